Context: an optimization exercise on an open-source flow, tuned for small area and a short achievable clock period. The choices shown serve that exercise and are no tape-out recipe. At most, simulation tests tie the RTL to the original design; equivalence was not proved. Runs are listed by start time; runs that overlapped did not see each other's results, and the first one shown may already differ from the original design. Not every run is shown, and edits may drop behaviour that the tests do not exercise. For runs 7 and 18 to 24, only the layout was checked, not whether the RTL still works. Power is estimated from default activity; no workload was simulated.

`config.mk`:
```
export PLATFORM = sky130hd
export DESIGN_NAME = obi_rvalid_delay
export DESIGN_NICKNAME = obi_rvalid_delay
export VERILOG_FILES = /design/flow/design.v
export SDC_FILE = /design/flow/constraint.sdc
export NUM_CORES = 4
export LEC_CHECK = 0
export CAP_MARGIN = 20
export CORE_MARGIN = 2
export CORE_UTILIZATION = 40
export SLEW_MARGIN = 20
```
`constraint.sdc`:
```
create_clock -name core_clock -period 100.0 [get_ports {clk_i}]
set_input_delay 20.0000 -clock core_clock [delete_from_list [all_inputs] [get_ports {clk_i}]]
set_output_delay 20.0000 -clock core_clock [all_outputs]
set_load 0.01 [all_outputs]
```
`design.v`:
```
package perturbation_defines;
  localparam logic [31:0] STANDARD  = 32'd0;
  localparam logic [31:0] RANDOM    = 32'd1;
  localparam logic [31:0] LFSR_POLY = 32'h8020_0003;
  localparam int unsigned ENTRY_DATA_W = 32;
  typedef struct packed {
    logic [ENTRY_DATA_W-1:0] data;
    logic                    err;
    logic [31:0]             delay;
  } rvalid_entry_t;
endpackage
module obi_delay_lfsr #(
  parameter logic [31:0] SEED = 32'h1,
  parameter logic [31:0] POLY = perturbation_defines::LFSR_POLY
) (
  input  logic        clk_i,
  input  logic        rst_ni,
  input  logic        advance_i,
  output logic [31:0] state_o
);
  logic [31:0] state_r;
  always_ff @(posedge clk_i) begin
    if (!rst_ni) begin
      state_r <= SEED;
    end else if (advance_i) begin
      state_r <= {1'b0, state_r[31:1]} ^ (state_r[0] ? POLY : 32'd0);
    end
  end
  assign state_o = state_r;
endmodule
import perturbation_defines::*;
module obi_rvalid_delay #(
  parameter int unsigned FIFO_DEPTH = 4,
  parameter int unsigned DATA_WIDTH = 32,
  parameter logic [31:0] LFSR_SEED  = 32'h1
) (
  input  logic                              clk_i,
  input  logic                              rst_ni,
  input  logic                              req_i,
  input  logic                              gnt_i,
  input  logic                              mem_rvalid_i,
  input  logic [DATA_WIDTH-1:0]             mem_rdata_i,
  input  logic                              mem_err_i,
  output logic                              rvalid_core_o,
  output logic [DATA_WIDTH-1:0]             rdata_core_o,
  output logic                              err_core_o,
  input  logic                              en_stall_i,
  input  logic [31:0]                       stall_mode_i,
  input  logic [31:0]                       max_stall_i,
  input  logic [31:0]                       rvalid_stall_i,
  output logic [$clog2(FIFO_DEPTH+1)-1:0]   outstanding_o,
  output logic                              gnt_block_o,
  output logic                              overflow_o,
  output logic                              protocol_err_o
);
  localparam int unsigned PTR_W = $clog2(FIFO_DEPTH);
  localparam int unsigned CNT_W = $clog2(FIFO_DEPTH + 1);
  localparam logic [CNT_W-1:0] DEPTH_C = CNT_W'(FIFO_DEPTH);
  localparam logic [CNT_W-1:0] ONE_C   = CNT_W'(1'b1);
  localparam logic [PTR_W-1:0] PTR_ONE = PTR_W'(1'b1);
  logic [ENTRY_DATA_W+32:0] mem_r [0:FIFO_DEPTH-1];
  logic [PTR_W-1:0] wptr_r;
  logic [PTR_W-1:0] rptr_r;
  logic [PTR_W-1:0] rptr_inc_s;
  logic [CNT_W-1:0] count_r;
  logic [CNT_W-1:0] count_nxt_s;
  logic [CNT_W-1:0] outstanding_r;
  logic [CNT_W-1:0] outstanding_nxt_s;
  logic [31:0]      head_cnt_r;
  logic [31:0]      head_cnt_nxt_s;
  logic [31:0]      lfsr_s;
  logic [31:0]      delay_s;
  logic             overflow_r;
  logic             overflow_nxt_s;
  logic             protocol_err_r;
  logic             protocol_err_nxt_s;
  logic             empty_s;
  logic             full_s;
  logic             rvalid_s;
  logic             pop_s;
  logic             push_s;
  logic             grant_s;
  perturbation_defines::rvalid_entry_t    push_entry_s;
  perturbation_defines::rvalid_entry_t    head_entry_s;
  perturbation_defines::rvalid_entry_t    next_entry_s;
  assign empty_s    = (count_r == '0);
  assign full_s     = (count_r == DEPTH_C);
  assign rvalid_s   = !empty_s && (head_cnt_r == 32'd0);
  assign pop_s      = rvalid_s;
  assign push_s     = mem_rvalid_i && (!full_s || pop_s);
  assign grant_s    = req_i && gnt_i;
  assign rptr_inc_s = rptr_r + PTR_ONE;
  assign head_entry_s = mem_r[rptr_r];
  assign next_entry_s = mem_r[rptr_inc_s];
  obi_delay_lfsr #(
    .SEED (LFSR_SEED),
    .POLY (LFSR_POLY)
  ) u_lfsr (
    .clk_i     (clk_i),
    .rst_ni    (rst_ni),
    .advance_i (push_s),
    .state_o   (lfsr_s)
  );
  always_comb begin
    delay_s = 32'd0;
    if (!en_stall_i) begin
      delay_s = 32'd0;
    end else begin
      case (stall_mode_i)
        STANDARD: delay_s = rvalid_stall_i;
        RANDOM: begin
          if (max_stall_i == 32'hFFFF_FFFF) begin
            delay_s = lfsr_s;
          end else begin
            delay_s = lfsr_s % (max_stall_i + 32'd1);
          end
        end
        default: delay_s = 32'd0;
      endcase
    end
  end
  always_comb begin
    push_entry_s       = '0;
    push_entry_s.data  = ENTRY_DATA_W'(mem_rdata_i);
    push_entry_s.err   = mem_err_i;
    push_entry_s.delay = delay_s;
  end
  always_comb begin
    count_nxt_s = count_r;
    case ({push_s, pop_s})
      2'b10:   count_nxt_s = count_r + ONE_C;
      2'b01:   count_nxt_s = count_r - ONE_C;
      default: count_nxt_s = count_r;
    endcase
  end
  always_comb begin
    head_cnt_nxt_s = head_cnt_r;
    if (push_s && (empty_s || (pop_s && (count_r == ONE_C)))) begin
      head_cnt_nxt_s = delay_s;
    end else if (pop_s && (count_r != ONE_C)) begin
      head_cnt_nxt_s = next_entry_s.delay;
    end else if (head_cnt_r != 32'd0) begin
      head_cnt_nxt_s = head_cnt_r - 32'd1;
    end else begin
      head_cnt_nxt_s = head_cnt_r;
    end
  end
  always_comb begin
    outstanding_nxt_s  = outstanding_r;
    protocol_err_nxt_s = protocol_err_r;
    case ({grant_s, pop_s})
      2'b10: begin
        if (outstanding_r != DEPTH_C) begin
          outstanding_nxt_s = outstanding_r + ONE_C;
        end else begin
          outstanding_nxt_s = outstanding_r;
        end
      end
      2'b01: begin
        if (outstanding_r == '0) begin
          protocol_err_nxt_s = 1'b1;
        end else begin
          outstanding_nxt_s = outstanding_r - ONE_C;
        end
      end
      default: outstanding_nxt_s = outstanding_r;
    endcase
  end
  always_comb begin
    if (mem_rvalid_i && full_s && !pop_s) begin
      overflow_nxt_s = 1'b1;
    end else begin
      overflow_nxt_s = overflow_r;
    end
  end
  always_ff @(posedge clk_i) begin
    if (push_s) begin
      mem_r[wptr_r] <= push_entry_s;
    end
  end
  always_ff @(posedge clk_i) begin
    if (!rst_ni) begin
      wptr_r         <= '0;
      rptr_r         <= '0;
      count_r        <= '0;
      head_cnt_r     <= 32'd0;
      outstanding_r  <= '0;
      overflow_r     <= 1'b0;
      protocol_err_r <= 1'b0;
    end else begin
      if (push_s) begin
        wptr_r <= wptr_r + PTR_ONE;
      end
      if (pop_s) begin
        rptr_r <= rptr_inc_s;
      end
      count_r        <= count_nxt_s;
      head_cnt_r     <= head_cnt_nxt_s;
      outstanding_r  <= outstanding_nxt_s;
      overflow_r     <= overflow_nxt_s;
      protocol_err_r <= protocol_err_nxt_s;
    end
  end
  assign rvalid_core_o  = rvalid_s;
  assign rdata_core_o   = rvalid_s ? DATA_WIDTH'(head_entry_s.data) : '0;
  assign err_core_o     = rvalid_s ? head_entry_s.err : 1'b0;
  assign outstanding_o  = outstanding_r;
  assign gnt_block_o    = (outstanding_r >= DEPTH_C);
  assign overflow_o     = overflow_r;
  assign protocol_err_o = protocol_err_r;
endmodule
```
`run.sh`:
```
#!/bin/bash
# synth_recipe.tcl (not shown) runs the flow's synth.tcl, then flattens the netlist and writes it again
# the make line also repeats each setting of config.mk as NAME=value (left out here)
make -C /OpenROAD-flow-scripts/flow DESIGN_CONFIG=/design/flow/config.mk WORK_HOME=/design/flow/orfs CLKGATE_MAP_FILE= SYNTH_SCRIPT=/design/flow/synth_recipe.tcl finish
```
==> results of run 1 <==
## where the power goes
part,total [W],leakage (nW),internal [W],switching (W)
logic,0.000238,19.6,0.0000905,0.000147
registers,0.000170,3.19,0.000163,0.00000681
clock network,0.000131,0.562,0.0000744,0.0000565
total,0.000539,23.3,0.000328,0.000211
## logic make-up after synthesis
family | after synthesis
compound gates | 1772
buf+inv | 413
xor+xnor | 431
mux | 138
fa+ha+maj | 543
flops | 338
simple gates | 2139
## critical path: cells and delay by family
| kind | cells | cell delay, ns |
|---|---|---|
| AOI/OAI and AO/OA | 162 | 35.40 |
| adders and majority gates | 31 | 10.26 |
| buffers and inverters | 40 | 8.30 |
| muxes | 4 | 1.49 |
| and+or+nand+nor | 103 | 21.29 |
## per-layer routing
metal / GRT usage / share of wire / vias to the layer above
li1: - / - / 22280
met1: 0.4485 / 0.41 / 23306
met2: 0.5131 / 0.43 / 2593
met3: 0.05042 / 0.093 / 558
met4: 0.1859 / 0.065 / 2
met5: 0 / 0.000063 / -
## sequential cells by signal (all words and copies together) (netlist names), named ones only
signal and cells:
outstanding_r 3, overflow_r 1, mem_r 260, protocol_err_r 1, head_cnt_r 32, rptr_r 2
wptr_r 2, count_r 3, u_lfsr.state_r 32
## path summary, 6_finish.rpt
path,cells past startpoint,start,to
worst max register to register,337,u_lfsr.state_r[31],mem_r[2][12]
worst min register to register,1,protocol_err_r,protocol_err_r
worst max-delay path,340,max_stall_i[11],mem_r[2][12]
worst min-delay path,1,protocol_err_r,protocol_err_r
## repair_timing
item | in CTS | in global routing
pin swaps | 1 | 22
endpoints found under the setup margin | 160 | 160
endpoints found under the hold margin | 0 | 0
setup buffers | 1 | 32
gates cloned | 0 | 2
resized for setup | 25 | 164
## cells in the final DEF (no fill, tap or decap), drive strengths merged, types with 24 or more instances in the layout
master,synthesis,final
a211o,24,24
a211oi,39,39
a21boi,55,55
a21o,191,191
a21oi,452,453
a31oi,84,84
and2,55,55
and3,79,80
and4,24,24
buf,49,283
clkbuf,175,54
clkdlybuf4s50,0,163
dfxtp,78,78
edfxtp,260,260
ha,541,541
inv,189,192
mux2,46,46
mux2i,27,27
mux4,65,65
nand2,612,612
nand2b,51,51
nand3,154,154
nand4,91,91
nor2,574,574
nor2b,69,69
nor3,194,194
nor4,71,71
o211ai,73,73
o21a,137,137
o21ai,319,319
o21bai,43,43
o22ai,34,34
o31ai,38,38
or2,46,46
or3,56,56
xnor2,273,273
xor2,158,158
## cell type report
class | instances | area [sq um] | area share
Inverter | 189 | 709.4 | 0.01340
Timing Repair Buffer | 455 | 3882 | 0.07335
Antenna cell | 5 | 12.51 | 0.0002364
Multi-Input combinational cell | 5025 | 35910 | 0.6784
Clock inverter | 10 | 128.9 | 0.002435
Tap cell | 1512 | 1892 | 0.03574
Clock buffer | 54 | 1022 | 0.01931
Sequential cell | 338 | 9373 | 0.1771
## stage by stage
| step | setup TNS (ns) | utilization | setup slack [ns] |
|---|---|---|---|
| after floorplan | 0 | - | 3.105 |
| after global placement | -163.52 | 0.4454 | -1.504 |
| after detailed placement | -211.62 | 0.4454 | -1.843 |
| after CTS | 0 | 0.4563 | 0.006779 |
| after global routing | -16.21 | 0.4641 | -0.3129 |
| final | 0 | 0.4642 | 3.298 |
==> reports/metrics.cfg, run 1 <==
[synthesis]
synth.most_common_cell = nand2_1
synth_cells = 5774
yosysTopAreaCellShare = 0.1700
synth_seq_area_share = 0.2040
synth_xor_area_frac = 0.08219
yosys.area.top_type = edfxtp_1
synthArstFlopShare = 0
synth-edff-count = 260
synth_compound_area_frac = 0.2564
muxShareOfSynthArea = 0.04904
synth_area_leaders = edfxtp_1 (17%), ha_1 (15%), xnor2_1 (5.2%), nand2_1 (5.0%), a21oi_1 (4.9%)
synth.distinct_cells = 109
ys_ff_latch = 338
synth_common_cells = nand2_1 (611), nor2_1 (573), ha_1 (541)
synth_comb_area_leader = compound AO/OA/AOI/OAI gates
avgSynthCellArea_sq_um = 7.954
synth_flop_cell = edfxtp_1
synthSimpleGateAreaFrac = 0.2250
yosys.area_share.adder = 0.1483
syn-cell-area_sq_um = 45930
ys_warn_count = 2

[sta]
min_period_ns = 96.70
hold_viol_final = 0
drv_slew = 0
worst_hold_slack_ns = 0.4662
clock_skew_ns = 0.01654
setup_violations = 0
relSlewSlack = 0.2212
tightest_slew_ns = 1.139
period_share = 0.9670
max_freq_mhz = 10.34

[routing]
drtAntennaViolNets = 0
firstDrtPassIters = 7
via_count = 48739
vias_per_cell = 6.423
wl_per_cell_microns = 26.99
wl_microns = 204800
drtIter0Drc = 5065
drc = 0

[die]
die_area_sq_um = 117500
initial_utilization = 0.4027
die_h_microns = 342.8
core_area_sq_um = 114000
fp.dieW_microns = 342.8
ioPinCount = 175
num_rows = 124

[placed_design]
routabilityCongestion = 1.063
dpl-instance-area_sq_um = 50790
dp_hpwl_microns = 158300
dp.cells = 7483
portBuffers = 174

[clocking]
clk-insertion-delay-late_ns = 0.55
cts_tree = built
clkSinkCount = 338
clk_pin_slew_ns = 0.06
clock_path_buffers = 3
clockRootBuffer = clkbuf_16
htreeDepth = 2
ctsHoldBuffers = 0
numCtsBuffers = 35

[setup_path]
rrSetupSlack_ns = 24.39
worstPathMaxFanout = 25
cp_slowest_cell = dlygate4sd2_1
max_stage_delay_ns = 0.69
end_kind = flip-flop
criticalPathCategory = input port to flip-flop
crit_top_cell = ha_1
worstPathArrival_ns = 96.98
required_ns = 100.28
worstSetupStartpointType = input port

[pwr]
report.power.total_w = 0.0005385
p_leak_nw = 23.35
ir_drop_v = 0.00001465
powerDensity_nw_per_um2 = 10.17

[outcome]
outcome = timing/DRC/antenna clean

[finish]
postLayoutCellArea_sq_um = 52930
area_growth_pct = 15.25
drive_gt1_frac = 0.1211
fillers = 11399
finalNetCount = 6722
finalNonFillerCells = 7588

[hold_path]
min_path_type = flip-flop to flip-flop

[global_route]
globalRouteOverflowTotal = 0
grt_use_total = 0.3341
grt_max_degree = 66
grt_pass1_vias = 45695
antenna_found_initial = 3
grt_pass1_wl_microns = 297700

[flow_run]
maxCapViolCount = 0

==> run 2: changes to the inputs <==
==> design.v (replaced) <==
package perturbation_defines;
  localparam logic [31:0] STANDARD  = 32'd0;
  localparam logic [31:0] RANDOM    = 32'd1;
  localparam logic [31:0] LFSR_POLY = 32'h8020_0003;
  localparam int unsigned ENTRY_DATA_W = 32;
  typedef struct packed {
    logic [ENTRY_DATA_W-1:0] data;
    logic                    err;
    logic [31:0]             delay;
  } rvalid_entry_t;
endpackage
module obi_delay_lfsr #(
  parameter logic [31:0] SEED = 32'h1,
  parameter logic [31:0] POLY = perturbation_defines::LFSR_POLY
) (
  input  logic        clk_i,
  input  logic        rst_ni,
  input  logic        advance_i,
  output logic [31:0] state_o
);
  logic [31:0] state_r;
  always_ff @(posedge clk_i) begin
    if (!rst_ni) begin
      state_r <= SEED;
    end else if (advance_i) begin
      state_r <= {1'b0, state_r[31:1]} ^ (state_r[0] ? POLY : 32'd0);
    end
  end
  assign state_o = state_r;
endmodule
import perturbation_defines::*;
module obi_rem_stages #(
  parameter int K0 = 0,
  parameter int K1 = 31
) (
  input  logic [31:0] mx,
  input  logic [31:0] x,
  input  logic [31:0] rin,
  output logic [31:0] rout
);
  logic [31:0] hz;
  always_comb begin
    hz[31] = 1'b1;
    for (int k = 30; k >= 0; k--) hz[k] = hz[k+1] & ~mx[k+1];
  end
  logic [31:0] rem [K0:K1+1];
  assign rem[K0] = rin;
  for (genvar k = K0; k <= K1; k++) begin : g_st
    logic [k:0]   rp;
    logic [k+1:0] s;
    logic         sel;
    if (k == 0) begin : g_first
      assign rp = x[31];
    end else begin : g_rest
      assign rp = {rem[k][k-1:0], x[31-k]};
    end
    assign s   = {1'b0, rp} + {1'b0, ~mx[k:0]};
    assign sel = hz[k] & s[k+1];
    assign rem[k+1] = 32'(sel ? s[k:0] : rp);
  end
  assign rout = rem[K1+1];
endmodule
module obi_rvalid_delay #(
  parameter int unsigned FIFO_DEPTH = 4,
  parameter int unsigned DATA_WIDTH = 32,
  parameter logic [31:0] LFSR_SEED  = 32'h1
) (
  input  logic                              clk_i,
  input  logic                              rst_ni,
  input  logic                              req_i,
  input  logic                              gnt_i,
  input  logic                              mem_rvalid_i,
  input  logic [DATA_WIDTH-1:0]             mem_rdata_i,
  input  logic                              mem_err_i,
  output logic                              rvalid_core_o,
  output logic [DATA_WIDTH-1:0]             rdata_core_o,
  output logic                              err_core_o,
  input  logic                              en_stall_i,
  input  logic [31:0]                       stall_mode_i,
  input  logic [31:0]                       max_stall_i,
  input  logic [31:0]                       rvalid_stall_i,
  output logic [$clog2(FIFO_DEPTH+1)-1:0]   outstanding_o,
  output logic                              gnt_block_o,
  output logic                              overflow_o,
  output logic                              protocol_err_o
);
  localparam int SPLIT = 17;   
  logic [DATA_WIDTH:0] dat_r [0:3];
  logic [1:0]  wptr_r, rptr_r;
  logic [2:0]  cnt_r;
  logic [31:0] dq_r [0:2];
  logic [1:0]  dqw_r, dqr_r;
  logic [31:0] hcnt_r;
  logic        pend_r, phead_r, pdiv_r;
  logic [31:0] pmx_r;
  logic [SPLIT:0] prem_r;
  logic [2:0]  outst_r;
  logic        ovf_r, perr_r;
  logic [31:0] lfsr_s, xprev_s;
  logic        push_s, rv_s, empty_s, full_s, one_s, pendq_s, newhead_s, take_next_s;
  logic        is_div_s, is_std_s;
  logic [31:0] rem1_s, rem2_s, dly_s, hc_s, nd_s;
  logic        dly_zero_s, hc_zero_s;
  obi_delay_lfsr #(
    .SEED (LFSR_SEED),
    .POLY (LFSR_POLY)
  ) u_lfsr (
    .clk_i     (clk_i),
    .rst_ni    (rst_ni),
    .advance_i (push_s),
    .state_o   (lfsr_s)
  );
  always_comb begin
    xprev_s[0] = lfsr_s[31];
    for (int i = 0; i < 31; i++)
      xprev_s[i+1] = lfsr_s[i] ^ (lfsr_s[31] & LFSR_POLY[i]);
  end
  obi_rem_stages #(.K0(0), .K1(SPLIT)) u_rem1 (
    .mx   (max_stall_i),
    .x    (lfsr_s),
    .rin  (32'd0),
    .rout (rem1_s)
  );
  obi_rem_stages #(.K0(SPLIT+1), .K1(31)) u_rem2 (
    .mx   (pmx_r),
    .x    (xprev_s),
    .rin  (32'(prem_r)),
    .rout (rem2_s)
  );
  assign is_div_s = en_stall_i && (stall_mode_i == RANDOM);
  assign is_std_s = en_stall_i && (stall_mode_i == STANDARD);
  assign dly_s      = pdiv_r ? rem2_s : pmx_r;
  assign dly_zero_s = (dly_s == 32'd0);
  assign hc_s       = phead_r ? dly_s : hcnt_r;
  assign hc_zero_s  = phead_r ? dly_zero_s : (hcnt_r == 32'd0);
  assign empty_s   = (cnt_r == 3'd0);
  assign full_s    = cnt_r[2];
  assign one_s     = (cnt_r == 3'd1);
  assign rv_s      = !empty_s && hc_zero_s;
  assign push_s    = mem_rvalid_i && (!full_s || rv_s);
  assign pendq_s   = pend_r && !phead_r;
  assign newhead_s = push_s && (empty_s || (rv_s && one_s));
  assign take_next_s = rv_s && !one_s;
  assign nd_s = (pendq_s && cnt_r == 3'd2) ? dly_s : dq_r[dqr_r];
  always_ff @(posedge clk_i) begin
    if (!rst_ni) begin
      wptr_r  <= '0;
      rptr_r  <= '0;
      cnt_r   <= '0;
      dqw_r   <= '0;
      dqr_r   <= '0;
      hcnt_r  <= '0;
      pend_r  <= 1'b0;
      phead_r <= 1'b0;
      outst_r <= '0;
      ovf_r   <= 1'b0;
      perr_r  <= 1'b0;
    end else begin
      if (push_s) wptr_r <= wptr_r + 2'd1;
      if (rv_s)   rptr_r <= rptr_r + 2'd1;
      cnt_r <= cnt_r + {2'b0, push_s} - {2'b0, rv_s};
      if (pendq_s) dqw_r <= (dqw_r == 2'd2) ? 2'd0 : dqw_r + 2'd1;
      if (take_next_s) dqr_r <= (dqr_r == 2'd2) ? 2'd0 : dqr_r + 2'd1;
      if (take_next_s)     hcnt_r <= nd_s;
      else if (!hc_zero_s) hcnt_r <= hc_s - 32'd1;
      else                 hcnt_r <= 32'd0;
      pend_r  <= push_s;
      phead_r <= newhead_s;
      case ({req_i && gnt_i, rv_s})
        2'b10: if (outst_r != 3'd4) outst_r <= outst_r + 3'd1;
        2'b01: if (outst_r == 3'd0) perr_r <= 1'b1;
               else outst_r <= outst_r - 3'd1;
        default: ;
      endcase
      if (mem_rvalid_i && full_s && !rv_s) ovf_r <= 1'b1;
    end
  end
  always_ff @(posedge clk_i) begin
    if (push_s) dat_r[wptr_r] <= {mem_rdata_i, mem_err_i};
    if (pendq_s) dq_r[dqw_r] <= dly_s;
    pdiv_r <= is_div_s;
    pmx_r  <= is_div_s ? max_stall_i : (is_std_s ? rvalid_stall_i : 32'd0);
    prem_r <= rem1_s[SPLIT:0];
  end
  assign rvalid_core_o  = rv_s;
  assign rdata_core_o   = rv_s ? dat_r[rptr_r][DATA_WIDTH:1] : '0;
  assign err_core_o     = rv_s ? dat_r[rptr_r][0] : 1'b0;
  assign outstanding_o  = outst_r;
  assign gnt_block_o    = outst_r[2];
  assign overflow_o     = ovf_r;
  assign protocol_err_o = perr_r;
endmodule
==> run 2 against run 1 <==
Effect of this change:
- clock-buffer cell count increased by 3
- sequential share of layout area fell by 0.15 points
- core utilization is 1.6 points lower
- design area rose by 3.2%
- first-iteration DRC count up 8.0%
- worst setup slack improved by 28 ns
- highest routed layer unchanged
==> reports/metrics.cfg, run 2 <==
[clocking]
ctsHoldBuffers = 0  ; unchanged
clkSinkCount = 365  ; +8.0%
cts_setup_buffers = 0  ; -1
cts_tree = built
post_cts_resized = 0  ; -100%
htreeDepth = 2  ; unchanged
clock_path_buffers = 3  ; unchanged
clk-insertion-delay-late_ns = 0.65  ; +0.10 ns
numCtsBuffers = 43  ; +23%
clockRootBuffer = clkbuf_16
clk_pin_slew_ns = 0.06  ; about the same

[placed_design]
routabilityCongestion = 1.047  ; -1.5%
dp_hpwl_microns = 162800  ; +2.8%
portBuffers = 174  ; unchanged

[sta]
tightest_slew_ns = 1.140  ; +0.0009921 ns
clock_skew_ns = 0.07060  ; +0.05405 ns
setup_violations = 0  ; unchanged
rsz0062_at_grt = false
max_freq_mhz = 14.52  ; +40%
tns_ns = 0  ; unchanged
drv_slew = 0  ; unchanged
relSlewSlack = 0.2321  ; +0.01094
min_period_ns = 68.86  ; -27.85 ns
hold_viol_final = 0  ; unchanged
period_share = 0.6886  ; -0.2785

[global_route]
grt_pass1_vias = 47412  ; +3.8%
grt_use_total = 0.3149  ; -0.01919
grt_max_degree = 63  ; -4.5%
globalRouteOverflowTotal = 0  ; unchanged
grt_pass1_wl_microns = 304000  ; +2.1%
antenna_found_initial = 6  ; +3

[routing]
via_count = 51158  ; +5.0%
drtIter0Drc = 5468  ; +8.0%
firstDrtPassIters = 8  ; +1
vias_per_cell = 6.350  ; -1.1%
wl_per_cell_microns = 25.69  ; -4.8%
drc = 0  ; unchanged
drtAntennaViolNets = 0  ; unchanged
wl_microns = 207000  ; +1.1%

[hold_path]
min-delay-start = perr_r
hold_depth = 1  ; unchanged
whs_endpoint = perr_r
min_path_type = flip-flop to flip-flop

[synthesis]
synth_comb_area_leader = compound AO/OA/AOI/OAI gates
synth-edff-count = 228  ; -12%
synth_compound_area_frac = 0.2862  ; +0.02978
yosys.area_share.adder = 0.1493  ; +0.001004
avgSynthCellArea_sq_um = 7.834  ; -1.5%
synth_common_cells = nor2_1 (624), a21oi_1 (587), nand2_1 (551)
synth_xor_area_frac = 0.07122  ; -0.01097
synth_seq_area_share = 0.1949  ; -0.009051
synth.distinct_cells = 90  ; -17%
yosys.area.top_type = edfxtp_1
ys_ff_latch = 365  ; +8.0%
synth_cells = 6279  ; +8.7%
synth_area_leaders = edfxtp_1 (14%), ha_1 (14%), a21oi_1 (6.0%), dfxtp_1 (5.6%), xnor2_1 (4.9%)
yosysTopAreaCellShare = 0.1392  ; -0.03081
synthArstFlopShare = 0  ; unchanged
muxShareOfSynthArea = 0.06461  ; +0.01557
synth_flop_cell = edfxtp_1
ys_warn_count = 6  ; +4
syn-cell-area_sq_um = 49190  ; +7.1%
synth.most_common_cell = nor2_1
synthSimpleGateAreaFrac = 0.1934  ; -0.03161

[setup_path]
crit_top_cell = o21ai_0
r2r-start = pmx_r[10]
rrSetupSlack_ns = 51.04  ; +26.65 ns
end_kind = output pin
worstPathArrival_ns = 48.86  ; -48.12 ns
worstSetupStartpointType = flip-flop
worstPathMaxFanout = 49  ; +96%
critPathTopFamily = compound AO/OA/AOI/OAI gates
cp_slowest_cell = o32ai_1
criticalPathCategory = flip-flop to output pin
max_stage_delay_ns = 0.86  ; +0.17 ns
reg2reg_depth = 146  ; -57%
required_ns = 80.00  ; -20.28 ns
r2r-end = outst_r[1]
path_buf_inv = 17  ; -57%

[finish]
largest_register_ffs = 132  ; -49%
regMostFlops = dat_r
drive_gt1_frac = 0.06315  ; -0.05792
finalNetCount = 7099  ; +5.6%
area_growth_pct = 11.09
mostFrequentLayoutCells = nor2_1 (615), a21oi_1 (587), nand2_1 (551), ha_1 (534), o21ai_0 (395)
fillers = 12279  ; +7.7%
largestRegisters = dat_r: 132 flops, dq_r: 96 flops
final_util = 0.4483  ; -0.01582
final_common_cell = nor2_1

[die]
die_area_sq_um = 125800  ; +7.0%
core_area_sq_um = 121900  ; +6.9%
die_h_microns = 354.7  ; +3.4%
ioPinCount = 175  ; unchanged
initial_utilization = 0.4036  ; +0.0008481
num_rows = 128  ; +3.2%
fp.dieW_microns = 354.7  ; +3.4%

[flow_run]
maxCapViolCount = 0  ; unchanged

[outcome]
outcome = timing/DRC/antenna clean

## run 2: cell types whose count changed in the layout (fill, tap and decap cells not counted), moves of 52 or more
| cell | previous run | this run |
|---|---|---|
| nand2_1 | 603 | 551 |
| nor2_1 | 560 | 615 |
| a211oi_1 | 31 | 115 |
| buf_4 | 273 | 101 |
| o21ai_0 | 285 | 395 |
| inv_1 | 189 | 311 |
| mux2i_1 | 25 | 160 |
| dfxtp_1 | 75 | 132 |
| a21oi_1 | 434 | 587 |
## run 2: metrics by stage
stage | worst slack, ns | hold slack [ns] | instances | cell area (sq um)
floorplan | 42.51 | 0.4601 | 6279 | 49190
global placement | 34.55 | 0.4501 | 7973 | 53030
detailed placement | 33.70 | 0.4519 | 7976 | 53090
CTS | 32.92 | 0.4756 | 8053 | 54590
global route | 29.10 | 0.5100 | 8054 | 54630
finish | 31.14 | 0.4768 | 8057 | 54640
## run 2: layout make-up
type                    count  area [sq um]  area share
flip-flops and latches    365          9595      0.1756
inverters                 313          1175     0.02150
diodes                      3         7.507   0.0001374
clock buffers              57          1221     0.02235
repair buffers            278          2570     0.04703
clock inverters            20         277.8    0.005083
well taps                1625          2033     0.03721
multi-input cells        5396         37760      0.6911
## run 2: routing by layer
| metal | global-route usage | up-vias | share of wire |
|---|---|---|---|
| li1 | - | 23882 | - |
| met1 | 0.4354 | 24477 | 0.44 |
| met2 | 0.4817 | 2341 | 0.43 |
| met3 | 0.05928 | 454 | 0.088 |
| met4 | 0.1254 | 4 | 0.047 |
| met5 | 0 | - | 0.000097 |
## run 2: how the worst max path moves through the flow
stage	startpoint	depth (start not counted)	end	slack, ns
global placement	pmx_r[1]	142	rdata_core_o[19]	34.55
finish	pmx_r[10]	142	rdata_core_o[13]	31.14
floorplan	pmx_r[1]	156	rdata_core_o[10]	42.51
CTS	pmx_r[1]	142	rdata_core_o[13]	32.92
global route	pmx_r[1]	142	rdata_core_o[13]	29.10
detailed placement	pmx_r[1]	142	rdata_core_o[13]	33.70
## run 2: worst register-to-register path, delay by kind of cell (launching register included)
kind / cells / cell delay [ns]
compound gates: 71 / 24.44
simple gates: 41 / 13.16
fa+ha+maj: 15 / 5.55
buf+inv: 16 / 4.01
mux: 3 / 1.46
flops: 1 / 0.33
## run 2: cells by family (layout without fill, tap and decap cells)
group / count (synthesis) / in the layout
simple gates: 2020 / 2020
compound gates: 2142 / 2142
flops: 365 / 365
other cells: 0 / 3
mux: 267 / 267
fa+ha+maj: 567 / 567
xor+xnor: 400 / 400
buf+inv: 518 / 668
Power of run 2 is not shown: default switching activity piles up to over one toggle a cycle in this logic, so the estimate is an artifact.
--- run 3: outline of the changes from run 2 ---
design.v: 192 -> 3499 lines; modules unchanged: 1
  obi_rem_lo: new, 867 lines, not shown
  obi_rem_hi: new, 2471 lines, shown in part
  obi_rvalid_delay: edited, 130 -> 130 lines
  removed: obi_rem_stages
==> module obi_rem_hi as of run 3, first 53 of 2471 lines <==
module obi_rem_hi (input logic [31:0] mx, input logic [31:0] x, input logic [31:0] rin, output logic [31:0] rout);
logic [31:0] nm; assign nm = ~mx;
logic [31:0] hz;
assign hz[31] = 1'b1;
assign hz[30] = hz[31] & ~mx[31];
assign hz[29] = hz[30] & ~mx[30];
assign hz[28] = hz[29] & ~mx[29];
assign hz[27] = hz[28] & ~mx[28];
assign hz[26] = hz[27] & ~mx[27];
assign hz[25] = hz[26] & ~mx[26];
assign hz[24] = hz[25] & ~mx[25];
assign hz[23] = hz[24] & ~mx[24];
assign hz[22] = hz[23] & ~mx[23];
assign hz[21] = hz[22] & ~mx[22];
assign hz[20] = hz[21] & ~mx[21];
assign hz[19] = hz[20] & ~mx[20];
assign hz[18] = hz[19] & ~mx[19];
assign hz[17] = hz[18] & ~mx[18];
assign hz[16] = hz[17] & ~mx[17];
assign hz[15] = hz[16] & ~mx[16];
assign hz[14] = hz[15] & ~mx[15];
assign hz[13] = hz[14] & ~mx[14];
assign hz[12] = hz[13] & ~mx[13];
assign hz[11] = hz[12] & ~mx[12];
assign hz[10] = hz[11] & ~mx[11];
assign hz[9] = hz[10] & ~mx[10];
assign hz[8] = hz[9] & ~mx[9];
assign hz[7] = hz[8] & ~mx[8];
assign hz[6] = hz[7] & ~mx[7];
assign hz[5] = hz[6] & ~mx[6];
assign hz[4] = hz[5] & ~mx[5];
assign hz[3] = hz[4] & ~mx[4];
assign hz[2] = hz[3] & ~mx[3];
assign hz[1] = hz[2] & ~mx[2];
assign hz[0] = hz[1] & ~mx[1];
wire s17_g0b = x[14] & nm[0];
wire s17_p0b = x[14] ^ nm[0];
wire s17_g1b = rin[0] & nm[1];
wire s17_p1b = rin[0] ^ nm[1];
wire s17_g2b = rin[1] & nm[2];
wire s17_p2b = rin[1] ^ nm[2];
wire s17_g3b = rin[2] & nm[3];
wire s17_p3b = rin[2] ^ nm[3];
wire s17_g4b = rin[3] & nm[4];
wire s17_p4b = rin[3] ^ nm[4];
wire s17_g5b = rin[4] & nm[5];
wire s17_p5b = rin[4] ^ nm[5];
wire s17_g6b = rin[5] & nm[6];
wire s17_p6b = rin[5] ^ nm[6];
wire s17_g7b = rin[6] & nm[7];
wire s17_p7b = rin[6] ^ nm[7];
wire s17_g8b = rin[7] & nm[8];
wire s17_p8b = rin[7] ^ nm[8];
==> module obi_rvalid_delay, changes in run 3 <==
@@ -23,5 +23,5 @@
   output logic                              protocol_err_o
 );
-  localparam int SPLIT = 17;   
+  localparam int SPLIT = 16;   
   logic [DATA_WIDTH:0] dat_r [0:3];
   logic [1:0]  wptr_r, rptr_r;
@@ -54,5 +54,5 @@
       xprev_s[i+1] = lfsr_s[i] ^ (lfsr_s[31] & LFSR_POLY[i]);
   end
-  obi_rem_stages #(.K0(0), .K1(SPLIT)) u_rem1 (
+  obi_rem_lo u_rem1 (
     .mx   (max_stall_i),
     .x    (lfsr_s),
@@ -60,5 +60,5 @@
     .rout (rem1_s)
   );
-  obi_rem_stages #(.K0(SPLIT+1), .K1(31)) u_rem2 (
+  obi_rem_hi u_rem2 (
     .mx   (pmx_r),
     .x    (xprev_s),
--- a/config.mk
+++ b/config.mk
@@ -6,4 +6,5 @@
 export NUM_CORES = 4
 export LEC_CHECK = 0
+export ABC_AREA = 1
 export CAP_MARGIN = 20
 export CORE_MARGIN = 2
==> run 3 against run 2 <==
Effect of this change:
- still clean on timing, DRC and antenna
- maximum frequency rose by 13%
- sequential cell count fell by 1
- core utilization is 0.51 points lower
- via count fell by 24%
- cell count decreased by 7.4%
- wire length is 41% lower
- worst hold slack got worse by 0.016 ns
- global-route usage down 9.4 points
- die area shrank 12%
- critical path type unchanged
- highest routed layer unchanged
==> reports/metrics.cfg, run 3 <==
[die]
num_rows = 120  ; -6.3%
die_h_microns = 331.8  ; -6.4%
fp.dieW_microns = 331.8  ; -6.4%
die_area_sq_um = 110100  ; -12%
ioPinCount = 175  ; unchanged
core_area_sq_um = 106900  ; -12%
initial_utilization = 0.4022  ; -0.001426

[clocking]
ctsHoldBuffers = 0  ; unchanged
clockRootBuffer = clkbuf_16
cts_setup_buffers = 0  ; unchanged
clock_path_buffers = 3  ; unchanged
clk_pin_slew_ns = 0.06  ; about the same
clk-insertion-delay-late_ns = 0.60  ; -0.05 ns
post_cts_resized = 0  ; unchanged
htreeDepth = 2  ; unchanged
cts_tree = built
numCtsBuffers = 40  ; -7.0%
clkSinkCount = 364  ; -0.27%

[setup_path]
worstPathArrival_ns = 40.70  ; -8.16 ns
crit_top_cell = nand2_1
max_stage_delay_ns = 0.86  ; about the same
worstPathMaxFanout = 40  ; -18%
criticalPathCategory = flip-flop to output pin
end_kind = output pin
rrSetupSlack_ns = 59.06  ; +8.02 ns
cp_slowest_cell = clkinv_1
worstSetupStartpointType = flip-flop
required_ns = 80.00  ; about the same

[synthesis]
synth-edff-count = 228  ; unchanged
synth_cells = 5917  ; -5.8%
ys_ff_latch = 364  ; -0.27%
synth_common_cells = nand2_1 (1,587), inv_1 (674), nand3_1 (523)
synthArstFlopShare = 0  ; unchanged
synth_compound_area_frac = 0.1213  ; -0.1648
synth_xor_area_frac = 0.05460  ; -0.01663
synth_flop_cell = edfxtp_1
synth_area_leaders = edfxtp_1 (16%), ha_1 (15%), nand2_1 (14%), dfxtp_1 (6.3%), fa_1 (6.1%)
synth_comb_area_leader = simple AND/OR/NAND/NOR gates
synth.most_common_cell = nand2_1
yosys.area.top_type = edfxtp_1
yosysTopAreaCellShare = 0.1593  ; +0.02006
synth_seq_area_share = 0.2226  ; +0.02763
muxShareOfSynthArea = 0.0004656  ; -0.06414
syn-cell-area_sq_um = 42990  ; -13%
ys_warn_count = 2  ; -4
synthSimpleGateAreaFrac = 0.3106  ; +0.1172
synth.distinct_cells = 71  ; -21%
avgSynthCellArea_sq_um = 7.266  ; -7.2%
yosys.area_share.adder = 0.2065  ; +0.05725

[finish]
drive_gt1_frac = 0.08795  ; +0.02480
fillers = 10968  ; -11%
largest_register_ffs = 132  ; unchanged
regArea_sq_um = 9573  ; -0.23%
regMostFlops = dat_r
mostFrequentLayoutCells = nand2_1 (1,586), inv_1 (668), nand3_1 (523), ha_1 (500), a21oi_1 (372)
largestRegisters = dat_r: 132 flops, dq_r: 96 flops
finalNetCount = 6794  ; -4.3%
area_growth_pct = 10.21
final_common_cell = nand2_1
multi_input_area_sq_um = 29870  ; -21%

[global_route]
use_met3 = 0.03620  ; -0.02308
globalRouteOverflowTotal = 0  ; unchanged
antenna_found_initial = 6  ; unchanged
grt_pass1_vias = 37428  ; -21%
grt_max_degree = 67  ; +6.3%
gr-max-usage-layer = met2
gr-usage-met1 = 0.3007  ; -0.1347
grt_pass1_wl_microns = 197400  ; -35%
grt_use_total = 0.2205  ; -0.09441
grt_util_met2 = 0.3647  ; -0.1170

[sta]
max_freq_mhz = 16.47  ; +13%
relSlewSlack = 0.2229  ; -0.009189
hold_viol_final = 0  ; unchanged
tightest_slew_ns = 1.166  ; +0.02583 ns
period_share = 0.6070  ; -0.08152
min_period_ns = 60.70  ; -8.152 ns
drv_slew = 0  ; unchanged
clock_skew_ns = 0.04108  ; -0.02952 ns
tns_ns = 0  ; unchanged
rsz0062_at_grt = false
setup_violations = 0  ; unchanged

[routing]
wl_per_cell_microns = 16.46  ; -36%
drtIter0Drc = 2537  ; -54%
drtAntennaViolNets = 0  ; unchanged
via_count = 38931  ; -24%
firstDrtPassIters = 8  ; unchanged
vias_per_cell = 5.216  ; -18%
wl_microns = 122800  ; -41%
drc = 0  ; unchanged

[placed_design]
portBuffers = 174  ; unchanged
dp_hpwl_microns = 95360  ; -41%
routabilityCongestion = 0.8936  ; -15%

[outcome]
outcome = timing/DRC/antenna clean

[flow_run]
maxCapViolCount = 0  ; unchanged

[hold_path]
min_path_type = flip-flop to flip-flop

[run 3: layer usage]
metal  vias up  wire, microns
li1      19917              -
met1     18001          57060
met2       847          55720
met3       164           7360
met4         2           2664
met5         -             13
[run 3: kinds of logic (layout without fill, tap and decap cells)]
logic type,Yosys count,in the layout
flops,364,364
simple gates,2877,2877
compound gates,904,904
mux,2,2
xor+xnor,268,268
fa+ha+maj,631,631
other cells,0,1
buf+inv,871,1014
[run 3: worst max-delay path: cells and delay by family, from the launching register on]
family          cells  cell delay (ns)
compound gates     32             5.77
fa+ha+maj          15             5.79
buf+inv            25             7.74
flops               1             0.31
simple gates      168            20.23
[run 3: layout make-up]
class,instances,area share
Antenna cell,1,0.00005281
Clock buffer,51,0.02242
Clock inverter,23,0.004621
Inverter,704,0.05601
Multi-Input combinational cell,4682,0.6305
Sequential cell,364,0.2020
Tap cell,1403,0.03705
Timing Repair Buffer,236,0.04732
[run 3: final timing paths]
path | cells after the start | startpoint | end
worst max-delay path | 240 | pmx_r[15] | rdata_core_o[0]
worst min-delay path | 2 | rptr_r[1] | flip-flop
worst max register to register | 246 | pmx_r[15] | cnt_r[2]
worst min register to register | 2 | rptr_r[1] | flip-flop
[run 3: stage by stage]
stage	area [sq um]	hold slack, ns	utilization	instances	worst slack, ns
after floorplan	42990	0.4363	-	5917	50.75
after global placement	46030	0.4454	0.4306	7387	41.22
after detailed placement	46060	0.4544	0.4309	7388	39.88
after CTS	47340	0.4622	0.4429	7462	39.19
after global routing	47380	0.5022	0.4432	7464	34.38
final	47380	0.4612	0.4432	7464	39.30
Power of run 3 is left out for the same reason.
==> run 4: changes to the inputs <==
--- a/config.mk
+++ b/config.mk
@@ -9,4 +9,5 @@
 export CAP_MARGIN = 20
 export CORE_MARGIN = 2
-export CORE_UTILIZATION = 40
+export CORE_UTILIZATION = 65
+export PLACE_DENSITY = 0.75
 export SLEW_MARGIN = 20
==> run 4 against run 3 <==
Effect of this change:
- cell count down 7.2%
- clock-buffer cell count down 8
- area after synthesis unchanged
- worst hold slack better by 0.0070 ns
- synthesized cell count unchanged
==> reports/metrics.cfg, run 4 <==
[sta]
min_period_ns = 59.74  ; -0.9634 ns
drv_slew = 0  ; unchanged
worst_hold_slack_ns = 0.4682  ; +0.006984 ns
setup_violations = 0  ; unchanged
rsz0062_at_grt = false
period_share = 0.5974  ; -0.009634
max_freq_mhz = 16.74  ; +1.6%
hold_viol_final = 0  ; unchanged
clock_skew_ns = 0.06350  ; +0.02243 ns
tns_ns = 0  ; unchanged
tightest_slew_ns = 1.117  ; -0.04875 ns
relSlewSlack = 0.2546  ; +0.03168

[routing]
vias_per_cell = 5.746  ; +10%
wl_per_cell_microns = 17.10  ; +3.9%
drc = 0  ; unchanged
drtIter0Drc = 3126  ; +23%
firstDrtPassIters = 6  ; -2
wl_microns = 118400  ; -3.6%
via_count = 39782  ; +2.2%
drtAntennaViolNets = 0  ; unchanged

[synthesis]
ys_ff_latch = 364  ; unchanged
synthArstFlopShare = 0  ; unchanged
synth.most_common_cell = nand2_1
synth.distinct_cells = 71  ; unchanged
syn-cell-area_sq_um = 42990  ; unchanged
yosysTopAreaCellShare = 0.1593  ; unchanged
synth_seq_area_share = 0.2226  ; unchanged
yosys.area.top_type = edfxtp_1
synth_flop_cell = edfxtp_1
synth_area_leaders = edfxtp_1 (16%), ha_1 (15%), nand2_1 (14%), dfxtp_1 (6.3%), fa_1 (6.1%)
synth_common_cells = nand2_1 (1,587), inv_1 (674), nand3_1 (523)
synth-edff-count = 228  ; unchanged
avgSynthCellArea_sq_um = 7.266  ; unchanged
synth_cells = 5917  ; unchanged
ys_warn_count = 2  ; unchanged

[finish]
area_growth_pct = 8.635
largestRegisters = dat_r: 132 flops, dq_r: 96 flops
largest_register_ffs = 132  ; unchanged
finalNetCount = 6788  ; -0.088%
mostFrequentLayoutCells = nand2_1 (1,587), inv_1 (670), nand3_1 (523), ha_1 (500), a21oi_1 (372)
final_common_cell = nand2_1
drive_gt1_frac = 0.08706  ; -0.0008895
fillers = 5588  ; -49%
regMostFlops = dat_r
final_util = 0.7117  ; +0.2684
multi_input_area_sq_um = 29870  ; about the same
regArea_sq_um = 9573  ; unchanged

[setup_path]
worstPathArrival_ns = 39.74  ; -0.96 ns
critPathTopFamily = simple AND/OR/NAND/NOR gates
path_buf_inv = 28  ; +12%
required_ns = 80.00  ; about the same
worstSetupStartpointType = flip-flop
max_stage_delay_ns = 0.73  ; -0.13 ns
cp_slowest_cell = inv_1
criticalPathCategory = flip-flop to output pin
worstPathMaxFanout = 47  ; +18%
crit_top_cell = nand2_1
end_kind = output pin

[flow_run]
maxCapViolCount = 0  ; unchanged

[clocking]
htreeDepth = 2  ; unchanged
cts_tree = built
post_cts_resized = 0  ; unchanged
clk_pin_slew_ns = 0.06  ; about the same
ctsHoldBuffers = 0  ; unchanged
clk-insertion-delay-late_ns = 0.61  ; about the same
clock_path_buffers = 3  ; unchanged
clkSinkCount = 364  ; unchanged
cts_setup_buffers = 0  ; unchanged
clockRootBuffer = clkbuf_16
numCtsBuffers = 40  ; unchanged

[die]
initial_utilization = 0.6551  ; +0.2529
ioPinCount = 175  ; unchanged
die_area_sq_um = 68220  ; -38%
fp.dieW_microns = 261.2  ; -21%
die_h_microns = 261.2  ; -21%
core_area_sq_um = 65630  ; -39%
num_rows = 94  ; -22%

[placed_design]
portBuffers = 174  ; unchanged
routabilityCongestion = 0.9255  ; +3.6%
dp_hpwl_microns = 92550  ; -2.9%

[global_route]
globalRouteOverflowTotal = 0  ; unchanged
grt_pass1_wl_microns = 189900  ; -3.8%
grt_max_degree = 67  ; unchanged
grt_pass1_vias = 37817  ; +1.0%
grt_use_total = 0.3462  ; +0.1257
antenna_found_initial = 7  ; +1

[hold_path]
min_path_type = flip-flop to flip-flop

[outcome]
outcome = timing/DRC/antenna clean

-- run 4: area by class of cell --
class,instances,area share
flip-flops and latches,364,0.2050
diodes,6,0.0003215
repair buffers,230,0.04747
clock inverters,30,0.006054
well taps,864,0.02315
multi-input cells,4682,0.6395
inverters,704,0.05685
clock buffers,43,0.02167
-- run 4: kinds of logic (layout without fill, tap and decap cells) --
group	after synthesis	count (layout)	share of synthesized area
adder cells (fa/ha/maj)	631	631	0.2065
buffers and inverters	871	1007	0.08387
AND/OR/NAND/NOR	2877	2877	0.3106
AO/OA/AOI/OAI	904	904	0.1213
XOR/XNOR	268	268	0.05460
flip-flops	364	364	0.2226
other	0	6	0
multiplexers	2	2	0.0004657
-- run 4: path summary, 6_finish.rpt --
path / from / end / slack, ns / cells past startpoint
hold / removal: perr_r / perr_r / 0.47 / 1
setup / recovery: pmx_r[15] / rdata_core_o[19] / 40.26 / 251
setup reg to reg: pmx_r[15] / cnt_r[2] / 60.04 / 257
hold reg to reg: perr_r / perr_r / 0.47 / 1
-- run 4: per-layer routing --
layer / vias to the layer above / wire, microns / global-route usage
li1: 19938 / - / -
met1: 18434 / 52000 / 0.4606
met2: 1171 / 54850 / 0.5791
met3: 235 / 7511 / 0.04568
met4: 4 / 4019 / 0.1220
met5: - / 27 / 0
-- run 4: stage by stage --
stage / worst slack [ns] / area (sq um) / cells
after floorplan: 50.75 / 42990 / 5917
after global placement: 42.37 / 45300 / 6840
after detailed placement: 41.28 / 45320 / 6841
after CTS: 40.53 / 46610 / 6914
after global routing: 35.72 / 46700 / 6920
final: 40.26 / 46700 / 6923
Power of run 4 is left out for the same reason.
==> run 5: changes to the inputs <==
==> flow/run.sh (new file) <==
#!/bin/bash
export SETUP_SLACK_MARGIN=48
bash standard.sh > standard.log 2>&1
==> standard.sh (new file) <==
#!/bin/bash
# synth_recipe.tcl (not shown) runs the flow's synth.tcl, then flattens the netlist and writes it again
# the make line also repeats each setting of config.mk as NAME=value (left out here)
make -C /OpenROAD-flow-scripts/flow DESIGN_CONFIG=/design/flow/config.mk WORK_HOME=/design/flow/orfs CLKGATE_MAP_FILE= SYNTH_SCRIPT=/design/flow/synth_recipe.tcl "${@:-finish}"
removed: run.sh
==> run 5 against run 4 <==
Effect of this change:
- still clean on timing, DRC and antenna
- largest cell class unchanged
- non-clock buffer count grew 284
- via count up 9.8%
- clock skew up 0.0025 ns
- sequential cell count unchanged
- register-to-register slack improved by 8.1 ns
- highest routed layer unchanged
- synthesized cell count unchanged
- clock-buffer cell count is the same
- die area unchanged
- sequential share of layout area decreased by 2.5 points
- wire length rose by 18%
- cell count rose by 4.6%
- critical path depth decreased by 16
==> reports/metrics.cfg, run 5 <==
[outcome]
outcome = timing/DRC/antenna clean

[synthesis]
synth_area_leaders = edfxtp_1 (16%), ha_1 (15%), nand2_1 (14%), dfxtp_1 (6.3%), fa_1 (6.1%)
synth-edff-count = 228  ; unchanged
synth_cells = 5917  ; unchanged
synth_seq_area_share = 0.2226  ; unchanged
yosysTopAreaCellShare = 0.1593  ; unchanged
synth_flop_cell = edfxtp_1
synthArstFlopShare = 0  ; unchanged
ys_warn_count = 2  ; unchanged
avgSynthCellArea_sq_um = 7.266  ; unchanged
yosys.area.top_type = edfxtp_1
ys_ff_latch = 364  ; unchanged
syn-cell-area_sq_um = 42990  ; unchanged
synth_common_cells = nand2_1 (1,587), inv_1 (674), nand3_1 (523)
synth.most_common_cell = nand2_1
synth.distinct_cells = 71  ; unchanged

[sta]
rsz0062_at_grt = false
drv_slew = 0  ; unchanged
min_period_ns = 51.24  ; -8.497 ns
tns_ns = 0  ; unchanged
max_freq_mhz = 19.51  ; +17%
relSlewSlack = 0.2396  ; -0.01505
hold_viol_final = 0  ; unchanged
setup_violations = 0  ; unchanged
tightest_slew_ns = 1.134  ; +0.01762 ns
clock_skew_ns = 0.06598  ; +0.002474 ns
period_share = 0.5124  ; -0.08497

[placed_design]
portBuffers = 174  ; unchanged
dp_hpwl_microns = 92550  ; unchanged
routabilityCongestion = 0.9255  ; unchanged

[routing]
wl_per_cell_microns = 19.36  ; +13%
vias_per_cell = 6.036  ; +5.0%
drc = 0  ; unchanged
drtAntennaViolNets = 0  ; unchanged
firstDrtPassIters = 6  ; unchanged
drtIter0Drc = 4128  ; +32%
wl_microns = 140100  ; +18%
via_count = 43691  ; +9.8%

[finish]
mostFrequentLayoutCells = nand2_1 (1,415), inv_1 (625), nand3_1 (465), ha_1 (417), a21oi_1 (305)
final_common_cell = nand2_1
finalNetCount = 7102  ; +4.6%
regMostFlops = dat_r
drive_gt1_frac = 0.2324  ; +0.1454
largest_register_ffs = 132  ; unchanged
area_growth_pct = 24.21
largestRegisters = dat_r: 132 flops, dq_r: 96 flops

[setup_path]
criticalPathCategory = flip-flop to output pin
worstPathArrival_ns = 31.24  ; -8.50 ns
worstPathMaxFanout = 26  ; -45%
r2r-start = pmx_r[31]
required_ns = 80.00  ; about the same
worstSetupStartpointType = flip-flop
rrSetupSlack_ns = 68.09  ; +8.05 ns
reg2reg_depth = 241  ; -6.2%
end_kind = output pin
max_stage_delay_ns = 0.42  ; -0.31 ns
crit_top_cell = nand2_2
r2r-end = cnt_r[2]
cp_slowest_cell = a21oi_1

[hold_path]
whs_endpoint = perr_r
min_path_type = flip-flop to flip-flop
min-delay-start = perr_r
hold_depth = 1  ; unchanged

[clocking]
clkSinkCount = 364  ; unchanged
ctsHoldBuffers = 0  ; unchanged
clockRootBuffer = clkbuf_16
htreeDepth = 2  ; unchanged
clk-insertion-delay-late_ns = 0.61  ; about the same
numCtsBuffers = 40  ; unchanged
clk_pin_slew_ns = 0.06  ; about the same
cts_tree = built
clock_path_buffers = 3  ; unchanged

[global_route]
grt_pass1_wl_microns = 200600  ; +5.6%
use_met3 = 0.05072  ; +0.005033
gr-usage-met1 = 0.4849  ; +0.02429
grt_use_total = 0.3671  ; +0.02092
grt_pass1_vias = 39500  ; +4.5%
antenna_found_initial = 10  ; +3
globalRouteOverflowTotal = 0  ; unchanged
grt_util_met2 = 0.6119  ; +0.03285
grt_max_degree = 67  ; unchanged
gr-max-usage-layer = met2

[flow_run]
maxCapViolCount = 0  ; unchanged

[die]
ioPinCount = 175  ; unchanged
fp.dieW_microns = 261.2  ; unchanged
die_area_sq_um = 68220  ; unchanged
die_h_microns = 261.2  ; unchanged
num_rows = 94  ; unchanged
core_area_sq_um = 65630  ; unchanged
initial_utilization = 0.6551  ; unchanged

-- run 5: cell counts after synthesis --
No cell type changed its count.
-- run 5: cells by family (layout without fill, tap and decap cells) --
family          after synthesis  count (layout)  synth area share
flops                       364             364            0.2226
other cells                   0               7                 0
compound gates              904             904            0.1213
mux                           2               2         0.0004657
buf+inv                     871            1297           0.08387
fa+ha+maj                   631             631            0.2065
simple gates               2877            2901            0.3106
xor+xnor                    268             268           0.05460
-- run 5: worst max-delay path by stage --
stage | slack (ns) | from | endpoint | cells past startpoint
6_report | 48.76 | pmx_r[31] | rdata_core_o[2] | 235
5_1_grt | 46.95 | pmx_r[0] | rdata_core_o[2] | 246
2_1_floorplan | 50.75 | pmx_r[2] | rdata_core_o[11] | 236
4_1_cts | 48.00 | pmx_r[9] | rdata_core_o[0] | 262
3_3_place_gp | 42.37 | pmx_r[14] | rdata_core_o[10] | 252
3_5_place_dp | 41.28 | pmx_r[15] | rdata_core_o[19] | 252
-- run 5: layout make-up --
| type | count | area (sq um) |
|---|---|---|
| well taps | 864 | 1081 |
| flip-flops and latches | 364 | 9585 |
| clock inverters | 30 | 282.8 |
| fillers | 4419 | 12230 |
| diodes | 7 | 17.52 |
| clock buffers | 43 | 1012 |
| repair inverters | 6 | 42.54 |
| multi-input cells | 4706 | 33570 |
| repair buffers | 514 | 4986 |
| inverters | 704 | 2820 |
-- run 5: metal layers --
metal / vias to the layer above / part of all wire
met3: 469 / 0.085
met5: - / 0.00019
li1: 20637 / -
met1: 20609 / 0.40
met4: 4 / 0.047
met2: 1972 / 0.47
-- run 5: critical path, delay by kind of cell, from the launching register on --
family | cells | cell delay, ns
buffers and inverters | 36 | 4.42
AOI/OAI and AO/OA | 30 | 5.46
DFF | 1 | 0.40
adders and majority gates | 14 | 3.80
xor gates and xnor gates | 1 | 0.08
and+or+nand+nor | 154 | 16.36
-- run 5: stage by stage --
step	hold WS, ns	util	instance area (sq um)	std cells	setup slack (ns)
2_1_floorplan	0.4363	-	42990	5917	50.75
3_3_place_gp	0.4423	0.6903	45300	6840	42.37
3_5_place_dp	0.4558	0.6905	45320	6841	41.28
4_1_cts	0.4631	0.7392	48510	7013	48.00
5_1_grt	0.5026	0.8135	53390	7234	46.95
6_report	0.4684	0.8137	53400	7238	48.76
-- run 5: repair_timing --
action                                  in CTS  in global routing
gates resized for setup                    286                742
pin swaps                                   55                291
endpoints found under the setup margin      51                 51
setup buffers                               76                190
gates cloned                                23                 25
endpoints found under the hold margin        0                  0
Power of run 5 is left out for the same reason.
==> run 6: changes to the inputs <==
==> flow/run.sh (replaced) <==
#!/bin/bash
export SETUP_SLACK_MARGIN=40
bash standard.sh > standard.log 2>&1
==> run 6 against run 5 <==
Effect of this change:
- still clean
- design area fell by 12%
- maximum frequency fell by 9.8%
- cell count fell by 4.1%
- worst setup slack got worse by 5.6 ns
==> reports/metrics.cfg, run 6 <==
[placed_design]
post-place-ws_ns = 41.28  ; unchanged
routabilityCongestion = 0.9255  ; unchanged
dp_hpwl_microns = 92550  ; unchanged
portBuffers = 174  ; unchanged

[sta]
period_share = 0.5680  ; +0.05556
drv_slew = 0  ; unchanged
setup_violations = 0  ; unchanged
rsz0062_at_grt = true
max_freq_mhz = 17.61  ; -9.8%
clock_skew_ns = 0.06494  ; -0.001038 ns
hold_viol_final = 0  ; unchanged
tns_ns = 0  ; unchanged
min_period_ns = 56.80  ; +5.556 ns
relSlewSlack = 0.2632  ; +0.02361
finalWorstSetupSlack_ns = 43.20  ; -5.556 ns
tightest_slew_ns = 1.104  ; -0.03045 ns

[clocking]
numCtsBuffers = 40  ; unchanged
clk_pin_slew_ns = 0.07  ; about the same
clock_path_buffers = 3  ; unchanged
clk-insertion-delay-late_ns = 0.61  ; about the same
htreeDepth = 2  ; unchanged
clkSinkCount = 364  ; unchanged
ctsHoldBuffers = 0  ; unchanged
clockRootBuffer = clkbuf_16
cts_tree = built

[setup_path]
end_kind = flip-flop
criticalPathCategory = input port to flip-flop
max_stage_delay_ns = 0.61  ; +0.19 ns
cp_slowest_cell = nor4_2
path_buf_inv = 18  ; -50%
required_ns = 100.48  ; +20.48 ns
worstSetupStartpointType = input port
worstPathMaxFanout = 29  ; +12%
worstPathArrival_ns = 57.28  ; +26.04 ns
crit_top_cell = nand2_1
critPathTopFamily = simple AND/OR/NAND/NOR gates

[global_route]
grt_max_degree = 67  ; unchanged
grt_use_total = 0.3462  ; -0.02092
globalRouteOverflowTotal = 0  ; unchanged
antenna_found_initial = 7  ; -3
grt_pass1_wl_microns = 189900  ; -5.3%
grt_pass1_vias = 37817  ; -4.3%

[die]
initial_utilization = 0.6551  ; unchanged
die_h_microns = 261.2  ; unchanged
num_rows = 94  ; unchanged
die_area_sq_um = 68220  ; unchanged
fp.dieW_microns = 261.2  ; unchanged
ioPinCount = 175  ; unchanged
core_area_sq_um = 65630  ; unchanged

[synthesis]
synth_common_cells = nand2_1 (1,587), inv_1 (674), nand3_1 (523)
yosysTopAreaCellShare = 0.1593  ; unchanged
synth_area_leaders = edfxtp_1 (16%), ha_1 (15%), nand2_1 (14%), dfxtp_1 (6.3%), fa_1 (6.1%)
yosys.area.top_type = edfxtp_1
ys_ff_latch = 364  ; unchanged
synth.distinct_cells = 71  ; unchanged
syn-cell-area_sq_um = 42990  ; unchanged
synth_seq_area_share = 0.2226  ; unchanged
synth_flop_cell = edfxtp_1
synth-edff-count = 228  ; unchanged
ys_warn_count = 2  ; unchanged
synth_cells = 5917  ; unchanged
synthArstFlopShare = 0  ; unchanged
avgSynthCellArea_sq_um = 7.266  ; unchanged
synth.most_common_cell = nand2_1

[finish]
fillers = 5560  ; +26%
area_growth_pct = 9.482
drive_gt1_frac = 0.09254  ; -0.1399
regMostFlops = dat_r
finalNetCount = 6808  ; -4.1%
final_common_cell = nand2_1
final_util = 0.7172  ; -0.09647
mostFrequentLayoutCells = nand2_1 (1,584), inv_1 (665), nand3_1 (523), ha_1 (500), a21oi_1 (371)
largest_register_ffs = 132  ; unchanged
largestRegisters = dat_r: 132 flops, dq_r: 96 flops

[routing]
drtIter0Drc = 2979  ; -28%
vias_per_cell = 5.774  ; -4.3%
via_count = 40089  ; -8.2%
wl_microns = 119800  ; -14%
drtAntennaViolNets = 0  ; unchanged
drc = 0  ; unchanged
wl_per_cell_microns = 17.26  ; -11%
firstDrtPassIters = 6  ; unchanged

[hold_path]
min_path_type = flip-flop to flip-flop

[flow_run]
maxCapViolCount = 0  ; unchanged

[outcome]
outcome = timing/DRC/antenna clean

-- run 6: cell counts after synthesis --
No cell type changed its count.
-- run 6: final cells by class --
type                    instances  area [sq um]  share of cell area
repair inverters                1         5.005           0.0001063
clock buffers                  43          1012             0.02151
diodes                          6         15.01           0.0003190
flip-flops and latches        364          9573              0.2034
well taps                     864          1081             0.02297
inverters                     704          2690             0.05715
repair buffers                246          2371             0.05037
clock inverters                30         282.8            0.006008
multi-input cells            4685         30040              0.6382
-- run 6: path summary, 6_finish.rpt --
kind	startpoint	endpoint	slack [ns]	cells past startpoint
hold / removal	perr_r	perr_r	0.47	1
setup reg to reg	pmx_r[31]	cnt_r[2]	63.51	265
setup / recovery	max_stall_i[25]	prem_r[14]	43.20	222
hold reg to reg	perr_r	perr_r	0.47	1
-- run 6: routing by layer --
metal | GRT usage | up-vias | part of all wire
li1 | - | 19988 | -
met1 | 0.4606 | 18585 | 0.44
met2 | 0.5791 | 1277 | 0.46
met3 | 0.04568 | 235 | 0.067
met4 | 0.1220 | 4 | 0.033
met5 | 0 | - | 0.00023
-- run 6: logic make-up (layout without fill, tap and decap cells) --
logic type / Yosys count / in the layout / share of synthesized area
AND/OR/NAND/NOR: 2877 / 2880 / 0.3106
AO/OA/AOI/OAI: 904 / 904 / 0.1213
buffers and inverters: 871 / 1024 / 0.08387
adder cells (fa/ha/maj): 631 / 631 / 0.2065
flip-flops: 364 / 364 / 0.2226
XOR/XNOR: 268 / 268 / 0.05460
multiplexers: 2 / 2 / 0.0004657
other: 0 / 6 / 0
-- run 6: repair_timing --
action | in CTS | in global routing
setup buffers | 0 | 16
resized for setup | 0 | 48
endpoints found under the setup margin | 0 | 50
-- run 6: stage by stage --
stage / hold WS, ns / std cells / instance area [sq um]
final: 0.4683 / 6943 / 47070
after global routing: 0.5026 / 6940 / 47060
after CTS: 0.4631 / 6914 / 46610
after detailed placement: 0.4558 / 6841 / 45320
after global placement: 0.4423 / 6840 / 45300
after floorplan: 0.4363 / 5917 / 42990
Power of run 6 is left out for the same reason.
==> run 7: changes to the inputs <==
--- a/design.v
+++ b/design.v
@@ -897,5 +897,5 @@
 assign rout = {1'b0, 1'b0, 1'b0, 1'b0, 1'b0, 1'b0, 1'b0, 1'b0, 1'b0, 1'b0, 1'b0, 1'b0, 1'b0, 1'b0, 1'b0, r16_16, r16_15, r16_14, r16_13, r16_12, r16_11, r16_10, r16_9, r16_8, r16_7, r16_6, r16_5, r16_4, r16_3, r16_2, r16_1, r16_0};
 endmodule
-module obi_rem_hi (input logic [31:0] mx, input logic [31:0] x, input logic [31:0] rin, output logic [31:0] rout);
+module obi_rem_hi (input logic [31:0] mx, input logic [31:0] x, input logic [31:0] rin, output logic [31:0] rout, output logic zout);
 logic [31:0] nm; assign nm = ~mx;
 logic [31:0] hz;
@@ -3204,4 +3204,7 @@
 wire s31_g31b = r30_30 & nm[31];
 wire s31_p31b = r30_30 ^ nm[31];
+wire s31_rz = ~|{r30_30, r30_29, r30_28, r30_27, r30_26, r30_25, r30_24, r30_23, r30_22, r30_21, r30_20, r30_19, r30_18, r30_17, r30_16, r30_15, r30_14, r30_13, r30_12, r30_11, r30_10, r30_9, r30_8, r30_7, r30_6, r30_5, r30_4, r30_3, r30_2, r30_1, r30_0, x[0]};
+wire s31_sz = ~s31_p0b & ~(s31_p1b ^ (x[0] | nm[0])) & ~(s31_p2b ^ (r30_0 | nm[1])) & ~(s31_p3b ^ (r30_1 | nm[2])) & ~(s31_p4b ^ (r30_2 | nm[3])) & ~(s31_p5b ^ (r30_3 | nm[4])) & ~(s31_p6b ^ (r30_4 | nm[5])) & ~(s31_p7b ^ (r30_5 | nm[6])) & ~(s31_p8b ^ (r30_6 | nm[7])) & ~(s31_p9b ^ (r30_7 | nm[8])) & ~(s31_p10b ^ (r30_8 | nm[9])) & ~(s31_p11b ^ (r30_9 | nm[10])) & ~(s31_p12b ^ (r30_10 | nm[11])) & ~(s31_p13b ^ (r30_11 | nm[12])) & ~(s31_p14b ^ (r30_12 | nm[13])) & ~(s31_p15b ^ (r30_13 | nm[14])) & ~(s31_p16b ^ (r30_14 | nm[15])) & ~(s31_p17b ^ (r30_15 | nm[16])) & ~(s31_p18b ^ (r30_16 | nm[17])) & ~(s31_p19b ^ (r30_17 | nm[18])) & ~(s31_p20b ^ (r30_18 | nm[19])) & ~(s31_p21b ^ (r30_19 | nm[20])) & ~(s31_p22b ^ (r30_20 | nm[21])) & ~(s31_p23b ^ (r30_21 | nm[22])) & ~(s31_p24b ^ (r30_22 | nm[23])) & ~(s31_p25b ^ (r30_23 | nm[24])) & ~(s31_p26b ^ (r30_24 | nm[25])) & ~(s31_p27b ^ (r30_25 | nm[26])) & ~(s31_p28b ^ (r30_26 | nm[27])) & ~(s31_p29b ^ (r30_27 | nm[28])) & ~(s31_p30b ^ (r30_28 | nm[29])) & ~(s31_p31b ^ (r30_29 | nm[30]));
+assign zout = s31_rz | s31_sz;
 wire s31_g1 = s31_g1b | (s31_p1b & s31_g0b);
 wire s31_g2 = s31_g3b | (s31_p3b & s31_g2b);
@@ -3408,5 +3411,5 @@
   logic        is_div_s, is_std_s;
   logic [31:0] rem1_s, rem2_s, dly_s, hc_s, nd_s;
-  logic        dly_zero_s, hc_zero_s;
+  logic        dly_zero_s, hc_zero_s, rem2z_s;
   obi_delay_lfsr #(
     .SEED (LFSR_SEED),
@@ -3433,10 +3436,11 @@
     .x    (xprev_s),
     .rin  (32'(prem_r)),
-    .rout (rem2_s)
+    .rout (rem2_s),
+    .zout (rem2z_s)
   );
   assign is_div_s = en_stall_i && (stall_mode_i == RANDOM);
   assign is_std_s = en_stall_i && (stall_mode_i == STANDARD);
   assign dly_s      = pdiv_r ? rem2_s : pmx_r;
-  assign dly_zero_s = (dly_s == 32'd0);
+  assign dly_zero_s = pdiv_r ? rem2z_s : (pmx_r == 32'd0);
   assign hc_s       = phead_r ? dly_s : hcnt_r;
   assign hc_zero_s  = phead_r ? dly_zero_s : (hcnt_r == 32'd0);
==> flow/run.sh (replaced) <==
#!/bin/bash
export SETUP_SLACK_MARGIN=42
bash standard.sh > standard.log 2>&1
==> run 7 against run 6 <==
Effect of this change:
- worst setup slack better by 1.6 ns
- critical path depth is 15 lower
- synthesized cell count is 4.6% higher
- highest routed layer unchanged
==> reports/metrics.cfg, run 7 <==
[finish]
final_common_cell = nand2_1
postLayoutCellArea_sq_um = 48360  ; +2.7%
area_growth_pct = 9.785
largestRegisters = dat_r: 132 flops, dq_r: 96 flops
regMostFlops = dat_r
finalNetCount = 7109  ; +4.4%
fillers = 5633  ; +1.3%
drive_gt1_frac = 0.08166  ; -0.01088
regArea_sq_um = 9572  ; about the same
multi_input_area_sq_um = 30990  ; +3.2%
mostFrequentLayoutCells = nand2_1 (1,707), inv_1 (742), nand3_1 (569), ha_1 (532), a21oi_1 (383)
largest_register_ffs = 132  ; unchanged

[routing]
wl_microns = 131000  ; +9.3%
firstDrtPassIters = 7  ; +1
drtAntennaViolNets = 0  ; unchanged
vias_per_cell = 5.886  ; +1.9%
via_count = 42485  ; +6.0%
wl_per_cell_microns = 18.15  ; +5.1%
drtIter0Drc = 3419  ; +15%
drc = 0  ; unchanged

[setup_path]
end_kind = output pin
worstPathArrival_ns = 35.16  ; -22.12 ns
r2r-start = pmx_r[0]
cp_slowest_cell = clkdlybuf4s50_1
r2r-end = hcnt_r[26]
rrSetupSlack_ns = 63.08  ; -0.43 ns
max_stage_delay_ns = 0.63  ; +0.02 ns
worstSetupEndpoint = rdata_core_o[20]
criticalPathCategory = flip-flop to output pin
worstSetupStartpointType = flip-flop
required_ns = 80.00  ; -20.48 ns
reg2reg_depth = 228  ; -14%
worstPathMaxFanout = 37  ; +28%
crit_top_cell = nand2_1
critPathLaunch = pmx_r[0]

[die]
num_rows = 95  ; +1.1%
core_area_sq_um = 67160  ; +2.3%
initial_utilization = 0.6559  ; +0.0008164
die_h_microns = 264.3  ; +1.2%
fp.dieW_microns = 264.3  ; +1.2%
die_area_sq_um = 69870  ; +2.4%
ioPinCount = 175  ; unchanged

[sta]
period_share = 0.5516  ; -0.01639
rsz0062_at_grt = false
min_period_ns = 55.16  ; -1.639 ns
finalWorstSetupSlack_ns = 44.84  ; +1.639 ns
max_freq_mhz = 18.13  ; +3.0%
hold_viol_final = 0  ; unchanged
clock_skew_ns = 0.04622  ; -0.01872 ns
relSlewSlack = 0.3175  ; +0.05437
tightest_slew_ns = 1.023  ; -0.08146 ns
worst_hold_slack_ns = 0.4478  ; -0.02053 ns
tns_ns = 0  ; unchanged
drv_slew = 0  ; unchanged
setup_violations = 0  ; unchanged

[clocking]
clk-insertion-delay-late_ns = 0.60  ; about the same
ctsHoldBuffers = 0  ; unchanged
htreeDepth = 2  ; unchanged
clock_path_buffers = 3  ; unchanged
cts_tree = built
clk_pin_slew_ns = 0.06  ; about the same
numCtsBuffers = 40  ; unchanged
clkSinkCount = 364  ; unchanged
clockRootBuffer = clkbuf_16

[synthesis]
synthArstFlopShare = 0  ; unchanged
ys_warn_count = 2  ; unchanged
synthSimpleGateAreaFrac = 0.3124  ; +0.001804
synth_comb_area_leader = simple AND/OR/NAND/NOR gates
ys_ff_latch = 364  ; unchanged
synth-edff-count = 228  ; unchanged
yosys.area.top_type = edfxtp_1
synth_compound_area_frac = 0.1216  ; +0.0002692
muxShareOfSynthArea = 0.0006817  ; +0.0002161
synth_area_leaders = edfxtp_1 (16%), ha_1 (15%), nand2_1 (15%), nand3_1 (6.5%), inv_1 (6.4%)
yosysTopAreaCellShare = 0.1554  ; -0.003822
syn-cell-area_sq_um = 44050  ; +2.5%
synth.most_common_cell = nand2_1
yosys.area_share.adder = 0.2106  ; +0.004133
synth_cells = 6187  ; +4.6%
synth_flop_cell = edfxtp_1
synth_common_cells = nand2_1 (1,714), inv_1 (748), nand3_1 (571)
synth.distinct_cells = 76  ; +7.0%
avgSynthCellArea_sq_um = 7.120  ; -2.0%
synth_seq_area_share = 0.2172  ; -0.005342
synth_xor_area_frac = 0.05229  ; -0.002305

[global_route]
grt_pass1_vias = 40139  ; +6.1%
globalRouteOverflowTotal = 0  ; unchanged
grt_use_total = 0.3695  ; +0.02331
antenna_found_initial = 3  ; -4
grt_max_degree = 67  ; unchanged
grt_pass1_wl_microns = 208000  ; +9.5%

[placed_design]
dp_hpwl_microns = 98460  ; +6.4%
post-place-ws_ns = 40.39  ; -0.8863 ns
dpl-instance-area_sq_um = 46460  ; +2.5%
routabilityCongestion = 1.005  ; +8.6%
portBuffers = 174  ; unchanged

[outcome]
outcome = timing/DRC/antenna clean

[flow_run]
maxCapViolCount = 0  ; unchanged

[hold_path]
min_path_type = flip-flop to flip-flop

## run 7: changes by cell type after synthesis, moves of 13 or more
cell	previous run	this run
nand3_2	128	99
xor2_1	135	161
inv_1	674	748
a21oi_2	24	6
and2_1	68	51
a21oi_1	373	386
nor2_1	249	269
or2_2	119	144
nand2_1	1587	1714
nand3_1	523	571
o211ai_1	17	34
ha_1	500	532
xnor2_1	133	102
## run 7: cell families after synthesis
logic type / count (synthesis)
buffers and inverters: 932
flip-flops: 364
multiplexers: 3
AND/OR/NAND/NOR: 3036
adder cells (fa/ha/maj): 663
XOR/XNOR: 263
AO/OA/AOI/OAI: 926
## run 7: routing by layer
| metal | track usage | vias up | part of all wire | wire length (microns) |
|---|---|---|---|---|
| li1 | - | 20791 | - | - |
| met1 | 0.4881 | 19746 | 0.42 | 54520 |
| met2 | 0.6220 | 1613 | 0.47 | 61000 |
| met3 | 0.04092 | 333 | 0.075 | 9790 |
| met4 | 0.1417 | 2 | 0.043 | 5657 |
| met5 | 0 | - | 0.000084 | 11 |
## run 7: cell type report
class | instances | area share
inverter | 767 | 0.06041
timing repair buffer | 245 | 0.04836
sequential | 364 | 0.1979
clock buffer | 54 | 0.02329
clock inverter | 20 | 0.006313
timing repair inverter | 1 | 0.0001552
antenna | 2 | 0.0001035
tap | 873 | 0.02259
multi-input combinational | 4892 | 0.6409
## run 7: how the worst min path moves through the flow
stage / from / to / depth (start not counted)
4_1_cts: rptr_r[1] / flip-flop / 2
2_1_floorplan: rptr_r[1] / flip-flop / 2
3_5_place_dp: rptr_r[1] / flip-flop / 2
5_1_grt: rptr_r[1] / flip-flop / 2
6_report: rptr_r[1] / flip-flop / 2
3_3_place_gp: rptr_r[1] / flip-flop / 2
## run 7: per-stage QoR
stage | instances | utilization
after floorplan | 6187 | -
after global placement | 7122 | 0.6918
after detailed placement | 7122 | 0.6918
after CTS | 7196 | 0.7136
after global routing | 7218 | 0.7201
final | 7218 | 0.7201
## run 7: repair_timing
action                     in CTS  in global routing
setup buffers                   0                 14
gates resized for setup        10                 51
setup endpoints to repair      34                 51
cloned                          0                  2
pin swaps                       0                  2
## run 7: worst max-delay path: cells and delay by family (launching register included)
kind | cells | cell delay, ns
flip-flops | 1 | 0.45
adder cells (fa/ha/maj) | 16 | 5.23
XOR/XNOR | 1 | 0.55
buffers and inverters | 24 | 4.14
AND/OR/NAND/NOR | 129 | 16.38
AO/OA/AOI/OAI | 37 | 7.54
Power of run 7 is left out for the same reason.
==> run 8: too many edits to list; what changed since run 7 <==
design.v: 3503 -> 3821 lines; modules unchanged: 1
  obi_rem_st0: new, 6 lines
  obi_rem_st1: new, 10 lines
  obi_rem_st2: new, 14 lines
  obi_rem_st3: new, 20 lines
  obi_rem_st4: new, 24 lines
  obi_rem_st5: new, 30 lines
  obi_rem_st6: new, 36 lines
  obi_rem_st7: new, 44 lines
  obi_rem_st8: new, 48 lines
  obi_rem_st9: new, 54 lines
  obi_rem_st10: new, 60 lines
  obi_rem_st11: new, 68 lines
  obi_rem_st12: new, 74 lines
  obi_rem_st13: new, 82 lines
  obi_rem_st14: new, 90 lines
  obi_rem_st15: new, 100 lines, not shown
  obi_rem_st16: new, 104 lines, not shown
  obi_rem_st17: new, 110 lines, not shown
  obi_rem_st18: new, 116 lines, not shown
  obi_rem_st19: new, 124 lines, not shown
  obi_rem_st20: new, 130 lines, not shown
  obi_rem_st21: new, 138 lines, not shown
  obi_rem_st22: new, 146 lines, not shown
  obi_rem_st23: new, 156 lines, not shown
  obi_rem_st24: new, 162 lines, not shown
  obi_rem_st25: new, 170 lines, not shown
  obi_rem_st26: new, 178 lines, not shown
  obi_rem_st27: new, 188 lines, not shown
  obi_rem_st28: new, 196 lines, not shown
  obi_rem_st29: new, 206 lines, not shown
  obi_rem_st31: new, 228 lines, shown in part
  and 4 more new or edited modules, 1 of them shown
==> module obi_rem_st0 as of run 8 <==
module obi_rem_st0 (input logic [0:0] rp, input logic [0:0] mx, input logic hz, output logic [0:0] ro);
wire g0b = rp[0] & ~mx[0];
wire p0b = ~(rp[0] ^ mx[0]);
wire sel = hz & g0b;
assign ro[0] = sel ? p0b : rp[0];
endmodule
==> module obi_rem_st1 as of run 8 <==
module obi_rem_st1 (input logic [1:0] rp, input logic [1:0] mx, input logic hz, output logic [1:0] ro);
wire g0b = rp[0] & ~mx[0];
wire p0b = ~(rp[0] ^ mx[0]);
wire g1b = rp[1] & ~mx[1];
wire p1b = ~(rp[1] ^ mx[1]);
wire t_g1 = g1b | (p1b & g0b);
wire sel = hz & t_g1;
assign ro[0] = sel ? p0b : rp[0];
assign ro[1] = sel ? (p1b ^ g0b) : rp[1];
endmodule
==> module obi_rem_st2 as of run 8 <==
module obi_rem_st2 (input logic [2:0] rp, input logic [2:0] mx, input logic hz, output logic [2:0] ro);
wire g0b = rp[0] & ~mx[0];
wire p0b = ~(rp[0] ^ mx[0]);
wire g1b = rp[1] & ~mx[1];
wire p1b = ~(rp[1] ^ mx[1]);
wire g2b = rp[2] & ~mx[2];
wire p2b = ~(rp[2] ^ mx[2]);
wire t_g1 = g1b | (p1b & g0b);
wire t_g2 = g2b | (p2b & t_g1);
wire sel = hz & t_g2;
assign ro[0] = sel ? p0b : rp[0];
assign ro[1] = sel ? (p1b ^ g0b) : rp[1];
assign ro[2] = sel ? (p2b ^ t_g1) : rp[2];
endmodule
==> module obi_rem_st3 as of run 8 <==
module obi_rem_st3 (input logic [3:0] rp, input logic [3:0] mx, input logic hz, output logic [3:0] ro);
wire g0b = rp[0] & ~mx[0];
wire p0b = ~(rp[0] ^ mx[0]);
wire g1b = rp[1] & ~mx[1];
wire p1b = ~(rp[1] ^ mx[1]);
wire g2b = rp[2] & ~mx[2];
wire p2b = ~(rp[2] ^ mx[2]);
wire g3b = rp[3] & ~mx[3];
wire p3b = ~(rp[3] ^ mx[3]);
wire t_g1 = g1b | (p1b & g0b);
wire t_g2 = g3b | (p3b & g2b);
wire t_p2 = p3b & p2b;
wire t_g3 = g2b | (p2b & t_g1);
wire t_g4 = t_g2 | (t_p2 & t_g1);
wire sel = hz & t_g4;
assign ro[0] = sel ? p0b : rp[0];
assign ro[1] = sel ? (p1b ^ g0b) : rp[1];
assign ro[2] = sel ? (p2b ^ t_g1) : rp[2];
assign ro[3] = sel ? (p3b ^ t_g3) : rp[3];
endmodule
==> module obi_rem_st4 as of run 8 <==
module obi_rem_st4 (input logic [4:0] rp, input logic [4:0] mx, input logic hz, output logic [4:0] ro);
wire g0b = rp[0] & ~mx[0];
wire p0b = ~(rp[0] ^ mx[0]);
wire g1b = rp[1] & ~mx[1];
wire p1b = ~(rp[1] ^ mx[1]);
wire g2b = rp[2] & ~mx[2];
wire p2b = ~(rp[2] ^ mx[2]);
wire g3b = rp[3] & ~mx[3];
wire p3b = ~(rp[3] ^ mx[3]);
wire g4b = rp[4] & ~mx[4];
wire p4b = ~(rp[4] ^ mx[4]);
wire t_g1 = g1b | (p1b & g0b);
wire t_g2 = g3b | (p3b & g2b);
wire t_p2 = p3b & p2b;
wire t_g3 = g2b | (p2b & t_g1);
wire t_g4 = t_g2 | (t_p2 & t_g1);
wire t_g5 = g4b | (p4b & t_g4);
wire sel = hz & t_g5;
assign ro[0] = sel ? p0b : rp[0];
assign ro[1] = sel ? (p1b ^ g0b) : rp[1];
assign ro[2] = sel ? (p2b ^ t_g1) : rp[2];
assign ro[3] = sel ? (p3b ^ t_g3) : rp[3];
assign ro[4] = sel ? (p4b ^ t_g4) : rp[4];
endmodule
==> module obi_rem_st5 as of run 8 <==
module obi_rem_st5 (input logic [5:0] rp, input logic [5:0] mx, input logic hz, output logic [5:0] ro);
wire g0b = rp[0] & ~mx[0];
wire p0b = ~(rp[0] ^ mx[0]);
wire g1b = rp[1] & ~mx[1];
wire p1b = ~(rp[1] ^ mx[1]);
wire g2b = rp[2] & ~mx[2];
wire p2b = ~(rp[2] ^ mx[2]);
wire g3b = rp[3] & ~mx[3];
wire p3b = ~(rp[3] ^ mx[3]);
wire g4b = rp[4] & ~mx[4];
wire p4b = ~(rp[4] ^ mx[4]);
wire g5b = rp[5] & ~mx[5];
wire p5b = ~(rp[5] ^ mx[5]);
wire t_g1 = g1b | (p1b & g0b);
wire t_g2 = g3b | (p3b & g2b);
wire t_p2 = p3b & p2b;
wire t_g3 = g5b | (p5b & g4b);
wire t_p3 = p5b & p4b;
wire t_g4 = g2b | (p2b & t_g1);
wire t_g5 = t_g2 | (t_p2 & t_g1);
wire t_g6 = g4b | (p4b & t_g5);
wire t_g7 = t_g3 | (t_p3 & t_g5);
wire sel = hz & t_g7;
assign ro[0] = sel ? p0b : rp[0];
assign ro[1] = sel ? (p1b ^ g0b) : rp[1];
assign ro[2] = sel ? (p2b ^ t_g1) : rp[2];
assign ro[3] = sel ? (p3b ^ t_g4) : rp[3];
assign ro[4] = sel ? (p4b ^ t_g5) : rp[4];
assign ro[5] = sel ? (p5b ^ t_g6) : rp[5];
endmodule
==> module obi_rem_st6 as of run 8 <==
module obi_rem_st6 (input logic [6:0] rp, input logic [6:0] mx, input logic hz, output logic [6:0] ro);
wire g0b = rp[0] & ~mx[0];
wire p0b = ~(rp[0] ^ mx[0]);
wire g1b = rp[1] & ~mx[1];
wire p1b = ~(rp[1] ^ mx[1]);
wire g2b = rp[2] & ~mx[2];
wire p2b = ~(rp[2] ^ mx[2]);
wire g3b = rp[3] & ~mx[3];
wire p3b = ~(rp[3] ^ mx[3]);
wire g4b = rp[4] & ~mx[4];
wire p4b = ~(rp[4] ^ mx[4]);
wire g5b = rp[5] & ~mx[5];
wire p5b = ~(rp[5] ^ mx[5]);
wire g6b = rp[6] & ~mx[6];
wire p6b = ~(rp[6] ^ mx[6]);
wire t_g1 = g1b | (p1b & g0b);
wire t_g2 = g3b | (p3b & g2b);
wire t_p2 = p3b & p2b;
wire t_g3 = g5b | (p5b & g4b);
wire t_p3 = p5b & p4b;
wire t_g4 = g2b | (p2b & t_g1);
wire t_g5 = t_g2 | (t_p2 & t_g1);
wire t_g6 = g6b | (p6b & t_g3);
wire t_p6 = p6b & t_p3;
wire t_g7 = g4b | (p4b & t_g5);
wire t_g8 = t_g3 | (t_p3 & t_g5);
wire t_g9 = t_g6 | (t_p6 & t_g5);
wire sel = hz & t_g9;
assign ro[0] = sel ? p0b : rp[0];
assign ro[1] = sel ? (p1b ^ g0b) : rp[1];
assign ro[2] = sel ? (p2b ^ t_g1) : rp[2];
assign ro[3] = sel ? (p3b ^ t_g4) : rp[3];
assign ro[4] = sel ? (p4b ^ t_g5) : rp[4];
assign ro[5] = sel ? (p5b ^ t_g7) : rp[5];
assign ro[6] = sel ? (p6b ^ t_g8) : rp[6];
endmodule
==> module obi_rem_st7 as of run 8 <==
module obi_rem_st7 (input logic [7:0] rp, input logic [7:0] mx, input logic hz, output logic [7:0] ro);
wire g0b = rp[0] & ~mx[0];
wire p0b = ~(rp[0] ^ mx[0]);
wire g1b = rp[1] & ~mx[1];
wire p1b = ~(rp[1] ^ mx[1]);
wire g2b = rp[2] & ~mx[2];
wire p2b = ~(rp[2] ^ mx[2]);
wire g3b = rp[3] & ~mx[3];
wire p3b = ~(rp[3] ^ mx[3]);
wire g4b = rp[4] & ~mx[4];
wire p4b = ~(rp[4] ^ mx[4]);
wire g5b = rp[5] & ~mx[5];
wire p5b = ~(rp[5] ^ mx[5]);
wire g6b = rp[6] & ~mx[6];
wire p6b = ~(rp[6] ^ mx[6]);
wire g7b = rp[7] & ~mx[7];
wire p7b = ~(rp[7] ^ mx[7]);
wire t_g1 = g1b | (p1b & g0b);
wire t_g2 = g3b | (p3b & g2b);
wire t_p2 = p3b & p2b;
wire t_g3 = g5b | (p5b & g4b);
wire t_p3 = p5b & p4b;
wire t_g4 = g7b | (p7b & g6b);
wire t_p4 = p7b & p6b;
wire t_g5 = g2b | (p2b & t_g1);
wire t_g6 = t_g2 | (t_p2 & t_g1);
wire t_g7 = g6b | (p6b & t_g3);
wire t_p7 = p6b & t_p3;
wire t_g8 = t_g4 | (t_p4 & t_g3);
wire t_p8 = t_p4 & t_p3;
wire t_g9 = g4b | (p4b & t_g6);
wire t_g10 = t_g3 | (t_p3 & t_g6);
wire t_g11 = t_g7 | (t_p7 & t_g6);
wire t_g12 = t_g8 | (t_p8 & t_g6);
wire sel = hz & t_g12;
assign ro[0] = sel ? p0b : rp[0];
assign ro[1] = sel ? (p1b ^ g0b) : rp[1];
assign ro[2] = sel ? (p2b ^ t_g1) : rp[2];
assign ro[3] = sel ? (p3b ^ t_g5) : rp[3];
assign ro[4] = sel ? (p4b ^ t_g6) : rp[4];
assign ro[5] = sel ? (p5b ^ t_g9) : rp[5];
assign ro[6] = sel ? (p6b ^ t_g10) : rp[6];
assign ro[7] = sel ? (p7b ^ t_g11) : rp[7];
endmodule
==> module obi_rem_st8 as of run 8 <==
module obi_rem_st8 (input logic [8:0] rp, input logic [8:0] mx, input logic hz, output logic [8:0] ro);
wire g0b = rp[0] & ~mx[0];
wire p0b = ~(rp[0] ^ mx[0]);
wire g1b = rp[1] & ~mx[1];
wire p1b = ~(rp[1] ^ mx[1]);
wire g2b = rp[2] & ~mx[2];
wire p2b = ~(rp[2] ^ mx[2]);
wire g3b = rp[3] & ~mx[3];
wire p3b = ~(rp[3] ^ mx[3]);
wire g4b = rp[4] & ~mx[4];
wire p4b = ~(rp[4] ^ mx[4]);
wire g5b = rp[5] & ~mx[5];
wire p5b = ~(rp[5] ^ mx[5]);
wire g6b = rp[6] & ~mx[6];
wire p6b = ~(rp[6] ^ mx[6]);
wire g7b = rp[7] & ~mx[7];
wire p7b = ~(rp[7] ^ mx[7]);
wire g8b = rp[8] & ~mx[8];
wire p8b = ~(rp[8] ^ mx[8]);
wire t_g1 = g1b | (p1b & g0b);
wire t_g2 = g3b | (p3b & g2b);
wire t_p2 = p3b & p2b;
wire t_g3 = g5b | (p5b & g4b);
wire t_p3 = p5b & p4b;
wire t_g4 = g7b | (p7b & g6b);
wire t_p4 = p7b & p6b;
wire t_g5 = g2b | (p2b & t_g1);
wire t_g6 = t_g2 | (t_p2 & t_g1);
wire t_g7 = g6b | (p6b & t_g3);
wire t_p7 = p6b & t_p3;
wire t_g8 = t_g4 | (t_p4 & t_g3);
wire t_p8 = t_p4 & t_p3;
wire t_g9 = g4b | (p4b & t_g6);
wire t_g10 = t_g3 | (t_p3 & t_g6);
wire t_g11 = t_g7 | (t_p7 & t_g6);
wire t_g12 = t_g8 | (t_p8 & t_g6);
wire t_g13 = g8b | (p8b & t_g12);
wire sel = hz & t_g13;
assign ro[0] = sel ? p0b : rp[0];
assign ro[1] = sel ? (p1b ^ g0b) : rp[1];
assign ro[2] = sel ? (p2b ^ t_g1) : rp[2];
assign ro[3] = sel ? (p3b ^ t_g5) : rp[3];
assign ro[4] = sel ? (p4b ^ t_g6) : rp[4];
assign ro[5] = sel ? (p5b ^ t_g9) : rp[5];
assign ro[6] = sel ? (p6b ^ t_g10) : rp[6];
assign ro[7] = sel ? (p7b ^ t_g11) : rp[7];
assign ro[8] = sel ? (p8b ^ t_g12) : rp[8];
endmodule
==> module obi_rem_st9 as of run 8 <==
module obi_rem_st9 (input logic [9:0] rp, input logic [9:0] mx, input logic hz, output logic [9:0] ro);
wire g0b = rp[0] & ~mx[0];
wire p0b = ~(rp[0] ^ mx[0]);
wire g1b = rp[1] & ~mx[1];
wire p1b = ~(rp[1] ^ mx[1]);
wire g2b = rp[2] & ~mx[2];
wire p2b = ~(rp[2] ^ mx[2]);
wire g3b = rp[3] & ~mx[3];
wire p3b = ~(rp[3] ^ mx[3]);
wire g4b = rp[4] & ~mx[4];
wire p4b = ~(rp[4] ^ mx[4]);
wire g5b = rp[5] & ~mx[5];
wire p5b = ~(rp[5] ^ mx[5]);
wire g6b = rp[6] & ~mx[6];
wire p6b = ~(rp[6] ^ mx[6]);
wire g7b = rp[7] & ~mx[7];
wire p7b = ~(rp[7] ^ mx[7]);
wire g8b = rp[8] & ~mx[8];
wire p8b = ~(rp[8] ^ mx[8]);
wire g9b = rp[9] & ~mx[9];
wire p9b = ~(rp[9] ^ mx[9]);
wire t_g1 = g1b | (p1b & g0b);
wire t_g2 = g3b | (p3b & g2b);
wire t_p2 = p3b & p2b;
wire t_g3 = g5b | (p5b & g4b);
wire t_p3 = p5b & p4b;
wire t_g4 = g7b | (p7b & g6b);
wire t_p4 = p7b & p6b;
wire t_g5 = g9b | (p9b & g8b);
wire t_p5 = p9b & p8b;
wire t_g6 = g2b | (p2b & t_g1);
wire t_g7 = t_g2 | (t_p2 & t_g1);
wire t_g8 = g6b | (p6b & t_g3);
wire t_p8 = p6b & t_p3;
wire t_g9 = t_g4 | (t_p4 & t_g3);
wire t_p9 = t_p4 & t_p3;
wire t_g10 = g4b | (p4b & t_g7);
wire t_g11 = t_g3 | (t_p3 & t_g7);
wire t_g12 = t_g8 | (t_p8 & t_g7);
wire t_g13 = t_g9 | (t_p9 & t_g7);
wire t_g14 = g8b | (p8b & t_g13);
wire t_g15 = t_g5 | (t_p5 & t_g13);
wire sel = hz & t_g15;
assign ro[0] = sel ? p0b : rp[0];
assign ro[1] = sel ? (p1b ^ g0b) : rp[1];
assign ro[2] = sel ? (p2b ^ t_g1) : rp[2];
assign ro[3] = sel ? (p3b ^ t_g6) : rp[3];
assign ro[4] = sel ? (p4b ^ t_g7) : rp[4];
assign ro[5] = sel ? (p5b ^ t_g10) : rp[5];
assign ro[6] = sel ? (p6b ^ t_g11) : rp[6];
assign ro[7] = sel ? (p7b ^ t_g12) : rp[7];
assign ro[8] = sel ? (p8b ^ t_g13) : rp[8];
assign ro[9] = sel ? (p9b ^ t_g14) : rp[9];
endmodule
==> module obi_rem_st10 as of run 8 <==
module obi_rem_st10 (input logic [10:0] rp, input logic [10:0] mx, input logic hz, output logic [10:0] ro);
wire g0b = rp[0] & ~mx[0];
wire p0b = ~(rp[0] ^ mx[0]);
wire g1b = rp[1] & ~mx[1];
wire p1b = ~(rp[1] ^ mx[1]);
wire g2b = rp[2] & ~mx[2];
wire p2b = ~(rp[2] ^ mx[2]);
wire g3b = rp[3] & ~mx[3];
wire p3b = ~(rp[3] ^ mx[3]);
wire g4b = rp[4] & ~mx[4];
wire p4b = ~(rp[4] ^ mx[4]);
wire g5b = rp[5] & ~mx[5];
wire p5b = ~(rp[5] ^ mx[5]);
wire g6b = rp[6] & ~mx[6];
wire p6b = ~(rp[6] ^ mx[6]);
wire g7b = rp[7] & ~mx[7];
wire p7b = ~(rp[7] ^ mx[7]);
wire g8b = rp[8] & ~mx[8];
wire p8b = ~(rp[8] ^ mx[8]);
wire g9b = rp[9] & ~mx[9];
wire p9b = ~(rp[9] ^ mx[9]);
wire g10b = rp[10] & ~mx[10];
wire p10b = ~(rp[10] ^ mx[10]);
wire t_g1 = g1b | (p1b & g0b);
wire t_g2 = g3b | (p3b & g2b);
wire t_p2 = p3b & p2b;
wire t_g3 = g5b | (p5b & g4b);
wire t_p3 = p5b & p4b;
wire t_g4 = g7b | (p7b & g6b);
wire t_p4 = p7b & p6b;
wire t_g5 = g9b | (p9b & g8b);
wire t_p5 = p9b & p8b;
wire t_g6 = g2b | (p2b & t_g1);
wire t_g7 = t_g2 | (t_p2 & t_g1);
wire t_g8 = g6b | (p6b & t_g3);
wire t_p8 = p6b & t_p3;
wire t_g9 = t_g4 | (t_p4 & t_g3);
wire t_p9 = t_p4 & t_p3;
wire t_g10 = g10b | (p10b & t_g5);
wire t_p10 = p10b & t_p5;
wire t_g11 = g4b | (p4b & t_g7);
wire t_g12 = t_g3 | (t_p3 & t_g7);
wire t_g13 = t_g8 | (t_p8 & t_g7);
wire t_g14 = t_g9 | (t_p9 & t_g7);
wire t_g15 = g8b | (p8b & t_g14);
wire t_g16 = t_g5 | (t_p5 & t_g14);
wire t_g17 = t_g10 | (t_p10 & t_g14);
wire sel = hz & t_g17;
assign ro[0] = sel ? p0b : rp[0];
assign ro[1] = sel ? (p1b ^ g0b) : rp[1];
assign ro[2] = sel ? (p2b ^ t_g1) : rp[2];
assign ro[3] = sel ? (p3b ^ t_g6) : rp[3];
assign ro[4] = sel ? (p4b ^ t_g7) : rp[4];
assign ro[5] = sel ? (p5b ^ t_g11) : rp[5];
assign ro[6] = sel ? (p6b ^ t_g12) : rp[6];
assign ro[7] = sel ? (p7b ^ t_g13) : rp[7];
assign ro[8] = sel ? (p8b ^ t_g14) : rp[8];
assign ro[9] = sel ? (p9b ^ t_g15) : rp[9];
assign ro[10] = sel ? (p10b ^ t_g16) : rp[10];
endmodule
==> module obi_rem_st11 as of run 8 <==
module obi_rem_st11 (input logic [11:0] rp, input logic [11:0] mx, input logic hz, output logic [11:0] ro);
wire g0b = rp[0] & ~mx[0];
wire p0b = ~(rp[0] ^ mx[0]);
wire g1b = rp[1] & ~mx[1];
wire p1b = ~(rp[1] ^ mx[1]);
wire g2b = rp[2] & ~mx[2];
wire p2b = ~(rp[2] ^ mx[2]);
wire g3b = rp[3] & ~mx[3];
wire p3b = ~(rp[3] ^ mx[3]);
wire g4b = rp[4] & ~mx[4];
wire p4b = ~(rp[4] ^ mx[4]);
wire g5b = rp[5] & ~mx[5];
wire p5b = ~(rp[5] ^ mx[5]);
wire g6b = rp[6] & ~mx[6];
wire p6b = ~(rp[6] ^ mx[6]);
wire g7b = rp[7] & ~mx[7];
wire p7b = ~(rp[7] ^ mx[7]);
wire g8b = rp[8] & ~mx[8];
wire p8b = ~(rp[8] ^ mx[8]);
wire g9b = rp[9] & ~mx[9];
wire p9b = ~(rp[9] ^ mx[9]);
wire g10b = rp[10] & ~mx[10];
wire p10b = ~(rp[10] ^ mx[10]);
wire g11b = rp[11] & ~mx[11];
wire p11b = ~(rp[11] ^ mx[11]);
wire t_g1 = g1b | (p1b & g0b);
wire t_g2 = g3b | (p3b & g2b);
wire t_p2 = p3b & p2b;
wire t_g3 = g5b | (p5b & g4b);
wire t_p3 = p5b & p4b;
wire t_g4 = g7b | (p7b & g6b);
wire t_p4 = p7b & p6b;
wire t_g5 = g9b | (p9b & g8b);
wire t_p5 = p9b & p8b;
wire t_g6 = g11b | (p11b & g10b);
wire t_p6 = p11b & p10b;
wire t_g7 = g2b | (p2b & t_g1);
wire t_g8 = t_g2 | (t_p2 & t_g1);
wire t_g9 = g6b | (p6b & t_g3);
wire t_p9 = p6b & t_p3;
wire t_g10 = t_g4 | (t_p4 & t_g3);
wire t_p10 = t_p4 & t_p3;
wire t_g11 = g10b | (p10b & t_g5);
wire t_p11 = p10b & t_p5;
wire t_g12 = t_g6 | (t_p6 & t_g5);
wire t_p12 = t_p6 & t_p5;
wire t_g13 = g4b | (p4b & t_g8);
wire t_g14 = t_g3 | (t_p3 & t_g8);
wire t_g15 = t_g9 | (t_p9 & t_g8);
wire t_g16 = t_g10 | (t_p10 & t_g8);
wire t_g17 = g8b | (p8b & t_g16);
wire t_g18 = t_g5 | (t_p5 & t_g16);
wire t_g19 = t_g11 | (t_p11 & t_g16);
wire t_g20 = t_g12 | (t_p12 & t_g16);
wire sel = hz & t_g20;
assign ro[0] = sel ? p0b : rp[0];
assign ro[1] = sel ? (p1b ^ g0b) : rp[1];
assign ro[2] = sel ? (p2b ^ t_g1) : rp[2];
assign ro[3] = sel ? (p3b ^ t_g7) : rp[3];
assign ro[4] = sel ? (p4b ^ t_g8) : rp[4];
assign ro[5] = sel ? (p5b ^ t_g13) : rp[5];
assign ro[6] = sel ? (p6b ^ t_g14) : rp[6];
assign ro[7] = sel ? (p7b ^ t_g15) : rp[7];
assign ro[8] = sel ? (p8b ^ t_g16) : rp[8];
assign ro[9] = sel ? (p9b ^ t_g17) : rp[9];
assign ro[10] = sel ? (p10b ^ t_g18) : rp[10];
assign ro[11] = sel ? (p11b ^ t_g19) : rp[11];
endmodule
==> module obi_rem_st12 as of run 8 <==
module obi_rem_st12 (input logic [12:0] rp, input logic [12:0] mx, input logic hz, output logic [12:0] ro);
wire g0b = rp[0] & ~mx[0];
wire p0b = ~(rp[0] ^ mx[0]);
wire g1b = rp[1] & ~mx[1];
wire p1b = ~(rp[1] ^ mx[1]);
wire g2b = rp[2] & ~mx[2];
wire p2b = ~(rp[2] ^ mx[2]);
wire g3b = rp[3] & ~mx[3];
wire p3b = ~(rp[3] ^ mx[3]);
wire g4b = rp[4] & ~mx[4];
wire p4b = ~(rp[4] ^ mx[4]);
wire g5b = rp[5] & ~mx[5];
wire p5b = ~(rp[5] ^ mx[5]);
wire g6b = rp[6] & ~mx[6];
wire p6b = ~(rp[6] ^ mx[6]);
wire g7b = rp[7] & ~mx[7];
wire p7b = ~(rp[7] ^ mx[7]);
wire g8b = rp[8] & ~mx[8];
wire p8b = ~(rp[8] ^ mx[8]);
wire g9b = rp[9] & ~mx[9];
wire p9b = ~(rp[9] ^ mx[9]);
wire g10b = rp[10] & ~mx[10];
wire p10b = ~(rp[10] ^ mx[10]);
wire g11b = rp[11] & ~mx[11];
wire p11b = ~(rp[11] ^ mx[11]);
wire g12b = rp[12] & ~mx[12];
wire p12b = ~(rp[12] ^ mx[12]);
wire t_g1 = g1b | (p1b & g0b);
wire t_g2 = g3b | (p3b & g2b);
wire t_p2 = p3b & p2b;
wire t_g3 = g5b | (p5b & g4b);
wire t_p3 = p5b & p4b;
wire t_g4 = g7b | (p7b & g6b);
wire t_p4 = p7b & p6b;
wire t_g5 = g9b | (p9b & g8b);
wire t_p5 = p9b & p8b;
wire t_g6 = g11b | (p11b & g10b);
wire t_p6 = p11b & p10b;
wire t_g7 = g2b | (p2b & t_g1);
wire t_g8 = t_g2 | (t_p2 & t_g1);
wire t_g9 = g6b | (p6b & t_g3);
wire t_p9 = p6b & t_p3;
wire t_g10 = t_g4 | (t_p4 & t_g3);
wire t_p10 = t_p4 & t_p3;
wire t_g11 = g10b | (p10b & t_g5);
wire t_p11 = p10b & t_p5;
wire t_g12 = t_g6 | (t_p6 & t_g5);
wire t_p12 = t_p6 & t_p5;
wire t_g13 = g4b | (p4b & t_g8);
wire t_g14 = t_g3 | (t_p3 & t_g8);
wire t_g15 = t_g9 | (t_p9 & t_g8);
wire t_g16 = t_g10 | (t_p10 & t_g8);
wire t_g17 = g12b | (p12b & t_g12);
wire t_p17 = p12b & t_p12;
wire t_g18 = g8b | (p8b & t_g16);
wire t_g19 = t_g5 | (t_p5 & t_g16);
wire t_g20 = t_g11 | (t_p11 & t_g16);
wire t_g21 = t_g12 | (t_p12 & t_g16);
wire t_g22 = t_g17 | (t_p17 & t_g16);
wire sel = hz & t_g22;
assign ro[0] = sel ? p0b : rp[0];
assign ro[1] = sel ? (p1b ^ g0b) : rp[1];
assign ro[2] = sel ? (p2b ^ t_g1) : rp[2];
assign ro[3] = sel ? (p3b ^ t_g7) : rp[3];
assign ro[4] = sel ? (p4b ^ t_g8) : rp[4];
assign ro[5] = sel ? (p5b ^ t_g13) : rp[5];
assign ro[6] = sel ? (p6b ^ t_g14) : rp[6];
assign ro[7] = sel ? (p7b ^ t_g15) : rp[7];
assign ro[8] = sel ? (p8b ^ t_g16) : rp[8];
assign ro[9] = sel ? (p9b ^ t_g18) : rp[9];
assign ro[10] = sel ? (p10b ^ t_g19) : rp[10];
assign ro[11] = sel ? (p11b ^ t_g20) : rp[11];
assign ro[12] = sel ? (p12b ^ t_g21) : rp[12];
endmodule
==> module obi_rem_st13 as of run 8 <==
module obi_rem_st13 (input logic [13:0] rp, input logic [13:0] mx, input logic hz, output logic [13:0] ro);
wire g0b = rp[0] & ~mx[0];
wire p0b = ~(rp[0] ^ mx[0]);
wire g1b = rp[1] & ~mx[1];
wire p1b = ~(rp[1] ^ mx[1]);
wire g2b = rp[2] & ~mx[2];
wire p2b = ~(rp[2] ^ mx[2]);
wire g3b = rp[3] & ~mx[3];
wire p3b = ~(rp[3] ^ mx[3]);
wire g4b = rp[4] & ~mx[4];
wire p4b = ~(rp[4] ^ mx[4]);
wire g5b = rp[5] & ~mx[5];
wire p5b = ~(rp[5] ^ mx[5]);
wire g6b = rp[6] & ~mx[6];
wire p6b = ~(rp[6] ^ mx[6]);
wire g7b = rp[7] & ~mx[7];
wire p7b = ~(rp[7] ^ mx[7]);
wire g8b = rp[8] & ~mx[8];
wire p8b = ~(rp[8] ^ mx[8]);
wire g9b = rp[9] & ~mx[9];
wire p9b = ~(rp[9] ^ mx[9]);
wire g10b = rp[10] & ~mx[10];
wire p10b = ~(rp[10] ^ mx[10]);
wire g11b = rp[11] & ~mx[11];
wire p11b = ~(rp[11] ^ mx[11]);
wire g12b = rp[12] & ~mx[12];
wire p12b = ~(rp[12] ^ mx[12]);
wire g13b = rp[13] & ~mx[13];
wire p13b = ~(rp[13] ^ mx[13]);
wire t_g1 = g1b | (p1b & g0b);
wire t_g2 = g3b | (p3b & g2b);
wire t_p2 = p3b & p2b;
wire t_g3 = g5b | (p5b & g4b);
wire t_p3 = p5b & p4b;
wire t_g4 = g7b | (p7b & g6b);
wire t_p4 = p7b & p6b;
wire t_g5 = g9b | (p9b & g8b);
wire t_p5 = p9b & p8b;
wire t_g6 = g11b | (p11b & g10b);
wire t_p6 = p11b & p10b;
wire t_g7 = g13b | (p13b & g12b);
wire t_p7 = p13b & p12b;
wire t_g8 = g2b | (p2b & t_g1);
wire t_g9 = t_g2 | (t_p2 & t_g1);
wire t_g10 = g6b | (p6b & t_g3);
wire t_p10 = p6b & t_p3;
wire t_g11 = t_g4 | (t_p4 & t_g3);
wire t_p11 = t_p4 & t_p3;
wire t_g12 = g10b | (p10b & t_g5);
wire t_p12 = p10b & t_p5;
wire t_g13 = t_g6 | (t_p6 & t_g5);
wire t_p13 = t_p6 & t_p5;
wire t_g14 = g4b | (p4b & t_g9);
wire t_g15 = t_g3 | (t_p3 & t_g9);
wire t_g16 = t_g10 | (t_p10 & t_g9);
wire t_g17 = t_g11 | (t_p11 & t_g9);
wire t_g18 = g12b | (p12b & t_g13);
wire t_p18 = p12b & t_p13;
wire t_g19 = t_g7 | (t_p7 & t_g13);
wire t_p19 = t_p7 & t_p13;
wire t_g20 = g8b | (p8b & t_g17);
wire t_g21 = t_g5 | (t_p5 & t_g17);
wire t_g22 = t_g12 | (t_p12 & t_g17);
wire t_g23 = t_g13 | (t_p13 & t_g17);
wire t_g24 = t_g18 | (t_p18 & t_g17);
wire t_g25 = t_g19 | (t_p19 & t_g17);
wire sel = hz & t_g25;
assign ro[0] = sel ? p0b : rp[0];
assign ro[1] = sel ? (p1b ^ g0b) : rp[1];
assign ro[2] = sel ? (p2b ^ t_g1) : rp[2];
assign ro[3] = sel ? (p3b ^ t_g8) : rp[3];
assign ro[4] = sel ? (p4b ^ t_g9) : rp[4];
assign ro[5] = sel ? (p5b ^ t_g14) : rp[5];
assign ro[6] = sel ? (p6b ^ t_g15) : rp[6];
assign ro[7] = sel ? (p7b ^ t_g16) : rp[7];
assign ro[8] = sel ? (p8b ^ t_g17) : rp[8];
assign ro[9] = sel ? (p9b ^ t_g20) : rp[9];
assign ro[10] = sel ? (p10b ^ t_g21) : rp[10];
assign ro[11] = sel ? (p11b ^ t_g22) : rp[11];
assign ro[12] = sel ? (p12b ^ t_g23) : rp[12];
assign ro[13] = sel ? (p13b ^ t_g24) : rp[13];
endmodule
==> module obi_rem_st14 as of run 8 <==
module obi_rem_st14 (input logic [14:0] rp, input logic [14:0] mx, input logic hz, output logic [14:0] ro);
wire g0b = rp[0] & ~mx[0];
wire p0b = ~(rp[0] ^ mx[0]);
wire g1b = rp[1] & ~mx[1];
wire p1b = ~(rp[1] ^ mx[1]);
wire g2b = rp[2] & ~mx[2];
wire p2b = ~(rp[2] ^ mx[2]);
wire g3b = rp[3] & ~mx[3];
wire p3b = ~(rp[3] ^ mx[3]);
wire g4b = rp[4] & ~mx[4];
wire p4b = ~(rp[4] ^ mx[4]);
wire g5b = rp[5] & ~mx[5];
wire p5b = ~(rp[5] ^ mx[5]);
wire g6b = rp[6] & ~mx[6];
wire p6b = ~(rp[6] ^ mx[6]);
wire g7b = rp[7] & ~mx[7];
wire p7b = ~(rp[7] ^ mx[7]);
wire g8b = rp[8] & ~mx[8];
wire p8b = ~(rp[8] ^ mx[8]);
wire g9b = rp[9] & ~mx[9];
wire p9b = ~(rp[9] ^ mx[9]);
wire g10b = rp[10] & ~mx[10];
wire p10b = ~(rp[10] ^ mx[10]);
wire g11b = rp[11] & ~mx[11];
wire p11b = ~(rp[11] ^ mx[11]);
wire g12b = rp[12] & ~mx[12];
wire p12b = ~(rp[12] ^ mx[12]);
wire g13b = rp[13] & ~mx[13];
wire p13b = ~(rp[13] ^ mx[13]);
wire g14b = rp[14] & ~mx[14];
wire p14b = ~(rp[14] ^ mx[14]);
wire t_g1 = g1b | (p1b & g0b);
wire t_g2 = g3b | (p3b & g2b);
wire t_p2 = p3b & p2b;
wire t_g3 = g5b | (p5b & g4b);
wire t_p3 = p5b & p4b;
wire t_g4 = g7b | (p7b & g6b);
wire t_p4 = p7b & p6b;
wire t_g5 = g9b | (p9b & g8b);
wire t_p5 = p9b & p8b;
wire t_g6 = g11b | (p11b & g10b);
wire t_p6 = p11b & p10b;
wire t_g7 = g13b | (p13b & g12b);
wire t_p7 = p13b & p12b;
wire t_g8 = g2b | (p2b & t_g1);
wire t_g9 = t_g2 | (t_p2 & t_g1);
wire t_g10 = g6b | (p6b & t_g3);
wire t_p10 = p6b & t_p3;
wire t_g11 = t_g4 | (t_p4 & t_g3);
wire t_p11 = t_p4 & t_p3;
wire t_g12 = g10b | (p10b & t_g5);
wire t_p12 = p10b & t_p5;
wire t_g13 = t_g6 | (t_p6 & t_g5);
wire t_p13 = t_p6 & t_p5;
wire t_g14 = g14b | (p14b & t_g7);
wire t_p14 = p14b & t_p7;
wire t_g15 = g4b | (p4b & t_g9);
wire t_g16 = t_g3 | (t_p3 & t_g9);
wire t_g17 = t_g10 | (t_p10 & t_g9);
wire t_g18 = t_g11 | (t_p11 & t_g9);
wire t_g19 = g12b | (p12b & t_g13);
wire t_p19 = p12b & t_p13;
wire t_g20 = t_g7 | (t_p7 & t_g13);
wire t_p20 = t_p7 & t_p13;
wire t_g21 = t_g14 | (t_p14 & t_g13);
wire t_p21 = t_p14 & t_p13;
wire t_g22 = g8b | (p8b & t_g18);
wire t_g23 = t_g5 | (t_p5 & t_g18);
wire t_g24 = t_g12 | (t_p12 & t_g18);
wire t_g25 = t_g13 | (t_p13 & t_g18);
wire t_g26 = t_g19 | (t_p19 & t_g18);
wire t_g27 = t_g20 | (t_p20 & t_g18);
wire t_g28 = t_g21 | (t_p21 & t_g18);
wire sel = hz & t_g28;
assign ro[0] = sel ? p0b : rp[0];
assign ro[1] = sel ? (p1b ^ g0b) : rp[1];
assign ro[2] = sel ? (p2b ^ t_g1) : rp[2];
assign ro[3] = sel ? (p3b ^ t_g8) : rp[3];
assign ro[4] = sel ? (p4b ^ t_g9) : rp[4];
assign ro[5] = sel ? (p5b ^ t_g15) : rp[5];
assign ro[6] = sel ? (p6b ^ t_g16) : rp[6];
assign ro[7] = sel ? (p7b ^ t_g17) : rp[7];
assign ro[8] = sel ? (p8b ^ t_g18) : rp[8];
assign ro[9] = sel ? (p9b ^ t_g22) : rp[9];
assign ro[10] = sel ? (p10b ^ t_g23) : rp[10];
assign ro[11] = sel ? (p11b ^ t_g24) : rp[11];
assign ro[12] = sel ? (p12b ^ t_g25) : rp[12];
assign ro[13] = sel ? (p13b ^ t_g26) : rp[13];
assign ro[14] = sel ? (p14b ^ t_g27) : rp[14];
endmodule
==> module obi_rem_st31 as of run 8, first 57 of 228 lines <==
module obi_rem_st31 (input logic [31:0] rp, input logic [31:0] mx, input logic hz, output logic [31:0] ro);
wire g0b = rp[0] & ~mx[0];
wire p0b = ~(rp[0] ^ mx[0]);
wire g1b = rp[1] & ~mx[1];
wire p1b = ~(rp[1] ^ mx[1]);
wire g2b = rp[2] & ~mx[2];
wire p2b = ~(rp[2] ^ mx[2]);
wire g3b = rp[3] & ~mx[3];
wire p3b = ~(rp[3] ^ mx[3]);
wire g4b = rp[4] & ~mx[4];
wire p4b = ~(rp[4] ^ mx[4]);
wire g5b = rp[5] & ~mx[5];
wire p5b = ~(rp[5] ^ mx[5]);
wire g6b = rp[6] & ~mx[6];
wire p6b = ~(rp[6] ^ mx[6]);
wire g7b = rp[7] & ~mx[7];
wire p7b = ~(rp[7] ^ mx[7]);
wire g8b = rp[8] & ~mx[8];
wire p8b = ~(rp[8] ^ mx[8]);
wire g9b = rp[9] & ~mx[9];
wire p9b = ~(rp[9] ^ mx[9]);
wire g10b = rp[10] & ~mx[10];
wire p10b = ~(rp[10] ^ mx[10]);
wire g11b = rp[11] & ~mx[11];
wire p11b = ~(rp[11] ^ mx[11]);
wire g12b = rp[12] & ~mx[12];
wire p12b = ~(rp[12] ^ mx[12]);
wire g13b = rp[13] & ~mx[13];
wire p13b = ~(rp[13] ^ mx[13]);
wire g14b = rp[14] & ~mx[14];
wire p14b = ~(rp[14] ^ mx[14]);
wire g15b = rp[15] & ~mx[15];
wire p15b = ~(rp[15] ^ mx[15]);
wire g16b = rp[16] & ~mx[16];
wire p16b = ~(rp[16] ^ mx[16]);
wire g17b = rp[17] & ~mx[17];
wire p17b = ~(rp[17] ^ mx[17]);
wire g18b = rp[18] & ~mx[18];
wire p18b = ~(rp[18] ^ mx[18]);
wire g19b = rp[19] & ~mx[19];
wire p19b = ~(rp[19] ^ mx[19]);
wire g20b = rp[20] & ~mx[20];
wire p20b = ~(rp[20] ^ mx[20]);
wire g21b = rp[21] & ~mx[21];
wire p21b = ~(rp[21] ^ mx[21]);
wire g22b = rp[22] & ~mx[22];
wire p22b = ~(rp[22] ^ mx[22]);
wire g23b = rp[23] & ~mx[23];
wire p23b = ~(rp[23] ^ mx[23]);
wire g24b = rp[24] & ~mx[24];
wire p24b = ~(rp[24] ^ mx[24]);
wire g25b = rp[25] & ~mx[25];
wire p25b = ~(rp[25] ^ mx[25]);
wire g26b = rp[26] & ~mx[26];
wire p26b = ~(rp[26] ^ mx[26]);
wire g27b = rp[27] & ~mx[27];
wire p27b = ~(rp[27] ^ mx[27]);
==> module obi_rvalid_delay, changes in run 8 <==
@@ -23,5 +23,5 @@
   output logic                              protocol_err_o
 );
-  localparam int SPLIT = 16;   
+  localparam int SPLIT = 17;   
   logic [DATA_WIDTH:0] dat_r [0:3];
   logic [1:0]  wptr_r, rptr_r;
==> flow/run.sh (replaced) <==
#!/bin/bash
export SETUP_SLACK_MARGIN=46
bash standard.sh > standard.log 2>&1
--- a/config.mk
+++ b/config.mk
@@ -12,2 +12,3 @@
 export PLACE_DENSITY = 0.75
 export SLEW_MARGIN = 20
+export SYNTH_HIERARCHICAL = 1
==> run 8 against run 7 <==
Effect of this change:
- sequential cell count is 1 higher
- synthesized cell count is 27% higher
- sequential share of layout area is 2.1 points lower
- global-route usage is 3.5 points lower
- clock-buffer cell count is 4 higher
- area after synthesis is 15% higher
- maximum frequency is 10% higher
- cell count is 25% higher
- wire length is 3.2% higher
- via count is 14% higher
- worst hold slack better by 0.029 ns
==> reports/metrics.cfg, run 8 <==
[placed_design]
portBuffers = 174  ; unchanged
post-place-ws_ns = 50.90  ; +10.51 ns
routabilityCongestion = 0.9269  ; -7.8%
dp_hpwl_microns = 101800  ; +3.4%
dp.cells = 8975  ; +26%

[sta]
setup_violations = 0  ; unchanged
rsz0062_at_grt = false
tns_ns = 0  ; unchanged
relSlewSlack = 0.2156  ; -0.1019
period_share = 0.5002  ; -0.05139
hold_viol_final = 0  ; unchanged
finalWorstSetupSlack_ns = 49.98  ; +5.139 ns
clock_skew_ns = 0.03802  ; -0.008194 ns
drv_slew = 0  ; unchanged
max_freq_mhz = 19.99  ; +10%
min_period_ns = 50.02  ; -5.139 ns
tightest_slew_ns = 1.175  ; +0.1524 ns

[routing]
drc = 0  ; unchanged
via_count = 48311  ; +14%
wl_per_cell_microns = 14.92  ; -18%
vias_per_cell = 5.334  ; -9.4%
firstDrtPassIters = 6  ; -1
drtIter0Drc = 3137  ; -8.2%
drtAntennaViolNets = 0  ; unchanged
wl_microns = 135100  ; +3.2%

[hold_path]
min-delay-start = perr_r
min_path_type = flip-flop to flip-flop

[setup_path]
required_ns = 80.00  ; about the same
crit_top_cell = nand2_1
end_kind = output pin
max_stage_delay_ns = 0.90  ; +0.27 ns
criticalPathCategory = flip-flop to output pin
critPathTopFamily = simple AND/OR/NAND/NOR gates
worstPathMaxFanout = 42  ; +14%
critPathLaunch = pmx_r[0]
r2r-start = pmx_r[0]
cp_slowest_cell = dfxtp_1
worstSetupStartpointType = flip-flop
path_buf_inv = 19  ; -21%
worstPathArrival_ns = 30.02  ; -5.14 ns

[clocking]
cts_setup_buffers = 0  ; unchanged
htreeDepth = 2  ; unchanged
clockRootBuffer = clkbuf_16
clkSinkCount = 365  ; +0.27%
ctsHoldBuffers = 0  ; unchanged
cts_tree = built
clk-insertion-delay-late_ns = 0.61  ; about the same
numCtsBuffers = 43  ; +7.5%
clk_pin_slew_ns = 0.06  ; about the same
post_cts_resized = 0  ; -10
clock_path_buffers = 3  ; unchanged

[die]
ioPinCount = 175  ; unchanged
initial_utilization = 0.6545  ; -0.001377
die_h_microns = 283.1  ; +7.1%
core_area_sq_um = 77340  ; +15%
num_rows = 102  ; +7.4%
die_area_sq_um = 80130  ; +15%
fp.dieW_microns = 283.1  ; +7.1%

[flow_run]
maxCapViolCount = 0  ; unchanged

[finish]
area_growth_pct = 6.896
finalNetCount = 8777  ; +23%
largestRegisters = dat_r: 132 flops, dq_r: 96 flops
regMostFlops = dat_r
final_util = 0.6997  ; -0.02042
largest_register_ffs = 132  ; unchanged
fillers = 6862  ; +22%
finalNonFillerCells = 9057  ; +25%
regArea_sq_um = 9594  ; +0.24%
multi_input_area_sq_um = 34490  ; +11%
drive_gt1_frac = 0.08658  ; +0.004912
mostFrequentLayoutCells = nand2_1 (2,730), inv_1 (1,284), nor2_1 (655), ha_1 (531), a21oi_1 (380)
final_common_cell = nand2_1

[synthesis]
ys_warn_count = 8  ; +6
synth_cells = 7886  ; +27%
syn-cell-area_sq_um = 50620  ; +15%
avgSynthCellArea_sq_um = 6.419  ; -9.8%

[global_route]
grt_max_degree = 68  ; +1.5%
grt_pass1_wl_microns = 224000  ; +7.7%
grt_pass1_vias = 45866  ; +14%
antenna_found_initial = 2  ; -1
globalRouteOverflowTotal = 0  ; unchanged
grt_use_total = 0.3346  ; -0.03492

[outcome]
outcome = timing/DRC/antenna clean

run 8: cell count changes in the layout (fill, tap and decap cells not counted), sizes merged, moves of 34 or more:
cell,change
and2,-51
a21o,-54
o21ai,+170
nand2,+1200
nand3,-340
o22ai,-34
inv,+604
nor2,+415
or2,-97
a211oi,-45
run 8: metrics by stage:
step | cell area, sq um | hold slack, ns
global route | 54110 | 0.5113
finish | 54110 | 0.4765
floorplan | 50620 | 0.4364
detailed placement | 52670 | 0.4668
CTS | 54090 | 0.4826
global placement | 52670 | 0.4502
run 8: final timing paths:
path / endpoint / slack (ns) / cells after the start
worst max-delay path: rvalid_core_o / 49.98 / 179
worst min-delay path: perr_r / 0.48 / 2
worst max register to register: cnt_r[2] / 69.58 / 185
worst min register to register: perr_r / 0.48 / 2
run 8: per-layer routing:
layer | GRT usage | up-vias | routed length, microns
met5 | 0 | - | 28
met3 | 0.03752 | 299 | 7149
met4 | 0.1253 | 4 | 5381
met2 | 0.5803 | 1222 | 63330
li1 | - | 24776 | -
met1 | 0.4278 | 22010 | 59220
run 8: layout make-up:
cell class,count,share of cell area
flip-flops and latches,365,0.1773
multi-input cells,5981,0.6374
clock inverters,22,0.004648
diodes,1,0.00004624
inverters,1363,0.09538
well taps,1040,0.02405
clock buffers,58,0.02167
repair buffers,227,0.03949
run 8: worst register-to-register path, delay by kind of cell (launching register included):
family,cells,cell delay (ns)
AND/OR/NAND/NOR,141,18.14
adder cells (fa/ha/maj),19,7.21
buffers and inverters,18,2.96
AO/OA/AOI/OAI,6,0.92
flip-flops,1,0.90
XOR/XNOR,1,0.15
Power of run 8 is left out for the same reason.
==> run 9: changes to the inputs <==
==> flow/run.sh (replaced) <==
#!/bin/bash
export SETUP_SLACK_MARGIN=60
bash standard.sh > standard.log 2>&1
==> run 9 against run 8 <==
Effect of this change:
- synthesized cell count did not move
- area after synthesis did not move
- the flow now stops in global routing (5_1_grt)
==> reports/metrics.cfg, run 9 <==
[outcome]
outcome = aborted with a tool error
haltStage = global routing (5_1_grt)
firstError = [ERROR GRT-0232] Routing congestion too high. Check the congestion heatmap in the GUI.

[die]
num_rows = 102  ; unchanged
initial_utilization = 0.6545  ; unchanged
fp.dieW_microns = 283.1  ; unchanged
ioPinCount = 175  ; unchanged
die_h_microns = 283.1  ; unchanged

[synthesis]
avgSynthCellArea_sq_um = 6.419  ; unchanged
ys_warn_count = 8  ; unchanged
syn-cell-area_sq_um = 50620  ; unchanged
synth_cells = 7886  ; unchanged

[global_route]
grt_max_degree = 67

[placed_design]
portBuffers = 174  ; unchanged
dp_hpwl_microns = 101900  ; about the same
routabilityCongestion = 0.9518  ; +2.7%
post-place-ws_ns = 51.86  ; +0.9583 ns

[clocking]
clock_path_buffers = 3  ; unchanged
numCtsBuffers = 38  ; -12%
clkSinkCount = 365  ; unchanged
htreeDepth = 2  ; unchanged
clockRootBuffer = clkbuf_16

[sta]
worstEpCategory = output port
crit_endpoint = rdata_core_o[3]

==> run 9: per-stage QoR <==
stage	area [sq um]	instances	utilization	hold slack, ns
CTS	68070	9665	0.8801	0.4764
floorplan	52580	7886	-	0.4364
detailed placement	54430	8967	0.7038	0.4608
global placement	54410	8966	0.7035	0.4509
==> run 9: worst max path at each step <==
stage                         start             to  slack [ns]  cells after the start
floorplan           max_stall_i[27]     prem_r[17]       59.84                    149
global placement          pmx_r[27]  rvalid_core_o       52.44                    167
detailed placement        pmx_r[14]  rvalid_core_o       51.86                    168
CTS                        pmx_r[0]  rvalid_core_o       57.70                    177
==> run 9: timing repair <==
item | 4_1_cts
setup endpoints to repair | 52
hold buffers | 0
setup buffers | 539
pin swaps | 561
resized for setup | 1661
cloned | 90
==> run 10: changes to the inputs <==
==> flow/run.sh (replaced) <==
#!/bin/bash
export SETUP_SLACK_MARGIN=56
bash standard.sh > standard.log 2>&1
==> run 10 against run 9 <==
Effect of this change:
- the run now finishes clean
- synthesized cell count did not move
- area after synthesis did not move
==> reports/metrics.cfg, run 10 <==
[placed_design]
portBuffers = 174  ; unchanged
dp_hpwl_microns = 101800  ; about the same
routabilityCongestion = 0.9269  ; -2.6%
dpl-instance-area_sq_um = 52670  ; -3.2%

[hold_path]
hold_depth = 2
min-delay-start = perr_r
min_path_type = flip-flop to flip-flop
whs_endpoint = perr_r

[setup_path]
r2r-start = pmx_r[20]
worstPathMaxFanout = 17
r2r-end = cnt_r[2]
crit_top_cell = nand2_1
worstSetupStartpointType = flip-flop
rrSetupSlack_ns = 73.92
criticalPathCategory = flip-flop to output pin
required_ns = 80.00
end_kind = output pin
cp_slowest_cell = dfxtp_1
reg2reg_depth = 177
max_stage_delay_ns = 1.21
worstPathArrival_ns = 24.92

[clocking]
htreeDepth = 2  ; unchanged
clkSinkCount = 365  ; unchanged
ctsHoldBuffers = 0  ; unchanged
cts_tree = built
clockRootBuffer = clkbuf_16
clk-insertion-delay-late_ns = 0.62
clk_pin_slew_ns = 0.06
numCtsBuffers = 43  ; +13%
clock_path_buffers = 3  ; unchanged

[routing]
vias_per_cell = 5.847
wl_per_cell_microns = 18.39
via_count = 55267
drtIter0Drc = 5781
drtAntennaViolNets = 0
wl_microns = 173900
firstDrtPassIters = 10
drc = 0

[sta]
rsz0062_at_grt = true
tightest_slew_ns = 1.346
drv_slew = 0
min_period_ns = 44.92
hold_viol_final = 0
setup_violations = 0
clock_skew_ns = 0.03674
tns_ns = 0
max_freq_mhz = 22.26
period_share = 0.4492
relSlewSlack = 0.1017

[finish]
largest_register_ffs = 132
drive_gt1_frac = 0.2214
largestRegisters = dat_r: 132 flops, dq_r: 96 flops
finalNetCount = 9172
postLayoutCellArea_sq_um = 63610
final_util = 0.8225
final_common_cell = nand2_1
area_growth_pct = 25.66
mostFrequentLayoutCells = nand2_1 (2,457), inv_1 (1,271), nor2_1 (610), nand2_2 (349), ha_1 (331)
regMostFlops = dat_r

[synthesis]
ys_warn_count = 8  ; unchanged
syn-cell-area_sq_um = 50620  ; unchanged
synth_cells = 7886  ; unchanged
avgSynthCellArea_sq_um = 6.419  ; unchanged

[global_route]
globalRouteOverflowTotal = 0
grt_max_degree = 68
grt_use_total = 0.3528
grt_pass1_wl_microns = 234800
grt_pass1_vias = 47369
antenna_found_initial = 3

[die]
num_rows = 102  ; unchanged
die_h_microns = 283.1  ; unchanged
die_area_sq_um = 80130
ioPinCount = 175  ; unchanged
core_area_sq_um = 77340
fp.dieW_microns = 283.1  ; unchanged
initial_utilization = 0.6545  ; unchanged

[outcome]
outcome = timing/DRC/antenna clean

[flow_run]
maxCapViolCount = 0

run 10: worst max path at each step:
stage	startpoint	endpoint	cells after the start
2_1_floorplan	pmx_r[4]	rdata_core_o[10]	168
3_3_place_gp	pmx_r[0]	rvalid_core_o	188
3_5_place_dp	pmx_r[0]	rvalid_core_o	179
4_1_cts	pmx_r[0]	rdata_core_o[24]	177
5_1_grt	pmx_r[17]	rdata_core_o[24]	166
6_report	pmx_r[20]	rdata_core_o[24]	169
run 10: per-stage QoR:
| stage | hold slack, ns | setup WS, ns | std cells |
|---|---|---|---|
| floorplan | 0.4364 | 58.33 | 7886 |
| detailed placement | 0.4668 | 50.90 | 8975 |
| global placement | 0.4502 | 51.75 | 8975 |
| global route | 0.5114 | 54.50 | 9451 |
| CTS | 0.4826 | 55.94 | 9149 |
| finish | 0.4824 | 55.08 | 9453 |
run 10: critical path: cells and delay by family, from the launching register on:
kind	cells	cell delay [ns]
compound gates	18	3.29
xor+xnor	2	0.33
fa+ha+maj	15	4.70
buf+inv	25	2.96
flops	1	1.21
simple gates	109	11.71
run 10: layout make-up:
type	count	area, sq um
Tap cell	1040	1301
Timing Repair Buffer	562	5047
Inverter	1363	5266
Clock inverter	22	251.5
Timing Repair inverter	7	76.32
Sequential cell	365	9613
Antenna cell	2	5.005
Multi-Input combinational cell	6034	40880
Clock buffer	58	1172
Fill cell	4961	13730
run 10: what timing repair did:
action / 4_1_cts / 5_1_grt
gates resized for setup: 244 / 1030
pin swaps: 47 / 269
cloned: 31 / 33
setup endpoints to repair: 52 / 52
hold endpoints to repair: 0 / 0
setup buffers: 63 / 267
run 10: routing by layer:
| metal | GRT usage | up-vias | part of all wire |
|---|---|---|---|
| li1 | - | 25701 | - |
| met3 | 0.04122 | 1044 | 0.098 |
| met2 | 0.6034 | 3191 | 0.46 |
| met5 | 0 | - | 0.00014 |
| met4 | 0.1411 | 4 | 0.071 |
| met1 | 0.4537 | 25327 | 0.37 |
Power of run 10 is left out for the same reason.
==> run 11: changes to the inputs <==
==> flow/run.sh (replaced) <==
#!/bin/bash
export SETUP_SLACK_MARGIN=52
bash standard.sh > standard.log 2>&1
==> run 11 against run 10 <==
Effect of this change:
- wire length fell by 21%
- critical path depth rose by 2
- critical path type unchanged
- still clean
- largest cell class unchanged
- clock skew barely moved
- clock-buffer cell count did not move
- cell count fell by 4.1%
- design area fell by 14%
==> reports/metrics.cfg, run 11 <==
[hold_path]
min-delay-start = perr_r
min_path_type = flip-flop to flip-flop

[sta]
min_period_ns = 46.00  ; +1.072 ns
hold_viol_final = 0  ; unchanged
rsz0062_at_grt = false
drv_slew = 0  ; unchanged
period_share = 0.4600  ; +0.01072
clock_skew_ns = 0.03688  ; +0.0001455 ns
max_freq_mhz = 21.74  ; -2.3%
relSlewSlack = 0.2161  ; +0.1144
setup_violations = 0  ; unchanged
tns_ns = 0  ; unchanged
tightest_slew_ns = 1.174  ; -0.1714 ns

[clocking]
clkSinkCount = 365  ; unchanged
cts_tree = built
htreeDepth = 2  ; unchanged
clk_pin_slew_ns = 0.06  ; about the same
clockRootBuffer = clkbuf_16
numCtsBuffers = 43  ; unchanged
clk-insertion-delay-late_ns = 0.61  ; about the same
clock_path_buffers = 3  ; unchanged

[die]
die_h_microns = 283.1  ; unchanged
num_rows = 102  ; unchanged
ioPinCount = 175  ; unchanged
core_area_sq_um = 77340  ; unchanged
die_area_sq_um = 80130  ; unchanged
fp.dieW_microns = 283.1  ; unchanged
initial_utilization = 0.6545  ; unchanged

[finish]
multi_input_area_sq_um = 34760  ; -15%
finalNonFillerCells = 9068  ; -4.1%
regArea_sq_um = 9598  ; -0.16%
regMostFlops = dat_r
final_common_cell = nand2_1
antenna_cells = 0  ; -2
postLayoutCellArea_sq_um = 54500  ; -14%
largestRegisters = dat_r: 132 flops, dq_r: 96 flops
largest_register_ffs = 132  ; unchanged
finalNetCount = 8789  ; -4.2%
drive_gt1_frac = 0.08881  ; -0.1326
fillers = 6804  ; +37%
mostFrequentLayoutCells = nand2_1 (2,727), inv_1 (1,284), nor2_1 (655), ha_1 (531), a21oi_1 (379)
area_growth_pct = 7.657

[placed_design]
dpl-instance-area_sq_um = 52670  ; unchanged
dp.cells = 8975  ; unchanged
dp_hpwl_microns = 101800  ; unchanged
portBuffers = 174  ; unchanged
routabilityCongestion = 0.9269  ; unchanged

[synthesis]
avgSynthCellArea_sq_um = 6.419  ; unchanged
ys_warn_count = 8  ; unchanged
syn-cell-area_sq_um = 50620  ; unchanged
synth_cells = 7886  ; unchanged

[setup_path]
path_buf_inv = 19  ; -24%
critPathTopFamily = simple AND/OR/NAND/NOR gates
worstPathArrival_ns = 26.00  ; +1.08 ns
worstPathMaxFanout = 42  ; +25
cp_slowest_cell = clkdlybuf4s50_1
end_kind = output pin
max_stage_delay_ns = 0.56  ; -0.65 ns
worstSetupStartpointType = flip-flop
criticalPathCategory = flip-flop to output pin
r2r-start = pmx_r[7]
crit_top_cell = nand2_1
required_ns = 80.00  ; about the same
critPathLaunch = pmx_r[7]

[global_route]
globalRouteOverflowTotal = 0  ; unchanged
grt_pass1_wl_microns = 224100  ; -4.6%
gr-usage-met1 = 0.4277  ; -0.02600
antenna_found_initial = 2  ; -1
grt_pass1_vias = 45886  ; -3.1%
grt_use_total = 0.3347  ; -0.01810
gr-max-usage-layer = met2
grt_util_met2 = 0.5813  ; -0.02212
grt_max_degree = 68  ; unchanged
use_met3 = 0.03752  ; -0.003704

[routing]
vias_per_cell = 5.354  ; -8.4%
via_count = 48554  ; -12%
drc = 0  ; unchanged
drtIter0Drc = 3283  ; -43%
drtAntennaViolNets = 0  ; unchanged
wl_per_cell_microns = 15.11  ; -18%
wl_microns = 137000  ; -21%
firstDrtPassIters = 5  ; -5

[outcome]
outcome = timing/DRC/antenna clean

[flow_run]
maxCapViolCount = 0  ; unchanged

[run 11: layout make-up]
| class | count | share of cell area |
|---|---|---|
| repair buffers | 233 | 0.04112 |
| flip-flops and latches | 365 | 0.1761 |
| inverters | 1363 | 0.09498 |
| well taps | 1040 | 0.02388 |
| multi-input cells | 5987 | 0.6378 |
| clock buffers | 58 | 0.02151 |
| clock inverters | 22 | 0.004615 |
[run 11: final timing paths]
check,to,slack [ns],cells after the start
max,rdata_core_o[1],54.00,171
max reg2reg,cnt_r[2],73.33,178
min,perr_r,0.48,2
min reg2reg,perr_r,0.48,2
[run 11: metal layers]
layer	routed length, microns	vias up
met4	5365	4
li1	-	24825
met5	28	-
met1	59740	22080
met2	64080	1343
met3	7811	302
[run 11: worst min-delay path, cell delays in order (launching register included)]
cell     delay [ns]
dfxtp_1        0.33
a21oi_1        0.04
nor2_1         0.07
[run 11: per-stage QoR]
stage / util / setup slack (ns) / hold slack [ns]
4_1_cts: 0.6999 / 52.02 / 0.4826
3_5_place_dp: 0.6810 / 50.90 / 0.4668
3_3_place_gp: 0.6810 / 51.75 / 0.4502
6_report: 0.7047 / 54.00 / 0.4814
5_1_grt: 0.7047 / 51.89 / 0.5112
2_1_floorplan: - / 58.33 / 0.4364
[run 11: timing repair]
action | 4_1_cts | 5_1_grt
pin swaps | 0 | 6
cloned | 0 | 6
hold buffers | 0 | 0
resized for setup | 7 | 49
setup buffers | 0 | 6
endpoints found under the setup margin | 34 | 52
Power of run 11 is left out for the same reason.
==> run 12: changes to the inputs <==
==> flow/run.sh (replaced) <==
#!/bin/bash
export SETUP_SLACK_MARGIN=50
bash standard.sh > standard.log 2>&1
==> run 12 against run 11 <==
Effect of this change:
- still clean on timing, DRC and antenna
- area after synthesis did not move
- cell count fell by 0.12%
- global-route usage about the same
- maximum frequency down 2.8%
- critical path type unchanged
==> reports/metrics.cfg, run 12 <==
[outcome]
outcome = timing/DRC/antenna clean

[routing]
via_count = 48372  ; -0.37%
firstDrtPassIters = 6  ; +1
wl_microns = 135500  ; -1.1%
wl_per_cell_microns = 14.96  ; -1.0%
drtAntennaViolNets = 0  ; unchanged
drtIter0Drc = 3310  ; +0.82%
drc = 0  ; unchanged
vias_per_cell = 5.341  ; -0.25%

[setup_path]
required_ns = 80.00  ; about the same
worstPathMaxFanout = 42  ; unchanged
end_kind = output pin
max_stage_delay_ns = 0.58  ; +0.02 ns
worstSetupStartpointType = flip-flop
worstPathArrival_ns = 27.34  ; +1.34 ns
cp_slowest_cell = clkdlybuf4s50_1
criticalPathCategory = flip-flop to output pin
crit_top_cell = nand2_1

[die]
die_area_sq_um = 80130  ; unchanged
initial_utilization = 0.6545  ; unchanged
num_rows = 102  ; unchanged
fp.dieW_microns = 283.1  ; unchanged
core_area_sq_um = 77340  ; unchanged
die_h_microns = 283.1  ; unchanged
ioPinCount = 175  ; unchanged

[finish]
mostFrequentLayoutCells = nand2_1 (2,730), inv_1 (1,284), nor2_1 (655), ha_1 (531), a21oi_1 (380)
finalNetCount = 8778  ; -0.13%
fillers = 6849  ; +0.66%
antenna_cells = 0  ; unchanged
largest_register_ffs = 132  ; unchanged
drive_gt1_frac = 0.08682  ; -0.001999
regMostFlops = dat_r
area_growth_pct = 7.099
largestRegisters = dat_r: 132 flops, dq_r: 96 flops
final_common_cell = nand2_1

[sta]
hold_viol_final = 0  ; unchanged
period_share = 0.4734  ; +0.01344
min_period_ns = 47.34  ; +1.345 ns
clock_skew_ns = 0.03828  ; +0.001393 ns
drv_slew = 0  ; unchanged
tns_ns = 0  ; unchanged
max_freq_mhz = 21.12  ; -2.8%
rsz0062_at_grt = false
setup_violations = 0  ; unchanged
relSlewSlack = 0.2009  ; -0.01518
tightest_slew_ns = 1.199  ; +0.02438 ns

[placed_design]
routabilityCongestion = 0.9269  ; unchanged
dp_hpwl_microns = 101800  ; unchanged
portBuffers = 174  ; unchanged

[global_route]
grt_pass1_wl_microns = 224000  ; about the same
grt_max_degree = 68  ; unchanged
globalRouteOverflowTotal = 0  ; unchanged
grt_pass1_vias = 45866  ; -0.044%
antenna_found_initial = 2  ; unchanged
grt_use_total = 0.3346  ; about the same

[clocking]
clk_pin_slew_ns = 0.06  ; about the same
cts_tree = built
htreeDepth = 2  ; unchanged
clock_path_buffers = 3  ; unchanged
clockRootBuffer = clkbuf_16
numCtsBuffers = 43  ; unchanged
clkSinkCount = 365  ; unchanged
clk-insertion-delay-late_ns = 0.61  ; about the same
ctsHoldBuffers = 0  ; unchanged

[synthesis]
synth_cells = 7886  ; unchanged
ys_warn_count = 8  ; unchanged
avgSynthCellArea_sq_um = 6.419  ; unchanged
syn-cell-area_sq_um = 50620  ; unchanged

[hold_path]
min_path_type = flip-flop to flip-flop

[flow_run]
maxCapViolCount = 0  ; unchanged

run 12: worst max-delay path, delay by kind of cell, from the launching register on:
| family | cells | cell delay (ns) |
|---|---|---|
| buffers and inverters | 20 | 3.61 |
| XOR/XNOR | 1 | 0.15 |
| AO/OA/AOI/OAI | 4 | 0.75 |
| adder cells (fa/ha/maj) | 15 | 5.86 |
| AND/OR/NAND/NOR | 137 | 15.80 |
| flip-flops | 1 | 0.30 |
run 12: final cells by class:
class	instances	area [sq um]	share of cell area
Inverter	1363	5161	0.09520
Sequential cell	365	9598	0.1770
Multi-Input combinational cell	5982	34590	0.6380
Tap cell	1040	1301	0.02400
Clock buffer	58	1172	0.02162
Clock inverter	22	251.5	0.004639
Timing Repair Buffer	227	2141	0.03949
run 12: metal layers:
layer	GRT usage	vias to the layer above	wire (microns)
met5	0	-	28
met1	0.4278	22001	59020
met2	0.5803	1295	63280
met4	0.1253	4	5435
met3	0.03752	297	7687
li1	-	24775	-
run 12: final timing paths:
kind | start | to | slack (ns) | cells past startpoint
worst max-delay path | pmx_r[1] | rvalid_core_o | 52.66 | 177
worst min-delay path | perr_r | perr_r | 0.48 | 2
worst max register to register | pmx_r[1] | hcnt_r[10] | 72.10 | 189
worst min register to register | perr_r | perr_r | 0.48 | 2
run 12: metrics by stage:
step / hold slack, ns / worst slack (ns) / instance area [sq um] / utilization / instances
final: 0.4772 / 52.66 / 54210 / 0.7010 / 9057
after global routing: 0.5112 / 50.05 / 54210 / 0.7010 / 9057
after CTS: 0.4826 / 50.22 / 54090 / 0.6994 / 9055
after detailed placement: 0.4668 / 50.90 / 52670 / 0.6810 / 8975
after global placement: 0.4502 / 51.75 / 52670 / 0.6810 / 8975
after floorplan: 0.4364 / 58.33 / 50620 / - / 7886
run 12: repair_timing:
action                     CTS  global route
setup endpoints to repair    0            34
resized for setup            0            15
setup buffers                0             0
Power of run 12 is left out for the same reason.
==> run 13: changes to the inputs <==
==> flow/run.sh (replaced) <==
#!/bin/bash
export SETUP_SLACK_MARGIN=52
export BUFFER_PORTS_ARGS="-buffer_cell sky130_fd_sc_hd__buf_4"
bash standard.sh > standard.log 2>&1
==> run 13 against run 12 <==
Effect of this change:
- clock-buffer cell count is 4 lower
- non-clock buffer count fell by 5
- sequential share of layout area about the same
- via count about the same
- synthesized cell count stayed put
- worst hold slack improved by 0.0014 ns
- clock skew up 0.015 ns
- worst setup slack improved by 1.5 ns
==> reports/metrics.cfg, run 13 <==
[outcome]
outcome = timing/DRC/antenna clean

[sta]
setup_violations = 0  ; unchanged
hold_viol_final = 0  ; unchanged
tightest_slew_ns = 1.129  ; -0.06942 ns
tns_ns = 0  ; unchanged
clock_skew_ns = 0.05366  ; +0.01538 ns
drv_slew = 0  ; unchanged
min_period_ns = 45.84  ; -1.501 ns
rsz0062_at_grt = false
max_freq_mhz = 21.82  ; +3.3%
period_share = 0.4584  ; -0.01501
relSlewSlack = 0.2461  ; +0.04525
worst_hold_slack_ns = 0.4786  ; +0.001383 ns

[setup_path]
max_stage_delay_ns = 0.45  ; -0.13 ns
path_buf_inv = 14  ; -30%
cp_slowest_cell = fa_1
rrSetupSlack_ns = 73.15  ; +1.05 ns
criticalPathCategory = flip-flop to output pin
worstPathArrival_ns = 25.84  ; -1.50 ns
worstSetupStartpointType = flip-flop
crit_top_cell = nand2_1
end_kind = output pin
worstPathMaxFanout = 42  ; unchanged
critPathTopFamily = simple AND/OR/NAND/NOR gates
required_ns = 80.00  ; about the same

[die]
die_h_microns = 283.1  ; unchanged
initial_utilization = 0.6545  ; unchanged
core_area_sq_um = 77340  ; unchanged
fp.dieW_microns = 283.1  ; unchanged
ioPinCount = 175  ; unchanged
die_area_sq_um = 80130  ; unchanged
num_rows = 102  ; unchanged

[finish]
finalNonFillerCells = 9063  ; +0.066%
area_growth_pct = 7.128  ; about the same
fillers = 6923  ; +1.1%
largest_register_ffs = 132  ; unchanged
mostFrequentLayoutCells = nand2_1 (2,727), inv_1 (1,284), nor2_1 (655), ha_1 (531), a21oi_1 (379)
drive_gt1_frac = 0.1099  ; +0.02313
largestRegisters = dat_r: 132 flops, dq_r: 96 flops
final_common_cell = nand2_1
finalNetCount = 8783  ; +0.057%
regMostFlops = dat_r

[clocking]
htreeDepth = 2  ; unchanged
clock_path_buffers = 3  ; unchanged
clk_pin_slew_ns = 0.07  ; about the same
numCtsBuffers = 44  ; +2.3%
ctsHoldBuffers = 0  ; unchanged
clk-insertion-delay-late_ns = 0.61  ; about the same
clkSinkCount = 365  ; unchanged
cts_tree = built
clockRootBuffer = clkbuf_16

[synthesis]
syn-cell-area_sq_um = 50620  ; unchanged
synth_cells = 7886  ; unchanged
ys_warn_count = 8  ; unchanged
avgSynthCellArea_sq_um = 6.419  ; unchanged

[hold_path]
min_path_type = flip-flop to flip-flop

[placed_design]
portBuffers = 174  ; unchanged
routabilityCongestion = 0.9392  ; +1.3%
dp_hpwl_microns = 100600  ; -1.2%
dp.cells = 8965  ; -0.11%

[global_route]
grt_max_degree = 68  ; unchanged
grt_pass1_vias = 44865  ; -2.2%
grt_pass1_wl_microns = 219200  ; -2.1%
grt_use_total = 0.3269  ; -0.007667
antenna_found_initial = 3  ; +1
globalRouteOverflowTotal = 0  ; unchanged

[flow_run]
maxCapViolCount = 0  ; unchanged

[routing]
wl_per_cell_microns = 14.94  ; -0.14%
drtIter0Drc = 3293  ; -0.51%
wl_microns = 135400  ; about the same
via_count = 48409  ; +0.076%
firstDrtPassIters = 6  ; unchanged
drc = 0  ; unchanged
drtAntennaViolNets = 0  ; unchanged
vias_per_cell = 5.341  ; about the same

==> run 13: stage by stage <==
step           worst slack [ns]  utilization  area (sq um)
4_1_cts                   52.10       0.6957         53810
2_1_floorplan             58.33            -         50620
6_report                  54.16       0.7012         54230
3_5_place_dp              51.06       0.6746         52170
3_3_place_gp              51.96       0.6746         52170
5_1_grt                   51.97       0.7012         54230
==> run 13: repair_timing <==
action / CTS / global route
pin swaps: 0 / 7
setup buffers: 0 / 5
resized for setup: 6 / 52
setup endpoints to repair: 34 / 52
gates cloned: 0 / 10
==> run 13: final cells by class <==
class / count / area, sq um / share of cell area
flip-flops and latches: 365 / 9599 / 0.1770
multi-input cells: 5991 / 34810 / 0.6420
clock inverters: 27 / 416.7 / 0.007683
diodes: 1 / 2.502 / 0.00004614
repair buffers: 222 / 1728 / 0.03186
clock buffers: 54 / 1189 / 0.02192
well taps: 1040 / 1301 / 0.02400
inverters: 1363 / 5179 / 0.09550
==> run 13: final timing paths <==
| path | startpoint | to | depth (start not counted) |
|---|---|---|---|
| setup / recovery | pmx_r[31] | rdata_core_o[2] | 165 |
| hold / removal | rptr_r[0] | rptr_r[0] | 1 |
| setup reg to reg | pmx_r[31] | cnt_r[2] | 171 |
| hold reg to reg | rptr_r[0] | rptr_r[0] | 1 |
==> run 13: routing by layer <==
metal / wire length [microns] / vias to the layer above / track usage / part of all wire
li1: - / 24790 / - / -
met1: 59660 / 22045 / 0.4237 / 0.44
met2: 63490 / 1330 / 0.5695 / 0.47
met3: 7918 / 236 / 0.03736 / 0.058
met4: 4230 / 8 / 0.1013 / 0.031
met5: 60 / - / 0 / 0.00044
Power of run 13 is left out for the same reason.
==> run 14: changes to the inputs <==
--- a/config.mk
+++ b/config.mk
@@ -9,6 +9,6 @@
 export CAP_MARGIN = 20
 export CORE_MARGIN = 2
-export CORE_UTILIZATION = 65
-export PLACE_DENSITY = 0.75
+export CORE_UTILIZATION = 75
+export PLACE_DENSITY = 0.85
 export SLEW_MARGIN = 20
 export SYNTH_HIERARCHICAL = 1
==> run 14 against run 13 <==
Effect of this change:
- still clean on timing, DRC and antenna
- sequential share of layout area up 0.14 points
- clock skew decreased by 0.0015 ns
- critical path depth fell by 1
- wire length rose by 3.1%
- area after synthesis unchanged
- synthesized cell count stayed put
- core utilization grew 10 points
- clock-buffer cell count down 4
- first-iteration DRC count is 30% higher
- design area fell by 0.81%
- global-route usage rose by 6.4 points
- register-to-register slack worse by 0.07 ns
- critical path type is now input port to flip-flop
==> reports/metrics.cfg, run 14 <==
[sta]
rsz0062_at_grt = false
max_freq_mhz = 21.75  ; -0.32%
tightest_slew_ns = 1.106  ; -0.02277 ns
relSlewSlack = 0.2578  ; +0.01165
period_share = 0.4599  ; +0.001464
hold_viol_final = 0  ; unchanged
clock_skew_ns = 0.05215  ; -0.001515 ns
setup_violations = 0  ; unchanged
drv_slew = 0  ; unchanged
min_period_ns = 45.99  ; +0.1464 ns
tns_ns = 0  ; unchanged

[die]
ioPinCount = 175  ; unchanged
fp.dieW_microns = 263.8  ; -6.8%
core_area_sq_um = 67040  ; -13%
initial_utilization = 0.7551  ; +0.1006
num_rows = 95  ; -6.9%
die_h_microns = 263.8  ; -6.8%
die_area_sq_um = 69590  ; -13%

[clocking]
clk-insertion-delay-late_ns = 0.60  ; about the same
htreeDepth = 2  ; unchanged
clock_path_buffers = 3  ; unchanged
clockRootBuffer = clkbuf_16
cts_tree = built
ctsHoldBuffers = 0  ; unchanged
clk_pin_slew_ns = 0.06  ; about the same
clkSinkCount = 365  ; unchanged
numCtsBuffers = 42  ; -4.5%

[routing]
via_count = 50223  ; +3.7%
drc = 0  ; unchanged
vias_per_cell = 5.647  ; +5.7%
drtIter0Drc = 4284  ; +30%
wl_microns = 139600  ; +3.1%
firstDrtPassIters = 6  ; unchanged
drtAntennaViolNets = 0  ; unchanged
wl_per_cell_microns = 15.70  ; +5.1%

[setup_path]
worstPathMaxFanout = 25  ; -40%
critPathLaunch = max_stall_i[29]
cp_slowest_cell = fa_1
end_kind = flip-flop
critPathTopFamily = simple AND/OR/NAND/NOR gates
r2r-start = pmx_r[31]
required_ns = 100.50  ; +20.50 ns
criticalPathCategory = input port to flip-flop
crit_top_cell = nand2_1
worstPathArrival_ns = 46.48  ; +20.64 ns
max_stage_delay_ns = 0.50  ; +0.05 ns
path_buf_inv = 16  ; +2
worstSetupStartpointType = input port

[global_route]
grt_util_met2 = 0.6689  ; +0.09935
grt_use_total = 0.3912  ; +0.06432
grt_max_degree = 68  ; unchanged
grt_pass1_vias = 47716  ; +6.4%
antenna_found_initial = 0  ; -3
grt_pass1_wl_microns = 226400  ; +3.3%
gr-usage-met1 = 0.4843  ; +0.06062
gr-max-usage-layer = met2
use_met3 = 0.05136  ; +0.01400
globalRouteOverflowTotal = 0  ; unchanged

[synthesis]
ys_warn_count = 8  ; unchanged
synth_cells = 7886  ; unchanged
avgSynthCellArea_sq_um = 6.419  ; unchanged
syn-cell-area_sq_um = 50620  ; unchanged

[placed_design]
dp_hpwl_microns = 103200  ; +2.5%
routabilityCongestion = 0.9664  ; +2.9%
dpl-instance-area_sq_um = 52000  ; -0.32%
portBuffers = 174  ; unchanged

[finish]
drive_gt1_frac = 0.1095  ; -0.0004577
mostFrequentLayoutCells = nand2_1 (2,729), inv_1 (1,284), nor2_1 (655), ha_1 (531), a21oi_1 (378)
area_growth_pct = 6.263
final_common_cell = nand2_1
postLayoutCellArea_sq_um = 53790  ; -0.81%
finalNetCount = 8783  ; unchanged
regMostFlops = dat_r
largest_register_ffs = 132  ; unchanged
largestRegisters = dat_r: 132 flops, dq_r: 96 flops

[hold_path]
min-delay-start = rptr_r[1]
min_path_type = flip-flop to flip-flop

[outcome]
outcome = timing/DRC/antenna clean

[flow_run]
maxCapViolCount = 0  ; unchanged

## run 14: per-layer routing
| metal | up-vias | share of wire | wire length [microns] |
|---|---|---|---|
| li1 | 24784 | - | - |
| met1 | 22963 | 0.40 | 56340 |
| met2 | 1995 | 0.46 | 64790 |
| met3 | 481 | 0.079 | 11020 |
| met4 | 0 | 0.053 | 7463 |
| met5 | - | 0 | 0 |
## run 14: cell type report
cell class	instances	area, sq um
antenna	1	2.502
fill	5107	13250
timing repair buffer	228	1753
inverter	1363	5174
multi-input combinational	5987	34750
sequential	365	9599
clock buffer	50	1134
tap	873	1092
clock inverter	26	290.3
## run 14: worst paths after layout
kind | to | slack [ns] | cells past startpoint
worst max-delay path | prem_r[5] | 54.01 | 164
worst min-delay path | rptr_r[1] | 0.48 | 2
worst max register to register | hcnt_r[29] | 73.08 | 172
worst min register to register | rptr_r[1] | 0.48 | 2
## run 14: what timing repair did
item | in CTS | in global routing
pin swaps | 0 | 6
setup buffers | 0 | 7
gates cloned | 0 | 6
endpoints found under the setup margin | 34 | 52
gates resized for setup | 5 | 35
## run 14: metrics by stage
step	worst slack, ns	util	instances	hold WS, ns
6_report	54.01	0.8024	8893	0.4795
5_1_grt	51.96	0.8024	8892	0.5047
4_1_cts	52.21	0.7973	8879	0.4807
3_5_place_dp	51.45	0.7757	8803	0.4643
3_3_place_gp	52.40	0.7756	8803	0.4519
2_1_floorplan	58.33	-	7886	0.4364
## run 14: worst register-to-register path, delay by kind of cell, from the launching register on
kind            cells  cell delay [ns]
compound gates     16             3.58
simple gates      130            15.69
xor+xnor            1             0.18
fa+ha+maj          14             5.36
buf+inv            11             1.59
flops               1             0.41
Power of run 14 is left out for the same reason.
## Run 15: large edit since run 14, in outline
design.v: 3821 -> 3821 lines; modules unchanged: 1
  obi_rem_st0: edited, 6 -> 6 lines
  obi_rem_st1: edited, 10 -> 10 lines
  obi_rem_st2: edited, 14 -> 14 lines
  obi_rem_st3: edited, 20 -> 20 lines
  obi_rem_st4: edited, 24 -> 24 lines
  obi_rem_st5: edited, 30 -> 30 lines
  obi_rem_st6: edited, 36 -> 36 lines
  obi_rem_st7: edited, 44 -> 44 lines
  obi_rem_st8: edited, 48 -> 48 lines
  obi_rem_st9: edited, 54 -> 54 lines
  obi_rem_st10: edited, 60 -> 60 lines
  obi_rem_st11: edited, 68 -> 68 lines
  obi_rem_st12: edited, 74 -> 74 lines
  obi_rem_st13: edited, 82 -> 82 lines
  obi_rem_st14: edited, 90 -> 90 lines
  obi_rem_st15: edited, 100 -> 100 lines, not shown
  obi_rem_st16: edited, 104 -> 104 lines, not shown
  obi_rem_st17: edited, 110 -> 110 lines, not shown
  obi_rem_st18: edited, 116 -> 116 lines, not shown
  obi_rem_st19: edited, 124 -> 124 lines, not shown
  obi_rem_st20: edited, 130 -> 130 lines, not shown
  obi_rem_st21: edited, 138 -> 138 lines, not shown
  obi_rem_st22: edited, 146 -> 146 lines, not shown
  obi_rem_st23: edited, 156 -> 156 lines, not shown
  obi_rem_st24: edited, 162 -> 162 lines, not shown
  obi_rem_st25: edited, 170 -> 170 lines, not shown
  obi_rem_st26: edited, 178 -> 178 lines, not shown
  obi_rem_st27: edited, 188 -> 188 lines, not shown
  obi_rem_st28: edited, 196 -> 196 lines, not shown
  obi_rem_st29: edited, 206 -> 206 lines, not shown
  obi_rem_st31: edited, 228 -> 228 lines, shown in part
  and 4 more new or edited modules, 3 of them shown
==> module obi_rem_st0 as of run 15 <==
module obi_rem_st0 (input logic [0:0] rp, input logic [0:0] mx, input logic hz, output logic [0:0] ro);
wire g0b = rp[0] & ~mx[0];
wire p0b = rp[0] | ~mx[0];
wire sel = hz & g0b;
assign ro[0] = rp[0] ^ (sel & ~mx[0]);
endmodule
==> module obi_rem_st1 as of run 15 <==
module obi_rem_st1 (input logic [1:0] rp, input logic [1:0] mx, input logic hz, output logic [1:0] ro);
wire g0b = rp[0] & ~mx[0];
wire p0b = rp[0] | ~mx[0];
wire g1b = rp[1] & ~mx[1];
wire p1b = rp[1] | ~mx[1];
wire t_g1 = g1b | (p1b & g0b);
wire sel = hz & t_g1;
assign ro[0] = rp[0] ^ (sel & ~mx[0]);
assign ro[1] = rp[1] ^ (sel & (~mx[1] ^ g0b));
endmodule
==> module obi_rem_st2 as of run 15 <==
module obi_rem_st2 (input logic [2:0] rp, input logic [2:0] mx, input logic hz, output logic [2:0] ro);
wire g0b = rp[0] & ~mx[0];
wire p0b = rp[0] | ~mx[0];
wire g1b = rp[1] & ~mx[1];
wire p1b = rp[1] | ~mx[1];
wire g2b = rp[2] & ~mx[2];
wire p2b = rp[2] | ~mx[2];
wire t_g1 = g1b | (p1b & g0b);
wire t_g2 = g2b | (p2b & t_g1);
wire sel = hz & t_g2;
assign ro[0] = rp[0] ^ (sel & ~mx[0]);
assign ro[1] = rp[1] ^ (sel & (~mx[1] ^ g0b));
assign ro[2] = rp[2] ^ (sel & (~mx[2] ^ t_g1));
endmodule
==> module obi_rem_st3 as of run 15 <==
module obi_rem_st3 (input logic [3:0] rp, input logic [3:0] mx, input logic hz, output logic [3:0] ro);
wire g0b = rp[0] & ~mx[0];
wire p0b = rp[0] | ~mx[0];
wire g1b = rp[1] & ~mx[1];
wire p1b = rp[1] | ~mx[1];
wire g2b = rp[2] & ~mx[2];
wire p2b = rp[2] | ~mx[2];
wire g3b = rp[3] & ~mx[3];
wire p3b = rp[3] | ~mx[3];
wire t_g1 = g1b | (p1b & g0b);
wire t_g2 = g3b | (p3b & g2b);
wire t_p2 = p3b & p2b;
wire t_g3 = g2b | (p2b & t_g1);
wire t_g4 = t_g2 | (t_p2 & t_g1);
wire sel = hz & t_g4;
assign ro[0] = rp[0] ^ (sel & ~mx[0]);
assign ro[1] = rp[1] ^ (sel & (~mx[1] ^ g0b));
assign ro[2] = rp[2] ^ (sel & (~mx[2] ^ t_g1));
assign ro[3] = rp[3] ^ (sel & (~mx[3] ^ t_g3));
endmodule
==> module obi_rem_st4 as of run 15 <==
module obi_rem_st4 (input logic [4:0] rp, input logic [4:0] mx, input logic hz, output logic [4:0] ro);
wire g0b = rp[0] & ~mx[0];
wire p0b = rp[0] | ~mx[0];
wire g1b = rp[1] & ~mx[1];
wire p1b = rp[1] | ~mx[1];
wire g2b = rp[2] & ~mx[2];
wire p2b = rp[2] | ~mx[2];
wire g3b = rp[3] & ~mx[3];
wire p3b = rp[3] | ~mx[3];
wire g4b = rp[4] & ~mx[4];
wire p4b = rp[4] | ~mx[4];
wire t_g1 = g1b | (p1b & g0b);
wire t_g2 = g3b | (p3b & g2b);
wire t_p2 = p3b & p2b;
wire t_g3 = g2b | (p2b & t_g1);
wire t_g4 = t_g2 | (t_p2 & t_g1);
wire t_g5 = g4b | (p4b & t_g4);
wire sel = hz & t_g5;
assign ro[0] = rp[0] ^ (sel & ~mx[0]);
assign ro[1] = rp[1] ^ (sel & (~mx[1] ^ g0b));
assign ro[2] = rp[2] ^ (sel & (~mx[2] ^ t_g1));
assign ro[3] = rp[3] ^ (sel & (~mx[3] ^ t_g3));
assign ro[4] = rp[4] ^ (sel & (~mx[4] ^ t_g4));
endmodule
==> module obi_rem_st5 as of run 15 <==
module obi_rem_st5 (input logic [5:0] rp, input logic [5:0] mx, input logic hz, output logic [5:0] ro);
wire g0b = rp[0] & ~mx[0];
wire p0b = rp[0] | ~mx[0];
wire g1b = rp[1] & ~mx[1];
wire p1b = rp[1] | ~mx[1];
wire g2b = rp[2] & ~mx[2];
wire p2b = rp[2] | ~mx[2];
wire g3b = rp[3] & ~mx[3];
wire p3b = rp[3] | ~mx[3];
wire g4b = rp[4] & ~mx[4];
wire p4b = rp[4] | ~mx[4];
wire g5b = rp[5] & ~mx[5];
wire p5b = rp[5] | ~mx[5];
wire t_g1 = g1b | (p1b & g0b);
wire t_g2 = g3b | (p3b & g2b);
wire t_p2 = p3b & p2b;
wire t_g3 = g5b | (p5b & g4b);
wire t_p3 = p5b & p4b;
wire t_g4 = g2b | (p2b & t_g1);
wire t_g5 = t_g2 | (t_p2 & t_g1);
wire t_g6 = g4b | (p4b & t_g5);
wire t_g7 = t_g3 | (t_p3 & t_g5);
wire sel = hz & t_g7;
assign ro[0] = rp[0] ^ (sel & ~mx[0]);
assign ro[1] = rp[1] ^ (sel & (~mx[1] ^ g0b));
assign ro[2] = rp[2] ^ (sel & (~mx[2] ^ t_g1));
assign ro[3] = rp[3] ^ (sel & (~mx[3] ^ t_g4));
assign ro[4] = rp[4] ^ (sel & (~mx[4] ^ t_g5));
assign ro[5] = rp[5] ^ (sel & (~mx[5] ^ t_g6));
endmodule
==> module obi_rem_st6 as of run 15 <==
module obi_rem_st6 (input logic [6:0] rp, input logic [6:0] mx, input logic hz, output logic [6:0] ro);
wire g0b = rp[0] & ~mx[0];
wire p0b = rp[0] | ~mx[0];
wire g1b = rp[1] & ~mx[1];
wire p1b = rp[1] | ~mx[1];
wire g2b = rp[2] & ~mx[2];
wire p2b = rp[2] | ~mx[2];
wire g3b = rp[3] & ~mx[3];
wire p3b = rp[3] | ~mx[3];
wire g4b = rp[4] & ~mx[4];
wire p4b = rp[4] | ~mx[4];
wire g5b = rp[5] & ~mx[5];
wire p5b = rp[5] | ~mx[5];
wire g6b = rp[6] & ~mx[6];
wire p6b = rp[6] | ~mx[6];
wire t_g1 = g1b | (p1b & g0b);
wire t_g2 = g3b | (p3b & g2b);
wire t_p2 = p3b & p2b;
wire t_g3 = g5b | (p5b & g4b);
wire t_p3 = p5b & p4b;
wire t_g4 = g2b | (p2b & t_g1);
wire t_g5 = t_g2 | (t_p2 & t_g1);
wire t_g6 = g6b | (p6b & t_g3);
wire t_p6 = p6b & t_p3;
wire t_g7 = g4b | (p4b & t_g5);
wire t_g8 = t_g3 | (t_p3 & t_g5);
wire t_g9 = t_g6 | (t_p6 & t_g5);
wire sel = hz & t_g9;
assign ro[0] = rp[0] ^ (sel & ~mx[0]);
assign ro[1] = rp[1] ^ (sel & (~mx[1] ^ g0b));
assign ro[2] = rp[2] ^ (sel & (~mx[2] ^ t_g1));
assign ro[3] = rp[3] ^ (sel & (~mx[3] ^ t_g4));
assign ro[4] = rp[4] ^ (sel & (~mx[4] ^ t_g5));
assign ro[5] = rp[5] ^ (sel & (~mx[5] ^ t_g7));
assign ro[6] = rp[6] ^ (sel & (~mx[6] ^ t_g8));
endmodule
==> module obi_rem_st7 as of run 15 <==
module obi_rem_st7 (input logic [7:0] rp, input logic [7:0] mx, input logic hz, output logic [7:0] ro);
wire g0b = rp[0] & ~mx[0];
wire p0b = rp[0] | ~mx[0];
wire g1b = rp[1] & ~mx[1];
wire p1b = rp[1] | ~mx[1];
wire g2b = rp[2] & ~mx[2];
wire p2b = rp[2] | ~mx[2];
wire g3b = rp[3] & ~mx[3];
wire p3b = rp[3] | ~mx[3];
wire g4b = rp[4] & ~mx[4];
wire p4b = rp[4] | ~mx[4];
wire g5b = rp[5] & ~mx[5];
wire p5b = rp[5] | ~mx[5];
wire g6b = rp[6] & ~mx[6];
wire p6b = rp[6] | ~mx[6];
wire g7b = rp[7] & ~mx[7];
wire p7b = rp[7] | ~mx[7];
wire t_g1 = g1b | (p1b & g0b);
wire t_g2 = g3b | (p3b & g2b);
wire t_p2 = p3b & p2b;
wire t_g3 = g5b | (p5b & g4b);
wire t_p3 = p5b & p4b;
wire t_g4 = g7b | (p7b & g6b);
wire t_p4 = p7b & p6b;
wire t_g5 = g2b | (p2b & t_g1);
wire t_g6 = t_g2 | (t_p2 & t_g1);
wire t_g7 = g6b | (p6b & t_g3);
wire t_p7 = p6b & t_p3;
wire t_g8 = t_g4 | (t_p4 & t_g3);
wire t_p8 = t_p4 & t_p3;
wire t_g9 = g4b | (p4b & t_g6);
wire t_g10 = t_g3 | (t_p3 & t_g6);
wire t_g11 = t_g7 | (t_p7 & t_g6);
wire t_g12 = t_g8 | (t_p8 & t_g6);
wire sel = hz & t_g12;
assign ro[0] = rp[0] ^ (sel & ~mx[0]);
assign ro[1] = rp[1] ^ (sel & (~mx[1] ^ g0b));
assign ro[2] = rp[2] ^ (sel & (~mx[2] ^ t_g1));
assign ro[3] = rp[3] ^ (sel & (~mx[3] ^ t_g5));
assign ro[4] = rp[4] ^ (sel & (~mx[4] ^ t_g6));
assign ro[5] = rp[5] ^ (sel & (~mx[5] ^ t_g9));
assign ro[6] = rp[6] ^ (sel & (~mx[6] ^ t_g10));
assign ro[7] = rp[7] ^ (sel & (~mx[7] ^ t_g11));
endmodule
==> module obi_rem_st8 as of run 15 <==
module obi_rem_st8 (input logic [8:0] rp, input logic [8:0] mx, input logic hz, output logic [8:0] ro);
wire g0b = rp[0] & ~mx[0];
wire p0b = rp[0] | ~mx[0];
wire g1b = rp[1] & ~mx[1];
wire p1b = rp[1] | ~mx[1];
wire g2b = rp[2] & ~mx[2];
wire p2b = rp[2] | ~mx[2];
wire g3b = rp[3] & ~mx[3];
wire p3b = rp[3] | ~mx[3];
wire g4b = rp[4] & ~mx[4];
wire p4b = rp[4] | ~mx[4];
wire g5b = rp[5] & ~mx[5];
wire p5b = rp[5] | ~mx[5];
wire g6b = rp[6] & ~mx[6];
wire p6b = rp[6] | ~mx[6];
wire g7b = rp[7] & ~mx[7];
wire p7b = rp[7] | ~mx[7];
wire g8b = rp[8] & ~mx[8];
wire p8b = rp[8] | ~mx[8];
wire t_g1 = g1b | (p1b & g0b);
wire t_g2 = g3b | (p3b & g2b);
wire t_p2 = p3b & p2b;
wire t_g3 = g5b | (p5b & g4b);
wire t_p3 = p5b & p4b;
wire t_g4 = g7b | (p7b & g6b);
wire t_p4 = p7b & p6b;
wire t_g5 = g2b | (p2b & t_g1);
wire t_g6 = t_g2 | (t_p2 & t_g1);
wire t_g7 = g6b | (p6b & t_g3);
wire t_p7 = p6b & t_p3;
wire t_g8 = t_g4 | (t_p4 & t_g3);
wire t_p8 = t_p4 & t_p3;
wire t_g9 = g4b | (p4b & t_g6);
wire t_g10 = t_g3 | (t_p3 & t_g6);
wire t_g11 = t_g7 | (t_p7 & t_g6);
wire t_g12 = t_g8 | (t_p8 & t_g6);
wire t_g13 = g8b | (p8b & t_g12);
wire sel = hz & t_g13;
assign ro[0] = rp[0] ^ (sel & ~mx[0]);
assign ro[1] = rp[1] ^ (sel & (~mx[1] ^ g0b));
assign ro[2] = rp[2] ^ (sel & (~mx[2] ^ t_g1));
assign ro[3] = rp[3] ^ (sel & (~mx[3] ^ t_g5));
assign ro[4] = rp[4] ^ (sel & (~mx[4] ^ t_g6));
assign ro[5] = rp[5] ^ (sel & (~mx[5] ^ t_g9));
assign ro[6] = rp[6] ^ (sel & (~mx[6] ^ t_g10));
assign ro[7] = rp[7] ^ (sel & (~mx[7] ^ t_g11));
assign ro[8] = rp[8] ^ (sel & (~mx[8] ^ t_g12));
endmodule
==> module obi_rem_st9 as of run 15 <==
module obi_rem_st9 (input logic [9:0] rp, input logic [9:0] mx, input logic hz, output logic [9:0] ro);
wire g0b = rp[0] & ~mx[0];
wire p0b = rp[0] | ~mx[0];
wire g1b = rp[1] & ~mx[1];
wire p1b = rp[1] | ~mx[1];
wire g2b = rp[2] & ~mx[2];
wire p2b = rp[2] | ~mx[2];
wire g3b = rp[3] & ~mx[3];
wire p3b = rp[3] | ~mx[3];
wire g4b = rp[4] & ~mx[4];
wire p4b = rp[4] | ~mx[4];
wire g5b = rp[5] & ~mx[5];
wire p5b = rp[5] | ~mx[5];
wire g6b = rp[6] & ~mx[6];
wire p6b = rp[6] | ~mx[6];
wire g7b = rp[7] & ~mx[7];
wire p7b = rp[7] | ~mx[7];
wire g8b = rp[8] & ~mx[8];
wire p8b = rp[8] | ~mx[8];
wire g9b = rp[9] & ~mx[9];
wire p9b = rp[9] | ~mx[9];
wire t_g1 = g1b | (p1b & g0b);
wire t_g2 = g3b | (p3b & g2b);
wire t_p2 = p3b & p2b;
wire t_g3 = g5b | (p5b & g4b);
wire t_p3 = p5b & p4b;
wire t_g4 = g7b | (p7b & g6b);
wire t_p4 = p7b & p6b;
wire t_g5 = g9b | (p9b & g8b);
wire t_p5 = p9b & p8b;
wire t_g6 = g2b | (p2b & t_g1);
wire t_g7 = t_g2 | (t_p2 & t_g1);
wire t_g8 = g6b | (p6b & t_g3);
wire t_p8 = p6b & t_p3;
wire t_g9 = t_g4 | (t_p4 & t_g3);
wire t_p9 = t_p4 & t_p3;
wire t_g10 = g4b | (p4b & t_g7);
wire t_g11 = t_g3 | (t_p3 & t_g7);
wire t_g12 = t_g8 | (t_p8 & t_g7);
wire t_g13 = t_g9 | (t_p9 & t_g7);
wire t_g14 = g8b | (p8b & t_g13);
wire t_g15 = t_g5 | (t_p5 & t_g13);
wire sel = hz & t_g15;
assign ro[0] = rp[0] ^ (sel & ~mx[0]);
assign ro[1] = rp[1] ^ (sel & (~mx[1] ^ g0b));
assign ro[2] = rp[2] ^ (sel & (~mx[2] ^ t_g1));
assign ro[3] = rp[3] ^ (sel & (~mx[3] ^ t_g6));
assign ro[4] = rp[4] ^ (sel & (~mx[4] ^ t_g7));
assign ro[5] = rp[5] ^ (sel & (~mx[5] ^ t_g10));
assign ro[6] = rp[6] ^ (sel & (~mx[6] ^ t_g11));
assign ro[7] = rp[7] ^ (sel & (~mx[7] ^ t_g12));
assign ro[8] = rp[8] ^ (sel & (~mx[8] ^ t_g13));
assign ro[9] = rp[9] ^ (sel & (~mx[9] ^ t_g14));
endmodule
==> module obi_rem_st10 as of run 15 <==
module obi_rem_st10 (input logic [10:0] rp, input logic [10:0] mx, input logic hz, output logic [10:0] ro);
wire g0b = rp[0] & ~mx[0];
wire p0b = rp[0] | ~mx[0];
wire g1b = rp[1] & ~mx[1];
wire p1b = rp[1] | ~mx[1];
wire g2b = rp[2] & ~mx[2];
wire p2b = rp[2] | ~mx[2];
wire g3b = rp[3] & ~mx[3];
wire p3b = rp[3] | ~mx[3];
wire g4b = rp[4] & ~mx[4];
wire p4b = rp[4] | ~mx[4];
wire g5b = rp[5] & ~mx[5];
wire p5b = rp[5] | ~mx[5];
wire g6b = rp[6] & ~mx[6];
wire p6b = rp[6] | ~mx[6];
wire g7b = rp[7] & ~mx[7];
wire p7b = rp[7] | ~mx[7];
wire g8b = rp[8] & ~mx[8];
wire p8b = rp[8] | ~mx[8];
wire g9b = rp[9] & ~mx[9];
wire p9b = rp[9] | ~mx[9];
wire g10b = rp[10] & ~mx[10];
wire p10b = rp[10] | ~mx[10];
wire t_g1 = g1b | (p1b & g0b);
wire t_g2 = g3b | (p3b & g2b);
wire t_p2 = p3b & p2b;
wire t_g3 = g5b | (p5b & g4b);
wire t_p3 = p5b & p4b;
wire t_g4 = g7b | (p7b & g6b);
wire t_p4 = p7b & p6b;
wire t_g5 = g9b | (p9b & g8b);
wire t_p5 = p9b & p8b;
wire t_g6 = g2b | (p2b & t_g1);
wire t_g7 = t_g2 | (t_p2 & t_g1);
wire t_g8 = g6b | (p6b & t_g3);
wire t_p8 = p6b & t_p3;
wire t_g9 = t_g4 | (t_p4 & t_g3);
wire t_p9 = t_p4 & t_p3;
wire t_g10 = g10b | (p10b & t_g5);
wire t_p10 = p10b & t_p5;
wire t_g11 = g4b | (p4b & t_g7);
wire t_g12 = t_g3 | (t_p3 & t_g7);
wire t_g13 = t_g8 | (t_p8 & t_g7);
wire t_g14 = t_g9 | (t_p9 & t_g7);
wire t_g15 = g8b | (p8b & t_g14);
wire t_g16 = t_g5 | (t_p5 & t_g14);
wire t_g17 = t_g10 | (t_p10 & t_g14);
wire sel = hz & t_g17;
assign ro[0] = rp[0] ^ (sel & ~mx[0]);
assign ro[1] = rp[1] ^ (sel & (~mx[1] ^ g0b));
assign ro[2] = rp[2] ^ (sel & (~mx[2] ^ t_g1));
assign ro[3] = rp[3] ^ (sel & (~mx[3] ^ t_g6));
assign ro[4] = rp[4] ^ (sel & (~mx[4] ^ t_g7));
assign ro[5] = rp[5] ^ (sel & (~mx[5] ^ t_g11));
assign ro[6] = rp[6] ^ (sel & (~mx[6] ^ t_g12));
assign ro[7] = rp[7] ^ (sel & (~mx[7] ^ t_g13));
assign ro[8] = rp[8] ^ (sel & (~mx[8] ^ t_g14));
assign ro[9] = rp[9] ^ (sel & (~mx[9] ^ t_g15));
assign ro[10] = rp[10] ^ (sel & (~mx[10] ^ t_g16));
endmodule
==> module obi_rem_st11 as of run 15 <==
module obi_rem_st11 (input logic [11:0] rp, input logic [11:0] mx, input logic hz, output logic [11:0] ro);
wire g0b = rp[0] & ~mx[0];
wire p0b = rp[0] | ~mx[0];
wire g1b = rp[1] & ~mx[1];
wire p1b = rp[1] | ~mx[1];
wire g2b = rp[2] & ~mx[2];
wire p2b = rp[2] | ~mx[2];
wire g3b = rp[3] & ~mx[3];
wire p3b = rp[3] | ~mx[3];
wire g4b = rp[4] & ~mx[4];
wire p4b = rp[4] | ~mx[4];
wire g5b = rp[5] & ~mx[5];
wire p5b = rp[5] | ~mx[5];
wire g6b = rp[6] & ~mx[6];
wire p6b = rp[6] | ~mx[6];
wire g7b = rp[7] & ~mx[7];
wire p7b = rp[7] | ~mx[7];
wire g8b = rp[8] & ~mx[8];
wire p8b = rp[8] | ~mx[8];
wire g9b = rp[9] & ~mx[9];
wire p9b = rp[9] | ~mx[9];
wire g10b = rp[10] & ~mx[10];
wire p10b = rp[10] | ~mx[10];
wire g11b = rp[11] & ~mx[11];
wire p11b = rp[11] | ~mx[11];
wire t_g1 = g1b | (p1b & g0b);
wire t_g2 = g3b | (p3b & g2b);
wire t_p2 = p3b & p2b;
wire t_g3 = g5b | (p5b & g4b);
wire t_p3 = p5b & p4b;
wire t_g4 = g7b | (p7b & g6b);
wire t_p4 = p7b & p6b;
wire t_g5 = g9b | (p9b & g8b);
wire t_p5 = p9b & p8b;
wire t_g6 = g11b | (p11b & g10b);
wire t_p6 = p11b & p10b;
wire t_g7 = g2b | (p2b & t_g1);
wire t_g8 = t_g2 | (t_p2 & t_g1);
wire t_g9 = g6b | (p6b & t_g3);
wire t_p9 = p6b & t_p3;
wire t_g10 = t_g4 | (t_p4 & t_g3);
wire t_p10 = t_p4 & t_p3;
wire t_g11 = g10b | (p10b & t_g5);
wire t_p11 = p10b & t_p5;
wire t_g12 = t_g6 | (t_p6 & t_g5);
wire t_p12 = t_p6 & t_p5;
wire t_g13 = g4b | (p4b & t_g8);
wire t_g14 = t_g3 | (t_p3 & t_g8);
wire t_g15 = t_g9 | (t_p9 & t_g8);
wire t_g16 = t_g10 | (t_p10 & t_g8);
wire t_g17 = g8b | (p8b & t_g16);
wire t_g18 = t_g5 | (t_p5 & t_g16);
wire t_g19 = t_g11 | (t_p11 & t_g16);
wire t_g20 = t_g12 | (t_p12 & t_g16);
wire sel = hz & t_g20;
assign ro[0] = rp[0] ^ (sel & ~mx[0]);
assign ro[1] = rp[1] ^ (sel & (~mx[1] ^ g0b));
assign ro[2] = rp[2] ^ (sel & (~mx[2] ^ t_g1));
assign ro[3] = rp[3] ^ (sel & (~mx[3] ^ t_g7));
assign ro[4] = rp[4] ^ (sel & (~mx[4] ^ t_g8));
assign ro[5] = rp[5] ^ (sel & (~mx[5] ^ t_g13));
assign ro[6] = rp[6] ^ (sel & (~mx[6] ^ t_g14));
assign ro[7] = rp[7] ^ (sel & (~mx[7] ^ t_g15));
assign ro[8] = rp[8] ^ (sel & (~mx[8] ^ t_g16));
assign ro[9] = rp[9] ^ (sel & (~mx[9] ^ t_g17));
assign ro[10] = rp[10] ^ (sel & (~mx[10] ^ t_g18));
assign ro[11] = rp[11] ^ (sel & (~mx[11] ^ t_g19));
endmodule
==> module obi_rem_st12 as of run 15 <==
module obi_rem_st12 (input logic [12:0] rp, input logic [12:0] mx, input logic hz, output logic [12:0] ro);
wire g0b = rp[0] & ~mx[0];
wire p0b = rp[0] | ~mx[0];
wire g1b = rp[1] & ~mx[1];
wire p1b = rp[1] | ~mx[1];
wire g2b = rp[2] & ~mx[2];
wire p2b = rp[2] | ~mx[2];
wire g3b = rp[3] & ~mx[3];
wire p3b = rp[3] | ~mx[3];
wire g4b = rp[4] & ~mx[4];
wire p4b = rp[4] | ~mx[4];
wire g5b = rp[5] & ~mx[5];
wire p5b = rp[5] | ~mx[5];
wire g6b = rp[6] & ~mx[6];
wire p6b = rp[6] | ~mx[6];
wire g7b = rp[7] & ~mx[7];
wire p7b = rp[7] | ~mx[7];
wire g8b = rp[8] & ~mx[8];
wire p8b = rp[8] | ~mx[8];
wire g9b = rp[9] & ~mx[9];
wire p9b = rp[9] | ~mx[9];
wire g10b = rp[10] & ~mx[10];
wire p10b = rp[10] | ~mx[10];
wire g11b = rp[11] & ~mx[11];
wire p11b = rp[11] | ~mx[11];
wire g12b = rp[12] & ~mx[12];
wire p12b = rp[12] | ~mx[12];
wire t_g1 = g1b | (p1b & g0b);
wire t_g2 = g3b | (p3b & g2b);
wire t_p2 = p3b & p2b;
wire t_g3 = g5b | (p5b & g4b);
wire t_p3 = p5b & p4b;
wire t_g4 = g7b | (p7b & g6b);
wire t_p4 = p7b & p6b;
wire t_g5 = g9b | (p9b & g8b);
wire t_p5 = p9b & p8b;
wire t_g6 = g11b | (p11b & g10b);
wire t_p6 = p11b & p10b;
wire t_g7 = g2b | (p2b & t_g1);
wire t_g8 = t_g2 | (t_p2 & t_g1);
wire t_g9 = g6b | (p6b & t_g3);
wire t_p9 = p6b & t_p3;
wire t_g10 = t_g4 | (t_p4 & t_g3);
wire t_p10 = t_p4 & t_p3;
wire t_g11 = g10b | (p10b & t_g5);
wire t_p11 = p10b & t_p5;
wire t_g12 = t_g6 | (t_p6 & t_g5);
wire t_p12 = t_p6 & t_p5;
wire t_g13 = g4b | (p4b & t_g8);
wire t_g14 = t_g3 | (t_p3 & t_g8);
wire t_g15 = t_g9 | (t_p9 & t_g8);
wire t_g16 = t_g10 | (t_p10 & t_g8);
wire t_g17 = g12b | (p12b & t_g12);
wire t_p17 = p12b & t_p12;
wire t_g18 = g8b | (p8b & t_g16);
wire t_g19 = t_g5 | (t_p5 & t_g16);
wire t_g20 = t_g11 | (t_p11 & t_g16);
wire t_g21 = t_g12 | (t_p12 & t_g16);
wire t_g22 = t_g17 | (t_p17 & t_g16);
wire sel = hz & t_g22;
assign ro[0] = rp[0] ^ (sel & ~mx[0]);
assign ro[1] = rp[1] ^ (sel & (~mx[1] ^ g0b));
assign ro[2] = rp[2] ^ (sel & (~mx[2] ^ t_g1));
assign ro[3] = rp[3] ^ (sel & (~mx[3] ^ t_g7));
assign ro[4] = rp[4] ^ (sel & (~mx[4] ^ t_g8));
assign ro[5] = rp[5] ^ (sel & (~mx[5] ^ t_g13));
assign ro[6] = rp[6] ^ (sel & (~mx[6] ^ t_g14));
assign ro[7] = rp[7] ^ (sel & (~mx[7] ^ t_g15));
assign ro[8] = rp[8] ^ (sel & (~mx[8] ^ t_g16));
assign ro[9] = rp[9] ^ (sel & (~mx[9] ^ t_g18));
assign ro[10] = rp[10] ^ (sel & (~mx[10] ^ t_g19));
assign ro[11] = rp[11] ^ (sel & (~mx[11] ^ t_g20));
assign ro[12] = rp[12] ^ (sel & (~mx[12] ^ t_g21));
endmodule
==> module obi_rem_st13 as of run 15 <==
module obi_rem_st13 (input logic [13:0] rp, input logic [13:0] mx, input logic hz, output logic [13:0] ro);
wire g0b = rp[0] & ~mx[0];
wire p0b = rp[0] | ~mx[0];
wire g1b = rp[1] & ~mx[1];
wire p1b = rp[1] | ~mx[1];
wire g2b = rp[2] & ~mx[2];
wire p2b = rp[2] | ~mx[2];
wire g3b = rp[3] & ~mx[3];
wire p3b = rp[3] | ~mx[3];
wire g4b = rp[4] & ~mx[4];
wire p4b = rp[4] | ~mx[4];
wire g5b = rp[5] & ~mx[5];
wire p5b = rp[5] | ~mx[5];
wire g6b = rp[6] & ~mx[6];
wire p6b = rp[6] | ~mx[6];
wire g7b = rp[7] & ~mx[7];
wire p7b = rp[7] | ~mx[7];
wire g8b = rp[8] & ~mx[8];
wire p8b = rp[8] | ~mx[8];
wire g9b = rp[9] & ~mx[9];
wire p9b = rp[9] | ~mx[9];
wire g10b = rp[10] & ~mx[10];
wire p10b = rp[10] | ~mx[10];
wire g11b = rp[11] & ~mx[11];
wire p11b = rp[11] | ~mx[11];
wire g12b = rp[12] & ~mx[12];
wire p12b = rp[12] | ~mx[12];
wire g13b = rp[13] & ~mx[13];
wire p13b = rp[13] | ~mx[13];
wire t_g1 = g1b | (p1b & g0b);
wire t_g2 = g3b | (p3b & g2b);
wire t_p2 = p3b & p2b;
wire t_g3 = g5b | (p5b & g4b);
wire t_p3 = p5b & p4b;
wire t_g4 = g7b | (p7b & g6b);
wire t_p4 = p7b & p6b;
wire t_g5 = g9b | (p9b & g8b);
wire t_p5 = p9b & p8b;
wire t_g6 = g11b | (p11b & g10b);
wire t_p6 = p11b & p10b;
wire t_g7 = g13b | (p13b & g12b);
wire t_p7 = p13b & p12b;
wire t_g8 = g2b | (p2b & t_g1);
wire t_g9 = t_g2 | (t_p2 & t_g1);
wire t_g10 = g6b | (p6b & t_g3);
wire t_p10 = p6b & t_p3;
wire t_g11 = t_g4 | (t_p4 & t_g3);
wire t_p11 = t_p4 & t_p3;
wire t_g12 = g10b | (p10b & t_g5);
wire t_p12 = p10b & t_p5;
wire t_g13 = t_g6 | (t_p6 & t_g5);
wire t_p13 = t_p6 & t_p5;
wire t_g14 = g4b | (p4b & t_g9);
wire t_g15 = t_g3 | (t_p3 & t_g9);
wire t_g16 = t_g10 | (t_p10 & t_g9);
wire t_g17 = t_g11 | (t_p11 & t_g9);
wire t_g18 = g12b | (p12b & t_g13);
wire t_p18 = p12b & t_p13;
wire t_g19 = t_g7 | (t_p7 & t_g13);
wire t_p19 = t_p7 & t_p13;
wire t_g20 = g8b | (p8b & t_g17);
wire t_g21 = t_g5 | (t_p5 & t_g17);
wire t_g22 = t_g12 | (t_p12 & t_g17);
wire t_g23 = t_g13 | (t_p13 & t_g17);
wire t_g24 = t_g18 | (t_p18 & t_g17);
wire t_g25 = t_g19 | (t_p19 & t_g17);
wire sel = hz & t_g25;
assign ro[0] = rp[0] ^ (sel & ~mx[0]);
assign ro[1] = rp[1] ^ (sel & (~mx[1] ^ g0b));
assign ro[2] = rp[2] ^ (sel & (~mx[2] ^ t_g1));
assign ro[3] = rp[3] ^ (sel & (~mx[3] ^ t_g8));
assign ro[4] = rp[4] ^ (sel & (~mx[4] ^ t_g9));
assign ro[5] = rp[5] ^ (sel & (~mx[5] ^ t_g14));
assign ro[6] = rp[6] ^ (sel & (~mx[6] ^ t_g15));
assign ro[7] = rp[7] ^ (sel & (~mx[7] ^ t_g16));
assign ro[8] = rp[8] ^ (sel & (~mx[8] ^ t_g17));
assign ro[9] = rp[9] ^ (sel & (~mx[9] ^ t_g20));
assign ro[10] = rp[10] ^ (sel & (~mx[10] ^ t_g21));
assign ro[11] = rp[11] ^ (sel & (~mx[11] ^ t_g22));
assign ro[12] = rp[12] ^ (sel & (~mx[12] ^ t_g23));
assign ro[13] = rp[13] ^ (sel & (~mx[13] ^ t_g24));
endmodule
==> module obi_rem_st14 as of run 15 <==
module obi_rem_st14 (input logic [14:0] rp, input logic [14:0] mx, input logic hz, output logic [14:0] ro);
wire g0b = rp[0] & ~mx[0];
wire p0b = rp[0] | ~mx[0];
wire g1b = rp[1] & ~mx[1];
wire p1b = rp[1] | ~mx[1];
wire g2b = rp[2] & ~mx[2];
wire p2b = rp[2] | ~mx[2];
wire g3b = rp[3] & ~mx[3];
wire p3b = rp[3] | ~mx[3];
wire g4b = rp[4] & ~mx[4];
wire p4b = rp[4] | ~mx[4];
wire g5b = rp[5] & ~mx[5];
wire p5b = rp[5] | ~mx[5];
wire g6b = rp[6] & ~mx[6];
wire p6b = rp[6] | ~mx[6];
wire g7b = rp[7] & ~mx[7];
wire p7b = rp[7] | ~mx[7];
wire g8b = rp[8] & ~mx[8];
wire p8b = rp[8] | ~mx[8];
wire g9b = rp[9] & ~mx[9];
wire p9b = rp[9] | ~mx[9];
wire g10b = rp[10] & ~mx[10];
wire p10b = rp[10] | ~mx[10];
wire g11b = rp[11] & ~mx[11];
wire p11b = rp[11] | ~mx[11];
wire g12b = rp[12] & ~mx[12];
wire p12b = rp[12] | ~mx[12];
wire g13b = rp[13] & ~mx[13];
wire p13b = rp[13] | ~mx[13];
wire g14b = rp[14] & ~mx[14];
wire p14b = rp[14] | ~mx[14];
wire t_g1 = g1b | (p1b & g0b);
wire t_g2 = g3b | (p3b & g2b);
wire t_p2 = p3b & p2b;
wire t_g3 = g5b | (p5b & g4b);
wire t_p3 = p5b & p4b;
wire t_g4 = g7b | (p7b & g6b);
wire t_p4 = p7b & p6b;
wire t_g5 = g9b | (p9b & g8b);
wire t_p5 = p9b & p8b;
wire t_g6 = g11b | (p11b & g10b);
wire t_p6 = p11b & p10b;
wire t_g7 = g13b | (p13b & g12b);
wire t_p7 = p13b & p12b;
wire t_g8 = g2b | (p2b & t_g1);
wire t_g9 = t_g2 | (t_p2 & t_g1);
wire t_g10 = g6b | (p6b & t_g3);
wire t_p10 = p6b & t_p3;
wire t_g11 = t_g4 | (t_p4 & t_g3);
wire t_p11 = t_p4 & t_p3;
wire t_g12 = g10b | (p10b & t_g5);
wire t_p12 = p10b & t_p5;
wire t_g13 = t_g6 | (t_p6 & t_g5);
wire t_p13 = t_p6 & t_p5;
wire t_g14 = g14b | (p14b & t_g7);
wire t_p14 = p14b & t_p7;
wire t_g15 = g4b | (p4b & t_g9);
wire t_g16 = t_g3 | (t_p3 & t_g9);
wire t_g17 = t_g10 | (t_p10 & t_g9);
wire t_g18 = t_g11 | (t_p11 & t_g9);
wire t_g19 = g12b | (p12b & t_g13);
wire t_p19 = p12b & t_p13;
wire t_g20 = t_g7 | (t_p7 & t_g13);
wire t_p20 = t_p7 & t_p13;
wire t_g21 = t_g14 | (t_p14 & t_g13);
wire t_p21 = t_p14 & t_p13;
wire t_g22 = g8b | (p8b & t_g18);
wire t_g23 = t_g5 | (t_p5 & t_g18);
wire t_g24 = t_g12 | (t_p12 & t_g18);
wire t_g25 = t_g13 | (t_p13 & t_g18);
wire t_g26 = t_g19 | (t_p19 & t_g18);
wire t_g27 = t_g20 | (t_p20 & t_g18);
wire t_g28 = t_g21 | (t_p21 & t_g18);
wire sel = hz & t_g28;
assign ro[0] = rp[0] ^ (sel & ~mx[0]);
assign ro[1] = rp[1] ^ (sel & (~mx[1] ^ g0b));
assign ro[2] = rp[2] ^ (sel & (~mx[2] ^ t_g1));
assign ro[3] = rp[3] ^ (sel & (~mx[3] ^ t_g8));
assign ro[4] = rp[4] ^ (sel & (~mx[4] ^ t_g9));
assign ro[5] = rp[5] ^ (sel & (~mx[5] ^ t_g15));
assign ro[6] = rp[6] ^ (sel & (~mx[6] ^ t_g16));
assign ro[7] = rp[7] ^ (sel & (~mx[7] ^ t_g17));
assign ro[8] = rp[8] ^ (sel & (~mx[8] ^ t_g18));
assign ro[9] = rp[9] ^ (sel & (~mx[9] ^ t_g22));
assign ro[10] = rp[10] ^ (sel & (~mx[10] ^ t_g23));
assign ro[11] = rp[11] ^ (sel & (~mx[11] ^ t_g24));
assign ro[12] = rp[12] ^ (sel & (~mx[12] ^ t_g25));
assign ro[13] = rp[13] ^ (sel & (~mx[13] ^ t_g26));
assign ro[14] = rp[14] ^ (sel & (~mx[14] ^ t_g27));
endmodule
==> module obi_rem_st31, changes in run 15, first 57 of 168 lines <==
@@ -1,67 +1,67 @@
 module obi_rem_st31 (input logic [31:0] rp, input logic [31:0] mx, input logic hz, output logic [31:0] ro);
 wire g0b = rp[0] & ~mx[0];
-wire p0b = ~(rp[0] ^ mx[0]);
+wire p0b = rp[0] | ~mx[0];
 wire g1b = rp[1] & ~mx[1];
-wire p1b = ~(rp[1] ^ mx[1]);
+wire p1b = rp[1] | ~mx[1];
 wire g2b = rp[2] & ~mx[2];
-wire p2b = ~(rp[2] ^ mx[2]);
+wire p2b = rp[2] | ~mx[2];
 wire g3b = rp[3] & ~mx[3];
-wire p3b = ~(rp[3] ^ mx[3]);
+wire p3b = rp[3] | ~mx[3];
 wire g4b = rp[4] & ~mx[4];
-wire p4b = ~(rp[4] ^ mx[4]);
+wire p4b = rp[4] | ~mx[4];
 wire g5b = rp[5] & ~mx[5];
-wire p5b = ~(rp[5] ^ mx[5]);
+wire p5b = rp[5] | ~mx[5];
 wire g6b = rp[6] & ~mx[6];
-wire p6b = ~(rp[6] ^ mx[6]);
+wire p6b = rp[6] | ~mx[6];
 wire g7b = rp[7] & ~mx[7];
-wire p7b = ~(rp[7] ^ mx[7]);
+wire p7b = rp[7] | ~mx[7];
 wire g8b = rp[8] & ~mx[8];
-wire p8b = ~(rp[8] ^ mx[8]);
+wire p8b = rp[8] | ~mx[8];
 wire g9b = rp[9] & ~mx[9];
-wire p9b = ~(rp[9] ^ mx[9]);
+wire p9b = rp[9] | ~mx[9];
 wire g10b = rp[10] & ~mx[10];
-wire p10b = ~(rp[10] ^ mx[10]);
+wire p10b = rp[10] | ~mx[10];
 wire g11b = rp[11] & ~mx[11];
-wire p11b = ~(rp[11] ^ mx[11]);
+wire p11b = rp[11] | ~mx[11];
 wire g12b = rp[12] & ~mx[12];
-wire p12b = ~(rp[12] ^ mx[12]);
+wire p12b = rp[12] | ~mx[12];
 wire g13b = rp[13] & ~mx[13];
-wire p13b = ~(rp[13] ^ mx[13]);
+wire p13b = rp[13] | ~mx[13];
 wire g14b = rp[14] & ~mx[14];
-wire p14b = ~(rp[14] ^ mx[14]);
+wire p14b = rp[14] | ~mx[14];
 wire g15b = rp[15] & ~mx[15];
-wire p15b = ~(rp[15] ^ mx[15]);
+wire p15b = rp[15] | ~mx[15];
 wire g16b = rp[16] & ~mx[16];
-wire p16b = ~(rp[16] ^ mx[16]);
+wire p16b = rp[16] | ~mx[16];
 wire g17b = rp[17] & ~mx[17];
-wire p17b = ~(rp[17] ^ mx[17]);
+wire p17b = rp[17] | ~mx[17];
 wire g18b = rp[18] & ~mx[18];
==> module obi_rem_lo, changes in run 15 <==
@@ -167,4 +167,10 @@
 assign rp17 = {r16, x[14]};
 obi_rem_st17 u_st17 (.rp(rp17), .mx(mx[17:0]), .hz(hz[17]), .ro(r17));
-assign rout = 32'(r17);
+logic [18:0] rp18, r18;
+assign rp18 = {r17, x[13]};
+obi_rem_st18 u_st18 (.rp(rp18), .mx(mx[18:0]), .hz(hz[18]), .ro(r18));
+logic [19:0] rp19, r19;
+assign rp19 = {r18, x[12]};
+obi_rem_st19 u_st19 (.rp(rp19), .mx(mx[19:0]), .hz(hz[19]), .ro(r19));
+assign rout = 32'(r19);
 endmodule
==> module obi_rem_hi, changes in run 15 <==
@@ -113,12 +113,6 @@
 assign hz[1] = ~hzo78;
 assign hz[0] = ~hzo79;
-logic [18:0] rp18, r18;
-assign rp18 = {rin[17:0], x[13]};
-obi_rem_st18 u_st18 (.rp(rp18), .mx(mx[18:0]), .hz(hz[18]), .ro(r18));
-logic [19:0] rp19, r19;
-assign rp19 = {r18, x[12]};
-obi_rem_st19 u_st19 (.rp(rp19), .mx(mx[19:0]), .hz(hz[19]), .ro(r19));
 logic [20:0] rp20, r20;
-assign rp20 = {r19, x[11]};
+assign rp20 = {rin[19:0], x[11]};
 obi_rem_st20 u_st20 (.rp(rp20), .mx(mx[20:0]), .hz(hz[20]), .ro(r20));
 logic [21:0] rp21, r21;
==> module obi_rvalid_delay, changes in run 15 <==
@@ -23,5 +23,5 @@
   output logic                              protocol_err_o
 );
-  localparam int SPLIT = 17;   
+  localparam int SPLIT = 19;   
   logic [DATA_WIDTH:0] dat_r [0:3];
   logic [1:0]  wptr_r, rptr_r;
==> flow/run.sh (replaced) <==
#!/bin/bash
export SETUP_SLACK_MARGIN=57
export BUFFER_PORTS_ARGS="-buffer_cell sky130_fd_sc_hd__buf_4"
bash standard.sh > standard.log 2>&1
--- a/config.mk
+++ b/config.mk
@@ -9,6 +9,6 @@
 export CAP_MARGIN = 20
 export CORE_MARGIN = 2
-export CORE_UTILIZATION = 75
-export PLACE_DENSITY = 0.85
+export CORE_UTILIZATION = 65
+export PLACE_DENSITY = 0.75
 export SLEW_MARGIN = 20
 export SYNTH_HIERARCHICAL = 1
==> run 15 against run 14 <==
Effect of this change:
- now fails the layout checks on antenna violations
- via count up 18%
- cell count up 20%
- register-to-register slack better by 4.3 ns
- clock skew down 0.019 ns
- wire length up 14%
- clock-buffer cell count down 3
- global-route usage down 3.5 points
- critical path type is now flip-flop to output pin
- critical endpoint is now rdata_core_o[25]
- highest routed layer is now met5
==> reports/metrics.cfg, run 15 <==
[outcome]
outcome = failed layout checks
so.violations = antenna violations

[sta]
setup_violations = 0  ; unchanged
relSlewSlack = 0.2469  ; -0.01088
clock_skew_ns = 0.03284  ; -0.01930 ns
max_freq_mhz = 24.20  ; +11%
rsz0062_at_grt = false
hold_viol_final = 0  ; unchanged
tns_ns = 0  ; unchanged
period_share = 0.4131  ; -0.04671
drv_slew = 0  ; unchanged
tightest_slew_ns = 1.128  ; +0.02191 ns
min_period_ns = 41.31  ; -4.671 ns

[routing]
drtIter0Drc = 4465  ; +4.2%
vias_per_cell = 5.575  ; -1.3%
firstDrtPassIters = 7  ; +1
wl_per_cell_microns = 14.88  ; -5.2%
met2_length_microns = 75930  ; +17%
drtAntennaViolNets = 1  ; +1
drc = 0  ; unchanged
wl_microns = 158600  ; +14%
route.top_layer_used = met5
met3_wirelength_microns = 10350  ; -6.1%
wl_met1_microns = 64180  ; +14%
via_count = 59393  ; +18%

[setup_path]
rrSetupSlack_ns = 77.41  ; +4.33 ns
required_ns = 80.00  ; -20.50 ns
worstPathMaxFanout = 27  ; +8.0%
worstPathArrival_ns = 21.31  ; -25.17 ns
crit_top_cell = nand2_1
max_stage_delay_ns = 0.47  ; -0.03 ns
end_kind = output pin
worstSetupStartpointType = flip-flop
criticalPathCategory = flip-flop to output pin
cp_slowest_cell = a21oi_2

[clocking]
clk-insertion-delay-late_ns = 0.59  ; about the same
clk_pin_slew_ns = 0.06  ; about the same
htreeDepth = 2  ; unchanged
clockRootBuffer = clkbuf_16
cts_tree = built
numCtsBuffers = 40  ; -4.8%
clock_path_buffers = 3  ; unchanged
clkSinkCount = 367  ; +0.55%

[die]
ioPinCount = 175  ; unchanged
die_h_microns = 289.0  ; +9.6%
initial_utilization = 0.6566  ; -0.09846
fp.dieW_microns = 289.0  ; +9.6%
die_area_sq_um = 83530  ; +20%
num_rows = 104  ; +9.5%
core_area_sq_um = 80420  ; +20%

[global_route]
globalRouteOverflowTotal = 0  ; unchanged
grt_pass1_wl_microns = 247600  ; +9.4%
grt_pass1_vias = 52554  ; +10%
grt_max_degree = 68  ; unchanged
antenna_found_initial = 5  ; +5
grt_use_total = 0.3559  ; -0.03528

[finish]
area_growth_pct = 8.931
largestRegisters = dat_r: 132 flops, dq_r: 96 flops
finalNetCount = 9727  ; +11%
regMostFlops = dat_r
mostFrequentLayoutCells = nand2_1 (3,269), inv_1 (1,270), nor2_1 (1,048), nand3_1 (667), o21ai_0 (345)
drive_gt1_frac = 0.1332  ; +0.02368
finalNonFillerCells = 10653  ; +20%
largest_register_ffs = 132  ; unchanged
final_common_cell = nand2_1

[synthesis]
ys_warn_count = 8  ; unchanged
avgSynthCellArea_sq_um = 5.643  ; -12%
synth_cells = 9357  ; +19%
syn-cell-area_sq_um = 52800  ; +4.3%

[placed_design]
routabilityCongestion = 0.9911  ; +2.6%
portBuffers = 174  ; unchanged
dp_hpwl_microns = 115300  ; +12%
dp.cells = 10477  ; +19%

[pwr]
ir_drop_v = 0.00001874
p_leak_nw = 30.34
powerDensity_nw_per_um2 = 16.80

[hold_path]
min_path_type = flip-flop to flip-flop

[flow_run]
maxCapViolCount = 0  ; unchanged

==> run 15: cell types whose count changed in the layout (fill, tap and decap cells not counted), moves of 66 or more <==
cell and delta:
o21ai_1 +226, nand2_1 +540, a21oi_1 -66, inv_2 +130, nor2_1 +393, fa_1 -128
nand4_1 +248, o21ai_0 +117, ha_1 -493, nand3_1 +362, o21ai_2 -83, nand2_4 +113
==> run 15: cell type report <==
| cell class | count | area, sq um |
|---|---|---|
| multi-input cells | 7380 | 37080 |
| fillers | 7189 | 22900 |
| flip-flops and latches | 367 | 9673 |
| inverters | 1463 | 5502 |
| repair buffers | 300 | 2586 |
| well taps | 1060 | 1326 |
| clock buffers | 47 | 1027 |
| clock inverters | 25 | 297.8 |
| diodes | 11 | 27.53 |
==> run 15: power by group <==
part | switching, W | internal [W]
Sequential | 0.0000105 | 0.000179
Clock | 0.0000666 | 0.0000856
Combinational | 0.000436 | 0.000189
==> run 15: repair_timing <==
item / CTS / global route
pin swaps: 9 / 46
setup buffers: 0 / 70
cloned: 9 / 14
resized for setup: 12 / 126
endpoints found under the setup margin: 34 / 54
hold buffers: 0 / 0
==> run 15: path summary, 6_finish.rpt <==
kind,start,cells past startpoint,endpoint
worst max register to register,pmx_r[28],163,hcnt_r[10]
worst min register to register,u_lfsr.state_r[11],2,u_lfsr.state_r[10]
worst max-delay path,pmx_r[28],155,rdata_core_o[25]
worst min-delay path,u_lfsr.state_r[11],2,u_lfsr.state_r[10]
==> run 15: worst max-delay path, delay by kind of cell, from the launching register on <==
family	cells	cell delay [ns]
simple gates	113	12.94
compound gates	21	4.69
buf+inv	20	2.36
flops	1	0.30
fa+ha+maj	1	0.29
==> run 15: per-layer routing <==
metal | vias to the layer above | track usage
met3 | 448 | 0.03835
li1 | 30246 | -
met2 | 2029 | 0.6321
met4 | 4 | 0.1688
met1 | 26666 | 0.4295
met5 | - | 0
==> run 15: per-stage QoR <==
stage | area [sq um] | utilization | power [W] | setup WS (ns) | hold WS, ns
2_1_floorplan | 52800 | - | 0.0006636 | 62.19 | 0.4364
3_5_place_dp | 54570 | 0.6786 | 0.0007900 | 55.84 | 0.4659
3_3_place_gp | 54570 | 0.6786 | 0.0007779 | 56.40 | 0.4479
5_1_grt | 57500 | 0.7150 | 0.001053 | 56.92 | 0.5094
4_1_cts | 56060 | 0.6971 | 0.0009462 | 57.09 | 0.4792
6_report | 57520 | 0.7153 | 0.0009666 | 58.69 | 0.4796
==> run 16: changes to the inputs <==
==> flow/run.sh (replaced) <==
#!/bin/bash
export SETUP_SLACK_MARGIN=61
export BUFFER_PORTS_ARGS="-buffer_cell sky130_fd_sc_hd__buf_4"
bash standard.sh > standard.log 2>&1
==> run 16 against run 15 <==
Effect of this change:
- still fails the layout checks on antenna violations
- synthesized cell count stayed put
- via count is 18% higher
- global-route usage is 3.2 points higher
- core utilization is 15 points higher
- clock-buffer cell count stayed put
- combinational power is 34% higher
- sequential share of layout area is 2.9 points lower
- clock power hardly changed
- largest cell class unchanged
- critical endpoint is now prem_r[15]
- area after synthesis stayed put
- die area stayed put
- highest routed layer unchanged
- non-clock buffer count is 560 higher
==> reports/metrics.cfg, run 16 <==
[finish]
finalNetCount = 10323  ; +6.1%
largestRegisters = dat_r: 132 flops, dq_r: 96 flops
area_growth_pct = 31.99
regMostFlops = dat_r
mostFrequentLayoutCells = nand2_1 (2,535), inv_1 (1,092), nor2_1 (847), nand2_2 (729), buf_4 (669)
final_common_cell = nand2_1
drive_gt1_frac = 0.3171  ; +0.1839
final_util = 0.8667  ; +0.1514
largest_register_ffs = 132  ; unchanged

[sta]
setup_violations = 0  ; unchanged
tns_ns = 0  ; unchanged
period_share = 0.4162  ; +0.003063
min_period_ns = 41.62  ; +0.3063 ns
hold_viol_final = 0  ; unchanged
clock_skew_ns = 0.03660  ; +0.003754 ns
relSlewSlack = 0.2399  ; -0.007041
max_freq_mhz = 24.03  ; -0.74%
tightest_slew_ns = 1.133  ; +0.004206 ns
drv_slew = 0  ; unchanged
rsz0062_at_grt = true

[global_route]
grt_use_total = 0.3879  ; +0.03194
antenna_found_initial = 5  ; unchanged
grt_util_met2 = 0.6772  ; +0.04516
grt_pass1_vias = 55975  ; +6.5%
globalRouteOverflowTotal = 0  ; unchanged
gr-max-usage-layer = met2
grt_pass1_wl_microns = 267800  ; +8.1%
grt_max_degree = 68  ; unchanged
use_met3 = 0.05583  ; +0.01748
gr-usage-met1 = 0.4533  ; +0.02379

[setup_path]
worstSetupStartpointType = input port
max_stage_delay_ns = 0.28  ; -0.19 ns
end_kind = flip-flop
crit_top_cell = nand2_4
cp_slowest_cell = a21oi_4
criticalPathCategory = input port to flip-flop
required_ns = 100.53  ; +20.53 ns
worstPathMaxFanout = 14  ; -48%
worstPathArrival_ns = 42.15  ; +20.84 ns
path_buf_inv = 31  ; +55%
critPathTopFamily = simple AND/OR/NAND/NOR gates

[placed_design]
portBuffers = 174  ; unchanged
routabilityCongestion = 0.9911  ; unchanged
dp_hpwl_microns = 115300  ; unchanged

[routing]
vias_per_cell = 6.220  ; +12%
wl_per_cell_microns = 19.50  ; +31%
drtAntennaViolNets = 1  ; unchanged
firstDrtPassIters = 17  ; +10
drtIter0Drc = 8131  ; +82%
drc = 0  ; unchanged
wl_microns = 219400  ; +38%
via_count = 69977  ; +18%

[die]
die_area_sq_um = 83530  ; unchanged
core_area_sq_um = 80420  ; unchanged
fp.dieW_microns = 289.0  ; unchanged
initial_utilization = 0.6566  ; unchanged
die_h_microns = 289.0  ; unchanged
ioPinCount = 175  ; unchanged
num_rows = 104  ; unchanged

[synthesis]
avgSynthCellArea_sq_um = 5.643  ; unchanged
syn-cell-area_sq_um = 52800  ; unchanged
synth_cells = 9357  ; unchanged
ys_warn_count = 8  ; unchanged

[outcome]
outcome = failed layout checks
so.violations = antenna violations

[hold_path]
min_path_type = flip-flop to flip-flop

[clocking]
clockRootBuffer = clkbuf_16
clkSinkCount = 367  ; unchanged
clk_pin_slew_ns = 0.07  ; about the same
clk-insertion-delay-late_ns = 0.61  ; +0.02 ns
cts_tree = built
htreeDepth = 2  ; unchanged
ctsHoldBuffers = 0  ; unchanged
numCtsBuffers = 40  ; unchanged
clock_path_buffers = 3  ; unchanged

[pwr]
p_leak_nw = 34.35  ; +13%
powerDensity_nw_per_um2 = 17.01  ; +1.2%
ir_drop_v = 0.00001619  ; -14%

[flow_run]
maxCapViolCount = 0  ; unchanged

## run 16: cell type report
class,count,area [sq um]
multi-input cells,7416,43370
fillers,4641,10720
flip-flops and latches,367,9723
repair buffers,860,8391
inverters,1463,5530
well taps,1060,1326
clock buffers,47,1027
clock inverters,25,297.8
diodes,13,32.53
## run 16: worst paths after layout
path,startpoint,endpoint,slack (ns),cells after the start
worst min-delay path,u_lfsr.state_r[11],u_lfsr.state_r[10],0.48,2
worst min register to register,u_lfsr.state_r[11],u_lfsr.state_r[10],0.48,2
worst max register to register,pmx_r[14],hcnt_r[10],77.22,170
worst max-delay path,max_stall_i[16],prem_r[15],58.38,198
## run 16: worst register-to-register path, delay by kind of cell (launching register included)
family	cells	cell delay [ns]
fa+ha+maj	1	0.23
buf+inv	26	3.45
xor+xnor	1	0.20
simple gates	122	14.04
flops	1	0.61
compound gates	20	4.04
## run 16: repair_timing
item / in CTS / in global routing
endpoints found under the setup margin: 54 / 54
pin swaps: 125 / 697
setup buffers: 140 / 446
gates cloned: 51 / 51
resized for setup: 397 / 1741
## run 16: report_power, final
group / internal, W / switching (W) / total (W)
clock network: 0.0000856 / 0.0000698 / 0.000155
logic: 0.000283 / 0.000557 / 0.000840
registers: 0.000179 / 0.0000113 / 0.000190
## run 16: layer usage
metal | wire length [microns] | vias up
li1 | - | 31538
met3 | 26450 | 1965
met5 | 12 | -
met4 | 22840 | 2
met1 | 72770 | 31325
met2 | 97300 | 5147
## run 16: per-stage QoR
stage	cells	hold WS, ns	cell area, sq um	power, W	worst slack, ns
2_1_floorplan	9357	0.4364	52800	0.0006636	62.19
3_3_place_gp	10477	0.4479	54570	0.0007779	56.40
3_5_place_dp	10477	0.4659	54570	0.0007900	55.84
4_1_cts	10740	0.4788	59560	0.0009824	59.86
5_1_grt	11240	0.5062	69670	0.001256	57.38
6_report	11251	0.4811	69700	0.001185	58.38
==> run 17: changes to the inputs <==
==> flow/run.sh (replaced) <==
#!/bin/bash
export SETUP_SLACK_MARGIN=57
export BUFFER_PORTS_ARGS="-buffer_cell sky130_fd_sc_hd__buf_4"
export MAX_REPAIR_ANTENNAS_ITER_DRT=10
bash standard.sh > standard.log 2>&1
--- a/config.mk
+++ b/config.mk
@@ -9,6 +9,6 @@
 export CAP_MARGIN = 20
 export CORE_MARGIN = 2
-export CORE_UTILIZATION = 65
-export PLACE_DENSITY = 0.75
+export CORE_UTILIZATION = 60
+export PLACE_DENSITY = 0.7
 export SLEW_MARGIN = 20
 export SYNTH_HIERARCHICAL = 1
==> run 17 against run 16 <==
Effect of this change:
- now clean on timing, DRC and antenna
- core utilization decreased by 20 points
- maximum frequency increased by 1.1%
- non-clock buffer count decreased by 553
- design area decreased by 17%
- register-to-register slack improved by 0.50 ns
- clock skew decreased by 0.0029 ns
- combinational power decreased by 26%
- critical endpoint is now rdata_core_o[22]
- largest cell class unchanged
==> reports/metrics.cfg, run 17 <==
[outcome]
outcome = timing/DRC/antenna clean

[die]
initial_utilization = 0.6068  ; -0.04985
core_area_sq_um = 87020  ; +8.2%
die_h_microns = 300.7  ; +4.0%
die_area_sq_um = 90400  ; +8.2%
fp.dieW_microns = 300.7  ; +4.0%
ioPinCount = 175  ; unchanged
num_rows = 108  ; +3.8%

[global_route]
grt_pass1_wl_microns = 253300  ; -5.4%
grt_pass1_vias = 52446  ; -6.3%
globalRouteOverflowTotal = 0  ; unchanged
grt_use_total = 0.3359  ; -0.05202
antenna_found_initial = 8  ; +3
grt_max_degree = 67  ; -1.5%

[pwr]
powerDensity_nw_per_um2 = 16.99  ; -0.11%
p_leak_nw = 30.39  ; -12%
ir_drop_v = 0.00001606  ; -0.80%

[setup_path]
r2r-start = pmx_r[28]
end_kind = output pin
worstPathMaxFanout = 27  ; +13
reg2reg_depth = 169  ; -0.59%
worstSetupStartpointType = flip-flop
criticalPathCategory = flip-flop to output pin
crit_top_cell = nand2_1
cp_slowest_cell = a21boi_0
worstPathArrival_ns = 21.16  ; -20.99 ns
required_ns = 80.00  ; -20.53 ns
max_stage_delay_ns = 0.54  ; +0.26 ns
critPathLaunch = pmx_r[28]

[clocking]
clockRootBuffer = clkbuf_16
clk-insertion-delay-late_ns = 0.60  ; about the same
cts_tree = built
ctsHoldBuffers = 0  ; unchanged
htreeDepth = 2  ; unchanged
numCtsBuffers = 40  ; unchanged
clock_path_buffers = 3  ; unchanged
clkSinkCount = 367  ; unchanged
clk_pin_slew_ns = 0.07  ; about the same

[synthesis]
synth_cells = 9357  ; unchanged
syn-cell-area_sq_um = 52800  ; unchanged
ys_warn_count = 8  ; unchanged
avgSynthCellArea_sq_um = 5.643  ; unchanged

[placed_design]
dp.cells = 10569  ; +0.88%
portBuffers = 174  ; unchanged
routabilityCongestion = 0.9549  ; -3.7%
dp_hpwl_microns = 116900  ; +1.4%

[routing]
drtIter0Drc = 4585  ; -44%
firstDrtPassIters = 6  ; -11
via_count = 58694  ; -16%
wl_per_cell_microns = 14.84  ; -24%
vias_per_cell = 5.462  ; -12%
drc = 0  ; unchanged
wl_microns = 159400  ; -27%
drtAntennaViolNets = 0  ; -1

[finish]
finalNetCount = 9728  ; -5.8%
area_growth_pct = 9.464
largest_register_ffs = 132  ; unchanged
regMostFlops = dat_r
drive_gt1_frac = 0.1332  ; -0.1838
fillers = 8297  ; +79%
largestRegisters = dat_r: 132 flops, dq_r: 96 flops
finalNonFillerCells = 10745  ; -4.5%
mostFrequentLayoutCells = nand2_1 (3,269), inv_1 (1,268), nor2_1 (1,050), nand3_1 (667), o21ai_0 (345)
final_common_cell = nand2_1

[sta]
tightest_slew_ns = 1.080  ; -0.05300 ns
max_freq_mhz = 24.30  ; +1.1%
relSlewSlack = 0.2754  ; +0.03557
drv_slew = 0  ; unchanged
setup_violations = 0  ; unchanged
period_share = 0.4116  ; -0.004633
tns_ns = 0  ; unchanged
clock_skew_ns = 0.03371  ; -0.002891 ns
rsz0062_at_grt = false
hold_viol_final = 0  ; unchanged
min_period_ns = 41.16  ; -0.4633 ns

[hold_path]
min_path_type = flip-flop to flip-flop
min-delay-start = rptr_r[1]
hold_depth = 2  ; unchanged

[flow_run]
maxCapViolCount = 0  ; unchanged

run 17: cell types whose count changed in the layout (fill, tap and decap cells not counted), moves of 78 or more:
cell and delta:
a21oi_1 +78, buf_4 -400, inv_1 +176, inv_2 -170
nand2_1 +734, nand2_2 -611, nand2_8 -94, nor2_1 +203
nor2_2 -113, nor2_4 -90
run 17: timing repair:
action	CTS	global route
endpoints found under the setup margin	34	54
resized for setup	11	114
cloned	9	8
endpoints found under the hold margin	0	0
pin swaps	9	41
setup buffers	0	77
run 17: final cells by class:
class / count / area (sq um) / share of cell area
inverter: 1463 / 5502 / 0.09518
clock inverter: 22 / 401.6 / 0.006948
antenna: 5 / 12.51 / 0.0002165
tap: 1155 / 1445 / 0.02500
sequential: 367 / 9672 / 0.1673
clock buffer: 52 / 1086 / 0.01879
timing repair buffer: 307 / 2691 / 0.04656
multi-input combinational: 7374 / 36990 / 0.6400
run 17: final timing paths:
| check | end | slack, ns |
|---|---|---|
| setup / recovery | rdata_core_o[22] | 58.84 |
| hold / removal | flip-flop | 0.48 |
| setup reg to reg | hcnt_r[10] | 77.72 |
| hold reg to reg | flip-flop | 0.48 |
run 17: critical path: cells and delay by family (launching register included):
family                 cells  cell delay [ns]
buffers and inverters     21             2.70
AOI/OAI and AO/OA         20             4.37
and+or+nand+nor          117            13.06
DFF                        1             0.30
run 17: through the flow:
step | hold WS, ns | total power [W] | cell area, sq um | setup slack, ns | utilization
after floorplan | 0.4364 | 0.0006636 | 52800 | 62.19 | -
after global placement | 0.4549 | 0.0007824 | 54680 | 56.16 | 0.6284
after detailed placement | 0.4619 | 0.0007919 | 54680 | 55.73 | 0.6284
after CTS | 0.4760 | 0.0009634 | 56320 | 57.03 | 0.6472
after global routing | 0.4821 | 0.001071 | 57800 | 56.88 | 0.6642
final | 0.4806 | 0.0009820 | 57800 | 58.84 | 0.6642
run 17: power by group:
group	switching, W	internal [W]	total, W
Clock	0.0000666	0.000101	0.000168
Sequential	0.0000110	0.000179	0.000190
Combinational	0.000435	0.000189	0.000624
run 17: layer usage:
layer / routed length (microns) / GRT usage / share of wire
met2: 77380 / 0.6043 / 0.49
met4: 6002 / 0.1208 / 0.038
met3: 9608 / 0.03485 / 0.060
met1: 66390 / 0.4138 / 0.42
met5: 33 / 0 / 0.00021
==> run 18: changes to the inputs <==
--- a/design.v
+++ b/design.v
@@ -3779,5 +3779,4 @@
       dqw_r   <= '0;
       dqr_r   <= '0;
-      hcnt_r  <= '0;
       pend_r  <= 1'b0;
       phead_r <= 1'b0;
@@ -3791,7 +3790,4 @@
       if (pendq_s) dqw_r <= (dqw_r == 2'd2) ? 2'd0 : dqw_r + 2'd1;
       if (take_next_s) dqr_r <= (dqr_r == 2'd2) ? 2'd0 : dqr_r + 2'd1;
-      if (take_next_s)     hcnt_r <= nd_s;
-      else if (!hc_zero_s) hcnt_r <= hc_s - 32'd1;
-      else                 hcnt_r <= 32'd0;
       pend_r  <= push_s;
       phead_r <= newhead_s;
@@ -3806,4 +3802,7 @@
   end
   always_ff @(posedge clk_i) begin
+    if (take_next_s)     hcnt_r <= nd_s;
+    else if (!hc_zero_s) hcnt_r <= hc_s - 32'd1;
+    else                 hcnt_r <= 32'd0;
     if (push_s) dat_r[wptr_r] <= {mem_rdata_i, mem_err_i};
     if (pendq_s) dq_r[dqw_r] <= dly_s;
==> flow/run.sh (replaced) <==
#!/bin/bash
export SETUP_SLACK_MARGIN=54
export BUFFER_PORTS_ARGS="-buffer_cell sky130_fd_sc_hd__buf_4"
export MAX_REPAIR_ANTENNAS_ITER_DRT=10
bash standard.sh > standard.log 2>&1
==> run 18 against run 17 <==
Effect of this change:
- critical path type unchanged
- still clean on timing, DRC and antenna
- worst setup slack worse by 2.5 ns
- worst hold slack worse by 0.017 ns
- wire length is 1.9% lower
- sequential share of layout area is 0.51 points higher
- largest cell class unchanged
- die area is 0.27% lower
==> reports/metrics.cfg, run 18 <==
[outcome]
outcome = timing/DRC/antenna clean

[sta]
min_period_ns = 43.67  ; +2.511 ns
clock_skew_ns = 0.02664  ; -0.007065 ns
max_freq_mhz = 22.90  ; -5.7%
tns_ns = 0  ; unchanged
relSlewSlack = 0.1990  ; -0.07640
rsz0062_at_grt = false
period_share = 0.4367  ; +0.02510
drv_slew = 0  ; unchanged
hold_viol_final = 0  ; unchanged
finalWorstSetupSlack_ns = 56.33  ; -2.511 ns
tightest_slew_ns = 1.193  ; +0.1138 ns
setup_violations = 0  ; unchanged
worst_hold_slack_ns = 0.4634  ; -0.01719 ns

[die]
core_area_sq_um = 86890  ; -0.16%
num_rows = 108  ; unchanged
initial_utilization = 0.6061  ; -0.0007123
die_area_sq_um = 90150  ; -0.27%
ioPinCount = 175  ; unchanged
die_h_microns = 300.3  ; -0.13%
fp.dieW_microns = 300.3  ; -0.13%

[routing]
vias_per_cell = 5.416  ; -0.86%
drc = 0  ; unchanged
firstDrtPassIters = 9  ; +3
wl_per_cell_microns = 14.71  ; -0.85%
drtIter0Drc = 4054  ; -12%
wl_microns = 156400  ; -1.9%
via_count = 57578  ; -1.9%
drtAntennaViolNets = 0  ; unchanged

[finish]
final_common_cell = nand2_1
final_util = 0.6459  ; -0.01835
largest_register_ffs = 132  ; unchanged
drive_gt1_frac = 0.1231  ; -0.01016
area_growth_pct = 6.565
largestRegisters = dat_r: 132 flops, dq_r: 96 flops
finalNetCount = 9617  ; -1.1%
mostFrequentLayoutCells = nand2_1 (3,234), inv_1 (1,274), nor2_1 (1,051), nand3_1 (657), o21ai_0 (354)
regMostFlops = dat_r

[pwr]
powerDensity_nw_per_um2 = 15.76  ; -7.2%
report.power.total_w = 0.0008843  ; -9.9%
ir_drop_v = 0.00002317  ; +44%
p_leak_nw = 29.55  ; -2.8%

[placed_design]
post-place-ws_ns = 55.47  ; -0.2584 ns
dp_hpwl_microns = 119200  ; +2.0%
portBuffers = 174  ; unchanged
routabilityCongestion = 0.9587  ; +0.40%

[setup_path]
worstPathMaxFanout = 39  ; +44%
reg2reg_depth = 166  ; -1.8%
worstPathArrival_ns = 23.67  ; +2.51 ns
worstSetupEndpoint = rdata_core_o[24]
critPathLaunch = pmx_r[9]
rrSetupSlack_ns = 74.64  ; -3.08 ns
end_kind = output pin
r2r-end = hcnt_r[26]
r2r-start = pmx_r[9]
required_ns = 80.00  ; about the same
criticalPathCategory = flip-flop to output pin
max_stage_delay_ns = 0.64  ; +0.10 ns
cp_slowest_cell = a21oi_2
crit_top_cell = nand2_1
worstSetupStartpointType = flip-flop

[clocking]
cts_tree = built
clock_path_buffers = 3  ; unchanged
clkSinkCount = 367  ; unchanged
htreeDepth = 2  ; unchanged
ctsHoldBuffers = 0  ; unchanged
numCtsBuffers = 40  ; unchanged
clk_pin_slew_ns = 0.06  ; about the same
clk-insertion-delay-late_ns = 0.63  ; +0.03 ns
clockRootBuffer = clkbuf_16

[global_route]
antenna_found_initial = 3  ; -5
globalRouteOverflowTotal = 0  ; unchanged
grt_use_total = 0.3326  ; -0.003231
grt_pass1_vias = 51474  ; -1.9%
grt_max_degree = 68  ; +1.5%
grt_pass1_wl_microns = 248400  ; -1.9%

[flow_run]
maxCapViolCount = 0  ; unchanged

[hold_path]
min_path_type = flip-flop to flip-flop

[synthesis]
avgSynthCellArea_sq_um = 5.645  ; about the same
syn-cell-area_sq_um = 52660  ; -0.27%
ys_warn_count = 8  ; unchanged
synth_cells = 9328  ; -0.31%

run 18: final cells by class:
| class | count | area (sq um) |
|---|---|---|
| tap | 1155 | 1445 |
| inverter | 1470 | 5520 |
| antenna | 3 | 7.507 |
| clock buffer | 55 | 1077 |
| fill | 8410 | 30770 |
| sequential | 367 | 9678 |
| timing repair buffer | 230 | 1768 |
| clock inverter | 19 | 249.0 |
| multi-input combinational | 7333 | 36370 |
run 18: worst max-delay path, delay by kind of cell, from the launching register on:
kind	cells	cell delay, ns
simple gates	113	14.51
compound gates	25	6.15
buf+inv	13	1.62
flops	1	0.30
fa+ha+maj	1	0.29
run 18: stage by stage:
stage	cell area, sq um	std cells
final	56120	10632
after global routing	56110	10630
after CTS	55850	10615
after detailed placement	54530	10541
after global placement	54530	10541
after floorplan	52660	9328
run 18: per-layer routing:
layer / track usage / part of all wire / vias to the layer above
li1: - / - / 29875
met1: 0.3919 / 0.41 / 25714
met2: 0.5935 / 0.48 / 1610
met3: 0.03194 / 0.055 / 379
met4: 0.1802 / 0.057 / 0
met5: 0 / 0 / -
run 18: power by group:
part | leakage, nW | switching [W] | total [W] | internal (W)
clock | 0.636 | 0.0000640 | 0.000153 | 0.0000890
sequential | 3.25 | 0.0000112 | 0.000190 | 0.000179
combinational | 25.7 | 0.000377 | 0.000541 | 0.000164
run 18: how the worst min path moves through the flow:
stage | startpoint | to | slack [ns] | cells after the start
2_1_floorplan | rptr_r[1] | flip-flop | 0.44 | 2
3_3_place_gp | rptr_r[0] | rptr_r[0] | 0.45 | 1
3_5_place_dp | rptr_r[1] | flip-flop | 0.46 | 2
4_1_cts | rptr_r[1] | flip-flop | 0.47 | 2
5_1_grt | rptr_r[1] | flip-flop | 0.49 | 2
6_report | rptr_r[1] | flip-flop | 0.46 | 2
run 18: repair_timing:
action                     in CTS  in global routing
setup buffers                   0                  5
resized for setup               0                 23
setup endpoints to repair       0                 34
==> run 19: changes to the inputs <==
==> flow/run.sh (replaced) <==
#!/bin/bash
export SETUP_SLACK_MARGIN=59
export BUFFER_PORTS_ARGS="-buffer_cell sky130_fd_sc_hd__buf_4"
export MAX_REPAIR_ANTENNAS_ITER_DRT=10
bash standard.sh > standard.log 2>&1
==> run 19 against run 18 <==
Effect of this change:
- now fails the layout checks on max-capacitance violations, max-slew violations
- critical path depth increased by 49
- clock power about the same
- power increased by 8.2%
- via count increased by 6.7%
- core utilization increased by 8.1 points
- worst setup slack improved by 2.8 ns
- register-to-register slack improved by 2.6 ns
- non-clock buffer count increased by 295
- sequential cell count unchanged
- wire length increased by 15%
- die area unchanged
- clock-buffer cell count unchanged
==> reports/metrics.cfg, run 19 <==
[outcome]
outcome = failed layout checks
so.violations = max-capacitance violations, max-slew violations

[setup_path]
r2r-end = hcnt_r[26]
worstPathMaxFanout = 8  ; -79%
critPathLaunch = max_stall_i[14]
max_stage_delay_ns = 0.54  ; -0.10 ns
cp_slowest_cell = a21boi_1
cp.depth = 201  ; +32%
rrSetupSlack_ns = 77.24  ; +2.60 ns
worstPathArrival_ns = 41.32  ; +17.65 ns
end_kind = flip-flop
worstSetupStartpointType = input port
worstSetupEndpoint = prem_r[6]
r2r-start = pmx_r[9]
critPathTopFamily = simple AND/OR/NAND/NOR gates
criticalPathCategory = input port to flip-flop
reg2reg_depth = 167  ; +0.60%
path_buf_inv = 26  ; +13
crit_top_cell = nand2_4
required_ns = 100.50  ; +20.50 ns

[finish]
regMostFlops = dat_r
mostFrequentLayoutCells = nand2_1 (2,924), inv_1 (1,198), nor2_1 (932), nand3_1 (638), buf_4 (429)
area_growth_pct = 19.99
largest_register_ffs = 132  ; unchanged
multi_input_area_sq_um = 40090  ; +10%
largestRegisters = dat_r: 132 flops, dq_r: 96 flops
fillers = 7388  ; -12%
final_common_cell = nand2_1
drive_gt1_frac = 0.2169  ; +0.09385
finalNetCount = 9953  ; +3.5%
regArea_sq_um = 9692  ; +0.14%

[hold_path]
min_path_type = flip-flop to flip-flop
hold_depth = 2  ; unchanged

[sta]
relSlewSlack = -0.1531  ; -0.3522
clock_skew_ns = 0.03199  ; +0.005349 ns
tns_ns = 0  ; unchanged
drv_slew = 5  ; +5
tightest_slew_ns = 1.716  ; +0.5230 ns
min_period_ns = 40.82  ; -2.844 ns
setup_violations = 0  ; unchanged
worst_hold_slack_ns = 0.4663  ; +0.002839 ns
period_share = 0.4082  ; -0.02844
max_freq_mhz = 24.50  ; +7.0%
hold_viol_final = 0  ; unchanged
rsz0062_at_grt = true
finalWorstSetupSlack_ns = 59.18  ; +2.844 ns

[global_route]
grt_pass1_wl_microns = 256200  ; +3.2%
grt_use_total = 0.3453  ; +0.01268
grt_max_degree = 68  ; unchanged
globalRouteOverflowTotal = 0  ; unchanged
antenna_found_initial = 2  ; -1
grt_pass1_vias = 52677  ; +2.3%

[clocking]
numCtsBuffers = 40  ; unchanged
cts_tree = built
clk-insertion-delay-late_ns = 0.63  ; about the same
clockRootBuffer = clkbuf_16
clk_pin_slew_ns = 0.06  ; about the same
clock_path_buffers = 3  ; unchanged
clkSinkCount = 367  ; unchanged
htreeDepth = 2  ; unchanged

[synthesis]
ys_warn_count = 8  ; unchanged
synth_cells = 9328  ; unchanged
syn-cell-area_sq_um = 52660  ; unchanged
avgSynthCellArea_sq_um = 5.645  ; unchanged

[routing]
met3_wirelength_microns = 11790  ; +38%
drtAntennaViolNets = 0  ; unchanged
wl_microns = 180300  ; +15%
route.top_layer_used = met4
drc = 0  ; unchanged
met2_length_microns = 86110  ; +15%
wl_per_cell_microns = 16.44  ; +12%
wl_met1_microns = 69130  ; +8.0%
via_count = 61434  ; +6.7%
vias_per_cell = 5.602  ; +3.4%
drtIter0Drc = 5377  ; +33%
firstDrtPassIters = 6  ; -3

[die]
die_area_sq_um = 90150  ; unchanged
core_area_sq_um = 86890  ; unchanged
initial_utilization = 0.6061  ; unchanged
fp.dieW_microns = 300.3  ; unchanged
die_h_microns = 300.3  ; unchanged
num_rows = 108  ; unchanged
ioPinCount = 175  ; unchanged

[placed_design]
portBuffers = 174  ; unchanged
routabilityCongestion = 0.9587  ; unchanged
dp_hpwl_microns = 119200  ; unchanged
post-place-ws_ns = 55.47  ; unchanged

[flow_run]
maxCapViolCount = 1  ; +1

[pwr]
p_leak_nw = 31.77  ; +7.5%
powerDensity_nw_per_um2 = 15.15  ; -3.9%
ir_drop_v = 0.00002320  ; +0.16%

## run 19: changes by cell type in the layout (fill, tap and decap cells not counted), sizes merged
cell	delta
buf	+277
nand2	+39
clkbuf	+18
diode	-1
clkinvlp	+2
a21oi	+2
inv	-2
## run 19: cell type report
cell class                 count  share of cell area
timing repair buffer         525             0.08055
inverter                    1470             0.08768
multi-input combinational   7374              0.6345
tap                         1155             0.02287
sequential                   367              0.1534
clock inverter                19            0.003940
clock buffer                  55             0.01705
antenna                        2          0.00007920
## run 19: metrics by stage
step            power, W    util  area [sq um]  std cells
4_1_cts        0.0008817  0.6590         57260      10697
3_5_place_dp   0.0007223  0.6276         54530      10541
2_1_floorplan  0.0006069       -         52660       9328
3_3_place_gp   0.0007125  0.6276         54530      10541
6_report       0.0009572  0.7272         63190      10967
5_1_grt         0.001034  0.7272         63190      10966
## run 19: per-layer routing
metal / vias up / global-route usage
met5: - / 0
met2: 2277 / 0.6106
met1: 27836 / 0.4051
met3: 645 / 0.03425
li1: 30676 / -
met4: 0 / 0.2020
## run 19: worst min-delay path by stage
stage / startpoint / to / slack (ns)
floorplan: rptr_r[1] / flip-flop / 0.44
global placement: rptr_r[0] / rptr_r[0] / 0.45
detailed placement: rptr_r[1] / flip-flop / 0.46
CTS: rptr_r[1] / flip-flop / 0.47
global route: rptr_r[1] / flip-flop / 0.49
finish: rptr_r[1] / flip-flop / 0.47
## run 19: tightest hold or removal path, cell delays in order (launching register included)
cell and delay [ns]:
dfxtp_1 0.29, inv_1 0.05, a21oi_1 0.07
## run 19: timing repair
item                       in CTS  in global routing
hold buffers                    0                  0
gates resized for setup        84                950
setup buffers                  70                212
cloned                         12                 56
pin swaps                      28                371
setup endpoints to repair      54                 54
## run 19: power by group
group          total [W]  internal, W  switching [W]
clock network   0.000154    0.0000889      0.0000648
logic           0.000613     0.000194       0.000418
registers       0.000190     0.000179      0.0000114
==> run 20: changes to the inputs <==
==> flow/run.sh (replaced) <==
#!/bin/bash
export SETUP_SLACK_MARGIN=57
export BUFFER_PORTS_ARGS="-buffer_cell sky130_fd_sc_hd__buf_4"
export MAX_REPAIR_ANTENNAS_ITER_DRT=10
bash standard.sh > standard.log 2>&1
==> run 20 against run 19 <==
Effect of this change:
- the run now finishes clean
- power fell by 6.6%
- global-route usage down 0.67 points
- sequential share of layout area is 1.5 points higher
- first-iteration DRC count shrank 22%
- worst hold slack got worse by 0.00099 ns
- highest routed layer unchanged
==> reports/metrics.cfg, run 20 <==
[setup_path]
criticalPathCategory = input port to flip-flop
worstPathArrival_ns = 41.74  ; +0.42 ns
end_kind = flip-flop
worstSetupStartpointType = input port
cp_slowest_cell = a21boi_0
worstPathMaxFanout = 23  ; +15
crit_top_cell = nand2_1
max_stage_delay_ns = 0.51  ; -0.03 ns
required_ns = 100.46  ; -0.04 ns

[clocking]
clk-insertion-delay-late_ns = 0.63  ; about the same
cts_tree = built
clkSinkCount = 367  ; unchanged
numCtsBuffers = 40  ; unchanged
htreeDepth = 2  ; unchanged
clk_pin_slew_ns = 0.06  ; about the same
clock_path_buffers = 3  ; unchanged
clockRootBuffer = clkbuf_16

[placed_design]
portBuffers = 174  ; unchanged
dp_hpwl_microns = 119200  ; unchanged
routabilityCongestion = 0.9587  ; unchanged

[global_route]
grt_util_met2 = 0.6057  ; -0.004883
gr-max-usage-layer = met2
antenna_found_initial = 3  ; +1
grt_use_total = 0.3386  ; -0.006732
grt_max_degree = 68  ; unchanged
globalRouteOverflowTotal = 0  ; unchanged
grt_pass1_wl_microns = 252000  ; -1.6%
use_met3 = 0.03331  ; -0.0009394
gr-usage-met1 = 0.3973  ; -0.007817
grt_pass1_vias = 51957  ; -1.4%

[finish]
final_common_cell = nand2_1
finalNetCount = 9704  ; -2.5%
drive_gt1_frac = 0.1372  ; -0.07970
fillers = 8239  ; +12%
regArea_sq_um = 9687  ; about the same
largest_register_ffs = 132  ; unchanged
mostFrequentLayoutCells = nand2_1 (3,216), inv_1 (1,271), nor2_1 (1,033), nand3_1 (657), o21ai_0 (353)
largestRegisters = dat_r: 132 flops, dq_r: 96 flops
area_growth_pct = 9.532
regMostFlops = dat_r
multi_input_area_sq_um = 37000  ; -7.7%

[sta]
min_period_ns = 41.27  ; +0.4478 ns
max_freq_mhz = 24.23  ; -1.1%
hold_viol_final = 0  ; unchanged
rsz0062_at_grt = false
setup_violations = 0  ; unchanged
drv_slew = 0  ; -5
period_share = 0.4127  ; +0.004478
tns_ns = 0  ; unchanged
worst_hold_slack_ns = 0.4653  ; -0.0009920 ns
relSlewSlack = 0.2140  ; +0.3671
tightest_slew_ns = 1.171  ; -0.5454 ns
clock_skew_ns = 0.02759  ; -0.004403 ns

[die]
num_rows = 108  ; unchanged
die_h_microns = 300.3  ; unchanged
fp.dieW_microns = 300.3  ; unchanged
initial_utilization = 0.6061  ; unchanged
die_area_sq_um = 90150  ; unchanged
ioPinCount = 175  ; unchanged
core_area_sq_um = 86890  ; unchanged

[routing]
vias_per_cell = 5.448  ; -2.7%
via_count = 58395  ; -4.9%
wl_microns = 161600  ; -10%
drc = 0  ; unchanged
firstDrtPassIters = 6  ; unchanged
drtAntennaViolNets = 0  ; unchanged
wl_per_cell_microns = 15.08  ; -8.3%
drtIter0Drc = 4198  ; -22%

[flow_run]
maxCapViolCount = 0  ; -1

[pwr]
powerDensity_nw_per_um2 = 15.50  ; +2.3%
ir_drop_v = 0.00002326  ; +0.25%
report.power.total_w = 0.0008939  ; -6.6%
p_leak_nw = 30.11  ; -5.2%

[synthesis]
syn-cell-area_sq_um = 52660  ; unchanged
synth_cells = 9328  ; unchanged
ys_warn_count = 8  ; unchanged
avgSynthCellArea_sq_um = 5.645  ; unchanged

[outcome]
outcome = timing/DRC/antenna clean

[hold_path]
min_path_type = flip-flop to flip-flop

run 20: changes by cell type in the layout (fill, tap and decap cells not counted), moves of 66 or more:
cell / before / now
nand2_1: 2924 / 3216
nand2_2: 381 / 133
inv_2: 260 / 194
buf_4: 429 / 273
nor2_1: 932 / 1033
inv_1: 1198 / 1271
run 20: path summary, 6_finish.rpt:
kind                                      start          to  slack [ns]  cells past startpoint
worst max-delay path            max_stall_i[10]   prem_r[6]       58.73                    197
worst min-delay path                  rptr_r[1]   flip-flop        0.47                      2
worst max register to register         pmx_r[8]  hcnt_r[26]       76.65                    175
worst min register to register        rptr_r[1]   flip-flop        0.47                      2
run 20: cell type report:
cell class	count	share of cell area
inverters	1470	0.09570
repair buffers	307	0.04672
multi-input cells	7343	0.6415
well taps	1155	0.02505
clock buffers	55	0.01868
flip-flops and latches	367	0.1679
clock inverters	19	0.004317
diodes	3	0.0001302
run 20: per-stage QoR:
step                      instances  instance area (sq um)  worst slack, ns    util
final                         10719                  57680            58.73  0.6638
after global routing          10717                  57680            56.90  0.6638
after CTS                     10639                  56200            57.03  0.6468
after detailed placement      10541                  54530            55.47  0.6276
after global placement        10541                  54530            55.92  0.6276
after floorplan                9328                  52660            62.19       -
run 20: power breakdown:
group	switching, W	leakage [nW]	internal [W]
Sequential	0.0000113	3.25	0.000179
Clock	0.0000641	0.636	0.0000890
Combinational	0.000383	26.2	0.000168
Total	0.000458	30.1	0.000436
run 20: timing repair:
| action | in CTS | in global routing |
|---|---|---|
| endpoints found under the setup margin | 34 | 54 |
| gates resized for setup | 24 | 137 |
| pin swaps | 11 | 46 |
| setup buffers | 15 | 66 |
| cloned | 9 | 11 |
| hold buffers | 0 | 0 |
run 20: critical path, delay by kind of cell:
family | cells | cell delay, ns
simple gates | 143 | 13.72
buf+inv | 29 | 3.01
compound gates | 25 | 4.86
run 20: layer usage:
layer	wire (microns)	up-vias
met3	8838	414
li1	-	30103
met1	66220	26227
met2	77460	1651
met5	0	-
met4	9127	0
==> run 21: changes to the inputs <==
==> flow/run.sh (replaced) <==
#!/bin/bash
export SETUP_SLACK_MARGIN=56
export BUFFER_PORTS_ARGS="-buffer_cell sky130_fd_sc_hd__buf_4"
export MAX_REPAIR_ANTENNAS_ITER_DRT=10
bash standard.sh > standard.log 2>&1
==> run 21 against run 20 <==
Effect of this change:
- non-clock buffer count shrank 36
- core utilization shrank 1.0 points
- worst setup slack lost 0.59 ns
- clock power is essentially flat
- sequential share of layout area grew 0.25 points
- still clean
- maximum frequency shrank 1.4%
- area after synthesis is the same
- die area is the same
- clock skew grew 0.0023 ns
- worst hold slack lost 0.0017 ns
==> reports/metrics.cfg, run 21 <==
[finish]
area_growth_pct = 7.843
regMostFlops = dat_r
final_common_cell = nand2_1
postLayoutCellArea_sq_um = 56790  ; -1.5%
final_util = 0.6536  ; -0.01024
largest_register_ffs = 132  ; unchanged
mostFrequentLayoutCells = nand2_1 (3,234), inv_1 (1,274), nor2_1 (1,049), nand3_1 (657), o21ai_0 (354)
finalNetCount = 9659  ; -0.46%
drive_gt1_frac = 0.1275  ; -0.009755
largestRegisters = dat_r: 132 flops, dq_r: 96 flops

[synthesis]
synth_cells = 9328  ; unchanged
syn-cell-area_sq_um = 52660  ; unchanged
avgSynthCellArea_sq_um = 5.645  ; unchanged
ys_warn_count = 8  ; unchanged

[routing]
wl_per_cell_microns = 14.74  ; -2.3%
wl_microns = 157300  ; -2.7%
firstDrtPassIters = 8  ; +2
drtIter0Drc = 4297  ; +2.4%
drc = 0  ; unchanged
vias_per_cell = 5.417  ; -0.56%
via_count = 57818  ; -0.99%
drtAntennaViolNets = 0  ; unchanged

[sta]
tightest_slew_ns = 1.175  ; +0.004369 ns
period_share = 0.4186  ; +0.005928
min_period_ns = 41.86  ; +0.5928 ns
tns_ns = 0  ; unchanged
worst_hold_slack_ns = 0.4636  ; -0.001662 ns
setup_violations = 0  ; unchanged
drv_slew = 0  ; unchanged
clock_skew_ns = 0.02990  ; +0.002313 ns
hold_viol_final = 0  ; unchanged
max_freq_mhz = 23.89  ; -1.4%
rsz0062_at_grt = false
relSlewSlack = 0.2111  ; -0.002932

[setup_path]
worstPathMaxFanout = 42  ; +83%
worstSetupStartpointType = flip-flop
critPathTopFamily = simple AND/OR/NAND/NOR gates
cp_slowest_cell = buf_4
required_ns = 80.00  ; -20.46 ns
worstPathArrival_ns = 21.86  ; -19.88 ns
crit_top_cell = nand2_1
end_kind = output pin
max_stage_delay_ns = 0.40  ; -0.11 ns
path_buf_inv = 15  ; -48%
criticalPathCategory = flip-flop to output pin

[clocking]
clk_pin_slew_ns = 0.06  ; about the same
clk-insertion-delay-late_ns = 0.63  ; about the same
htreeDepth = 2  ; unchanged
clockRootBuffer = clkbuf_16
clock_path_buffers = 3  ; unchanged
clkSinkCount = 367  ; unchanged
ctsHoldBuffers = 0  ; unchanged
numCtsBuffers = 40  ; unchanged
cts_tree = built

[die]
num_rows = 108  ; unchanged
fp.dieW_microns = 300.3  ; unchanged
ioPinCount = 175  ; unchanged
core_area_sq_um = 86890  ; unchanged
die_area_sq_um = 90150  ; unchanged
die_h_microns = 300.3  ; unchanged
initial_utilization = 0.6061  ; unchanged

[hold_path]
min_path_type = flip-flop to flip-flop

[global_route]
grt_use_total = 0.3359  ; -0.002682
antenna_found_initial = 3  ; unchanged
globalRouteOverflowTotal = 0  ; unchanged
grt_pass1_vias = 51705  ; -0.49%
grt_max_degree = 68  ; unchanged
grt_pass1_wl_microns = 250300  ; -0.68%

[placed_design]
portBuffers = 174  ; unchanged
dpl-instance-area_sq_um = 54530  ; unchanged
routabilityCongestion = 0.9587  ; unchanged
dp_hpwl_microns = 119200  ; unchanged

[pwr]
p_leak_nw = 29.82  ; -0.97%
ir_drop_v = 0.00002316  ; -0.43%
powerDensity_nw_per_um2 = 15.62  ; +0.76%

[outcome]
outcome = timing/DRC/antenna clean

[flow_run]
maxCapViolCount = 0  ; unchanged

[run 21: timing repair]
action | in CTS | in global routing
gates cloned | 6 | 4
pin swaps | 6 | 22
gates resized for setup | 14 | 39
setup buffers | 0 | 46
endpoints found under the hold margin | 0 | 0
endpoints found under the setup margin | 34 | 54
[run 21: tightest hold or removal path, delay by kind of cell, from the launching register on]
family                 cells  cell delay (ns)
AO/OA/AOI/OAI              1             0.07
buffers and inverters      1             0.05
flip-flops                 1             0.29
[run 21: area by class of cell]
cell class                 count  area (sq um)
multi-input combinational   7334         36520
antenna                        2         5.005
clock buffer                  55          1077
sequential                   367          9678
clock inverter                19         249.0
fill                        8331         30100
timing repair buffer         271          2297
tap                         1155          1445
inverter                    1470          5520
[run 21: per-stage QoR]
| step | instances | power [W] | worst slack, ns |
|---|---|---|---|
| after detailed placement | 10541 | 0.0007223 | 55.47 |
| after global routing | 10672 | 0.0009684 | 55.86 |
| after global placement | 10541 | 0.0007125 | 55.92 |
| final | 10673 | 0.0008868 | 58.14 |
| after floorplan | 9328 | 0.0006069 | 62.19 |
| after CTS | 10621 | 0.0008768 | 56.02 |
[run 21: final timing paths]
kind	from	end	slack, ns	cells past startpoint
setup reg to reg	pmx_r[17]	hcnt_r[26]	76.04	178
hold / removal	rptr_r[1]	flip-flop	0.46	2
hold reg to reg	rptr_r[1]	flip-flop	0.46	2
setup / recovery	pmx_r[17]	rdata_core_o[24]	58.14	165
[run 21: power breakdown]
part	internal [W]	total (W)	switching (W)
Sequential	0.000179	0.000190	0.0000112
Combinational	0.000166	0.000544	0.000378
Clock	0.0000889	0.000153	0.0000639
Total	0.000434	0.000887	0.000453
[run 21: metal layers]
layer | GRT usage | up-vias | wire [microns]
li1 | - | 29972 | -
met5 | 0 | - | 0
met3 | 0.03223 | 414 | 8986
met2 | 0.5996 | 1653 | 75180
met4 | 0.1838 | 0 | 8971
met1 | 0.3949 | 25779 | 64160
==> run 22: changes to the inputs <==
==> flow/run.sh (replaced) <==
#!/bin/bash
export SETUP_SLACK_MARGIN=58
export BUFFER_PORTS_ARGS="-buffer_cell sky130_fd_sc_hd__buf_4"
export MAX_REPAIR_ANTENNAS_ITER_DRT=10
bash standard.sh > standard.log 2>&1
==> run 22 against run 21 <==
Effect of this change:
- still clean
- area after synthesis stayed put
- register-to-register slack better by 1.1 ns
- worst hold slack better by 0.0018 ns
- clock-buffer cell count stayed put
- sequential share of layout area is 0.76 points lower
- maximum frequency is 2.6% higher
- wire length is 7.5% higher
- power is 3.3% higher
- core utilization is 3.1 points higher
- first-iteration DRC count is 8.8% higher
- cell count is 1.1% higher
- worst setup slack better by 1.0 ns
- highest routed layer unchanged
==> reports/metrics.cfg, run 22 <==
[global_route]
grt_pass1_wl_microns = 253100  ; +1.1%
antenna_found_initial = 3  ; unchanged
grt_pass1_vias = 52209  ; +0.97%
grt_max_degree = 68  ; unchanged
grt_use_total = 0.3400  ; +0.004087
globalRouteOverflowTotal = 0  ; unchanged

[clocking]
clockRootBuffer = clkbuf_16
numCtsBuffers = 40  ; unchanged
clk_pin_slew_ns = 0.06  ; about the same
clk-insertion-delay-late_ns = 0.63  ; about the same
cts_tree = built
clkSinkCount = 367  ; unchanged
clock_path_buffers = 3  ; unchanged
htreeDepth = 2  ; unchanged

[setup_path]
worstPathArrival_ns = 41.32  ; +19.46 ns
cp.depth = 188  ; +14%
path_buf_inv = 34  ; +19
cp_slowest_cell = a21boi_1
end_kind = flip-flop
r2r-start = pmx_r[8]
worstPathMaxFanout = 24  ; -43%
worstSetupStartpointType = input port
crit_top_cell = nand2_1
r2r-end = hcnt_r[26]
rrSetupSlack_ns = 77.19  ; +1.15 ns
max_stage_delay_ns = 0.53  ; +0.13 ns
criticalPathCategory = input port to flip-flop
required_ns = 100.51  ; +20.51 ns
critPathTopFamily = simple AND/OR/NAND/NOR gates
reg2reg_depth = 144  ; -19%

[finish]
area_growth_pct = 13.01
finalNetCount = 9781  ; +1.3%
regMostFlops = dat_r
postLayoutCellArea_sq_um = 59510  ; +4.8%
final_common_cell = nand2_1
largestRegisters = dat_r: 132 flops, dq_r: 96 flops
mostFrequentLayoutCells = nand2_1 (3,140), inv_1 (1,254), nor2_1 (994), nand3_1 (651), o21ai_0 (339)
drive_gt1_frac = 0.1614  ; +0.03397
largest_register_ffs = 132  ; unchanged
final_util = 0.6849  ; +0.03129

[die]
initial_utilization = 0.6061  ; unchanged
fp.dieW_microns = 300.3  ; unchanged
num_rows = 108  ; unchanged
die_h_microns = 300.3  ; unchanged
ioPinCount = 175  ; unchanged
core_area_sq_um = 86890  ; unchanged
die_area_sq_um = 90150  ; unchanged

[pwr]
p_comb_frac = 0.625  ; +0.012
power_switching_w = 0.0004723  ; +4.3%
p_int_w = 0.0004435  ; +2.2%
p_clk_frac = 0.167  ; -0.005
p_leak_nw = 30.74  ; +3.1%
ir_drop_v = 0.00002320  ; +0.15%
sw_frac_of_total = 0.5157  ; +0.005003
powerDensity_nw_per_um2 = 15.39  ; -1.4%
power.share.sequential = 0.208  ; -0.007

[sta]
drv_slew = 0  ; unchanged
tightest_slew_ns = 1.350  ; +0.1744 ns
hold_viol_final = 0  ; unchanged
setup_violations = 0  ; unchanged
clock_skew_ns = 0.03015  ; +0.0002513 ns
min_period_ns = 40.82  ; -1.048 ns
tns_ns = 0  ; unchanged
max_freq_mhz = 24.50  ; +2.6%
worst_hold_slack_ns = 0.4654  ; +0.001787 ns
finalWorstSetupSlack_ns = 59.18  ; +1.048 ns
rsz0062_at_grt = false
period_share = 0.4082  ; -0.01048
relSlewSlack = 0.09318  ; -0.1179

[placed_design]
routabilityCongestion = 0.9587  ; unchanged
post-place-ws_ns = 55.47  ; unchanged
portBuffers = 174  ; unchanged
dpl-instance-area_sq_um = 54530  ; unchanged
dp_hpwl_microns = 119200  ; unchanged

[synthesis]
synth_cells = 9328  ; unchanged
syn-cell-area_sq_um = 52660  ; unchanged
ys_warn_count = 8  ; unchanged
avgSynthCellArea_sq_um = 5.645  ; unchanged

[routing]
drtIter0Drc = 4673  ; +8.8%
firstDrtPassIters = 8  ; unchanged
drc = 0  ; unchanged
wl_microns = 169100  ; +7.5%
drtAntennaViolNets = 0  ; unchanged
vias_per_cell = 5.502  ; +1.6%
via_count = 59394  ; +2.7%
wl_per_cell_microns = 15.66  ; +6.3%

[flow_run]
maxCapViolCount = 0  ; unchanged

[hold_path]
min-delay-start = rptr_r[1]
hold_depth = 2  ; unchanged
min_path_type = flip-flop to flip-flop

[outcome]
outcome = timing/DRC/antenna clean

run 22: per-layer routing:
metal,share of wire,up-vias,GRT usage
li1,-,30272,-
met1,0.39,26725,0.3991
met2,0.48,1877,0.6074
met3,0.061,520,0.03338
met4,0.067,0,0.1855
met5,0,-,0
run 22: layout make-up:
type,instances,area (sq um)
clock buffer,55,1077
tap,1155,1445
inverter,1470,5527
antenna,2,5.005
clock inverter,19,249.0
fill,7991,27380
multi-input combinational,7360,38140
sequential,367,9687
timing repair buffer,367,3381
run 22: how the worst max path moves through the flow:
| stage | start | end | slack, ns |
|---|---|---|---|
| global placement | pmx_r[10] | rdata_core_o[24] | 55.92 |
| CTS | pmx_r[7] | rdata_core_o[13] | 58.00 |
| finish | max_stall_i[14] | prem_r[18] | 59.18 |
| detailed placement | pmx_r[10] | rvalid_core_o | 55.47 |
| global route | max_stall_i[16] | prem_r[18] | 57.60 |
| floorplan | max_stall_i[13] | prem_r[3] | 62.19 |
run 22: timing repair:
action | CTS | global route
setup buffers | 39 | 98
endpoints found under the setup margin | 54 | 54
hold buffers | 0 | 0
cloned | 9 | 32
pin swaps | 17 | 116
hold endpoints to repair | 0 | 0
resized for setup | 40 | 404
run 22: power by group through the flow:
stage	logic (W)	registers [W]	clock network, W
2_1_floorplan	0.000417	0.000190	0
3_5_place_dp	0.000529	0.000193	0
4_1_cts	0.000535	0.000190	0.000155
6_report	0.000572	0.000190	0.000153
3_3_place_gp	0.000520	0.000193	0
5_1_grt	0.000643	0.000192	0.000160
run 22: metrics by stage:
step / total power, W / instances
2_1_floorplan: 0.0006069 / 9328
3_3_place_gp: 0.0007125 / 10541
3_5_place_dp: 0.0007223 / 10541
4_1_cts: 0.0008797 / 10663
5_1_grt: 0.0009954 / 10794
6_report: 0.0009158 / 10795
run 22: worst register-to-register path: cells and delay by family (launching register included):
kind / cells / cell delay [ns]
buf+inv: 19 / 3.27
fa+ha+maj: 1 / 0.50
flops: 1 / 0.41
simple gates: 102 / 12.91
compound gates: 22 / 5.60
==> run 23: changes to the inputs <==
==> flow/run.sh (replaced) <==
#!/bin/bash
export SETUP_SLACK_MARGIN=61
export BUFFER_PORTS_ARGS="-buffer_cell sky130_fd_sc_hd__buf_4"
export MAX_REPAIR_ANTENNAS_ITER_DRT=10
bash standard.sh > standard.log 2>&1
--- a/config.mk
+++ b/config.mk
@@ -6,5 +6,4 @@
 export NUM_CORES = 4
 export LEC_CHECK = 0
-export ABC_AREA = 1
 export CAP_MARGIN = 20
 export CORE_MARGIN = 2
==> run 23 against run 22 <==
Effect of this change:
- via count decreased by 19%
- sequential cell count unchanged
- worst hold slack improved by 0.0032 ns
- wire length decreased by 3.5%
- sequential power decreased by 3%
- cell count decreased by 30%
- largest cell class unchanged
- still clean on timing, DRC and antenna
- highest routed layer unchanged
- non-clock buffer count increased by 534
- first-iteration DRC count increased by 6.7%
- worst setup slack got worse by 11 ns
- sequential share of layout area decreased by 0.81 points
==> reports/metrics.cfg, run 23 <==
[clocking]
clkSinkCount = 367  ; unchanged
cts_tree = built
clockRootBuffer = clkbuf_16
clk_pin_slew_ns = 0.06  ; about the same
htreeDepth = 2  ; unchanged
clk-insertion-delay-late_ns = 0.59  ; -0.04 ns
numCtsBuffers = 38  ; -5.0%
clock_path_buffers = 3  ; unchanged

[placed_design]
dpl-instance-area_sq_um = 50420  ; -7.5%
post-place-ws_ns = 44.27  ; -11.19 ns
dp_hpwl_microns = 93380  ; -22%
portBuffers = 174  ; unchanged
routabilityCongestion = 0.9157  ; -4.5%

[routing]
wl_per_cell_microns = 21.57  ; +38%
drtAntennaViolNets = 0  ; unchanged
drc = 0  ; unchanged
wl_microns = 163100  ; -3.5%
drtIter0Drc = 4984  ; +6.7%
firstDrtPassIters = 8  ; unchanged
via_count = 48087  ; -19%
vias_per_cell = 6.359  ; +16%

[die]
initial_utilization = 0.6048  ; -0.001302
core_area_sq_um = 77340  ; -11%
die_area_sq_um = 80200  ; -11%
ioPinCount = 175  ; unchanged
fp.dieW_microns = 283.2  ; -5.7%
die_h_microns = 283.2  ; -5.7%
num_rows = 102  ; -5.6%

[sta]
min_period_ns = 51.92  ; +11.10 ns
clock_skew_ns = 0.04136  ; +0.01121 ns
max_freq_mhz = 19.26  ; -21%
tightest_slew_ns = 1.242  ; -0.1075 ns
tns_ns = 0  ; unchanged
setup_violations = 0  ; unchanged
drv_slew = 0  ; unchanged
finalWorstSetupSlack_ns = 48.08  ; -11.10 ns
period_share = 0.5192  ; +0.1110
relSlewSlack = 0.1641  ; +0.07092
rsz0062_at_grt = true
hold_viol_final = 0  ; unchanged

[finish]
largest_register_ffs = 132  ; unchanged
regMostFlops = dat_r
finalNetCount = 6666  ; -32%
area_growth_pct = 34.44
largestRegisters = dat_r: 132 flops, dq_r: 96 flops
final_util = 0.8131  ; +0.1282
mostFrequentLayoutCells = buf_4 (756), inv_1 (532), xnor2_1 (518), nor2_1 (324), nand2_1 (314)
fillers = 4719  ; -41%
final_common_cell = buf_4
postLayoutCellArea_sq_um = 62880  ; +5.7%
drive_gt1_frac = 0.3423  ; +0.1808

[hold_path]
hold_depth = 1  ; -1
min_path_type = flip-flop to flip-flop

[pwr]
ir_drop_v = 0.00001469  ; -37%
powerDensity_nw_per_um2 = 12.27  ; -20%
p_leak_nw = 24.42  ; -21%
report.power.total_w = 0.0007713  ; -16%

[outcome]
outcome = timing/DRC/antenna clean

[synthesis]
ys_warn_count = 8  ; unchanged
syn-cell-area_sq_um = 46770  ; -11%
synth_cells = 5666  ; -39%
avgSynthCellArea_sq_um = 8.255  ; +46%

[setup_path]
max_stage_delay_ns = 0.56  ; +0.03 ns
required_ns = 100.51  ; about the same
worstSetupStartpointType = input port
crit_top_cell = buf_4
criticalPathCategory = input port to flip-flop
reg2reg_depth = 153  ; +6.3%
cp_slowest_cell = a21oi_1
worstPathArrival_ns = 52.43  ; +11.11 ns
end_kind = flip-flop
worstPathMaxFanout = 47  ; +96%

[global_route]
antenna_found_initial = 2  ; -1
grt_pass1_wl_microns = 238500  ; -5.8%
grt_use_total = 0.3599  ; +0.01993
grt_max_degree = 65  ; -4.4%
globalRouteOverflowTotal = 0  ; unchanged
grt_pass1_vias = 44759  ; -14%

[flow_run]
maxCapViolCount = 0  ; unchanged

-- run 23: critical path, delay by kind of cell --
kind | cells | cell delay [ns]
AO/OA/AOI/OAI | 47 | 9.84
XOR/XNOR | 14 | 2.96
adder cells (fa/ha/maj) | 22 | 7.13
buffers and inverters | 52 | 7.06
multiplexers | 2 | 0.52
AND/OR/NAND/NOR | 32 | 4.78
-- run 23: cell type report --
cell class	instances	area, sq um	share of cell area
timing repair buffer	901	7984	0.1270
antenna	1	2.502	0.00003980
tap	1040	1301	0.02069
clock inverter	22	254.0	0.004039
multi-input combinational	4626	40480	0.6438
sequential	367	9724	0.1546
clock buffer	48	1028	0.01636
inverter	557	2105	0.03347
-- run 23: routing by layer --
metal  global-route usage  share of wire  up-vias
met1               0.4750           0.40    23200
met3              0.05998          0.092      636
li1                     -              -    21730
met2               0.5947           0.46     2521
met5                    0              0        -
met4               0.1274          0.045        0
-- run 23: path summary, 6_finish.rpt --
| check | to | slack, ns | startpoint |
|---|---|---|---|
| max | prem_r[11] | 48.08 | max_stall_i[10] |
| min | perr_r | 0.47 | perr_r |
| max reg2reg | hcnt_r[31] | 66.45 | prem_r[10] |
| min reg2reg | perr_r | 0.47 | perr_r |
-- run 23: metrics by stage --
stage | instances | hold slack (ns)
finish | 7562 | 0.4686
global route | 7561 | 0.5034
CTS | 7364 | 0.4731
detailed placement | 6800 | 0.4596
global placement | 6799 | 0.4527
floorplan | 5668 | 0.4515
-- run 23: repair_timing --
item	in CTS	in global routing
resized for setup	572	395
cloned	33	3
setup buffers	461	194
hold buffers	0	0
setup endpoints to repair	54	54
pin swaps	411	268
-- run 23: where the power goes --
part | switching [W] | leakage (nW) | internal [W]
clock | 0.0000646 | 0.624 | 0.0000826
sequential | 0.00000866 | 3.29 | 0.000175
combinational | 0.000252 | 20.5 | 0.000189
==> run 24: changes to the inputs <==
==> flow/run.sh (replaced) <==
#!/bin/bash
export SETUP_SLACK_MARGIN=57
export BUFFER_PORTS_ARGS="-buffer_cell sky130_fd_sc_hd__buf_4"
export MAX_REPAIR_ANTENNAS_ITER_DRT=10
bash standard.sh > standard.log 2>&1
==> run 24 against run 23 <==
Effect of this change:
- sequential power barely moved
- clock-buffer cell count did not move
- core utilization did not move
- via count unchanged
- design area stayed put
- power did not move
- sequential cell count unchanged
- area after synthesis did not move
- sequential share of layout area unchanged
- wire length did not move
- critical endpoint unchanged
- largest power group unchanged
==> reports/metrics.cfg, run 24 <==
[finish]
fillers = 4719  ; unchanged
final_common_cell = buf_4
area_growth_pct = 34.44  ; unchanged
drive_gt1_frac = 0.3423  ; unchanged
largestRegisters = dat_r: 132 flops, dq_r: 96 flops
multi_input_area_sq_um = 40480  ; unchanged
regMostFlops = dat_r
largest_register_ffs = 132  ; unchanged
finalNetCount = 6666  ; unchanged
regArea_sq_um = 9724  ; unchanged
mostFrequentLayoutCells = buf_4 (756), inv_1 (532), xnor2_1 (518), nor2_1 (324), nand2_1 (314)

[die]
die_area_sq_um = 80200  ; unchanged
initial_utilization = 0.6048  ; unchanged
num_rows = 102  ; unchanged
ioPinCount = 175  ; unchanged
die_h_microns = 283.2  ; unchanged
core_area_sq_um = 77340  ; unchanged
fp.dieW_microns = 283.2  ; unchanged

[clocking]
clk-insertion-delay-late_ns = 0.59  ; about the same
htreeDepth = 2  ; unchanged
clkSinkCount = 367  ; unchanged
clockRootBuffer = clkbuf_16
clock_path_buffers = 3  ; unchanged
clk_pin_slew_ns = 0.06  ; about the same
numCtsBuffers = 38  ; unchanged
cts_tree = built

[routing]
firstDrtPassIters = 8  ; unchanged
wl_per_cell_microns = 21.57  ; unchanged
drtAntennaViolNets = 0  ; unchanged
vias_per_cell = 6.359  ; unchanged
drtIter0Drc = 4984  ; unchanged
wl_microns = 163100  ; unchanged
via_count = 48087  ; unchanged
drc = 0  ; unchanged

[sta]
clock_skew_ns = 0.04136  ; unchanged
max_freq_mhz = 19.26  ; unchanged
min_period_ns = 51.92  ; unchanged
hold_viol_final = 0  ; unchanged
drv_slew = 0  ; unchanged
setup_violations = 0  ; unchanged
tightest_slew_ns = 1.242  ; unchanged
relSlewSlack = 0.1641  ; unchanged
rsz0062_at_grt = true
tns_ns = 0  ; unchanged
period_share = 0.5192  ; unchanged

[hold_path]
min_path_type = flip-flop to flip-flop

[setup_path]
path_buf_inv = 52  ; unchanged
r2r-end = hcnt_r[31]
rrSetupSlack_ns = 66.45  ; about the same
criticalPathCategory = input port to flip-flop
worstSetupEndpoint = prem_r[11]
critPathTopFamily = compound AO/OA/AOI/OAI gates
cp.depth = 169  ; unchanged
reg2reg_depth = 153  ; unchanged
r2r-start = prem_r[10]
cp_slowest_cell = a21oi_1
worstPathMaxFanout = 47  ; unchanged
end_kind = flip-flop
worstSetupStartpointType = input port
required_ns = 100.51  ; about the same
max_stage_delay_ns = 0.56  ; about the same
worstPathArrival_ns = 52.43  ; about the same
critPathLaunch = max_stall_i[10]
crit_top_cell = buf_4

[pwr]
powerDensity_nw_per_um2 = 12.27  ; unchanged
p_leak_nw = 24.42  ; unchanged
report.power.total_w = 0.0007713  ; unchanged
ir_drop_v = 0.00001469  ; unchanged

[synthesis]
avgSynthCellArea_sq_um = 8.255  ; unchanged
syn-cell-area_sq_um = 46770  ; unchanged
ys_warn_count = 8  ; unchanged
synth_cells = 5666  ; unchanged

[flow_run]
maxCapViolCount = 0  ; unchanged

[global_route]
globalRouteOverflowTotal = 0  ; unchanged
grt_pass1_wl_microns = 238500  ; unchanged
grt_pass1_vias = 44759  ; unchanged
grt_max_degree = 65  ; unchanged
antenna_found_initial = 2  ; unchanged
grt_use_total = 0.3599  ; unchanged

[placed_design]
routabilityCongestion = 0.9157  ; unchanged
dp_hpwl_microns = 93380  ; unchanged
portBuffers = 174  ; unchanged

[outcome]
outcome = timing/DRC/antenna clean

run 24: area by class of cell:
type,count,share of cell area
clock inverters,22,0.004039
repair buffers,901,0.1270
clock buffers,48,0.01636
inverters,557,0.03347
multi-input cells,4626,0.6438
flip-flops and latches,367,0.1546
diodes,1,0.00003980
well taps,1040,0.02069
run 24: worst min-delay path by stage:
stage             start        end  cells after the start
3_5_place_dp     perr_r     perr_r                      1
5_1_grt        dqr_r[0]  flip-flop                      2
6_report         perr_r     perr_r                      1
4_1_cts          perr_r     perr_r                      1
2_1_floorplan  dqr_r[0]  flip-flop                      2
3_3_place_gp     perr_r     perr_r                      1
run 24: worst reg2reg max path: cells and delay by family (launching register included):
kind,cells,cell delay (ns)
flops,1,0.54
fa+ha+maj,11,3.61
compound gates,62,14.20
buf+inv,20,3.42
mux,2,0.60
simple gates,45,8.77
xor+xnor,13,2.34
run 24: report_power, final:
group / switching (W) / internal, W / leakage (nW) / total [W]
clock: 0.0000646 / 0.0000826 / 0.624 / 0.000147
sequential: 0.00000866 / 0.000175 / 3.29 / 0.000184
combinational: 0.000252 / 0.000189 / 20.5 / 0.000440
total: 0.000325 / 0.000447 / 24.4 / 0.000771
run 24: stage by stage:
step	std cells	hold WS, ns	utilization	setup slack [ns]	area (sq um)
after global placement	6799	0.4527	0.6518	44.24	50410
final	7562	0.4686	0.8131	48.08	62880
after detailed placement	6800	0.4596	0.6520	44.27	50420
after CTS	7364	0.4731	0.7660	49.55	59240
after floorplan	5668	0.4515	-	50.42	48310
after global routing	7561	0.5034	0.8130	47.16	62880
run 24: timing repair:
action                                  CTS  global route
resized for setup                       572           395
setup buffers                           461           194
pin swaps                               411           268
endpoints found under the setup margin   54            54
cloned                                   33             3
hold buffers                              0             0
run 24: routing by layer:
layer	track usage	vias up	part of all wire
li1	-	21730	-
met1	0.4750	23200	0.40
met2	0.5947	2521	0.46
met3	0.05998	636	0.092
met4	0.1274	0	0.045
met5	0	-	0

## what the ideal ports hide
How much do the figures lean on ideal ports? The routed layouts below were timed once more, with nothing changed but the port constraints.
Step 1 sets driving cells, clkbuf_16 on the clock port and buf_2 on the other inputs (assumed; they add their load-dependent delay and slew).
Step 2 also shifts input and output timing later by t, the mid clock arrival at the registers, as if the neighbouring blocks saw the same clock.
Three values: ideal, step 1, step 2; two values: the first two.
| run | shift t [ns] | setup WS [ns] | hold WS [ns] | worst register clock-pin slew, ns | worst data-port slew with drivers (ns) |
|---|---|---|---|---|---|
| run 1 | 0.597 | 3.298 / 3.219 / 2.623 | 0.466 / 0.466 / 0.466 | 0.07 / 0.07 | 0.21 |
| run 2 | 0.679 | 31.143 / 31.074 / 31.754 | 0.477 / 0.477 / 0.477 | 0.08 / 0.08 | 0.07 |
| run 3 | 0.638 | 39.296 / 39.233 / 39.871 | 0.461 / 0.461 / 0.461 | 0.07 / 0.07 | 0.10 |
| run 4 | 0.645 | 40.259 / 40.195 / 40.839 | 0.468 / 0.468 / 0.468 | 0.09 / 0.09 | 0.09 |
| run 5 | 0.646 | 48.756 / 48.692 / 48.853 | 0.468 / 0.468 / 0.468 | 0.10 / 0.10 | 0.09 |
| run 6 | 0.645 | 43.201 / 43.206 / 42.562 | 0.468 / 0.468 / 0.468 | 0.09 / 0.09 | 0.09 |
| run 7 | 0.646 | 44.839 / 44.772 / 44.731 | 0.448 / 0.448 / 0.448 | 0.07 / 0.07 | 0.10 |
| run 8 | 0.667 | 49.978 / 49.906 / 50.573 | 0.476 / 0.476 / 0.476 | 0.07 / 0.07 | 0.11 |
| run 10 | 0.672 | 55.076 / 55.002 / 55.675 | 0.482 / 0.482 / 0.482 | 0.07 / 0.07 | 0.13 |
| run 11 | 0.667 | 54.004 / 53.933 / 53.531 | 0.481 / 0.481 / 0.481 | 0.07 / 0.07 | 0.11 |
| run 12 | 0.666 | 52.659 / 52.589 / 52.387 | 0.477 / 0.477 / 0.477 | 0.06 / 0.06 | 0.12 |
| run 13 | 0.663 | 54.161 / 54.087 / 53.614 | 0.479 / 0.479 / 0.479 | 0.07 / 0.07 | 0.10 |
| run 14 | 0.649 | 54.014 / 54.059 / 53.410 | 0.479 / 0.479 / 0.479 | 0.07 / 0.07 | 0.09 |
| run 15 | 0.649 | 58.686 / 58.614 / 58.282 | 0.480 / 0.480 / 0.480 | 0.07 / 0.07 | 0.12 |
| run 16 | 0.663 | 58.380 / 58.295 / 57.632 | 0.481 / 0.481 / 0.481 | 0.07 / 0.07 | 0.27 |
| run 17 | 0.651 | 58.843 / 58.773 / 58.562 | 0.481 / 0.481 / 0.481 | 0.07 / 0.07 | 0.11 |
| run 18 | 0.690 | 56.332 / 56.259 / 56.561 | 0.463 / 0.463 / 0.463 | 0.07 / 0.07 | 0.13 |
| run 19 | 0.695 | 59.176 / 59.073 / 58.378 | 0.466 / 0.466 / 0.466 | 0.07 / 0.07 | 0.24 |
| run 20 | 0.686 | 58.728 / 58.778 / 58.092 | 0.465 / 0.465 / 0.465 | 0.07 / 0.07 | 0.13 |
| run 21 | 0.686 | 58.135 / 58.062 / 57.543 | 0.464 / 0.464 / 0.464 | 0.07 / 0.07 | 0.13 |
| run 22 | 0.690 | 59.183 / 59.195 / 58.505 | 0.465 / 0.465 / 0.465 | 0.07 / 0.07 | 0.18 |
| run 23 | 0.626 | 48.081 / 48.096 / 47.470 | 0.469 / 0.469 / 0.469 | 0.07 / 0.07 | 0.13 |
| run 24 | 0.626 | 48.081 / 48.096 / 47.470 | 0.469 / 0.469 / 0.469 | 0.07 / 0.07 | 0.13 |
For run 19, which loses most, drivers alone change the setup slack by -0.103 ns; drivers and shift together by -0.798 ns.
